This is an optimization exercise on Yosys and OpenROAD, whose aim is small area, a short achievable clock period and few clock cycles, not a production implementation.
RTL that was checked went through simulation tests only; none was proved equivalent to the original.
Order is by start time. A run may have started before the one above it ended, and the first run may already hold edits.
The series may have gaps, and a smaller design here may also do less where the tests do not look.
Function not checked in run 6: the RTL went through the layout flow alone.
No activity file was given, so power comes from the tool's default toggle rates.

<file path="flow/config.mk">
export PLATFORM = sky130hd
export DESIGN_NAME = compressorTop
export DESIGN_NICKNAME = compressorTop
export VERILOG_FILES = /design/flow/design.v
export SDC_FILE = /design/flow/constraint.sdc
export NUM_CORES = 4
export LEC_CHECK = 0
export CAP_MARGIN = 20
export CORE_MARGIN = 2
export CORE_UTILIZATION = 40
export SLEW_MARGIN = 20
</file>
<file path="flow/constraint.sdc">
create_clock -name core_clock -period 12.0 [get_ports {clock}]
set_input_delay 2.4000 -clock core_clock [delete_from_list [all_inputs] [get_ports {clock}]]
set_output_delay 2.4000 -clock core_clock [all_outputs]
set_load 0.01 [all_outputs]
</file>
<file path="flow/design.v">
module historyBuffer (
  input  logic            clock,
  input  logic            arstN,
  input  logic            wrEn,
  input  logic [8-1:0] wrAddr,
  input  logic [7:0]      wrData,
  input  logic [8-1:0] winAddr,
  input  logic [8-1:0] cmpAddrA,
  input  logic [8-1:0] cmpAddrB,
  output logic [2:0][7:0] winBytes,
  output logic [7:0]      cmpByteA,
  output logic [7:0]      cmpByteB
);
  logic [7:0] mem [256];  
  always_ff @(posedge clock) begin
    if (wrEn) begin
      mem[wrAddr] <= wrData;  
    end
  end
  assign winBytes[0] = mem[winAddr];
  assign winBytes[1] = mem[winAddr + (8)'(1)];
  assign winBytes[2] = mem[winAddr + (8)'(2)];
  assign cmpByteA = mem[cmpAddrA];  
  assign cmpByteB = mem[cmpAddrB];  
endmodule
module hashTable (
  input  logic            clock,
  input  logic            arstN,
  input  logic            clearAll,
  input  logic [2:0][7:0] window,
  input  logic            insert,
  input  logic [8-1:0] insertPos,
  output logic            hit,
  output logic [8-1:0] candidate
);
  localparam int TableSize = 1 << 8;
  logic [7:0]               mix;               
  logic [8-1:0] idx;               
  logic [8-1:0] posMem [TableSize];  
  logic [TableSize-1:0]     valid;             
  assign mix = window[0] ^ window[1] ^ window[2];
  assign idx = mix[8-1:0];
  assign hit       = valid[idx];
  assign candidate = posMem[idx];
  always_ff @(posedge clock or negedge arstN) begin
    if (!arstN) begin
      valid <= '0;
    end else if (clearAll) begin
      valid <= '0;               
    end else if (insert) begin
      valid[idx] <= 1'b1;
    end
  end
  always_ff @(posedge clock) begin
    if (insert) begin
      posMem[idx] <= insertPos;  
    end
  end
endmodule
module matchComparator (
  input  logic                  clock,
  input  logic                  arstN,
  input  logic                  start,
  input  logic [8-1:0] curPos,
  input  logic [8-1:0] candPos,
  input  logic [8:0] blockLen,  
  input  logic [7:0]            cmpByteA,
  input  logic [7:0]            cmpByteB,
  output logic [8-1:0] addrA,
  output logic [8-1:0] addrB,
  output logic                  busy,
  output logic                  finished,
  output logic [3:0] matchLen
);
  logic [3:0] count;     
  logic [8:0] curSum;    
  logic                  keepGoing;
  assign addrA  = curPos + (8)'(count);
  assign addrB  = candPos + (8)'(count);
  assign curSum = {1'b0, curPos} + {{(8-3){1'b0}}, count};
  assign keepGoing = busy && (cmpByteA == cmpByteB)
                     && (count < 4'(15))
                     && (curSum < blockLen);
  assign finished = busy && !keepGoing;  
  assign matchLen = count;
  always_ff @(posedge clock or negedge arstN) begin
    if (!arstN) begin
      busy  <= 1'b0;
      count <= '0;
    end else if (start) begin
      busy  <= 1'b1;
      count <= '0;          
    end else if (keepGoing) begin
      count <= count + 4'(1);
    end else if (busy) begin
      busy <= 1'b0;         
    end
  end
endmodule
module creditCounter (
  input  logic clock,
  input  logic arstN,
  input  logic spend,
  input  logic creditReturn,
  output logic haveCredit
);
  localparam int CntBits = $clog2(4 + 1);
  logic [CntBits-1:0] credits;  
  always_ff @(posedge clock or negedge arstN) begin
    if (!arstN) begin
      credits <= CntBits'(4);  
    end else begin
      case ({spend, creditReturn})
        2'b10:   credits <= credits - CntBits'(1);
        2'b01:   credits <= credits + CntBits'(1);
        default: credits <= credits;  
      endcase
    end
  end
  assign haveCredit = (credits != '0);
endmodule
module matchController (
  input  logic                  clock,
  input  logic                  arstN,
  input  logic                  inValid,
  input  logic [7:0]            inByte,
  input  logic                  inLast,
  input  logic [7:0]            curByte,  
  input  logic                  hit,
  input  logic [8-1:0] candidate,
  input  logic                  finished,
  input  logic [3:0] matchLen,
  input  logic                  haveCredit,
  output logic                  inReady,
  output logic                  wrEn,
  output logic [8-1:0] wrAddr,
  output logic [7:0]            wrData,
  output logic [8-1:0] curPos,
  output logic                  insert,
  output logic                  clearAll,
  output logic                  start,
  output logic [8-1:0] candPos,
  output logic [8:0] blockLen,
  output logic                  spend,
  output logic                  tokenValid,
  output logic                  tokenIsCopy,
  output logic [7:0]            tokenLiteral,
  output logic [8-1:0] tokenOffset,
  output logic [3:0] tokenLength,
  output logic                  blockDone
);
  typedef enum logic [2:0] {
    sIdle,     
    sLoad,     
    sLookup,   
    sCompare,  
    sEmit,     
    sAdvance,  
    sDone      
  } ctrlState_t;
  ctrlState_t            state;
  logic [8:0] lenCnt;    
  logic [8:0] nextPos;   
  logic                  accept;    
  logic                  lastByte;  
  logic                  canHash;   
  logic                  lastTok;
  assign accept   = inValid && inReady;
  assign lastByte = inLast || (lenCnt == (8+1)'(256 - 1));
  assign canHash  = ({1'b0, curPos} + (8+1)'(2)) < blockLen;
  assign nextPos  = {1'b0, curPos} + {{(8-3){1'b0}}, tokenLength};
  assign lastTok  = nextPos >= blockLen;
  assign blockLen = lenCnt;
  assign wrEn   = accept;
  assign wrAddr = lenCnt[8-1:0];
  assign wrData = inByte;
  always_comb begin
    inReady    = (state == sIdle) || (state == sLoad);
    clearAll   = (state == sIdle) && accept;         
    insert     = (state == sLookup) && canHash;      
    start      = (state == sLookup) && canHash && hit;
    tokenValid = (state == sEmit) && haveCredit;     
    spend      = tokenValid;
    blockDone  = (state == sDone);
  end
  always_ff @(posedge clock or negedge arstN) begin
    if (!arstN) begin
      state        <= sIdle;
      lenCnt       <= '0;
      curPos       <= '0;
      candPos      <= '0;
      tokenIsCopy  <= 1'b0;
      tokenLiteral <= '0;
      tokenOffset  <= '0;
      tokenLength  <= '0;
    end else begin
      case (state)
        sIdle, sLoad: begin
          if (accept) begin
            lenCnt <= lenCnt + (8+1)'(1);
            state  <= lastByte ? sLookup : sLoad;
          end
        end
        sLookup: begin
          candPos      <= candidate;   
          tokenIsCopy  <= 1'b0;        
          tokenLiteral <= curByte;
          tokenOffset  <= '0;
          tokenLength  <= 4'(1);
          state        <= (canHash && hit) ? sCompare : sEmit;
        end
        sCompare: begin
          if (finished) begin
            if (matchLen >= 4'(3)) begin
              tokenIsCopy  <= 1'b1;
              tokenLiteral <= '0;
              tokenOffset  <= curPos - candPos;
              tokenLength  <= matchLen;
            end
            state <= sEmit;
          end
        end
        sEmit: begin
          if (haveCredit) begin    
            if (lastTok) begin
              curPos <= '0;        
              state  <= sDone;
            end else begin
              state <= sAdvance;
            end
          end
        end
        sAdvance: begin
          curPos <= nextPos[8-1:0];
          state  <= sLookup;
        end
        sDone: begin
          lenCnt <= '0;
          state  <= sIdle;
        end
        default: state <= sIdle;
      endcase
    end
  end
endmodule
module compressorTop (
  input  logic       clock,
  input  logic       arstN,
  input  logic       inValid,
  input  logic [7:0] inByte,
  input  logic       inLast,
  output logic       inReady,
  output logic       tokenValid,
  output logic       tokenIsCopy,
  output logic [7:0] tokenLiteral,
  output logic [8-1:0] tokenOffset,
  output logic [3:0] tokenLength,
  input  logic       creditReturn,
  output logic       blockDone
);
  logic                  wrEn;
  logic [8-1:0] wrAddr;
  logic [7:0]            wrData;
  logic [8-1:0] curPos;
  logic [8-1:0] candPos;
  logic [8-1:0] addrA;
  logic [8-1:0] addrB;
  logic [2:0][7:0]       winBytes;   
  logic [7:0]            cmpByteA;
  logic [7:0]            cmpByteB;
  logic                  clearAll;
  logic                  insert;
  logic                  hit;
  logic [8-1:0] candidate;
  logic                  start;
  logic                  finished;
  logic [3:0] matchLen;
  logic [8:0] blockLen;
  logic                  spend;
  logic                  haveCredit;
  historyBuffer i_historyBuffer (
    .clock    (clock),
    .arstN    (arstN),
    .wrEn     (wrEn),
    .wrAddr   (wrAddr),
    .wrData   (wrData),
    .winAddr  (curPos),
    .cmpAddrA (addrA),
    .cmpAddrB (addrB),
    .winBytes (winBytes),
    .cmpByteA (cmpByteA),
    .cmpByteB (cmpByteB)
  );
  hashTable i_hashTable (
    .clock     (clock),
    .arstN     (arstN),
    .clearAll  (clearAll),
    .window    (winBytes),
    .insert    (insert),
    .insertPos (curPos),
    .hit       (hit),
    .candidate (candidate)
  );
  matchComparator i_matchComparator (
    .clock    (clock),
    .arstN    (arstN),
    .start    (start),
    .curPos   (curPos),
    .candPos  (candPos),
    .blockLen (blockLen),
    .cmpByteA (cmpByteA),
    .cmpByteB (cmpByteB),
    .addrA    (addrA),
    .addrB    (addrB),
    .busy     (),
    .finished (finished),
    .matchLen (matchLen)
  );
  creditCounter i_creditCounter (
    .clock        (clock),
    .arstN        (arstN),
    .spend        (spend),
    .creditReturn (creditReturn),
    .haveCredit   (haveCredit)
  );
  matchController i_matchController (
    .clock        (clock),
    .arstN        (arstN),
    .inValid      (inValid),
    .inByte       (inByte),
    .inLast       (inLast),
    .curByte      (winBytes[0]),
    .hit          (hit),
    .candidate    (candidate),
    .finished     (finished),
    .matchLen     (matchLen),
    .haveCredit   (haveCredit),
    .inReady      (inReady),
    .wrEn         (wrEn),
    .wrAddr       (wrAddr),
    .wrData       (wrData),
    .curPos       (curPos),
    .insert       (insert),
    .clearAll     (clearAll),
    .start        (start),
    .candPos      (candPos),
    .blockLen     (blockLen),
    .spend        (spend),
    .tokenValid   (tokenValid),
    .tokenIsCopy  (tokenIsCopy),
    .tokenLiteral (tokenLiteral),
    .tokenOffset  (tokenOffset),
    .tokenLength  (tokenLength),
    .blockDone    (blockDone)
  );
endmodule
</file>
<file path="flow/run.sh">
#!/bin/bash
# synth_recipe.tcl (not shown) runs the flow's synth.tcl, then flattens the netlist and writes it again
# the make line also repeats each setting of config.mk as NAME=value (left out here)
make -C /OpenROAD-flow-scripts/flow DESIGN_CONFIG=/design/flow/config.mk WORK_HOME=/design/flow/orfs CLKGATE_MAP_FILE= SYNTH_SCRIPT=/design/flow/synth_recipe.tcl finish
</file>
==> results.txt, run 1 <==
* Combined area of the multi-input logic cells: 0.1043 mm²
- Critical Path AT: 10.97 ns
- In this run, post-CTS repair resized a total of 0 instances.
- Counting the fill cells in the layout gives 50630.
- Endpoint class of the critical path: flop
* Post-synthesis cell count: 12870
* Total number of H-tree levels: 5
* Maximum number of pins on one net before global-route repair: 180
* Launching element of the worst setup path: i_matchController.curPos[3]
- Slew at the pin closest to its max-slew limit: 1.391 ns
- The number of global-route vias before repair came to 145000.
- Fraction of registers with async set/reset: 7.099%
- Post-DP HPWL: 586.1 mm
* First-pass GRT wire length: 1238 mm
* Count of yosys warnings during synthesis: 5
- Count of max-cap constraint violations: 0
- The most used flip-flop cell after synthesis is sky130_fd_sc_hd__edfxtp_1.
- Critical path endpoint: i_matchController.candPos[7]
* Die width: 778.9 µm
- Post-Synthesis Cell Area: 0.2402 mm²
- At the end of the flow, the number of nets in the layout was between 10000 and 15000.
- Worst relative slew slack: 6.888%
- Of all nets on the critical path, the largest fanout is 54.
* Number of setup buffers added after CTS: 0
- Insertion delay to the later sink of the worst-skew pair: 1.12 ns
- The number of nets in the synthesized netlist is 12940.
* Clock net sink count: 4409
* Count of hold-fix buffers inserted at cts: 0
- The worst setup path is launched from a flop.
- The die is between 700 and 800 µm tall.
- Post-synthesis average cell area: 18.66 µm²
- The area growth from synthesis to layout is 11.21%.
* RSZ-0062 raised after global routing: no
- Most common cell after layout, fill and taps aside: sky130_fd_sc_hd__edfxtp_1
* Data required, critical path: 12.95 ns
* Max Freq: 99.81 MHz
- Clock skew on the completed layout was measured at about 0.12 ns.
- TritonCTS built the clock tree.
* Worst setup path class: reg -> reg
- Average wire length per cell after detail routing: roughly 42 µm
- The number of antenna violations at the first check in global routing is 57.
* Count of flip-flops with a built-in enable after synthesis: 4096
- The hold violation total from the final report is 0.
* Sequential share of the synthesized area: 54.47%
- DP Area: 0.2511 mm²
- Summed over all layers, the routed wires come to about 900 mm.
- Global routing used 29.23% of the available tracks.
- The initial utilization of the core area, before any placement, comes to 40.16%.
* Worst slack on hold paths: 0.4919 ns
- Summed area of non-filler cells in the final layout: 0.2671 mm²
* Max Buffers Root-to-Sink: 4
- Tightest Hold Check Type: reg -> reg
- Synth cell types: 101
- The top cell types in the final layout, fill and taps aside, are sky130_fd_sc_hd__edfxtp_1 (4096), sky130_fd_sc_hd__mux4_2 (3553), sky130_fd_sc_hd__nor2_1 (772).
- Registers take 0.1309 mm².
* Final critical-path share of the clock period: 83.49%
- In this run the register-to-register setup slack is 1.98 ns.
* Via/cell ratio: a little over 7
- The tree is rooted in a sky130_fd_sc_hd__clkbuf_16.
* Time the worst path needs with I/O delays and setup: 10.02 ns
- The run finished with no timing, DRC or antenna violations.
- Clock tree synthesis inserted a total of 466 buffers.
* Count of antenna-violating nets left after detailed routing: 0
* Max-slew violation total from the final report: 0
* Number of optimization iterations in the first detailed-route pass: 7
- Logic depth of the worst register-to-register path: 18
* Final setup violation count: 0
- Via count of the routed design: roughly 150k
- For this block, the initial DRC count from the detailed router was 24570.
* Clock-pin transition on the worst setup and hold timing paths: approximately 0.07 ns
* Reg2Reg Launch Point: i_matchController.curPos[3]
- Synthesis inferred ~4400 register bits.
- Number of core rows: 284
- The floorplan step defined a die boundary enclosing 0.6066 mm².
* Global route overflow: 0
* Total Negative Setup Slacks: 0 ns
- Final weighted congestion in routability-driven placement: 1.008
* Ports placed on the boundary: 37
- Buffers added on ports: 36
- In the routed design, unresolved DRC markers number 0.
- Of the cells placed in the final design, the portion with a size suffix greater than 1 is around two fifths.
- FF-to-FF End: i_matchController.candPos[7]
- Area of the core: 0.5980 mm²
-- layout make-up --
cell class,count,area share (%)
Antenna cell,65,0.06090
Clock buffer,560,4.567
Clock inverter,316,1.336
Inverter,57,0.08666
Multi-Input combinational cell,7228,39.04
Sequential cell,4409,49.00
Tap cell,8008,3.751
Timing Repair Buffer,625,2.167
-- worst min-delay path by stage --
stage / startpoint / endpoint / slack [ns] / cells after the start
finish: i_hashTable.valid[211] / i_hashTable.valid[211] / 0.49 / 2
global route: i_hashTable.valid[41] / i_hashTable.valid[41] / 0.50 / 2
CTS: i_matchController.lenCnt[8] / i_matchController.lenCnt[8] / 0.49 / 2
detailed placement: i_matchController.lenCnt[8] / i_matchController.lenCnt[8] / 0.48 / 2
global placement: i_matchController.lenCnt[8] / i_matchController.lenCnt[8] / 0.47 / 2
floorplan: i_matchController.lenCnt[8] / i_matchController.lenCnt[8] / 0.45 / 2
-- cells in the mapped netlist (all sizes together) (34+ instances only) --
master  instances  area (µm²)
a22oi         245        1839
ha             53       663.1
buf           774        4483
nand3         211        1061
a21oi         339        1704
nand4          40       250.2
a22o           39       341.6
o22ai          50       312.8
clkbuf        400        1501
xnor2          50       524.3
mux4         3555       80070
a31oi          54       337.8
nor2          939        3535
nor3           66       382.9
nand2         416        1579
and2           34       212.7
inv            52       195.2
edfxtp       4096      123000
o21ai          66       334.1
dfrtp         312        7807
mux2i         594        5946
-- state kept, by name, summed over array words and instances (netlist names), 8 cells and up --
register	count
i_matchController.candPos	8
i_hashTable.valid	256
i_hashTable.posMem	2048
i_historyBuffer.mem	2048
i_matchController.lenCnt	9
i_matchController.tokenOffset	8
i_matchController.tokenLiteral	8
i_matchController.curPos	8
-- worst max-delay path, cell delays in order (launching register included) --
cell and delay [ns]:
sky130_fd_sc_hd__dfrtp_4 0.69, sky130_fd_sc_hd__buf_12 0.51, sky130_fd_sc_hd__nand4_1 0.43, sky130_fd_sc_hd__xnor2_4 0.38
sky130_fd_sc_hd__buf_12 0.28, sky130_fd_sc_hd__nor2_1 1.03, sky130_fd_sc_hd__buf_4 0.37, sky130_fd_sc_hd__a22oi_1 0.14
sky130_fd_sc_hd__o211ai_1 0.57, sky130_fd_sc_hd__nand3_1 0.72, sky130_fd_sc_hd__a311oi_1 0.53, sky130_fd_sc_hd__xnor3_2 0.61
sky130_fd_sc_hd__clkinv_1 0.71, sky130_fd_sc_hd__nor2_4 1.03, sky130_fd_sc_hd__nand2_1 0.33, sky130_fd_sc_hd__o311a_1 0.42
sky130_fd_sc_hd__nor4b_1 0.14, sky130_fd_sc_hd__a21oi_1 0.66, sky130_fd_sc_hd__o31ai_1 0.14
-- through the flow --
step           setup slack, ns  cells  utilization, %
6_report                 1.981  21270           44.66
5_1_grt                  2.131  21230           44.65
4_1_cts                  2.240  21200           44.62
3_5_place_dp             2.205  20320           41.98
2_1_floorplan            2.397  12870               -
3_3_place_gp             1.844  20320           41.96
-- cells by family after synthesis --
group	after synthesis	share of synthesized area, %
AND/OR/NAND/NOR	1844	3.325
flip-flops	4409	54.47
AO/OA/AOI/OAI	1078	3.033
buffers and inverters	1231	2.581
XOR/XNOR	75	0.3428
multiplexers	4173	35.93
adder cells (fa/ha/maj)	58	0.3178
-- routing by layer --
layer / vias up / track usage [%] / wire [µm]
met1: 81330 / 38.58 / 325500
met5: - / 2.107 / 1341
li1: 55920 / - / -
met4: 48 / 14.39 / 56190
met2: 11880 / 42.25 / 393400
met3: 2299 / 11.23 / 126400
Testbench counts, summed over its fixed seeds: cycles 82,767.
Power of run 1 is not shown: the default activity estimate is doubtful for this run.
==> inputs of run 2 (changes only) <==
==> flow/design.v (replaced) <==
module compressorTop (
  input  logic       clock,
  input  logic       arstN,
  input  logic       inValid,
  input  logic [7:0] inByte,
  input  logic       inLast,
  output logic       inReady,
  output logic       tokenValid,
  output logic       tokenIsCopy,
  output logic [7:0] tokenLiteral,
  output logic [8-1:0] tokenOffset,
  output logic [3:0] tokenLength,
  input  logic       creditReturn,
  output logic       blockDone
);
  logic       inRdy;        
  logic [8:0] accCnt;       
  logic       accEnded;     
  logic       irV;          
  logic [7:0] irB;
  logic       irLast;
  logic [7:0] hist0 [64];   
  logic [7:0] hist1 [64];
  logic [7:0] hist2 [64];
  logic [7:0] hist3 [64];
  logic [7:0] ring  [16];   
  logic [7:0] hr    [16];   
  logic [7:0] b1, b2;       
  logic [8:0] wrPtr;        
  logic       ended;        
  logic [8:0] blkN;         
  logic [7:0]   tPos [256];
  logic [255:0] tVal;
  logic         clrV;       
  logic         pendV;      
  logic [7:0]   pendIdx;
  logic [7:0]   pendPos;
  logic [8:0] p;            
  logic       lk;           
  logic       hitP;
  logic [7:0] cP;           
  logic [1:0] m;            
  logic [5:0] rowB [4];     
  logic       oV, oCopy, oLast;
  logic [7:0] oLit, oOff;
  logic [3:0] oLen;
  logic [2:0] credits;
  logic       hcR;          
  logic accept, lastAcc, lim0, lim1;
  logic [8:0] lag;
  assign accept  = inValid & inRdy;
  assign lastAcc = inLast | (accCnt == 9'd255);
  assign lag     = accCnt - p;
  assign lim0    = (lag <= 9'd15);
  assign lim1    = (lag <= 9'd14);
  logic [8:0] aq;
  logic [9:0] aq3;
  logic       aHashOK, aNoHash, aAvail, aHit;
  logic [7:0] idx, aC, rawPos;
  logic       rawVal;
  assign aq      = lk ? (p + 9'd1) : p;
  assign aq3     = {1'b0, aq} + 10'd3;
  assign aHashOK = ({1'b0, wrPtr} >= aq3);
  assign aNoHash = ended & (aq3 > {1'b0, blkN});
  assign aAvail  = aHashOK | aNoHash;
  assign idx     = hr[aq[3:0]];
  assign rawPos  = tPos[idx];
  assign rawVal  = tVal[idx];
  always_comb begin
    if (pendV && pendIdx == idx) begin
      aC   = pendPos;
      aHit = 1'b1;
    end else begin
      aC   = rawPos;
      aHit = rawVal;
    end
    if (aNoHash) aHit = 1'b0;
  end
  logic [3:0] k0;           
  logic [9:0] need;
  logic       availB;
  logic [7:0] curB  [4];    
  logic [7:0] candB [4];    
  logic [3:0] eqB, eqK, inRng, mk;
  logic [2:0] cnt;
  logic [3:0] lCur;
  logic       cont, isCopy, outFree, go, emit, finish;
  logic [8:0] pNext;
  logic [7:0] litB;
  assign k0     = {m, 2'b00};
  assign need   = {1'b0, p} + ((m == 2'd3) ? 10'd15 : {4'd0, k0 + 4'd4});
  assign availB = ended | ({1'b0, wrPtr} >= need);
  assign candB[0] = hist0[rowB[0]];
  assign candB[1] = hist1[rowB[1]];
  assign candB[2] = hist2[rowB[2]];
  assign candB[3] = hist3[rowB[3]];
  always_comb begin
    for (int b = 0; b < 4; b++) begin
      logic [1:0] kb;
      logic [8:0] cp;
      kb      = 2'(b) - cP[1:0];
      cp      = p + {5'd0, k0} + {7'd0, kb};
      curB[b] = ring[cp[3:0]];
      eqB[b]  = (curB[b] == candB[b]);
    end
    for (int k = 0; k < 4; k++) begin
      logic [1:0] bk;
      logic [4:0] kk;
      bk       = 2'(k) + cP[1:0];
      eqK[k]   = eqB[bk];
      kk       = {1'b0, k0} + 5'(k);
      inRng[k] = (kk < 5'd15) & (~ended | (({4'd0, p} + {4'd0, kk}) < {4'd0, blkN}));
    end
  end
  assign mk   = eqK & inRng;
  assign cnt  = !mk[0] ? 3'd0 : !mk[1] ? 3'd1 : !mk[2] ? 3'd2 : !mk[3] ? 3'd3 : 3'd4;
  assign lCur = k0 + {1'b0, cnt};
  assign cont = hitP & (cnt == 3'd4);
  assign isCopy = hitP & ~cont & (lCur >= 4'd3);
  assign litB = ring[p[3:0]];
  assign outFree = ~oV | hcR;
  assign go      = lk & availB & outFree;
  assign emit    = go & ~cont;
  assign pNext   = isCopy ? (p + {5'd0, lCur}) : (p + 9'd1);
  assign finish  = emit & ended & (pNext >= blkN);
  assign inReady      = inRdy;
  assign tokenValid   = oV & hcR;
  assign blockDone    = oV & hcR & oLast;
  assign tokenIsCopy  = oCopy;
  assign tokenLiteral = oLit;
  assign tokenOffset  = oOff;
  assign tokenLength  = oLen;
  logic [2:0] cSp;
  assign cSp = credits - {2'd0, tokenValid};
  always_ff @(posedge clock or negedge arstN) begin
    if (!arstN) begin
      inRdy    <= 1'b1;
      accCnt   <= '0;
      accEnded <= 1'b0;
      irV      <= 1'b0;
      wrPtr    <= '0;
      ended    <= 1'b0;
      clrV     <= 1'b1;
      pendV    <= 1'b0;
      p        <= '0;
      lk       <= 1'b0;
      m        <= '0;
      oV       <= 1'b0;
      credits  <= 3'(4);
      hcR      <= 1'b1;
    end else begin
      credits <= cSp + {2'd0, creditReturn};
      hcR     <= creditReturn | (cSp != 3'd0);
      irV <= accept;
      if (finish) begin
        inRdy <= 1'b1;
      end else if (accept) begin
        inRdy <= lim1 & ~lastAcc;
      end else begin
        inRdy <= lim0 & ~accEnded;
      end
      if (finish) begin
        accCnt   <= '0;
        accEnded <= 1'b0;
      end else if (accept) begin
        accCnt <= accCnt + 9'd1;
        if (lastAcc) accEnded <= 1'b1;
      end
      if (finish) begin
        wrPtr <= '0;
        ended <= 1'b0;
      end else if (irV) begin
        wrPtr <= wrPtr + 9'd1;
        if (irLast) ended <= 1'b1;
      end
      clrV  <= finish;
      pendV <= 1'b0;
      if (emit) begin
        oV <= 1'b1;
      end else if (tokenValid) begin
        oV <= 1'b0;
      end
      if (finish) begin
        p  <= '0;
        lk <= 1'b0;
        m  <= '0;
      end else if (!lk) begin
        if (aAvail) begin
          lk    <= 1'b1;
          m     <= '0;
          pendV <= ~aNoHash;
        end
      end else if (go) begin
        if (cont) begin
          m <= m + 2'd1;
        end else if (isCopy) begin
          p  <= pNext;
          lk <= 1'b0;
          m  <= '0;
        end else begin
          p     <= p + 9'd1;
          lk    <= aAvail;
          m     <= '0;
          pendV <= aAvail & ~aNoHash;
        end
      end
    end
  end
  logic loadA;              
  assign loadA = finish ? 1'b0 : (!lk ? aAvail : (go & ~cont & ~isCopy & aAvail));
  always_ff @(posedge clock) begin
    if (accept) begin
      irB    <= inByte;
      irLast <= lastAcc;
    end
    if (irV) begin
      ring[wrPtr[3:0]] <= irB;
      b1 <= irB;
      b2 <= b1;
      if (wrPtr >= 9'd2) hr[4'(wrPtr - 9'd2)] <= b2 ^ b1 ^ irB;
      if (irLast) blkN <= wrPtr + 9'd1;
    end
    if (loadA) begin
      hitP    <= aHit;
      cP      <= aC;
      pendIdx <= idx;
      pendPos <= aq[7:0];
      for (int b = 0; b < 4; b++) begin
        rowB[b] <= aC[7:2] + ((2'(b) < aC[1:0]) ? 6'd1 : 6'd0);
      end
    end else if (go && cont) begin
      for (int b = 0; b < 4; b++) rowB[b] <= rowB[b] + 6'd1;
    end
    if (emit) begin
      oCopy <= isCopy;
      oLit  <= litB;
      oOff  <= p[7:0] - cP;
      oLen  <= isCopy ? lCur : 4'd1;
      oLast <= finish;
    end
  end
  always_ff @(posedge clock) begin
    if (irV && wrPtr[1:0] == 2'd0) hist0[wrPtr[7:2]] <= irB;
    if (irV && wrPtr[1:0] == 2'd1) hist1[wrPtr[7:2]] <= irB;
    if (irV && wrPtr[1:0] == 2'd2) hist2[wrPtr[7:2]] <= irB;
    if (irV && wrPtr[1:0] == 2'd3) hist3[wrPtr[7:2]] <= irB;
  end
  always_ff @(posedge clock) begin
    if (pendV) tPos[pendIdx] <= pendPos;
  end
  always_ff @(posedge clock) begin
    if (clrV) begin
      tVal <= '0;
    end else if (pendV) begin
      tVal[pendIdx] <= 1'b1;
    end
  end
endmodule
==> run 2 against run 1 <==
  * Design area down 17%
  * Register-to-register slack worse by 1.0 ns
  * Clock skew shrank 0.029 ns
  * Area after synthesis decreased by 17%
  * Clock-buffer cell count up 57
  * Worst hold slack worse by 0.028 ns
  * Sequential cell count grew 369
  * First-iteration DRC count shrank 33%
  * Synthesized cell count is 4.7% higher
  * Critical path type unchanged
  * Worst setup slack worse by 1.0 ns
==> results.txt, run 2 <==
- Outcome: no timing/DRC/antenna violations
* Leading cell types in the layout, fill and taps excluded: sky130_fd_sc_hd__edfxtp_1 (4457), sky130_fd_sc_hd__nand2_1 (2023), sky130_fd_sc_hd__nor2_1 (1019)
- The total negative slack was 0 ns (unchanged).
- The hold violation total from the final report came to 0 (unchanged).
* Top cell types by occurrence after synthesis: sky130_fd_sc_hd__edfxtp_1 (4457), sky130_fd_sc_hd__nand2_1 (2025), sky130_fd_sc_hd__nor2_1 (1056)
* Post-synthesis cell count: 13480 (+4.7%)
* Reg-to-reg slack, setup: 0.96 ns (-1.02 ns)
- Clock tree from TritonCTS: done
- Average wire length per cell after detail routing: 28.89 µm (-32%)
- From synthesis to final layout, the design area changed by 11.60%.
* Largest register by flop count: tPos
- Share of the core filled with cells in the final layout: 44.79% (+0.13 points)
- The layout net count came to 13560 (+5.4%).
* Number of core rows: 259 (-8.8%)
* Logic depth of the worst register-to-register path: 36 (+18)
* Via/cell ratio: 5.905 (-17%)
* Maximum number of pins on one net before global-route repair: 227 (+26%)
- The worst setup path is of the reg -> reg kind.
- Nets in the synthesized netlist: 13630 (+5.4%)
- Hold path endpoint: tVal[152]
* Full die area: 0.5047 mm² (-17%)
- Among cell families on the critical path, the largest total delay comes from compound AO/OA/AOI/OAI gates.
- Worst hold path stage count: 2 (unchanged)
* Startpoint type of the worst setup path: flop
- Count of yosys warnings during synthesis: 4 (-1)
* Max-slew violation total from the final report: 0 (unchanged)
- The number of global-route vias before repair came to 115300 (-20%).
* Summed area of non-filler cells in the final layout: 0.2228 mm² (-17%)
- Post-DP HPWL: 362.0 mm (-38%)
- The biggest area contributor in the post-synthesis netlist is sky130_fd_sc_hd__edfxtp_1.
* Endpoint class of the critical path: flop
* Wirelength, routed: 591.3 mm (-35%)
- Ports placed on the boundary: 37 (unchanged)
- The worst path required time was 12.93 ns (-0.02 ns).
- The placed instance area came to 0.2075 mm² (-17%).
- Final Skew: 0.08778 ns (-0.02851 ns)
* Number of flip-flops in the largest register: 2048
* Worst Hold Launch: tVal[152]
- The number of H-tree branching levels was 5 (unchanged).
* Die height: 710.4 µm (-8.8%)
- Sequential share of the synthesized area: 70.37% (+16 points)
* Combined area of the multi-input logic cells: 0.05497 mm² (-47%)
* Initial Utilization: 40.13% (about the same)
- The total iterations of the first detailed-routing run is 9 (+2).
- Cell with the most instances on the worst path: sky130_fd_sc_hd__a21o_1
* Post-Synthesis Cell Area: 0.1996 mm² (-17%)
* Number of setup buffers added after CTS: 0 (unchanged)
- Number of buffers inserted during clock tree synthesis: 482 (+3.4%)
- Critical Path AT: 11.97 ns (+1.00 ns)
- Launching element of the worst setup path: p[3]
- Insertion delay to the later sink of the worst-skew pair: 1.06 ns (-0.06 ns)
- Maximum fanout count along the critical path: 33 (-39%)
* Cell with the most instances after synthesis: sky130_fd_sc_hd__edfxtp_1
* First-pass GRT wire length: 845.3 mm (-32%)
- Synth top area cells: sky130_fd_sc_hd__edfxtp_1 (67%), sky130_fd_sc_hd__mux4_2 (7.1%), sky130_fd_sc_hd__nand2_1 (3.8%)
- Register bit count reported by yosys: 4778 (+8.4%)
- The port buffer count came to 36 (unchanged).
* Cell with the largest stage delay on the worst path: sky130_fd_sc_hd__xnor2_4
* Iter 0 DRT Violations: 16390 (-33%)
- The minimum clock period came to 11.04 ns (+1.021 ns).
* CP bufs+invs: 4 (unchanged)
* Max Freq: 90.58 MHz (-9.3%)
- Clock net sink count: 4778 (+8.4%)
- GRT Resource Usage Total: 22.79% (-6.4 points)
- Tightest Hold Check Type: reg -> reg
* Worst relative slew slack: 18.95% (+12 points)
- Final critical-path share of the clock period: 92.00% (+8.5 points)
- The buffer levels on the longest clock path is 4 (unchanged).
* Count of max-cap constraint violations: 0 (unchanged)
* Post-cts gate resize count: 0 (unchanged)
- The total congestion overflow came to 0 (unchanged).
* Pre-CTS WS: 1.271 ns (-0.9348 ns)
- For this run, the leading register cell type out of synthesis is sky130_fd_sc_hd__edfxtp_1.
* RSZ-0062 raised after global routing: no
- The measured slew at the worst slew-check pin was 1.214 ns (-0.1761 ns).
- The routed via count is 120900 (-20%).
- Synth cell types: 112 (+11%)
- CTS placed an instance of sky130_fd_sc_hd__clkbuf_16 at the clock tree root.
* Final setup violation count: 0 (unchanged)
- Count of flip-flops with a built-in enable after synthesis: 4457 (+8.8%)
- Clock-pin transition on the worst setup and hold timing paths: 0.06 ns (about the same)
- The number of antenna violations at the first check in global routing was 21 (-63%).
* Storage element area: 0.1405 mm² (+7.4%)
* Count of unresolved DRC violations after routing: 0 (unchanged)
* Count of antenna-violating nets left after detailed routing: 0 (unchanged)
- The async set-or-reset flop fraction in the synthesized netlist came to 0.8581% (-6.2 points).
- In this run the critical register-to-register path is launched from p[3].
- The final setup slack of the worst path came to 0.9599 ns (-1.021 ns).
- The final weighted congestion of routability-driven global placement was 0.9329 (-7.5%).
- The largest incremental delay on the critical path came to 0.92 ns (-0.11 ns).
- Post-synthesis average cell area: 14.81 µm² (-21%)
- Fraction of layout cells with a size suffix above 1: 13.27% (-26 points)
- The fraction of synthesized cell area taken by the top area cell type is 67.04% (+16 points).
- Most common cell after layout, fill and taps aside: sky130_fd_sc_hd__edfxtp_1
- Area of the core: 0.4974 mm² (-17%)
- Fill cell instance count of the final layout: 43720 (-14%)
* Count of hold-fix buffers inserted at cts: 0 (unchanged)
- The die span in x came to 710.4 µm (-8.8%).
-- run 2: cell count changes in the layout (fill, tap and decap cells not counted), sizes merged, moves of 275 or more --
cell,delta
dfrtp,-275
nand3,+629
mux4,-2924
nand2,+1612
edfxtp,+361
dfxtp,+280
-- run 2: logic make-up after synthesis --
kind of cell | count (synthesis) | share of synthesized area (%)
simple gates | 4532 | 9.842
buf+inv | 1030 | 2.296
xor+xnor | 188 | 0.8512
compound gates | 1605 | 5.698
mux | 1200 | 10.01
fa+ha+maj | 144 | 0.9364
flops | 4778 | 70.37
-- run 2: worst max-delay path by stage --
| stage | endpoint | depth (start not counted) | slack (ns) |
|---|---|---|---|
| 3_3_place_gp | flop | 35 | 0.88 |
| 3_5_place_dp | flop | 35 | 1.27 |
| 5_1_grt | flop | 36 | 0.25 |
| 6_report | flop | 36 | 0.96 |
| 4_1_cts | flop | 36 | 1.20 |
| 2_1_floorplan | rowB[0][5] | 36 | 2.79 |
-- run 2: per-layer routing --
metal | wire [µm] | vias up | global-route usage, %
li1 | - | 51640 | -
met1 | 240200 | 61980 | 31.68
met2 | 270300 | 6042 | 35.44
met3 | 53520 | 1182 | 4.352
met4 | 27160 | 16 | 9.122
met5 | 110 | - | 0
-- run 2: worst reg2reg max path: cells and delay by family (launching register included) --
| family | cells | cell delay, ns |
|---|---|---|
| AOI/OAI and AO/OA | 15 | 2.93 |
| xor gates and xnor gates | 4 | 2.24 |
| and+or+nand+nor | 8 | 1.96 |
| buffers and inverters | 4 | 1.24 |
| adders and majority gates | 3 | 1.12 |
| muxes | 2 | 0.94 |
| DFF | 1 | 0.55 |
-- run 2: area by class of cell --
cell class / instances / share of cell area, %
Clock inverter: 271 / 1.029
Clock buffer: 617 / 5.795
Multi-Input combinational cell: 7669 / 24.67
Antenna cell: 8 / 0.008986
Sequential cell: 4778 / 63.08
Inverter: 111 / 0.2072
Timing Repair Buffer: 357 / 1.472
Tap cell: 6655 / 3.738
-- run 2: stage by stage --
stage,instances,hold slack (ns)
after floorplan,13480,0.4366
after global placement,19570,0.4463
after detailed placement,19570,0.4529
after CTS,20450,0.4685
after global routing,20460,0.4828
final,20470,0.4639
Testbench counts for the RTL of run 2, summed over its fixed seeds: cycles 23,993.
Power of run 2 is not shown: the default activity estimate is doubtful for this run.
==> inputs of run 3 (changes only) <==
==> flow/design.v (replaced) <==
module compressorTop (
  input  logic       clock,
  input  logic       arstN,
  input  logic       inValid,
  input  logic [7:0] inByte,
  input  logic       inLast,
  output logic       inReady,
  output logic       tokenValid,
  output logic       tokenIsCopy,
  output logic [7:0] tokenLiteral,
  output logic [8-1:0] tokenOffset,
  output logic [3:0] tokenLength,
  input  logic       creditReturn,
  output logic       blockDone
);
  logic       inRdy;        
  logic [8:0] accCnt;       
  logic       accEnded;     
  logic       irV;          
  logic [7:0] irB;
  logic       irLast;
  logic [7:0] hist0 [64];   
  logic [7:0] hist1 [64];
  logic [7:0] hist2 [64];
  logic [7:0] hist3 [64];
  logic [7:0] ring  [16];   
  logic [7:0] hr    [16];   
  logic [7:0] b1, b2;       
  logic [8:0] wrPtr;        
  logic       ended;        
  logic [7:0]   tPos [256];
  logic [255:0] tVal;
  logic         clrV;       
  logic [8:0] aPos;         
  logic [7:0] idxA;         
  logic       idxOK;        
  logic       nhA;          
  logic       aHold;        
  logic       rV;
  logic [8:0] rPos;
  logic [1:0] rM;           
  logic [8:0] rPm;          
  logic       rOK;          
  logic       hitR;
  logic [7:0] cR;
  logic [5:0] rRow;         
  logic [7:0] idxRr;
  logic       nhR;
  logic       fin;          
  logic       bV;
  logic [8:0] p;            
  logic [8:0] pmB;          
  logic [1:0] m;
  logic       hitB;
  logic [7:0] cB;
  logic [5:0] bRow;
  logic [7:0] idxB;
  logic       nhB;
  logic [7:0] candB [4];    
  logic [7:0] curB  [4];    
  logic [3:0] rngB;         
  logic [7:0] litB;
  logic [7:0] offB;
  logic       lastLitB;     
  logic [3:0] lastCpB;      
  logic [7:0] hB [4];       
  logic [3:0] hvB;          
  logic [3:0] nhBj;         
  logic       oV, oCopy, oLast;
  logic [7:0] oLit, oOff;
  logic [3:0] oLen;
  logic [2:0] credits;
  logic       hcR;          
  logic       accept, lastAcc, lim0, lim1;
  logic [8:0] lag;
  assign accept  = inValid & inRdy;
  assign lastAcc = inLast | (accCnt == 9'd255);
  assign lag     = accCnt - p;
  assign lim0    = (lag <= 9'd15);
  assign lim1    = (lag <= 9'd14);
  logic [3:0] eqB, mkB, mkK;
  logic [2:0] cnt;
  logic [3:0] lCur;
  logic       cont, isCopy, outFree, go, emit, last, cpEmit, litEmit;
  logic [8:0] pmJ [4];
  logic [8:0] pNext;
  always_comb begin
    for (int b = 0; b < 4; b++) begin
      eqB[b] = (curB[b] == candB[b]);
    end
    mkB = eqB & rngB;
    for (int k = 0; k < 4; k++) begin
      logic [1:0] bk;
      bk     = 2'(k) + cB[1:0];
      mkK[k] = mkB[bk];
    end
    for (int j = 0; j < 4; j++) pmJ[j] = pmB + 9'(j);
  end
  assign cnt    = !mkK[0] ? 3'd0 : !mkK[1] ? 3'd1 : !mkK[2] ? 3'd2 : !mkK[3] ? 3'd3 : 3'd4;
  assign lCur   = {m, cnt[1:0]};
  assign cont   = hitB & cnt[2];
  assign isCopy = hitB & ~cnt[2] & ((m != 2'd0) | (cnt[1:0] == 2'd3));
  assign outFree = ~oV | hcR;
  assign go      = bV & outFree & ~fin;
  assign emit    = go & ~cont;
  assign cpEmit  = emit & isCopy;
  assign litEmit = emit & ~isCopy;
  assign last    = isCopy ? lastCpB[cnt[1:0]] : lastLitB;
  assign pNext   = isCopy ? pmJ[cnt[1:0]] : (p + 9'd1);
  logic [5:0] rowb  [4];
  logic [7:0] candRd [4];
  logic [7:0] curRd  [4];
  logic [3:0] rngK, rngRd;
  logic [8:0] pmR, avR;
  logic       rMove, rFree;
  logic [3:0] k0R;
  assign k0R = {rM, 2'b00};
  assign pmR = rPm;
  assign avR = wrPtr - rPos;
  always_comb begin
    for (int b = 0; b < 4; b++) begin
      rowb[b] = rRow + ((2'(b) < cR[1:0]) ? 6'd1 : 6'd0);
    end
    for (int k = 0; k < 4; k++) begin
      rngK[k] = ({1'b0, k0R} + 5'(k) < 5'd15) & (avR > 9'(k0R + 4'(k)));
    end
    for (int b = 0; b < 4; b++) begin
      logic [1:0] kb;
      logic [3:0] a;
      kb       = 2'(b) - cR[1:0];
      a        = pmR[3:0] + {2'b00, kb};
      curRd[b] = ring[a];
      rngRd[b] = rngK[kb];
    end
  end
  assign candRd[0] = hist0[rowb[0]];
  assign candRd[1] = hist1[rowb[1]];
  assign candRd[2] = hist2[rowb[2]];
  assign candRd[3] = hist3[rowb[3]];
  assign rMove = rV & rOK & ~fin & (~bV | litEmit);
  assign rFree = ~rV | rMove;
  logic [9:0] wrN;
  logic       endN, okC, okA, okH;
  assign wrN  = {1'b0, wrPtr} + {9'd0, irV};
  assign endN = ended | (irV & irLast);
  assign okC  = endN | (wrN >= {1'b0, pmB} + ((m == 2'd2) ? 10'd7 : 10'd8));
  assign okA  = endN | (wrN >= {1'b0, aPos} + 10'd4);
  assign okH  = endN | (wrN >= {1'b0, rPm} + ((rM == 2'd3) ? 10'd3 : 10'd4));
  logic       fwdR, fwdB, aHit, aGo;
  logic [7:0] aC;
  logic       avl0, avl1, nh0, nh1;
  assign fwdR = rV & ~nhR & (idxRr == idxA);
  assign fwdB = bV & ~nhB & (idxB == idxA);
  always_comb begin
    if (fwdR) begin
      aC = rPos[7:0];
    end else if (fwdB) begin
      aC = p[7:0];
    end else begin
      aC = tPos[idxA];
    end
    aHit = ~nhA & (fwdR | fwdB | tVal[idxA]);
  end
  assign aGo = idxOK & ~aHold & rFree & ~fin & ~(go & cont) & ~cpEmit;
  logic [9:0] aP3;
  assign aP3  = {1'b0, aPos} + 10'd3;
  assign avl0 = ended | ({1'b0, wrPtr} >= aP3);
  assign avl1 = ended | ({1'b0, wrPtr} >  aP3);
  assign nh0  = ended & ({1'b0, wrPtr} <  aP3);
  assign nh1  = ended & ({1'b0, wrPtr} <= aP3);
  logic [8:0] aPos1;
  assign aPos1 = aPos + 9'd1;
  assign inReady      = inRdy;
  assign tokenValid   = oV & hcR;
  assign blockDone    = oV & hcR & oLast;
  assign tokenIsCopy  = oCopy;
  assign tokenLiteral = oLit;
  assign tokenOffset  = oOff;
  assign tokenLength  = oLen;
  logic [2:0] cSp;
  assign cSp = credits - {2'd0, tokenValid};
  always_ff @(posedge clock or negedge arstN) begin
    if (!arstN) begin
      inRdy    <= 1'b1;
      accCnt   <= '0;
      accEnded <= 1'b0;
      irV      <= 1'b0;
      wrPtr    <= '0;
      ended    <= 1'b0;
      clrV     <= 1'b1;
      fin      <= 1'b0;
      aPos     <= '0;
      idxOK    <= 1'b0;
      aHold    <= 1'b0;
      rV       <= 1'b0;
      rOK      <= 1'b0;
      bV       <= 1'b0;
      p        <= '0;
      oV       <= 1'b0;
      credits  <= 3'(4);
      hcR      <= 1'b1;
    end else begin
      credits <= cSp + {2'd0, creditReturn};
      hcR     <= creditReturn | (cSp != 3'd0);
      irV <= accept;
      if (fin) begin
        inRdy <= 1'b1;
      end else if (accept) begin
        inRdy <= lim1 & ~lastAcc;
      end else begin
        inRdy <= lim0 & ~accEnded;
      end
      if (fin) begin
        accCnt   <= '0;
        accEnded <= 1'b0;
      end else if (accept) begin
        accCnt <= accCnt + 9'd1;
        if (lastAcc) accEnded <= 1'b1;
      end
      if (fin) begin
        wrPtr <= '0;
        ended <= 1'b0;
      end else if (irV) begin
        wrPtr <= wrPtr + 9'd1;
        if (irLast) ended <= 1'b1;
      end
      clrV <= fin;
      fin  <= emit & last;
      if (emit) begin
        oV <= 1'b1;
      end else if (tokenValid) begin
        oV <= 1'b0;
      end
      if (fin) begin
        p  <= '0;
        bV <= 1'b0;
      end else begin
        if (emit) p <= pNext;
        if (rMove) begin
          bV <= 1'b1;
        end else if (emit || (go && cont)) begin
          bV <= 1'b0;
        end
      end
      if (fin || cpEmit) begin
        rV <= 1'b0;
      end else if (go && cont) begin
        rV <= 1'b1;
      end else if (aGo) begin
        rV <= 1'b1;
      end else if (rMove) begin
        rV <= 1'b0;
      end
      if (go && cont) begin
        rOK <= okC;
      end else if (aGo) begin
        rOK <= okA;
      end else begin
        rOK <= okH;
      end
      if (fin) begin
        aPos  <= '0;
        idxOK <= 1'b0;
        aHold <= 1'b0;
      end else if (cpEmit) begin
        aPos  <= pNext;
        idxOK <= hvB[cnt[1:0]];
        aHold <= 1'b0;
      end else if (go && cont) begin
        idxOK <= 1'b0;
        aHold <= 1'b1;
      end else if (aGo) begin
        aPos  <= aPos1;
        idxOK <= avl1;
      end else begin
        idxOK <= avl0 & ~aHold;
      end
    end
  end
  always_ff @(posedge clock) begin
    if (accept) begin
      irB    <= inByte;
      irLast <= lastAcc;
    end
    if (irV) begin
      ring[wrPtr[3:0]] <= irB;
      b1 <= irB;
      b2 <= b1;
      if (wrPtr >= 9'd2) hr[4'(wrPtr - 9'd2)] <= b2 ^ b1 ^ irB;
    end
    if (cpEmit) begin
      idxA <= hB[cnt[1:0]];
      nhA  <= nhBj[cnt[1:0]];
    end else if (aGo) begin
      idxA <= hr[aPos1[3:0]];
      nhA  <= nh1;
    end else begin
      idxA <= hr[aPos[3:0]];
      nhA  <= nh0;
    end
    if (go && cont) begin
      rPos  <= p;
      rM    <= m + 2'd1;
      rPm   <= pmB + 9'd4;
      hitR  <= 1'b1;
      cR    <= cB;
      rRow  <= bRow + 6'd1;
      idxRr <= idxB;
      nhR   <= nhB;
    end else if (aGo) begin
      rPos  <= aPos;
      rM    <= 2'd0;
      rPm   <= aPos;
      hitR  <= aHit;
      cR    <= aC;
      rRow  <= aC[7:2];
      idxRr <= idxA;
      nhR   <= nhA;
    end
    if (rMove) begin
      pmB      <= pmR;
      m        <= rM;
      hitB     <= hitR;
      cB       <= cR;
      bRow     <= rRow;
      idxB     <= idxRr;
      nhB      <= nhR;
      for (int b = 0; b < 4; b++) begin
        candB[b] <= candRd[b];
        curB[b]  <= curRd[b];
      end
      rngB     <= rngRd;
      litB     <= ring[rPos[3:0]];
      offB     <= rPos[7:0] - cR;
      lastLitB <= ended & (avR == 9'd1);
      for (int j = 0; j < 4; j++) begin
        logic [3:0] ha;
        ha          = pmR[3:0] + 4'(j);
        lastCpB[j] <= ended & (avR == 9'({k0R} + 4'(j)));
        hB[j]      <= hr[ha];
        hvB[j]     <= ended | ({1'b0, wrPtr} >= {1'b0, pmR} + 10'(j + 3));
        nhBj[j]    <= ended & ({1'b0, wrPtr} <  {1'b0, pmR} + 10'(j + 3));
      end
    end
    if (emit) begin
      oCopy <= isCopy;
      oLit  <= litB;
      oOff  <= offB;
      oLen  <= isCopy ? lCur : 4'd1;
      oLast <= last;
    end
  end
  always_ff @(posedge clock) begin
    if (irV && wrPtr[1:0] == 2'd0) hist0[wrPtr[7:2]] <= irB;
    if (irV && wrPtr[1:0] == 2'd1) hist1[wrPtr[7:2]] <= irB;
    if (irV && wrPtr[1:0] == 2'd2) hist2[wrPtr[7:2]] <= irB;
    if (irV && wrPtr[1:0] == 2'd3) hist3[wrPtr[7:2]] <= irB;
  end
  always_ff @(posedge clock) begin
    if (bV && !nhB) tPos[idxB] <= p[7:0];
  end
  always_ff @(posedge clock) begin
    if (clrV) begin
      tVal <= '0;
    end else if (bV && !nhB) begin
      tVal[idxB] <= 1'b1;
    end
  end
endmodule
--- a/flow/config.mk
+++ b/flow/config.mk
@@ -8,4 +8,5 @@
 export CAP_MARGIN = 20
 export CORE_MARGIN = 2
 export CORE_UTILIZATION = 40
+export SETUP_SLACK_MARGIN = 5
 export SLEW_MARGIN = 20
==> run 3 against run 2 <==
  * Area after synthesis is 2.1% higher
  * Synthesized cell count is 26% lower
  * Sequential cell count is 146 higher
  * Sequential share of layout area is 0.13 points higher
  * First-iteration DRC count is 15% lower
  * Worst hold slack worse by 0.046 ns
  * Routed wire length is 8.2% lower
  * Design area is 3.0% higher
  * Largest cell class unchanged
==> results.txt, run 3 <==
* Global route overflow: 0 (unchanged)
* Die height: 717.9 µm (+1.1%)
- In this run the power density over the cells is 257.7 mW/mm².
- Number of buffers inserted during clock tree synthesis: 524 (+8.7%)
- From synthesis to final layout, the design area changed by 12.53%.
- The top cell types in the final layout, fill and taps aside, are sky130_fd_sc_hd__edfxtp_1 (4606), sky130_fd_sc_hd__mux4_2 (1869), sky130_fd_sc_hd__nor2_1 (906).
* Register bit count reported by yosys: 4924 (+3.1%)
- Final Skew: 0.07037 ns (-0.01741 ns)
- Insertion delay to the later sink of the worst-skew pair: 1.05 ns (about the same)
* Count of yosys warnings during synthesis: 8 (+4)
- Number of setup buffers added after CTS: 0 (unchanged)
* Via/cell ratio: 5.964 (+0.99%)
* Count of unresolved DRC violations after routing: 0 (unchanged)
* Time the worst path needs with I/O delays and setup: 5.970 ns (-5.070 ns)
* Proportion of total power due to net switching: 33.11%
- Maximum vdd ir drop: 0.2792 mV
- Fraction of registers with async set/reset: 1.056% (+0.20 points)
* Number of optimization iterations in the first detailed-route pass: 6 (-3)
- Post-DP HPWL: 334.4 mm (-7.6%)
- The setup slack after placement is 5.930 ns (+4.659 ns).
* Number of core rows: 262 (+1.2%)
- The setup path with the least slack is of type reg -> reg.
- First-pass GRT wire length: 775.9 mm (-8.2%)
* Die width: 717.9 µm (+1.1%)
- The first-iteration detailed-routing DRC count is 13920 (-15%).
- Least setup slack across all paths after layout: 6.030 ns (+5.070 ns)
- Sequential cell fraction of total power: between 30% and 40%
- STA classifies the critical path startpoint as a flop.
- Via count of the routed design: 103400 (-14%)
* Biggest area consumer among synthesized cells: sky130_fd_sc_hd__edfxtp_1
* Total Negative Setup Slacks: 0 ns (unchanged)
- The fraction of final layout cells sized beyond drive strength 1 is 27.80% (+15 points).
- RSZ-0062 raised after global routing: no
- The max-slew violation total from the final report was 0 (unchanged).
- Ports placed on the boundary: 37 (unchanged)
- Nets@finish: 10370 (-24%)
* Synth cell types: 77 (-31%)
- Buffers added on ports: 36 (unchanged)
- The buffer levels on the longest clock path is 4 (unchanged).
* Total number of H-tree levels: 6 (+1)
- The total global routing track utilization came to 20.65% (-2.1 points).
- CP bufs+invs: 2 (-2)
- Worst relative slew slack: 20.08% (+1.1 points)
- The min-delay analysis places its worst path in the category reg -> reg.
- The number of hold-repair buffers added at the cts stage came to 0 (unchanged).
- Number of antenna violations at the first check in global routing: 26 (+24%)
* Fill cell instance count of the final layout: 42070 (-3.8%)
- Final setup violation count: 0 (unchanged)
- The number of cells produced by synthesis was 10020 (-26%).
* Sequential share of the synthesized area: 71.10% (+0.73 points)
- The largest net degree at the start of global routing came to 182 (-20%).
- Share of total power in the clock network: 26.5%
- Static power due to leakage: ~70 nW
- The mean routed wirelength per cell is 31.31 µm (+8.4%).
- Yosys instantiated no cell more often than sky130_fd_sc_hd__edfxtp_1.
* Top cell types by occurrence after synthesis: sky130_fd_sc_hd__edfxtp_1 (4606), sky130_fd_sc_hd__mux4_2 (1869), sky130_fd_sc_hd__nor2_1 (956)
* Wirelength, routed: 542.5 mm (-8.2%)
- Root buffer cell: sky130_fd_sc_hd__clkbuf_16
- Final weighted congestion in routability-driven placement: 0.8417 (-9.8%)
- DP Area: 0.2126 mm² (+2.5%)
- The maximum operating frequency came to 167.5 MHz (+85%).
* Clock tree from TritonCTS: done
- Critical path, cell by cell: buf_4, buf_4, mux4_2, mux4_2, mux4_2, a22oi_1, a21oi_1, a21oi_1, nand2_1, o211ai_1, o21ai_0
- Count of max-cap constraint violations: 0 (unchanged)
- Number of flip-flops in the largest register: 2048 (unchanged)
* Final critical-path share of the clock period: 49.75% (-42 points)
- The number of resized instances in the post-cts repair step is 0 (unchanged).
* Portion of total power attributed to combinational logic: 37.2%
- In the post-synthesis netlist, the biggest area contributors are sky130_fd_sc_hd__edfxtp_1 (68%), sky130_fd_sc_hd__mux4_2 (21%), sky130_fd_sc_hd__dfxtp_1 (2.6%).
* Count of antenna-violating nets left after detailed routing: 0 (unchanged)
- P_int: 0.03954 W
- The starting density of the core came to 40.10% (about the same).
- The mean area per synthesized cell is 20.34 µm² (+37%).
- The largest fanout on the critical path was 48 (+45%).
- The library cell used most frequently in the layout, excluding fill and tap cells, is sky130_fd_sc_hd__edfxtp_1.
- Cell with the most instances on the worst path: sky130_fd_sc_hd__mux4_2
- Outcome: no timing/DRC/antenna violations
* NetSw: 0.01957 W
- Cell with the largest stage delay on the worst path: sky130_fd_sc_hd__buf_4
* Count of flip-flops with a built-in enable after synthesis: 4606 (+3.3%)
* Post-Synthesis Cell Area: 0.2039 mm² (+2.1%)
- The summed area of non-filler cells in the final layout came to 0.2294 mm² (+3.0%).
- Nets in the synthesized netlist: 10200 (-25%)
* Data required, critical path: 12.73 ns (-0.20 ns)
- On the critical path the largest part of the delay comes from multiplexers.
- The fraction of synthesized cell area taken by the top area cell type came to 67.84% (+0.80 points).
- Slew at the pin closest to its max-slew limit: 1.194 ns (-0.01997 ns)
- Largest stage delay on the critical path: 0.87 ns (-0.05 ns)
- The number of global-route vias before repair is 104300 (-9.5%).
- The number of sinks on the clock net was 4924 (+3.1%).
* Full die area: 0.5154 mm² (+2.1%)
- For this run, the leading register cell type out of synthesis is sky130_fd_sc_hd__edfxtp_1.
- The worst path arrival time came to 6.70 ns (-5.27 ns).
- The area of the placeable core was 0.5084 mm² (+2.2%).
- The clock transition at the register clock pins on the worst setup and hold paths after CTS is 0.06 ns (about the same).
- STA classifies the critical path endpoint as a flop.
- The hold violation total from the final report came to 0 (unchanged).
* Largest register by flop count: tPos
-- run 3: changes by cell type after synthesis, moves of 116 or more --
| cell | before | now |
|---|---|---|
| sky130_fd_sc_hd__mux2i_1 | 515 | 8 |
| sky130_fd_sc_hd__buf_2 | 367 | 33 |
| sky130_fd_sc_hd__mux4_2 | 631 | 1869 |
| sky130_fd_sc_hd__nand3_1 | 840 | 76 |
| sky130_fd_sc_hd__a311oi_1 | 246 | 7 |
| sky130_fd_sc_hd__a211oi_1 | 128 | 12 |
| sky130_fd_sc_hd__and3_1 | 200 | 15 |
| sky130_fd_sc_hd__edfxtp_1 | 4457 | 4606 |
| sky130_fd_sc_hd__nand2_1 | 2025 | 229 |
-- run 3: logic make-up after synthesis --
group | share of synthesized area (%)
adders and majority gates | 1.062
and+or+nand+nor | 3.150
xor gates and xnor gates | 0.8936
DFF | 71.10
buffers and inverters | 1.350
muxes | 20.71
AOI/OAI and AO/OA | 1.733
-- run 3: final timing paths --
path,from,cells after the start,end,slack [ns]
min in group asynchronous,arstN,1,wrPtr[0],1.41
worst max register to register,idxA[0],11,rRow[0],6.03
worst min-delay path,offB[3],0,oOff[3],0.42
max in group asynchronous,arstN,1,p[1],9.87
worst max-delay path,idxA[0],11,rRow[0],6.03
worst min register to register,offB[3],0,oOff[3],0.42
-- run 3: layout make-up --
class | count | area, µm² | share of cell area (%)
repair buffers | 270 | 2425 | 1.057
multi-input cells | 4379 | 56720 | 24.72
clock inverters | 256 | 2482 | 1.082
inverters | 87 | 326.6 | 0.1423
clock buffers | 667 | 13990 | 6.100
diodes | 15 | 37.54 | 0.01636
flip-flops and latches | 4924 | 145000 | 63.21
well taps | 6732 | 8423 | 3.672
-- run 3: layer usage --
metal / global-route usage (%) / up-vias / wire [µm]
li1: - / 41890 / -
met2: 32.71 / 4920 / 257600
met1: 28.94 / 55590 / 219800
met4: 5.892 / 24 / 17070
met3: 4.559 / 934 / 47860
met5: 0 / - / 154
-- run 3: worst reg2reg max path: cells and delay by family, from the launching register on --
| kind | cells | cell delay [ns] |
|---|---|---|
| buffers and inverters | 2 | 1.63 |
| and+or+nand+nor | 1 | 0.12 |
| AOI/OAI and AO/OA | 5 | 1.39 |
| DFF | 1 | 0.86 |
| muxes | 3 | 1.67 |
-- run 3: power groups by stage --
stage	Clock (W)	Combinational, W	Sequential [W]
2_1_floorplan	0	0.0146	0.0218
3_3_place_gp	0	0.0219	0.0218
3_5_place_dp	0	0.0221	0.0218
4_1_cts	0.0159	0.0222	0.0215
5_1_grt	0.0166	0.0231	0.0215
6_report	0.0157	0.0220	0.0215
-- run 3: through the flow --
| step | std cells | hold slack (ns) | power (W) | util, % |
|---|---|---|---|---|
| after floorplan | 10020 | 0.3936 | 0.03647 | - |
| after global placement | 16380 | 0.4083 | 0.04369 | 41.80 |
| after detailed placement | 16380 | 0.4057 | 0.04395 | 41.82 |
| after CTS | 17310 | 0.4208 | 0.05958 | 45.06 |
| after global routing | 17320 | 0.4255 | 0.06123 | 45.11 |
| final | 17330 | 0.4175 | 0.05911 | 45.12 |
Testbench counts for the RTL of run 3, summed over its fixed seeds: cycles 24,617.
==> inputs of run 4 (changes only) <==
==> flow/flow/run.sh (new file) <==
#!/bin/bash
# Standard synthesis and layout; only the setup repair margin differs from the
# standard flow, so repair_timing keeps improving paths below the 12 ns target.
set -euo pipefail
bash standard.sh synth > synth.log 2>&1
bash standard.sh SETUP_SLACK_MARGIN=8 finish > layout.log 2>&1
==> flow/standard.sh (new file) <==
#!/bin/bash
# synth_recipe.tcl (not shown) runs the flow's synth.tcl, then flattens the netlist and writes it again
# the make line also repeats each setting of config.mk as NAME=value (left out here)
make -C /OpenROAD-flow-scripts/flow DESIGN_CONFIG=/design/flow/config.mk WORK_HOME=/design/flow/orfs CLKGATE_MAP_FILE= SYNTH_SCRIPT=/design/flow/synth_recipe.tcl "${@:-finish}"
--- a/flow/config.mk
+++ b/flow/config.mk
@@ -8,5 +8,4 @@
 export CAP_MARGIN = 20
 export CORE_MARGIN = 2
 export CORE_UTILIZATION = 40
-export SETUP_SLACK_MARGIN = 5
 export SLEW_MARGIN = 20
removed: flow/run.sh
==> run 4 against run 3 <==
  * Clock-buffer cell count down 4
  * Final cell count up 0.96%
  * Utilization up 0.77 points
  * Critical path depth down 9
  * Via count up 2.0%
  * Design area up 1.7%
  * Sequential cell count unchanged
  * Worst setup slack better by 1.7 ns
  * Area after synthesis unchanged
  * Sequential power about the same
  * Die area unchanged
  * Routed wire length up 4.0%
  * Highest routed layer unchanged
==> results.txt, run 4 <==
- The flow ran to the end and the layout has no timing, DRC or antenna violations.
- The peak supply drop was 0.3392 mV (+21%).
- The die span in x was 717.9 µm (unchanged).
* Biggest area consumer among synthesized cells: sky130_fd_sc_hd__edfxtp_1
* P_int: 0.04092 W (+3.5%)
* Critical Path AT: 1.92 ns (-4.78 ns)
- Total number of H-tree levels: 6 (unchanged)
- Time the worst path needs with I/O delays and setup: 4.316 ns (-1.654 ns)
- The reported net switching power is 0.02046 W (+4.5%).
- Top cell types by occurrence after synthesis: sky130_fd_sc_hd__edfxtp_1 (4606), sky130_fd_sc_hd__mux4_2 (1869), sky130_fd_sc_hd__nor2_1 (956)
- Max Freq: 231.7 MHz (+38%)
* Post-synthesis cell count: 10020 (unchanged)
- The switching part of the total power was 33.34% (+0.22 points).
- GRT Resource Usage Total: 21.14% (+0.48 points)
- Most common cell after layout, fill and taps aside: sky130_fd_sc_hd__edfxtp_1
- Largest stage delay on the critical path: 0.54 ns (-0.33 ns)
- Clock-pin transition on the worst setup and hold timing paths: 0.06 ns (about the same)
* Synth cell types: 77 (unchanged)
- Worst path depth: 2 (-9)
* Met1 routing resource usage after global routing: 29.39% (+0.45 points)
- Via/cell ratio: 6.024 (+1.0%)
- The critical path is of the reg -> out type.
* Sum of internal, switching and leakage power: 0.06139 W (+3.8%)
- STA classifies the critical path endpoint as an output pin.
- The area of the placeable core was 0.5084 mm² (unchanged).
* Fill cell instance count of the final layout: 41700 (-0.88%)
- Leading cell types in the layout, fill and taps excluded: sky130_fd_sc_hd__edfxtp_1 (4606), sky130_fd_sc_hd__mux4_2 (1869), sky130_fd_sc_hd__nor2_1 (852)
- The mean routed wirelength per cell is 32.25 µm (+3.0%).
- The fraction of power consumed by the clock network is 26.1% (-0.4 points).
- The total congestion overflow is 0 (unchanged).
- Grouping stages by cell kind, the critical path spends the most delay in flip-flops.
- Met3 GRT Util: 4.790% (+0.23 points)
- Iter 0 DRT Violations: 13180 (-5.3%)
- The number of nets with antenna violations after routing was 0 (unchanged).
- Area share of the largest cell type after synthesis: 67.84% (unchanged)
- Largest register by flop count: tPos
- Full die area: 0.5154 mm² (unchanged)
- Nets@finish: 10520 (+1.5%)
- The total negative slack was 0 ns (unchanged).
- The cell depth of the worst hold path is 0 (unchanged).
- The vertical die dimension came to 717.9 µm (unchanged).
- The fraction of final layout cells sized beyond drive strength 1 came to 30.43% (+2.6 points).
- The mean area per synthesized cell is 20.34 µm² (unchanged).
* Root buffer cell: sky130_fd_sc_hd__clkbuf_16
- Slew at the pin closest to its max-slew limit: 1.218 ns (+0.02353 ns)
- Number of flip-flops in the largest register: 2048 (unchanged)
* Count of max-cap constraint violations: 0 (unchanged)
* Final Skew: 0.06276 ns (-0.007611 ns)
- Among all cell types in the netlist, the one instantiated most often is sky130_fd_sc_hd__edfxtp_1.
* Data required, critical path: 9.60 ns (-3.13 ns)
* Area overhead of the layout relative to synthesis: 14.44%
- The number of global-route vias before repair was 105300 (+1.0%).
- Fraction of registers with async set/reset: 1.056% (unchanged)
* CP bufs+invs: 1 (-1)
- Sequential share of the synthesized area: 71.10% (unchanged)
* Register bit count reported by yosys: 4924 (unchanged)
- The final cycle utilization of the critical path came to 35.97% (-14 points).
- Pwr/cell area: 263.1 mW/mm² (+2.1%)
- Maximum fanout count along the critical path: 3 (-94%)
- Walking the worst path, the cells encountered are and2_4, buf_6.
- Most frequently used flop master after synthesis: sky130_fd_sc_hd__edfxtp_1
* Buffers added on ports: 36 (unchanged)
* Endpoints failing hold: 0 (unchanged)
- Final setup violation count: 0 (unchanged)
- Worst relative slew slack: 18.80% (-1.3 points)
- TritonCTS built the clock tree.
- Cell with the largest stage delay on the worst path: sky130_fd_sc_hd__dfstp_2
- The number of rows in the core area is 262 (unchanged).
* Number of optimization iterations in the first detailed-route pass: 6 (unchanged)
- RSZ-0062 raised after global routing: yes
- The portion of total power attributed to sequential cells came to 34.9% (-1.4 points).
- Post-DP HPWL: 334.4 mm (about the same)
- Count of yosys warnings during synthesis: 8 (unchanged)
- The total standard cell area after synthesis is 0.2039 mm² (unchanged).
* Max Buffers Root-to-Sink: 4 (unchanged)
- The portion of total power attributed to combinational logic is 39.0% (+1.8 points).
- Static power due to leakage: 73.43 nW (+2.5%)
* Via count of the routed design: 105400 (+2.0%)
- The source-to-sink clock delay at the later pin of the worst-skew pair came to 1.05 ns (about the same).
- The worst setup path is launched from a flop.
- The max-slew violation total from the final report is 0 (unchanged).
- The final weighted congestion of routability-driven global placement came to 0.8590 (+2.1%).
- The cell depth of the worst flop-to-flop path is 5 (-6).
- The largest net degree at the start of global routing was 203 (+12%).
- Clock net sink count: 4924 (unchanged)
- The DRC violations left was 0 (unchanged).
- The number of antenna violations at the first check in global routing was 30 (+15%).
- The first-pass GRT wire length was 788.6 mm (+1.6%).
- Ports placed on the boundary: 37 (unchanged)
* Tightest Hold Check Type: reg -> reg
- The number of clock buffers inserted by TritonCTS was 525 (+0.19%).
* Synth top area cells: sky130_fd_sc_hd__edfxtp_1 (68%), sky130_fd_sc_hd__mux4_2 (21%), sky130_fd_sc_hd__dfxtp_1 (2.6%)
- The starting density of the core is 40.10% (unchanged).
- The number of flops mapped to enable cells by yosys was 4606 (unchanged).
* Most Used Layer, Global Route: met2
* Nets in the synthesized netlist: 10200 (unchanged)
* Wirelength, routed: 564.2 mm (+4.0%)
- The met2 usage was 33.58% (+0.87 points).
-- run 4: power groups by stage --
stage	clock, W	sequential (W)	combinational [W]
4_1_cts	0.0163	0.0214	0.0234
5_1_grt	0.0169	0.0215	0.0250
6_report	0.0160	0.0214	0.0239
3_3_place_gp	0	0.0218	0.0218
2_1_floorplan	0	0.0217	0.0147
3_5_place_dp	0	0.0218	0.0219
-- run 4: per-layer routing --
| metal | up-vias | part of all wire [%] |
|---|---|---|
| li1 | 42260 | - |
| met1 | 56730 | 40 |
| met2 | 5461 | 47 |
| met3 | 938 | 9.6 |
| met4 | 18 | 3.3 |
| met5 | - | 0.021 |
-- run 4: timing repair --
item / 4_1_cts / 5_1_grt
setup buffers: 46 / 67
gates cloned: 23 / 22
hold buffers: 0 / 0
pin swaps: 20 / 28
endpoints found under the setup margin: 1370 / 664
gates resized for setup: 297 / 132
-- run 4: worst register-to-register path: stages (launching register included) --
cell	delay, ns
sky130_fd_sc_hd__dfrtp_2	0.63
sky130_fd_sc_hd__inv_1	0.29
sky130_fd_sc_hd__nand2_1	0.23
sky130_fd_sc_hd__nor2_1	0.87
sky130_fd_sc_hd__nand2_1	0.82
sky130_fd_sc_hd__nor2_1	0.92
-- run 4: cell type report --
class / instances / area (µm²) / share of cell area, %
diodes: 14 / 35.03 / 0.01502
clock inverters: 271 / 2877 / 1.233
clock buffers: 663 / 13950 / 5.978
inverters: 87 / 346.6 / 0.1486
repair buffers: 425 / 5343 / 2.290
multi-input cells: 4381 / 57320 / 24.57
flip-flops and latches: 4924 / 145000 / 62.15
well taps: 6732 / 8423 / 3.610
-- run 4: logic make-up (layout without fill, tap and decap cells) --
kind of cell	Yosys count	count (layout)	share of synthesized area (%)
fa+ha+maj	167	167	1.062
simple gates	1517	1517	3.150
mux	1882	1882	20.71
xor+xnor	208	208	0.8936
compound gates	605	607	1.733
buf+inv	720	1446	1.350
flops	4924	4924	71.10
other cells	0	14	0
-- run 4: per-stage QoR --
stage	cells	hold WS, ns	cell area [µm²]	utilization [%]	setup slack (ns)
3_5_place_dp	16390	0.4051	212700	41.83	5.925
3_3_place_gp	16380	0.4091	212600	41.82	5.787
6_report	17500	0.4176	233300	45.89	7.684
2_1_floorplan	10020	0.3936	204100	-	7.333
5_1_grt	17490	0.4267	233300	45.88	7.638
4_1_cts	17390	0.4189	231500	45.54	7.612
-- run 4: path summary, 6_finish.rpt --
| kind | from | endpoint | slack [ns] |
|---|---|---|---|
| worst max-delay path | hcR | tokenValid | 7.68 |
| worst min-delay path | litB[6] | oLit[6] | 0.42 |
| worst max register to register | wrPtr[2] | hist1[50][0] | 7.90 |
| worst min register to register | litB[6] | oLit[6] | 0.42 |
| max in group asynchronous | arstN | p[2] | 9.96 |
| min in group asynchronous | arstN | wrPtr[0] | 1.42 |
==> inputs of run 5 (changes only) <==
--- a/flow/design.v
+++ b/flow/design.v
@@ -24,8 +24,6 @@
   logic [7:0] hist2 [64];
   logic [7:0] hist3 [64];
   logic [7:0] ring  [16];   
-  logic [7:0] hr    [16];   
-  logic [7:0] b1, b2;       
   logic [8:0] wrPtr;        
   logic       ended;        
   logic [7:0]   tPos [256];
@@ -110,6 +108,7 @@
   logic [5:0] rowb  [4];
   logic [7:0] candRd [4];
   logic [7:0] curRd  [4];
+  logic [7:0] rk     [6];    
   logic [3:0] rngK, rngRd;
   logic [8:0] pmR, avR;
   logic       rMove, rFree;
@@ -124,12 +123,15 @@
     for (int k = 0; k < 4; k++) begin
       rngK[k] = ({1'b0, k0R} + 5'(k) < 5'd15) & (avR > 9'(k0R + 4'(k)));
     end
+    for (int k = 0; k < 6; k++) begin
+      logic [3:0] a;
+      a     = pmR[3:0] + 4'(k);
+      rk[k] = ring[a];
+    end
     for (int b = 0; b < 4; b++) begin
       logic [1:0] kb;
-      logic [3:0] a;
       kb       = 2'(b) - cR[1:0];
-      a        = pmR[3:0] + {2'b00, kb};
-      curRd[b] = ring[a];
+      curRd[b] = rk[kb];
       rngRd[b] = rngK[kb];
     end
   end
@@ -170,6 +172,13 @@
   assign nh1  = ended & ({1'b0, wrPtr} <= aP3);
   logic [8:0] aPos1;
   assign aPos1 = aPos + 9'd1;
+  logic [7:0] ra [4];
+  logic [7:0] ha0, ha1;
+  always_comb begin
+    for (int k = 0; k < 4; k++) ra[k] = ring[4'(aPos[3:0] + 4'(k))];
+  end
+  assign ha0 = ra[0] ^ ra[1] ^ ra[2];
+  assign ha1 = ra[1] ^ ra[2] ^ ra[3];
   assign inReady      = inRdy;
   assign tokenValid   = oV & hcR;
   assign blockDone    = oV & hcR & oLast;
@@ -284,18 +293,15 @@
     end
     if (irV) begin
       ring[wrPtr[3:0]] <= irB;
-      b1 <= irB;
-      b2 <= b1;
-      if (wrPtr >= 9'd2) hr[4'(wrPtr - 9'd2)] <= b2 ^ b1 ^ irB;
     end
     if (cpEmit) begin
       idxA <= hB[cnt[1:0]];
       nhA  <= nhBj[cnt[1:0]];
     end else if (aGo) begin
-      idxA <= hr[aPos1[3:0]];
+      idxA <= ha1;
       nhA  <= nh1;
     end else begin
-      idxA <= hr[aPos[3:0]];
+      idxA <= ha0;
       nhA  <= nh0;
     end
     if (go && cont) begin
@@ -330,14 +336,12 @@
         curB[b]  <= curRd[b];
       end
       rngB     <= rngRd;
-      litB     <= ring[rPos[3:0]];
+      litB     <= rk[0];
       offB     <= rPos[7:0] - cR;
       lastLitB <= ended & (avR == 9'd1);
       for (int j = 0; j < 4; j++) begin
-        logic [3:0] ha;
-        ha          = pmR[3:0] + 4'(j);
         lastCpB[j] <= ended & (avR == 9'({k0R} + 4'(j)));
-        hB[j]      <= hr[ha];
+        hB[j]      <= rk[j] ^ rk[j+1] ^ rk[j+2];
         hvB[j]     <= ended | ({1'b0, wrPtr} >= {1'b0, pmR} + 10'(j + 3));
         nhBj[j]    <= ended & ({1'b0, wrPtr} <  {1'b0, pmR} + 10'(j + 3));
       end
==> flow/flow/run.sh (replaced) <==
#!/bin/bash
# Standard synthesis and layout; only the setup repair margin differs from the
# standard flow, so repair_timing keeps improving paths below the 12 ns target.
set -euo pipefail
bash standard.sh synth > synth.log 2>&1
bash standard.sh SETUP_SLACK_MARGIN=9 finish > layout.log 2>&1
==> run 5 against run 4 <==
  * Die area fell by 2.5%
  * Register-to-register slack improved by 0.05 ns
  * First-iteration DRC count rose by 10%
  * Sequential power fell by 2%
  * Synthesized cell count fell by 1.1%
  * Sequential share of layout area fell by 3.4 points
  * Highest routed layer unchanged
  * Clock skew rose by 0.047 ns
  * Clock-buffer cell count fell by 75
  * Routed wire length rose by 3.4%
  * Maximum frequency rose by 0.17%
==> results.txt, run 5 <==
* Largest stage delay on the critical path: 0.51 ns (-0.03 ns)
* Nets@finish: 10940 (+4.0%)
- Outcome: no timing/DRC/antenna violations
- Clock net sink count: 4784 (-2.8%)
- Full die area: 0.5026 mm² (-2.5%)
* Slew at the pin closest to its max-slew limit: 1.358 ns (+0.1398 ns)
* Worst relative slew slack: 9.484% (-9.3 points)
* Area of the core: 0.4942 mm² (-2.8%)
- Clock-pin transition on the worst setup and hold timing paths: 0.06 ns (about the same)
- CP bufs+invs: 1 (unchanged)
- The number of vias per cell was 6.051 (+0.44%).
* Worst slack on hold paths: 0.4101 ns (-0.007526 ns)
- Count of max-cap constraint violations: 0 (unchanged)
* Fraction of registers with async set/reset: 1.087% (+0.031 points)
- Area overhead of the layout relative to synthesis: 20.51%
* Post-synthesis average cell area: 20.04 µm² (-1.5%)
- The fraction of synthesized cell area taken by the top area cell type is 67.41% (-0.43 points).
- The slowest stage of the critical path belongs to the cell sky130_fd_sc_hd__edfxtp_1.
- The flip-flop count of the largest register, all copies and words added is 2048 (unchanged).
- Share of total power in the clock network: 23.1% (-3.0 points)
- The vertical die dimension is 708.9 µm (-1.3%).
- Share of the core filled with cells in the final layout: 48.47% (+2.6 points)
* Combined area of the multi-input logic cells: 0.06028 mm² (+5.2%)
* Die width: 708.9 µm (-1.3%)
- The hold violation total from the final report was 0 (unchanged).
- Iter 0 DRT Violations: 14570 (+10%)
* Number of optimization iterations in the first detailed-route pass: 11 (+5)
* Vias in the first global route: 106600 (+1.2%)
* Count of antenna-violating nets left after detailed routing: 0 (unchanged)
- Fraction of layout cells with a size suffix above 1: 39.12% (+8.7 points)
- The number of H-tree branching levels is 5 (-1).
* Count of hold-fix buffers inserted at cts: 0 (unchanged)
* Static power due to leakage: 76.32 nW (+3.9%)
* Fill cell instance count of the final layout: 39310 (-5.7%)
- P_int: 0.04298 W (+5.0%)
- Sum of internal, switching and leakage power: 0.06548 W (+6.7%)
- Synth top area cells: sky130_fd_sc_hd__edfxtp_1 (67%), sky130_fd_sc_hd__mux4_2 (20%), sky130_fd_sc_hd__dfxtp_1 (2.7%)
* Pwr/cell area: 273.4 mW/mm² (+3.9%)
* Proportion of total power due to net switching: 34.36% (+1.0 points)
- The portion of total power attributed to sequential cells is 31.9% (-3.0 points).
- The total length of routed wires is 583.4 mm (+3.4%).
* Startpoint type of the worst setup path: flop
* Nets in the synthesized netlist: 10090 (-1.1%)
* Max Buffers Root-to-Sink: 4 (unchanged)
- Traced cell by cell, the critical path runs through and3_4, buf_6.
- Via count of the routed design: 107900 (+2.4%)
- Endpoint class of the critical path: output pin
- Post-DP HPWL: 319.0 mm (-4.6%)
* Synth cell types: 75 (-2.6%)
- The minimum clock period is 4.309 ns (-0.007520 ns).
- Portion of total power attributed to combinational logic: 45.1% (+6.1 points)
- Among all cell types in the netlist, the one instantiated most often is sky130_fd_sc_hd__edfxtp_1.
- Data required, critical path: 9.60 ns (about the same)
* Global route overflow: 0 (unchanged)
- Ranked by flip-flop count, first place goes to tPos.
- Biggest area consumer among synthesized cells: sky130_fd_sc_hd__edfxtp_1
- Number of core rows: 258 (-1.5%)
- Final weighted congestion in routability-driven placement: 0.8715 (+1.5%)
* Max-slew violation total from the final report: 0 (unchanged)
- After synthesis, the most frequently instantiated cells are sky130_fd_sc_hd__edfxtp_1 (4462), sky130_fd_sc_hd__mux4_2 (1769), sky130_fd_sc_hd__nor2_1 (951).
- Most common cell after layout, fill and taps aside: sky130_fd_sc_hd__edfxtp_1
- The number of clock buffers inserted by TritonCTS was 476 (-9.3%).
* Number of antenna violations at the first check in global routing: 23 (-23%)
- The largest fanout on the critical path came to 1 (-2).
* Final Skew: 0.1094 ns (+0.04664 ns)
* Final critical-path share of the clock period: 35.91% (-0.063 points)
- The number of cells produced by synthesis came to 9916 (-1.1%).
* Storage element area: 0.1408 mm² (-2.9%)
- The largest net degree at the start of global routing is 228 (+12%).
* Maximum vdd ir drop: 0.1999 mV (-41%)
- The library cells used most frequently in the layout, excluding fill and tap cells, are sky130_fd_sc_hd__edfxtp_1 (4462), sky130_fd_sc_hd__mux4_2 (1769), sky130_fd_sc_hd__clkbuf_16 (497).
- Among all flip-flop cells after synthesis, the most frequent one is sky130_fd_sc_hd__edfxtp_1.
- Average wire length per cell after detail routing: 32.70 µm (+1.4%)
- Ports placed on the boundary: 37 (unchanged)
- Sequential share of the synthesized area: 70.79% (-0.31 points)
- Count of yosys warnings during synthesis: 10 (+2)
- The tree is rooted in a sky130_fd_sc_hd__clkbuf_16.
- Gate family responsible for the most delay along the worst path: flip-flops
* Post-Synthesis Cell Area: 0.1988 mm² (-2.5%)
* Register bit count reported by yosys: 4784 (-2.8%)
- Max Freq: 232.1 MHz (+0.17%)
- Tightest Hold Check Type: reg -> reg
- The number of flops mapped to enable cells by yosys was 4462 (-3.1%).
- The worst path arrival time is 1.91 ns (about the same).
* Final setup violation count: 0 (unchanged)
- Insertion delay to the later sink of the worst-skew pair: 1.06 ns (about the same)
* Worst setup path class: reg -> out
- NetSw: 0.02250 W (+9.9%)
- The first-pass GRT wire length was 814.9 mm (+3.3%).
- Buffers added on ports: 36 (unchanged)
* Count of unresolved DRC violations after routing: 0 (unchanged)
- Setup repair after global routing could not meet its margin everywhere.
- The total global routing track utilization is 22.61% (+1.5 points).
- Total Negative Setup Slacks: 0 ns (unchanged)
- Initial Utilization: 40.22% (+0.12 points)
- Clock tree from TritonCTS: done
## run 5: metal layers
layer / global-route usage, % / wire [µm] / vias to the layer above
met2: 35.76 / 274700 / 6150
met3: 4.635 / 58100 / 1168
met5: 0 / 343 / -
li1: - / - / 42880
met1: 31.66 / 227700 / 57730
met4: 7.095 / 22470 / 10
## run 5: layout make-up
cell class | count | area share, %
Antenna cell | 35 | 0.03656
Tap cell | 6630 | 3.463
Clock buffer | 588 | 5.234
Multi-Input combinational cell | 4412 | 25.16
Timing Repair inverter | 3 | 0.009402
Sequential cell | 4784 | 58.77
Inverter | 95 | 0.1901
Clock inverter | 297 | 1.339
Timing Repair Buffer | 994 | 5.795
## run 5: cell families after synthesis
family / after synthesis / synth area share [%]
fa+ha+maj: 163 / 1.049
buf+inv: 722 / 1.468
mux: 1839 / 20.41
flops: 4784 / 70.79
compound gates: 669 / 2.030
xor+xnor: 243 / 1.071
simple gates: 1496 / 3.185
## run 5: worst paths after layout
path / start / endpoint / slack, ns / depth (start not counted)
worst max register to register: idxA[4] / cR[5] / 7.95 / 8
worst min register to register: offB[1] / oOff[1] / 0.41 / 0
worst max-delay path: oLast / blockDone / 7.69 / 2
worst min-delay path: offB[1] / oOff[1] / 0.41 / 0
max in group asynchronous: arstN / aPos[1] / 9.70 / 1
min in group asynchronous: arstN / credits[0] / 1.43 / 1
## run 5: repair_timing
action	CTS	global route
gates resized for setup	1414	312
endpoints found under the setup margin	5130	2499
pin swaps	182	109
cloned	142	18
setup buffers	437	163
## run 5: per-stage QoR
| stage | setup WS (ns) | area, µm² | instances |
|---|---|---|---|
| 2_1_floorplan | 7.076 | 201000 | 9916 |
| 3_5_place_dp | 6.160 | 207600 | 16150 |
| 5_1_grt | 7.631 | 239500 | 17810 |
| 4_1_cts | 7.607 | 236000 | 17620 |
| 3_3_place_gp | 6.203 | 207300 | 16150 |
| 6_report | 7.691 | 239500 | 17840 |
## run 5: power by group through the flow
stage	sequential, W	combinational (W)	clock, W
3_5_place_dp	0.0214	0.0220	0
3_3_place_gp	0.0214	0.0217	0
6_report	0.0209	0.0295	0.0151
5_1_grt	0.0209	0.0305	0.0159
4_1_cts	0.0209	0.0282	0.0153
2_1_floorplan	0.0213	0.0157	0
## run 5: worst reg2reg max path: cells and delay by family (launching register included)
family	cells	cell delay, ns
AND/OR/NAND/NOR	2	0.19
AO/OA/AOI/OAI	1	0.24
flip-flops	1	0.73
multiplexers	3	1.73
buffers and inverters	2	0.91
Testbench counts for the RTL of run 5, summed over its fixed seeds: cycles 24,617.
==> inputs of run 6 (changes only) <==
--- a/flow/design.v
+++ b/flow/design.v
@@ -26,11 +26,14 @@
   logic [7:0] ring  [16];   
   logic [8:0] wrPtr;        
   logic       ended;        
+  logic [3:0] wBk;          
+  logic [7:0] wHi, wLo;     
   logic [7:0]   tPos [256];
   logic [255:0] tVal;
   logic         clrV;       
   logic [8:0] aPos;         
   logic [7:0] idxA;         
+  logic [7:0] idxQ [4];     
   logic       idxOK;        
   logic       nhA;          
   logic       aHold;        
@@ -42,6 +45,7 @@
   logic       hitR;
   logic [7:0] cR;
   logic [5:0] rRow;         
+  logic [5:0] rRow1;        
   logic [7:0] idxRr;
   logic       nhR;
   logic       fin;          
@@ -69,6 +73,7 @@
   logic [3:0] oLen;
   logic [2:0] credits;
   logic       hcR;          
+  logic       tvR, bdR;     
   logic       accept, lastAcc, lim0, lim1;
   logic [8:0] lag;
   assign accept  = inValid & inRdy;
@@ -118,7 +123,7 @@
   assign avR = wrPtr - rPos;
   always_comb begin
     for (int b = 0; b < 4; b++) begin
-      rowb[b] = rRow + ((2'(b) < cR[1:0]) ? 6'd1 : 6'd0);
+      rowb[b] = (2'(b) < cR[1:0]) ? rRow1 : rRow;
     end
     for (int k = 0; k < 4; k++) begin
       rngK[k] = ({1'b0, k0R} + 5'(k) < 5'd15) & (avR > 9'(k0R + 4'(k)));
@@ -151,6 +156,21 @@
   logic       fwdR, fwdB, aHit, aGo;
   logic [7:0] aC;
   logic       avl0, avl1, nh0, nh1;
+  localparam logic [31:0] K = 32'haa55ff00;    
+  logic [7:0] tRdQ [4];
+  logic [3:0] tVlQ;
+  logic [7:0] tRd;
+  logic       tVl;
+  always_comb begin
+    for (int q = 0; q < 4; q++) begin
+      logic [7:0] a;
+      a       = {2'(q), 6'(idxQ[q] ^ K[q*8 +: 8])};
+      tRdQ[q] = tPos[a];
+      tVlQ[q] = tVal[a];
+    end
+  end
+  assign tRd = tRdQ[idxA[7:6]];
+  assign tVl = tVlQ[idxA[7:6]];
   assign fwdR = rV & ~nhR & (idxRr == idxA);
   assign fwdB = bV & ~nhB & (idxB == idxA);
   always_comb begin
@@ -159,9 +179,9 @@
     end else if (fwdB) begin
       aC = p[7:0];
     end else begin
-      aC = tPos[idxA];
+      aC = tRd;
     end
-    aHit = ~nhA & (fwdR | fwdB | tVal[idxA]);
+    aHit = ~nhA & (fwdR | fwdB | tVl);
   end
   assign aGo = idxOK & ~aHold & rFree & ~fin & ~(go & cont) & ~cpEmit;
   logic [9:0] aP3;
@@ -180,17 +200,22 @@
   assign ha0 = ra[0] ^ ra[1] ^ ra[2];
   assign ha1 = ra[1] ^ ra[2] ^ ra[3];
   assign inReady      = inRdy;
-  assign tokenValid   = oV & hcR;
-  assign blockDone    = oV & hcR & oLast;
+  assign tokenValid   = tvR;
+  assign blockDone    = bdR;
   assign tokenIsCopy  = oCopy;
   assign tokenLiteral = oLit;
   assign tokenOffset  = oOff;
   assign tokenLength  = oLen;
   logic [2:0] cSp;
   assign cSp = credits - {2'd0, tokenValid};
+  logic oVN, hcN;
+  assign oVN = emit | (oV & ~tokenValid);
+  assign hcN = creditReturn | (cSp != 3'd0);
   always_ff @(posedge clock or negedge arstN) begin
     if (!arstN) begin
-      inRdy    <= 1'b1;
+      inRdy    <= 1'b0;
+      tvR      <= 1'b0;
+      bdR      <= 1'b0;
       accCnt   <= '0;
       accEnded <= 1'b0;
       irV      <= 1'b0;
@@ -202,6 +227,9 @@
       idxOK    <= 1'b0;
       aHold    <= 1'b0;
       rV       <= 1'b0;
+      wBk      <= '0;
+      wHi      <= 8'd1;
+      wLo      <= 8'd1;
       rOK      <= 1'b0;
       bV       <= 1'b0;
       p        <= '0;
@@ -210,7 +238,7 @@
       hcR      <= 1'b1;
     end else begin
       credits <= cSp + {2'd0, creditReturn};
-      hcR     <= creditReturn | (cSp != 3'd0);
+      hcR     <= hcN;
       irV <= accept;
       if (fin) begin
         inRdy <= 1'b1;
@@ -226,6 +254,13 @@
         accCnt <= accCnt + 9'd1;
         if (lastAcc) accEnded <= 1'b1;
       end
+      begin
+        logic [8:0] wn;
+        wn  = fin ? 9'd0 : (wrPtr + {8'd0, irV});
+        wBk <= accept ? (4'b0001 << wn[1:0]) : 4'b0000;
+        wHi <= 8'b00000001 << wn[7:5];
+        wLo <= 8'b00000001 << wn[4:2];
+      end
       if (fin) begin
         wrPtr <= '0;
         ended <= 1'b0;
@@ -240,6 +275,8 @@
       end else if (tokenValid) begin
         oV <= 1'b0;
       end
+      tvR <= oVN & hcN;
+      bdR <= oVN & hcN & (emit ? last : oLast);
       if (fin) begin
         p  <= '0;
         bV <= 1'b0;
@@ -287,7 +324,7 @@
     end
   end
   always_ff @(posedge clock) begin
-    if (accept) begin
+    if (inRdy) begin
       irB    <= inByte;
       irLast <= lastAcc;
     end
@@ -297,12 +334,15 @@
     if (cpEmit) begin
       idxA <= hB[cnt[1:0]];
       nhA  <= nhBj[cnt[1:0]];
+      for (int q = 0; q < 4; q++) idxQ[q] <= hB[cnt[1:0]] ^ K[q*8 +: 8];
     end else if (aGo) begin
       idxA <= ha1;
       nhA  <= nh1;
+      for (int q = 0; q < 4; q++) idxQ[q] <= ha1 ^ K[q*8 +: 8];
     end else begin
       idxA <= ha0;
       nhA  <= nh0;
+      for (int q = 0; q < 4; q++) idxQ[q] <= ha0 ^ K[q*8 +: 8];
     end
     if (go && cont) begin
       rPos  <= p;
@@ -311,6 +351,7 @@
       hitR  <= 1'b1;
       cR    <= cB;
       rRow  <= bRow + 6'd1;
+      rRow1 <= bRow + 6'd2;
       idxRr <= idxB;
       nhR   <= nhB;
     end else if (aGo) begin
@@ -320,6 +361,7 @@
       hitR  <= aHit;
       cR    <= aC;
       rRow  <= aC[7:2];
+      rRow1 <= aC[7:2] + 6'd1;
       idxRr <= idxA;
       nhR   <= nhA;
     end
@@ -355,10 +397,12 @@
     end
   end
   always_ff @(posedge clock) begin
-    if (irV && wrPtr[1:0] == 2'd0) hist0[wrPtr[7:2]] <= irB;
-    if (irV && wrPtr[1:0] == 2'd1) hist1[wrPtr[7:2]] <= irB;
-    if (irV && wrPtr[1:0] == 2'd2) hist2[wrPtr[7:2]] <= irB;
-    if (irV && wrPtr[1:0] == 2'd3) hist3[wrPtr[7:2]] <= irB;
+    for (int r = 0; r < 64; r++) begin
+      if (wBk[0] && wHi[r / 8] && wLo[r % 8]) hist0[r] <= irB;
+      if (wBk[1] && wHi[r / 8] && wLo[r % 8]) hist1[r] <= irB;
+      if (wBk[2] && wHi[r / 8] && wLo[r % 8]) hist2[r] <= irB;
+      if (wBk[3] && wHi[r / 8] && wLo[r % 8]) hist3[r] <= irB;
+    end
   end
   always_ff @(posedge clock) begin
     if (bV && !nhB) tPos[idxB] <= p[7:0];
==> run 6 against run 5 <==
  * Die area is 0.63% lower
  * Sequential share of layout area is 0.44 points lower
  * Largest cell class unchanged
  * Register-to-register slack worse by 0.24 ns
  * Global-route usage is 4.4 points higher
  * Via count is 15% higher
  * Sequential cell count is 34 higher
  * Routed wire length is 20% higher
==> results.txt, run 6 <==
- Combined area of the multi-input logic cells: 0.06161 mm² (+2.2%)
- Die height: 706.7 µm (-0.32%)
- Max Buffers Root-to-Sink: 4 (unchanged)
* Average wire length per cell after detail routing: 36.71 µm (+12%)
- Max Freq: 221.7 MHz (-4.5%)
- Among cell families on the critical path, the largest total delay comes from flip-flops.
- Pwr/cell area: 256.3 mW/mm² (-6.2%)
- Leaving out fill and tap cells, the most frequent cell in the layout is sky130_fd_sc_hd__edfxtp_1.
- The critical path goes through buf_2.
* RSZ-0062 raised after global routing: yes
- Count of max-cap constraint violations: 0 (unchanged)
- Maximum vdd ir drop: 0.1844 mV (-7.8%)
- TritonCTS built the clock tree.
- The synthesized net count came to 11330 (+12%).
- The die outline area came to 0.4994 mm² (-0.63%).
- Via/cell ratio: 6.467 (+6.9%)
- Insertion delay to the later sink of the worst-skew pair: 1.06 ns (about the same)
- Time the worst path needs with I/O delays and setup: 4.511 ns (+0.2026 ns)
* Endpoint class of the critical path: output pin
* Sequential share of the synthesized area: 71.67% (+0.88 points)
* Outcome: no timing/DRC/antenna violations
- Pre-CTS WS: 6.145 ns (-0.01523 ns)
- The top cell types in the final layout, fill and taps aside, are sky130_fd_sc_hd__edfxtp_1 (4467), sky130_fd_sc_hd__mux4_2 (1063), sky130_fd_sc_hd__buf_4 (560).
- Maximum fanout count along the critical path: 1 (unchanged)
* Simple-gate area share of the yosys netlist: 5.456% (+2.3 points)
- The final setup slack of the worst path was 7.489 ns (-0.2026 ns).
* Area share of the largest cell type after synthesis: 67.92% (+0.51 points)
- The clock skew came to 0.08752 ns (-0.02188 ns).
- Area overhead of the layout relative to synthesis: 22.95%
- The async set-or-reset flop fraction in the synthesized netlist was 1.536% (+0.45 points).
- Vias in the first global route: 118200 (+11%)
- Sorting the synthesized cells by area gives the leading types as sky130_fd_sc_hd__edfxtp_1 (68%), sky130_fd_sc_hd__mux4_2 (12%), sky130_fd_sc_hd__dfxtp_1 (2.8%).
* Xor and xnor area share after synthesis: 1.055% (-0.015 points)
- Root buffer cell: sky130_fd_sc_hd__clkbuf_16
- Largest stage delay on the critical path: 0.83 ns (+0.32 ns)
- Logic depth of the worst register-to-register path: 16 (+8)
* Critical Path AT: 2.11 ns (+0.20 ns)
- Top cell types by occurrence after synthesis: sky130_fd_sc_hd__edfxtp_1 (4467), sky130_fd_sc_hd__mux4_2 (1063), sky130_fd_sc_hd__nor2_1 (907)
- Register bit count reported by yosys: 4818 (+0.71%)
- The number of hold-repair buffers added at the cts stage was 0 (unchanged).
* Reg-to-reg slack, setup: 7.71 ns (-0.24 ns)
- Nets@finish: 12360 (+13%)
- The final cycle utilization of the critical path is 37.59% (+1.7 points).
- Slew at the pin closest to its max-slew limit: 1.265 ns (-0.09319 ns)
* Number of core rows: 258 (unchanged)
- Yosys instantiated no cell more often than sky130_fd_sc_hd__edfxtp_1.
- Storage element area: 0.1416 mm² (+0.62%)
- Wirelength, routed: 702.1 mm (+20%)
- Clock net sink count: 4818 (+0.71%)
* Total Negative Setup Slacks: 0 ns (unchanged)
* CP bufs+invs: 1 (unchanged)
- Post-synthesis cell count: 11150 (+12%)
- The number of clock buffers inserted by TritonCTS came to 521 (+9.5%).
- Cell with the largest stage delay on the worst path: sky130_fd_sc_hd__edfxtp_1
- The total congestion overflow is 0 (unchanged).
- The routed via count was 123700 (+15%).
- The worst hold path belongs to the class reg -> reg.
- The number of distinct standard cells referenced by the synthesized netlist was 92 (+23%).
* Data required, critical path: 9.60 ns (about the same)
* Fill cell instance count of the final layout: 39540 (+0.59%)
* Worst hold path stage count: 0 (unchanged)
* Maximum number of pins on one net before global-route repair: 241 (+5.7%)
* Fraction of the mapped netlist area in compound gates: 6.450% (+4.4 points)
- The area of the placeable core was 0.4926 mm² (-0.33%).
- Post-synthesis adder-cell area fraction: 1.030% (-0.019 points)
* Count of antenna-violating nets left after detailed routing: 0 (unchanged)
- Number of antenna violations at the first check in global routing: 27 (+17%)
- Main combinational cell family by area after synthesis: multiplexers
- First-pass GRT wire length: 953.1 mm (+17%)
- The total standard cell area after synthesis is 0.1975 mm² (-0.63%).
- Number of optimization iterations in the first detailed-route pass: 8 (-3)
- The critical path is of the reg -> out type.
- Count of yosys warnings during synthesis: 16 (+6)
- Biggest area consumer among synthesized cells: sky130_fd_sc_hd__edfxtp_1
- The mean area per synthesized cell was 17.71 µm² (-12%).
- The static power due to leakage is 80.23 nW (+5.1%).
- The total global routing track utilization came to 27.00% (+4.4 points).
- The final weighted congestion of routability-driven global placement is 0.9570 (+9.8%).
* Count of flip-flops with a built-in enable after synthesis: 4467 (+0.11%)
* Total number of H-tree levels: 6 (+1)
* Most frequently used flop master after synthesis: sky130_fd_sc_hd__edfxtp_1
* Die width: 706.7 µm (-0.32%)
- Final setup violation count: 0 (unchanged)
- Fraction of layout cells with a size suffix above 1: 33.91% (-5.2 points)
- Largest register by flop count: tPos
* Buffers added on ports: 36 (unchanged)
- STA classifies the critical path startpoint as a flop.
* Post-DP HPWL: 417.3 mm (+31%)
- Share of cell area taken by muxes after synthesis: 12.85% (-7.6 points)
* Count of unresolved DRC violations after routing: 0 (unchanged)
* Max-slew violation total from the final report: 0 (unchanged)
* Worst path depth: 1 (-1)
- The clock transition at the register clock pins on the worst setup and hold paths after CTS is 0.06 ns (about the same).
* Number of flip-flops in the largest register: 2048 (unchanged)
- The starting density of the core came to 40.09% (-0.12 points).
* Endpoints failing hold: 0 (unchanged)
* Iter 0 DRT Violations: 20250 (+39%)
- The remaining max-slew budget at the tightest pin is 15.70% (+6.2 points).
- The number of placed I/O pins is 37 (unchanged).
[run 6: cell types whose count changed in the layout (fill, tap and decap cells not counted), moves of 95 or more]
cell                      change
sky130_fd_sc_hd__a22o_1     +192
sky130_fd_sc_hd__a22oi_1    +466
sky130_fd_sc_hd__a22oi_2    +111
sky130_fd_sc_hd__and3_1     +273
sky130_fd_sc_hd__buf_4      +107
sky130_fd_sc_hd__mux4_2     -706
sky130_fd_sc_hd__nand4_1    +157
sky130_fd_sc_hd__nor2_2      -95
[run 6: metal layers]
metal | global-route usage (%) | wire length (µm) | vias to the layer above | part of all wire [%]
li1 | - | - | 48140 | -
met1 | 37.00 | 262400 | 64580 | 37
met2 | 41.20 | 318300 | 9217 | 45
met3 | 6.976 | 86980 | 1731 | 12
met4 | 11.02 | 34380 | 6 | 4.9
met5 | 0 | 68 | - | 0.0097
[run 6: final timing paths]
check,start,end
worst max-delay path,oOff[1],tokenOffset[1]
worst min-delay path,litB[7],oLit[7]
worst max register to register,candB[2][1],idxQ[3][0]
worst min register to register,litB[7],oLit[7]
max in group asynchronous,arstN,p[6]
min in group asynchronous,arstN,wBk[3]
[run 6: logic make-up after synthesis]
logic type | count (synthesis)
multiplexers | 1201
XOR/XNOR | 238
AND/OR/NAND/NOR | 2228
buffers and inverters | 740
flip-flops | 4818
adder cells (fa/ha/maj) | 159
AO/OA/AOI/OAI | 1770
[run 6: power by group]
part,internal (W),switching [W]
Sequential,0.0205,0.000749
Clock,0.00926,0.00679
Combinational,0.0107,0.0142
[run 6: layout make-up]
type,count,share of cell area (%)
sequential,4818,58.33
multi-input combinational,5598,25.37
clock buffer,647,5.762
timing repair buffer,1127,5.698
tap,6500,3.349
clock inverter,275,1.178
inverter,111,0.2262
timing repair inverter,6,0.04328
antenna,41,0.04225
[run 6: what timing repair did]
action	CTS	global route
pin swaps	268	325
endpoints found under the setup margin	2802	2027
gates resized for setup	1817	668
gates cloned	90	10
setup buffers	413	226
[run 6: per-stage QoR]
stage	cells	cell area, µm²	util (%)	power [W]	hold WS (ns)
finish	19120	242800	49.30	0.06224	0.4159
global placement	17420	207100	42.03	0.03920	0.4028
global route	19100	242800	49.28	0.06377	0.4238
detailed placement	17420	207100	42.04	0.03943	0.4045
CTS	18840	237400	48.18	0.06025	0.4170
floorplan	11150	199100	-	0.03296	0.4003
==> inputs of run 7 (changes only) <==
--- a/flow/design.v
+++ b/flow/design.v
@@ -77,8 +77,10 @@
   logic       accept, lastAcc, lim0, lim1;
   logic [8:0] lag;
   assign accept  = inValid & inRdy;
-  assign lastAcc = inLast | (accCnt == 9'd255);
-  assign lag     = accCnt - p;
+  assign lastAcc = inLast | (~fin & (accCnt == 9'd255));
+  logic [8:0] rBase;
+  assign rBase   = !aHold ? p : (rV ? rPm : pmB);
+  assign lag     = accCnt - rBase;
   assign lim0    = (lag <= 9'd15);
   assign lim1    = (lag <= 9'd14);
   logic [3:0] eqB, mkB, mkK;
@@ -234,22 +236,29 @@
       bV       <= 1'b0;
       p        <= '0;
       oV       <= 1'b0;
+      oCopy    <= 1'b0;
+      oLit     <= '0;
+      oOff     <= '0;
+      oLen     <= '0;
+      oLast    <= 1'b0;
       credits  <= 3'(4);
       hcR      <= 1'b1;
     end else begin
       credits <= cSp + {2'd0, creditReturn};
       hcR     <= hcN;
       irV <= accept;
-      if (fin) begin
+      if (emit && last) begin
         inRdy <= 1'b1;
+      end else if (fin) begin
+        inRdy <= ~(accept & lastAcc);
       end else if (accept) begin
         inRdy <= lim1 & ~lastAcc;
       end else begin
         inRdy <= lim0 & ~accEnded;
       end
       if (fin) begin
-        accCnt   <= '0;
-        accEnded <= 1'b0;
+        accCnt   <= accept ? 9'd1 : 9'd0;
+        accEnded <= accept & lastAcc;
       end else if (accept) begin
         accCnt <= accCnt + 9'd1;
         if (lastAcc) accEnded <= 1'b1;
@@ -271,6 +280,13 @@
       clrV <= fin;
       fin  <= emit & last;
       if (emit) begin
+        oCopy <= isCopy;
+        oLit  <= litB;
+        oOff  <= offB;
+        oLen  <= isCopy ? lCur : 4'd1;
+        oLast <= last;
+      end
+      if (emit) begin
         oV <= 1'b1;
       end else if (tokenValid) begin
         oV <= 1'b0;
@@ -388,13 +404,6 @@
         nhBj[j]    <= ended & ({1'b0, wrPtr} <  {1'b0, pmR} + 10'(j + 3));
       end
     end
-    if (emit) begin
-      oCopy <= isCopy;
-      oLit  <= litB;
-      oOff  <= offB;
-      oLen  <= isCopy ? lCur : 4'd1;
-      oLast <= last;
-    end
   end
   always_ff @(posedge clock) begin
     for (int r = 0; r < 64; r++) begin
==> flow/flow/run.sh (replaced) <==
#!/bin/bash
# Standard synthesis and layout; only the setup repair margin differs from the
# standard flow, so repair_timing keeps improving paths below the 12 ns target.
set -euo pipefail
bash standard.sh synth > synth.log 2>&1
bash standard.sh SETUP_SLACK_MARGIN=8 finish > layout.log 2>&1
==> run 7 against run 6 <==
  * Utilization down 3.0 points
  * Critical path depth unchanged
  * Global-route usage down 0.093 points
  * Synthesized cell count up 1.6%
  * Sequential power about the same
  * Total power down 5.6%
  * Still clean
  * Final cell count down 1.5%
  * Via count down 0.85%
  * Sequential cell count unchanged
  * Largest power group unchanged
==> results.txt, run 7 <==
- Walking the worst path, the cells encountered are buf_6.
- The buffers plus inverters on the worst setup path came to 1 (unchanged).
- The total iterations of the first detailed-routing run is 11 (+3).
* Total Negative Setup Slacks: 0 ns (unchanged)
- The layout net count came to 12060 (-2.4%).
- Max-slew violation total from the final report: 0 (unchanged)
* Root buffer cell: sky130_fd_sc_hd__clkbuf_16
* Final Skew: 0.09516 ns (+0.007638 ns)
* Number of buffers inserted during clock tree synthesis: 484 (-7.1%)
* Worst relative slew slack: 10.88% (-4.8 points)
- The worst path required time was 9.60 ns (about the same).
- The number of rows in the core area is 258 (unchanged).
- First-pass GRT wire length: 951.3 mm (-0.18%)
- The worst setup path is of the reg -> out kind.
- Full die area: 0.5013 mm² (+0.38%)
- Register bit count reported by yosys: 4818 (unchanged)
- The startpoint identified for the worst hold timing path is idxRr[7].
* Least setup slack across all paths after layout: 7.844 ns (+0.3551 ns)
- Maximum fanout count along the critical path: 2 (+1)
- Count of unresolved DRC violations after routing: 0 (unchanged)
- The source-to-sink clock delay at the later pin of the worst-skew pair is 1.09 ns (+0.03 ns).
- The mean routed wirelength per cell came to 37.00 µm (+0.79%).
- The summed area of non-filler cells in the final layout is 0.2286 mm² (-5.9%).
* Die width: 708.0 µm (+0.19%)
- Via/cell ratio: 6.510 (+0.66%)
- The largest net degree at the start of global routing came to 257 (+6.6%).
* Cell with the largest stage delay on the worst path: sky130_fd_sc_hd__dfrtp_2
* Top cell types by occurrence after synthesis: sky130_fd_sc_hd__edfxtp_1 (4446), sky130_fd_sc_hd__mux4_2 (972), sky130_fd_sc_hd__nor2_1 (969)
- Pwr/cell area: 257.2 mW/mm² (+0.33%)
* Via count of the routed design: 122600 (-0.85%)
* Nets in the synthesized netlist: 11510 (+1.6%)
- Clock net sink count: 4818 (unchanged)
- GRT Resource Usage Total: 26.91% (-0.093 points)
* Final weighted congestion in routability-driven placement: 0.9605 (+0.37%)
- Leaving out fill and tap cells, the most frequent cell in the layout is sky130_fd_sc_hd__edfxtp_1.
- Count of antenna-violating nets left after detailed routing: 0 (unchanged)
- The largest incremental delay on the critical path was 0.56 ns (-0.27 ns).
* Fraction of layout cells with a size suffix above 1: 23.08% (-11 points)
- Ports placed on the boundary: 37 (unchanged)
* Biggest area consumer among synthesized cells: sky130_fd_sc_hd__edfxtp_1
* Time the worst path needs with I/O delays and setup: 4.156 ns (-0.3551 ns)
- The clock transition at the register clock pins on the worst setup and hold paths after CTS came to 0.06 ns (about the same).
* Initial Utilization: 40.17% (+0.073 points)
- Post-synthesis average cell area: 17.49 µm² (-1.2%)
- Buffers added on ports: 36 (unchanged)
- Number of flip-flops in the largest register: 2048 (unchanged)
- Area share of the largest cell type after synthesis: 67.34% (-0.58 points)
- Setup repair after global routing could not meet its margin everywhere.
- Synth top area cells: sky130_fd_sc_hd__edfxtp_1 (67%), sky130_fd_sc_hd__mux4_2 (11%), sky130_fd_sc_hd__dfxtp_1 (2.8%)
- Critical Path AT: 1.76 ns (-0.35 ns)
- The first-iteration detailed-routing DRC count came to 21420 (+5.8%).
* Final setup violation count: 0 (unchanged)
- Count of max-cap constraint violations: 0 (unchanged)
- Endpoints failing hold: 0 (unchanged)
- The worst hold path belongs to the class reg -> reg.
* Post-Synthesis Cell Area: 0.1983 mm² (+0.38%)
* Post-DP HPWL: 433.2 mm (+3.8%)
- The count of placed standard cells in the final layout, fillers left out was 18840 (-1.5%).
- Area of the core: 0.4936 mm² (+0.20%)
- Sequential share of the synthesized area: 71.34% (-0.32 points)
- Vias in the first global route: 117200 (-0.87%)
* Largest register by flop count: tPos
- Share of the core filled with cells in the final layout: 46.31% (-3.0 points)
* Count of flip-flops with a built-in enable after synthesis: 4446 (-0.47%)
- Launching element of the worst setup path: oOff[1]
- Yosys instantiated no cell more often than sky130_fd_sc_hd__edfxtp_1.
- Static power due to leakage: 74.71 nW (-6.9%)
- The measured slew at the worst slew-check pin was 1.337 ns (+0.07222 ns).
- Die height: 708.0 µm (+0.19%)
- Global route overflow: 0 (unchanged)
* Area overhead of the layout relative to synthesis: 15.30%
- Wirelength, routed: 697.0 mm (-0.72%)
- The async set-or-reset flop fraction in the synthesized netlist came to 1.993% (+0.46 points).
* Count of yosys warnings during synthesis: 16 (unchanged)
- DP Area: 0.2076 mm² (+0.25%)
* Max Buffers Root-to-Sink: 4 (unchanged)
- The maximum operating frequency came to 240.6 MHz (+8.5%).
- Reg2Reg Launch Point: cR[1]
- Post-synthesis cell count: 11330 (+1.6%)
- The worst setup path is launched from a flop.
- Final critical-path share of the clock period: 34.63% (-3.0 points)
- The run finished with no timing, DRC or antenna violations.
- The number of placed instances with taps included was 17690 (+1.6%).
- The worst setup path is captured at an output pin.
- The peak supply drop came to 0.2869 mV (+56%).
- Synth cell types: 100 (+8.7%)
* Fill cell instance count of the final layout: 41420 (+4.8%)
- Clock tree from TritonCTS: done
- Leading cell types in the layout, fill and taps excluded: sky130_fd_sc_hd__edfxtp_1 (4446), sky130_fd_sc_hd__mux4_2 (972), sky130_fd_sc_hd__nor2_1 (858)
- Number of antenna violations at the first check in global routing: 58 (+110%)
* Total number of H-tree levels: 5 (-1)
- The setup slack after placement came to 6.181 ns (+0.03588 ns).
* Most frequently used flop master after synthesis: sky130_fd_sc_hd__edfxtp_1
* Gate family responsible for the most delay along the worst path: flip-flops
==> run 7: cell types whose count changed in the layout (fill, tap and decap cells not counted), sizes merged, moves of 31 or more <==
cell	change
nand2	+65
clkbuf	-52
xnor2	+31
a22o	+113
a22oi	-112
buf	-467
a221oi	+104
nor2	+60
nor3	+47
and3	-72
mux4	-71
==> run 7: cell families (layout without fill, tap and decap cells) <==
kind of cell	count (synthesis)	count (layout)	share of synthesized area, %
flip-flops	4818	4818	71.34
adder cells (fa/ha/maj)	159	159	1.026
other	0	34	0
AO/OA/AOI/OAI	1897	1898	7.092
buffers and inverters	695	1663	1.616
AND/OR/NAND/NOR	2379	2379	5.760
multiplexers	1140	1140	12.08
XOR/XNOR	245	245	1.082
==> run 7: layout make-up <==
| cell class | count | area, µm² | share of cell area [%] |
|---|---|---|---|
| Sequential cell | 4818 | 141600 | 61.93 |
| Multi-Input combinational cell | 5821 | 55670 | 24.35 |
| Clock buffer | 589 | 12670 | 5.543 |
| Tap cell | 6500 | 8133 | 3.558 |
| Timing Repair Buffer | 664 | 6914 | 3.025 |
| Clock inverter | 310 | 3159 | 1.382 |
| Inverter | 100 | 392.9 | 0.1719 |
| Antenna cell | 34 | 85.08 | 0.03722 |
==> run 7: through the flow <==
step	hold slack [ns]	total power, W
detailed placement	0.4176	0.04092
finish	0.3904	0.05879
CTS	0.3908	0.05737
global route	0.4059	0.06012
global placement	0.4216	0.04070
floorplan	0.3497	0.03286
==> run 7: power by group <==
group	switching, W	internal (W)
Combinational	0.0139	0.00827
Clock	0.00668	0.00856
Sequential	0.000979	0.0204
==> run 7: timing repair <==
| item | 4_1_cts | 5_1_grt |
|---|---|---|
| gates cloned | 21 | 11 |
| setup endpoints to repair | 677 | 657 |
| pin swaps | 24 | 67 |
| hold buffers | 0 | 0 |
| gates resized for setup | 425 | 212 |
| setup buffers | 75 | 101 |
==> run 7: worst paths after layout <==
| check | to | slack (ns) | cells after the start |
|---|---|---|---|
| worst max-delay path | tokenOffset[1] | 7.84 | 1 |
| worst min register to register | idxB[7] | 0.39 | 0 |
| worst max register to register | candB[0][5] | 7.90 | 15 |
| max in group asynchronous | wHi[7] | 9.30 | 2 |
| worst min-delay path | idxB[7] | 0.39 | 0 |
| min in group asynchronous | irV | 1.42 | 1 |
==> run 7: layer usage <==
layer  wire [µm]  GRT usage (%)
met4       33030          10.55
met2      308300          40.37
met3       90200          7.393
met5         312              0
met1      265100          37.33
Testbench counts for the RTL of run 7, summed over its fixed seeds: cycles 23,904.
==> inputs of run 8 (changes only) <==
--- a/flow/design.v
+++ b/flow/design.v
@@ -18,6 +18,7 @@
   logic       accEnded;     
   logic       irV;          
   logic [7:0] irB;
+  logic [7:0] irBn;         
   logic       irLast;
   logic [7:0] hist0 [64];   
   logic [7:0] hist1 [64];
@@ -51,6 +52,7 @@
   logic       fin;          
   logic       bV;
   logic [8:0] p;            
+  logic [7:0] pN;           
   logic [8:0] pmB;          
   logic [1:0] m;
   logic       hitB;
@@ -144,8 +146,8 @@
   end
   assign candRd[0] = hist0[rowb[0]];
   assign candRd[1] = hist1[rowb[1]];
-  assign candRd[2] = hist2[rowb[2]];
-  assign candRd[3] = hist3[rowb[3]];
+  assign candRd[2] = ~hist2[rowb[2]];
+  assign candRd[3] = ~hist3[rowb[3]];
   assign rMove = rV & rOK & ~fin & (~bV | litEmit);
   assign rFree = ~rV | rMove;
   logic [9:0] wrN;
@@ -167,7 +169,7 @@
     for (int q = 0; q < 4; q++) begin
       logic [7:0] a;
       a       = {2'(q), 6'(idxQ[q] ^ K[q*8 +: 8])};
-      tRdQ[q] = tPos[a];
+      tRdQ[q] = (q >= 2) ? ~tPos[a] : tPos[a];
       tVlQ[q] = tVal[a];
     end
   end
@@ -235,6 +237,7 @@
       rOK      <= 1'b0;
       bV       <= 1'b0;
       p        <= '0;
+      pN       <= 8'hff;
       oV       <= 1'b0;
       oCopy    <= 1'b0;
       oLit     <= '0;
@@ -295,9 +298,13 @@
       bdR <= oVN & hcN & (emit ? last : oLast);
       if (fin) begin
         p  <= '0;
+        pN <= 8'hff;
         bV <= 1'b0;
       end else begin
-        if (emit) p <= pNext;
+        if (emit) begin
+          p  <= pNext;
+          pN <= ~pNext[7:0];
+        end
         if (rMove) begin
           bV <= 1'b1;
         end else if (emit || (go && cont)) begin
@@ -342,6 +349,7 @@
   always_ff @(posedge clock) begin
     if (inRdy) begin
       irB    <= inByte;
+      irBn   <= ~inByte;
       irLast <= lastAcc;
     end
     if (irV) begin
@@ -409,12 +417,12 @@
     for (int r = 0; r < 64; r++) begin
       if (wBk[0] && wHi[r / 8] && wLo[r % 8]) hist0[r] <= irB;
       if (wBk[1] && wHi[r / 8] && wLo[r % 8]) hist1[r] <= irB;
-      if (wBk[2] && wHi[r / 8] && wLo[r % 8]) hist2[r] <= irB;
-      if (wBk[3] && wHi[r / 8] && wLo[r % 8]) hist3[r] <= irB;
+      if (wBk[2] && wHi[r / 8] && wLo[r % 8]) hist2[r] <= irBn;
+      if (wBk[3] && wHi[r / 8] && wLo[r % 8]) hist3[r] <= irBn;
     end
   end
   always_ff @(posedge clock) begin
-    if (bV && !nhB) tPos[idxB] <= p[7:0];
+    if (bV && !nhB) tPos[idxB] <= idxB[7] ? pN : p[7:0];
   end
   always_ff @(posedge clock) begin
     if (clrV) begin
==> run 8 against run 7 <==
  * Still clean
  * Non-clock buffer count shrank 54
  * Routed wire length grew 1.4%
  * Sequential cell count grew 16
  * Die area grew 0.44%
  * Maximum frequency shrank 1.9%
  * Design area grew 0.71%
  * Register-to-register slack lost 0.14 ns
  * Largest power group unchanged
  * Highest routed layer unchanged
==> results.txt, run 8 <==
- The flow ran to the end and the layout has no timing, DRC or antenna violations.
- Nets@finish: 12140 (+0.65%)
* Final critical-path share of the clock period: 35.30% (+0.67 points)
* Synth cell types: 88 (-12%)
- Post-synthesis cell count: 11570 (+2.0%)
* Area overhead of the layout relative to synthesis: 15.61%
- Number of antenna violations at the first check in global routing: 32 (-45%)
* Count of flip-flops with a built-in enable after synthesis: 4454 (+0.18%)
- The static power due to leakage was 75.45 nW (+1.0%).
* Total Negative Setup Slacks: 0 ns (unchanged)
* Endpoints failing hold: 0 (unchanged)
- Met1 routing resource usage after global routing: 36.65% (-0.68 points)
- In the synthesized netlist the dominant register cell turns out to be sky130_fd_sc_hd__edfxtp_1.
* GRT Resource Usage Total: 27.25% (+0.35 points)
- The cell sitting at the root of the clock tree is a sky130_fd_sc_hd__clkbuf_16.
- Worst relative slew slack: 17.69% (+6.8 points)
- Ports placed on the boundary: 37 (unchanged)
- The placed instance area came to 0.2080 mm² (+0.20%).
* Worst setup path class: reg -> reg
* Total number of H-tree levels: 5 (unchanged)
- Number of optimization iterations in the first detailed-route pass: 13 (+2)
- Most common cell after layout, fill and taps aside: sky130_fd_sc_hd__edfxtp_1
- Time the worst path needs with I/O delays and setup: 4.236 ns (+0.08013 ns)
- The proportion of synthesized chip area in sequential cells came to 71.26% (-0.084 points).
* RSZ-0062 raised after global routing: yes
- met2 is the most crowded layer.
- Area share of the largest cell type after synthesis: 67.17% (-0.17 points)
* Data required, critical path: 12.79 ns (+3.19 ns)
* Clock tree from TritonCTS: done
- The total congestion overflow was 0 (unchanged).
- The number of clock buffers inserted by TritonCTS was 480 (-0.83%).
- Number of core rows: 259 (+0.39%)
- Tightest Hold Check Type: reg -> reg
- Max-slew violation total from the final report: 0 (unchanged)
* Maximum number of pins on one net before global-route repair: 170 (-34%)
- The source-to-sink clock delay at the later pin of the worst-skew pair was 1.08 ns (about the same).
- Initial Utilization: 40.08% (-0.085 points)
* Summed area of non-filler cells in the final layout: 0.2302 mm² (+0.71%)
- The total length of routed wires is 706.8 mm (+1.4%).
- Final weighted congestion in routability-driven placement: 0.9500 (-1.1%)
* Largest stage delay on the critical path: 0.85 ns (+0.29 ns)
* Die width: 709.6 µm (+0.22%)
* CP bufs+invs: 1 (unchanged)
- The measured slew at the worst slew-check pin was 1.230 ns (-0.1067 ns).
* Vias in the first global route: 117500 (+0.23%)
- Register bit count reported by yosys: 4834 (+0.33%)
- Count of max-cap constraint violations: 0 (unchanged)
- The mean area per synthesized cell came to 17.22 µm² (-1.6%).
- Clock-pin transition on the worst setup and hold timing paths: 0.06 ns (about the same)
- Counting flops per register, the top entry is tPos.
- Area of the core: 0.4968 mm² (+0.65%)
- Fraction of layout cells with a size suffix above 1: 23.04% (-0.033 points)
- Final Skew: 0.04637 ns (-0.04879 ns)
- Maximum vdd ir drop: 0.2138 mV (-25%)
* Biggest area consumer among synthesized cells: sky130_fd_sc_hd__edfxtp_1
- Endpoint class of the critical path: flop
- The maximum operating frequency was 236.1 MHz (-1.9%).
- The number of vias per cell was 6.410 (-1.5%).
* Count of unresolved DRC violations after routing: 0 (unchanged)
* Full die area: 0.5035 mm² (+0.44%)
- Iter 0 DRT Violations: 19330 (-9.8%)
* Post-DP HPWL: 436.0 mm (+0.63%)
- Combined area of the multi-input logic cells: 0.05637 mm² (+1.3%)
- The vertical die dimension came to 709.6 µm (+0.22%).
- Nets in the synthesized netlist: 11740 (+2.0%)
* Cell with the largest stage delay on the worst path: sky130_fd_sc_hd__nor2b_1
- The total standard cell area after synthesis is 0.1991 mm² (+0.44%).
* Max Buffers Root-to-Sink: 4 (unchanged)
* Count of yosys warnings during synthesis: 16 (unchanged)
* Maximum fanout count along the critical path: 35 (+33)
- In the post-synthesis netlist, the biggest area contributors are sky130_fd_sc_hd__edfxtp_1 (67%), sky130_fd_sc_hd__mux4_2 (11%), sky130_fd_sc_hd__dfxtp_1 (2.8%).
* Met3 GRT Util: 5.875% (-1.5 points)
* First-pass GRT wire length: 962.8 mm (+1.2%)
* Via count of the routed design: 122200 (-0.36%)
- Met2 track utilization from global routing: 42.78% (+2.4 points)
* Final setup violation count: 0 (unchanged)
- Critical Path AT: 5.03 ns (+3.27 ns)
- Grouping stages by cell kind, the critical path spends the most delay in compound AO/OA/AOI/OAI gates.
* Cell with the most instances after synthesis: sky130_fd_sc_hd__edfxtp_1
- Storage element area: 0.1420 mm² (+0.30%)
- The flip-flop count of the largest register, all copies and words added came to 2048 (unchanged).
- Fill cell instance count of the final layout: 41690 (+0.65%)
* Count of antenna-violating nets left after detailed routing: 0 (unchanged)
- The number of sinks on the clock net came to 4834 (+0.33%).
* Pwr/cell area: 262.5 mW/mm² (+2.1%)
- The worst setup path is launched from a flop.
* Top cell types by occurrence after synthesis: sky130_fd_sc_hd__edfxtp_1 (4454), sky130_fd_sc_hd__mux4_2 (968), sky130_fd_sc_hd__nor2_1 (870)
* Buffers added on ports: 36 (unchanged)
- Critical path, cell by cell: buf_8, nor2b_1, a22oi_1, o31ai_1, a31oi_2, and4_1, a221o_2, nand3b_1, xor2_1, a21oi_1
* Average wire length per cell after detail routing: 37.08 µm (+0.21%)
- The utilization after layout was 46.34% (about the same).
- Count of hold-fix buffers inserted at cts: 0 (unchanged)
- Fraction of registers with async set/reset: 2.151% (+0.16 points)
- The library cells used most frequently in the layout, excluding fill and tap cells, are sky130_fd_sc_hd__edfxtp_1 (4454), sky130_fd_sc_hd__mux4_2 (968), sky130_fd_sc_hd__nor2_1 (804).
run 8: cell types whose count changed in the layout (fill, tap and decap cells not counted), moves of 31 or more:
| cell | before | now |
|---|---|---|
| sky130_fd_sc_hd__mux2i_1 | 104 | 162 |
| sky130_fd_sc_hd__xnor2_1 | 167 | 135 |
| sky130_fd_sc_hd__a22o_1 | 320 | 286 |
| sky130_fd_sc_hd__nand2_1 | 338 | 411 |
| sky130_fd_sc_hd__buf_4 | 487 | 429 |
| sky130_fd_sc_hd__o21ai_0 | 92 | 137 |
| sky130_fd_sc_hd__nor3_1 | 73 | 42 |
| sky130_fd_sc_hd__and3_2 | 0 | 32 |
| sky130_fd_sc_hd__a22oi_1 | 456 | 416 |
| sky130_fd_sc_hd__nor2_1 | 858 | 804 |
| sky130_fd_sc_hd__nor2_2 | 98 | 56 |
run 8: cell type report:
type | count | area share, %
clock buffers | 587 | 5.530
diodes | 16 | 0.01739
well taps | 6655 | 3.617
clock inverters | 317 | 1.537
multi-input cells | 5905 | 24.49
flip-flops and latches | 4834 | 61.67
repair buffers | 610 | 2.901
inverters | 136 | 0.2353
run 8: worst paths after layout:
path                                  from        to  slack, ns  cells after the start
worst min-delay path               offB[2]   oOff[2]       0.44                      2
min in group asynchronous            arstN   oLit[0]       1.31                      1
worst max-delay path            idxQ[3][4]  rRow1[5]       7.76                     10
max in group asynchronous            arstN    wHi[3]       9.31                      2
worst max register to register  idxQ[3][4]  rRow1[5]       7.76                     10
worst min register to register     offB[2]   oOff[2]       0.44                      2
run 8: logic make-up after synthesis:
| logic type | synth area share, % |
|---|---|
| AND/OR/NAND/NOR | 5.746 |
| flip-flops | 71.26 |
| XOR/XNOR | 1.086 |
| adder cells (fa/ha/maj) | 1.022 |
| AO/OA/AOI/OAI | 7.001 |
| buffers and inverters | 1.751 |
| multiplexers | 12.13 |
run 8: where the power goes:
part           internal (W)  switching [W]
Combinational       0.00862         0.0144
Clock               0.00892        0.00677
Sequential           0.0209       0.000894
Total                0.0384         0.0220
run 8: stage by stage:
stage,instances,total power (W),hold slack (ns),setup slack (ns)
6_report,19060,0.06042,0.4390,7.764
5_1_grt,19050,0.06191,0.4546,7.735
4_1_cts,18950,0.05946,0.4399,7.703
3_5_place_dp,17910,0.04175,0.4233,5.908
3_3_place_gp,17900,0.04143,0.4233,5.697
2_1_floorplan,11570,0.03362,0.3528,8.019
run 8: worst register-to-register path: stages (launching register included):
cell,delay (ns)
sky130_fd_sc_hd__dfxtp_2,0.43
sky130_fd_sc_hd__buf_8,0.29
sky130_fd_sc_hd__nor2b_1,0.89
sky130_fd_sc_hd__a22oi_1,0.32
sky130_fd_sc_hd__o31ai_1,0.67
sky130_fd_sc_hd__a31oi_2,0.23
sky130_fd_sc_hd__and4_1,0.36
sky130_fd_sc_hd__a221o_2,0.41
sky130_fd_sc_hd__nand3b_1,0.14
sky130_fd_sc_hd__xor2_1,0.17
sky130_fd_sc_hd__a21oi_1,0.09
run 8: timing repair:
action                     CTS  global route
resized for setup          567           188
setup buffers               97            83
setup endpoints to repair  696           359
gates cloned                35             9
pin swaps                   42            57
run 8: routing by layer:
metal | vias up | routed length [µm]
li1 | 48120 | -
met1 | 64230 | 267300
met2 | 8242 | 326300
met3 | 1566 | 75520
met4 | 20 | 37490
met5 | - | 130
Testbench counts for the RTL of run 8, summed over its fixed seeds: cycles 23,904.
==> inputs of run 9 (changes only) <==
--- a/flow/config.mk
+++ b/flow/config.mk
@@ -7,5 +7,5 @@
 export LEC_CHECK = 0
 export CAP_MARGIN = 20
 export CORE_MARGIN = 2
-export CORE_UTILIZATION = 40
+export CORE_UTILIZATION = 50
 export SLEW_MARGIN = 20
==> run 9 against run 8 <==
  * Still clean on timing, DRC and antenna
  * Clock skew rose by 0.090 ns
  * Worst setup slack gained 0.095 ns
  * Via count up 0.35%
  * Critical path depth increased by 5
  * Register-to-register slack better by 0.09 ns
  * Maximum frequency rose by 2.3%
  * Largest power group unchanged
==> results.txt, run 9 <==
- The run finished with no timing, DRC or antenna violations.
* Top cell types by occurrence after synthesis: sky130_fd_sc_hd__edfxtp_1 (4454), sky130_fd_sc_hd__mux4_2 (968), sky130_fd_sc_hd__nor2_1 (870)
- Highest metal layer used by the detailed router: met5
- Fraction of layout cells with a size suffix above 1: 22.78% (-0.27 points)
* Fraction of registers with async set/reset: 2.151% (unchanged)
- Startpoint type of the worst setup path: flop
- The area growth from synthesis to layout is 14.66%.
- The total iterations of the first detailed-routing run was 10 (-3).
- Length of routed wiring on met1: 258.5 mm (-3.3%)
- Of all cell types, the one taking the most synthesized area is sky130_fd_sc_hd__edfxtp_1.
- The mean routed wirelength per cell was 39.53 µm (+6.6%).
* Wirelength, routed: 699.2 mm (-1.1%)
* GRT Resource Usage Total: 33.83% (+6.6 points)
* Total Negative Setup Slacks: 0 ns (unchanged)
* Endpoints failing hold: 0 (unchanged)
- The number of flops mapped to enable cells by yosys was 4454 (unchanged).
- Tightest Hold Check Type: reg -> reg
* Max-slew violation total from the final report: 0 (unchanged)
* Full die area: 0.4033 mm² (-20%)
* Via count of the routed design: 122600 (+0.35%)
* Synth top area cells: sky130_fd_sc_hd__edfxtp_1 (67%), sky130_fd_sc_hd__mux4_2 (11%), sky130_fd_sc_hd__dfxtp_1 (2.8%)
* Register bit count reported by yosys: 4834 (unchanged)
* Critical path, cell by cell: buf_12, buf_12, buf_16, buf_6, buf_4, mux4_2, mux4_2, a31oi_1, a22o_2, o211ai_1, o21ai_2, nand3_1, nand3b_1, xor2_1, a21oi_1
* Endpoint class of the critical path: flop
- Die width: 635.1 µm (-10%)
* Met2 WL: 320.3 mm (-1.8%)
- Sequential share of the synthesized area: 71.26% (unchanged)
- Number of buffers inserted during clock tree synthesis: 482 (+0.42%)
- The fraction of synthesized cell area taken by the top area cell type was 67.17% (unchanged).
- Among all flip-flop cells after synthesis, the most frequent one is sky130_fd_sc_hd__edfxtp_1.
- Count of hold-fix buffers inserted at cts: 0 (unchanged)
- The reported max-cap violation count is 0 (unchanged).
- Maximum vdd ir drop: 0.2560 mV (+20%)
- The most common cell in the synthesized netlist is sky130_fd_sc_hd__edfxtp_1.
- Max Freq: 241.5 MHz (+2.3%)
- The number of rows in the core area was 231 (-11%).
- Via/cell ratio: 6.931 (+8.1%)
- Worst setup path class: reg -> reg
* Final setup violation count: 0 (unchanged)
- Gate family responsible for the most delay along the worst path: compound AO/OA/AOI/OAI gates
- Leading cell types in the layout, fill and taps excluded: sky130_fd_sc_hd__edfxtp_1 (4454), sky130_fd_sc_hd__mux4_2 (968), sky130_fd_sc_hd__nor2_1 (791)
- Maximum number of pins on one net before global-route repair: 170 (unchanged)
* First-pass GRT wire length: 955.0 mm (-0.81%)
- The number of cells produced by synthesis came to 11570 (unchanged).
- Count of antenna-violating nets left after detailed routing: 0 (unchanged)
- tPos holds more flip-flops than any other register.
- Least setup slack across all paths after layout: 7.859 ns (+0.09487 ns)
- TritonCTS built the clock tree.
- Initial Utilization: 50.25% (+10 points)
- Time the worst path needs with I/O delays and setup: 4.141 ns (-0.09487 ns)
- Count of unresolved DRC violations after routing: 0 (unchanged)
- Ports placed on the boundary: 37 (unchanged)
- The port buffer count was 36 (unchanged).
- Total length of routed met3 wires: 80.39 mm (+6.5%)
- The remaining max-slew budget at the tightest pin is 17.19% (-0.50 points).
- Most common cell after layout, fill and taps aside: sky130_fd_sc_hd__edfxtp_1
* Largest stage delay on the critical path: 0.52 ns (-0.33 ns)
* Post-Synthesis Cell Area: 0.1991 mm² (unchanged)
- The synthesized net count is 11740 (unchanged).
- The final weighted congestion of routability-driven global placement came to 1.007 (+6.0%).
- Root buffer cell: sky130_fd_sc_hd__clkbuf_16
- The clock skew is 0.1368 ns (+0.09048 ns).
- The number of antenna violations at the first check in global routing came to 28 (-13%).
* Synth cell types: 88 (unchanged)
- Count of yosys warnings during synthesis: 16 (unchanged)
* Area of the core: 0.3963 mm² (-20%)
- Max Buffers Root-to-Sink: 4 (unchanged)
* Pwr/cell area: 261.9 mW/mm² (-0.23%)
* Slew at the pin closest to its max-slew limit: 1.238 ns (+0.007775 ns)
- Setup repair after global routing could not meet its margin everywhere.
- Clock net sink count: 4834 (unchanged)
- The vertical die dimension is 635.1 µm (-10%).
* CP bufs+invs: 5 (+4)
- The setup slack after placement was 5.655 ns (-0.2525 ns).
* Data required, critical path: 12.73 ns (-0.06 ns)
- The worst path arrival time was 4.88 ns (-0.15 ns).
- The source-to-sink clock delay at the later pin of the worst-skew pair came to 1.04 ns (-0.04 ns).
- The static power due to leakage is 75.60 nW (+0.20%).
- Global route overflow: 0 (unchanged)
- Final critical-path share of the clock period: 34.51% (-0.79 points)
* Number of flip-flops in the largest register: 2048 (unchanged)
- Vias in the first global route: 117800 (+0.26%)
- Total number of H-tree levels: 5 (unchanged)
- On the critical path, the stage with the largest delay is an instance of sky130_fd_sc_hd__mux4_2.
- The clock transition at the register clock pins on the worst setup and hold paths after CTS came to 0.06 ns (about the same).
* Post-synthesis average cell area: 17.22 µm² (unchanged)
* Iter 0 DRT Violations: 20070 (+3.8%)
- The HPWL after detailed placement is 436.8 mm (+0.20%).
- The layout net count is 12180 (+0.35%).
- Maximum fanout count along the critical path: 7 (-80%)
-- run 9: cell counts after synthesis --
Identical to the previous run, type by type.
-- run 9: kinds of logic (layout without fill, tap and decap cells) --
logic type | Yosys count | in the layout | share of synthesized area [%]
AO/OA/AOI/OAI | 1919 | 1921 | 7.001
XOR/XNOR | 247 | 247 | 1.086
adder cells (fa/ha/maj) | 159 | 159 | 1.022
buffers and inverters | 830 | 1681 | 1.751
flip-flops | 4834 | 4834 | 71.26
multiplexers | 1196 | 1196 | 12.13
other | 0 | 27 | 0
AND/OR/NAND/NOR | 2380 | 2382 | 5.746
-- run 9: worst min-delay path: stages (launching register included) --
cell and delay, ns:
sky130_fd_sc_hd__edfxtp_1 0.32, sky130_fd_sc_hd__nand2_1 0.05, sky130_fd_sc_hd__nand2_1 0.05
-- run 9: path summary, 6_finish.rpt --
path	end	cells after the start	slack (ns)	startpoint
worst max register to register	rRow1[5]	15	7.86	idxQ[2][0]
worst max-delay path	rRow1[5]	15	7.86	idxQ[2][0]
max in group asynchronous	tvR	2	9.36	arstN
worst min-delay path	oOff[4]	2	0.42	offB[4]
min in group asynchronous	oLit[0]	1	1.38	arstN
worst min register to register	oOff[4]	2	0.42	offB[4]
-- run 9: per-layer routing --
layer  global-route usage [%]  up-vias
met1                    45.70    63880
li1                         -    48190
met5                        0        -
met2                    52.22     8818
met4                    15.90       18
met3                    8.049     1703
-- run 9: report_power, final --
part           total [W]  internal [W]  leakage [nW]  switching, W
sequential        0.0217        0.0209          43.6      0.000803
combinational     0.0228       0.00847          24.2        0.0143
clock             0.0153       0.00871          7.77       0.00661
total             0.0598        0.0380          75.6        0.0218
-- run 9: timing repair --
action                                  CTS  global route
gates resized for setup                 485           237
setup buffers                           115           100
cloned                                   33             8
pin swaps                                34            82
endpoints found under the setup margin  449           321
-- run 9: cell type report --
type,instances,area [µm²]
fillers,29580,167900
flip-flops and latches,4834,142000
multi-input cells,5905,56180
clock buffers,597,12890
repair buffers,650,7057
well taps,5242,6559
clock inverters,298,3050
inverters,136,538.0
diodes,27,67.56
-- run 9: per-stage QoR --
step                      utilization (%)  area, µm²  std cells  total power (W)  hold WS [ns]
after floorplan                         -     199200      11570          0.03362        0.3528
after CTS                           57.03     226000      17550          0.05871        0.4282
after global placement              52.04     206200      16500          0.04134        0.4225
final                               57.62     228300      17690          0.05979        0.4236
after global routing                57.60     228200      17660          0.06126        0.4520
after detailed placement            52.07     206300      16510          0.04166        0.4262
==> inputs of run 10 (changes only) <==
--- a/flow/design.v
+++ b/flow/design.v
@@ -18,7 +18,6 @@
   logic       accEnded;     
   logic       irV;          
   logic [7:0] irB;
-  logic [7:0] irBn;         
   logic       irLast;
   logic [7:0] hist0 [64];   
   logic [7:0] hist1 [64];
@@ -52,7 +51,6 @@
   logic       fin;          
   logic       bV;
   logic [8:0] p;            
-  logic [7:0] pN;           
   logic [8:0] pmB;          
   logic [1:0] m;
   logic       hitB;
@@ -146,8 +144,8 @@
   end
   assign candRd[0] = hist0[rowb[0]];
   assign candRd[1] = hist1[rowb[1]];
-  assign candRd[2] = ~hist2[rowb[2]];
-  assign candRd[3] = ~hist3[rowb[3]];
+  assign candRd[2] = hist2[rowb[2]];
+  assign candRd[3] = hist3[rowb[3]];
   assign rMove = rV & rOK & ~fin & (~bV | litEmit);
   assign rFree = ~rV | rMove;
   logic [9:0] wrN;
@@ -169,7 +167,7 @@
     for (int q = 0; q < 4; q++) begin
       logic [7:0] a;
       a       = {2'(q), 6'(idxQ[q] ^ K[q*8 +: 8])};
-      tRdQ[q] = (q >= 2) ? ~tPos[a] : tPos[a];
+      tRdQ[q] = tPos[a];
       tVlQ[q] = tVal[a];
     end
   end
@@ -237,7 +235,6 @@
       rOK      <= 1'b0;
       bV       <= 1'b0;
       p        <= '0;
-      pN       <= 8'hff;
       oV       <= 1'b0;
       oCopy    <= 1'b0;
       oLit     <= '0;
@@ -298,13 +295,9 @@
       bdR <= oVN & hcN & (emit ? last : oLast);
       if (fin) begin
         p  <= '0;
-        pN <= 8'hff;
         bV <= 1'b0;
       end else begin
-        if (emit) begin
-          p  <= pNext;
-          pN <= ~pNext[7:0];
-        end
+        if (emit) p <= pNext;
         if (rMove) begin
           bV <= 1'b1;
         end else if (emit || (go && cont)) begin
@@ -349,7 +342,6 @@
   always_ff @(posedge clock) begin
     if (inRdy) begin
       irB    <= inByte;
-      irBn   <= ~inByte;
       irLast <= lastAcc;
     end
     if (irV) begin
@@ -417,12 +409,12 @@
     for (int r = 0; r < 64; r++) begin
       if (wBk[0] && wHi[r / 8] && wLo[r % 8]) hist0[r] <= irB;
       if (wBk[1] && wHi[r / 8] && wLo[r % 8]) hist1[r] <= irB;
-      if (wBk[2] && wHi[r / 8] && wLo[r % 8]) hist2[r] <= irBn;
-      if (wBk[3] && wHi[r / 8] && wLo[r % 8]) hist3[r] <= irBn;
+      if (wBk[2] && wHi[r / 8] && wLo[r % 8]) hist2[r] <= irB;
+      if (wBk[3] && wHi[r / 8] && wLo[r % 8]) hist3[r] <= irB;
     end
   end
   always_ff @(posedge clock) begin
-    if (bV && !nhB) tPos[idxB] <= idxB[7] ? pN : p[7:0];
+    if (bV && !nhB) tPos[idxB] <= p[7:0];
   end
   always_ff @(posedge clock) begin
     if (clrV) begin
==> run 10 against run 9 <==
  * Routed wire length is 0.82% lower
  * Clock-buffer cell count fell by 9
  * Worst setup slack improved by 0.030 ns
  * Largest power group unchanged
  * Final cell count is 0.72% lower
  * Total power is 2.4% lower
  * Worst hold slack better by 0.038 ns
  * Critical path type unchanged
  * Sequential cell count decreased by 16
  * Global-route usage grew 0.086 points
  * Design area down 0.88%
==> results.txt, run 10 <==
- Nets@finish: 12010 (-1.4%)
- Endpoints failing hold: 0 (unchanged)
* Logic depth of the worst register-to-register path: 11 (-4)
- Maximum vdd ir drop: 0.2172 mV (-15%)
- The final-report setup violation count came to 0 (unchanged).
* Insertion delay to the later sink of the worst-skew pair: 1.10 ns (+0.06 ns)
- The worst path arrival time was 4.84 ns (-0.04 ns).
- The synthesized net count is 11510 (-2.0%).
* Post-DP HPWL: 434.4 mm (-0.54%)
* Tightest Hold Check Type: reg -> reg
* Maximum number of pins on one net before global-route repair: 256 (+51%)
- STA classifies the critical path startpoint as a flop.
* Share of the core filled with cells in the final layout: 57.23% (-0.38 points)
- Endpoint class of the critical path: flop
- The max-slew violation total from the final report was 0 (unchanged).
- Simple-gate area share of the yosys netlist: 5.760% (+0.013 points)
- First-pass GRT wire length: 946.2 mm (-0.93%)
- Via/cell ratio: 7.009 (+1.1%)
- Root buffer cell: sky130_fd_sc_hd__clkbuf_16
* Share of cell area taken by muxes after synthesis: 12.08% (-0.055 points)
- Count of yosys warnings during synthesis: 16 (unchanged)
* Final Skew: 0.08671 ns (-0.05013 ns)
- Vias in the first global route: 116200 (-1.3%)
* Fraction of the mapped netlist area in compound gates: 7.092% (+0.092 points)
- Storage element area: 0.1416 mm² (-0.29%)
* Count of antenna-violating nets left after detailed routing: 0 (unchanged)
- Hold path endpoint: tVal[62]
- Area share of the largest cell type after synthesis: 67.34% (+0.17 points)
- Reg-to-reg slack, setup: 7.89 ns (+0.03 ns)
- Leaving out fill and tap cells, the most frequent cells in the layout are sky130_fd_sc_hd__edfxtp_1 (4446), sky130_fd_sc_hd__mux4_2 (972), sky130_fd_sc_hd__nor2_1 (874).
- RSZ-0062 raised after global routing: yes
- Most frequently used flop master after synthesis: sky130_fd_sc_hd__edfxtp_1
- The largest fanout on the critical path is 13 (+6).
- The number of distinct standard cells referenced by the synthesized netlist came to 100 (+14%).
- Post-synthesis cell count: 11330 (-2.0%)
- The commonest cells after synthesis are sky130_fd_sc_hd__edfxtp_1 (4446), sky130_fd_sc_hd__mux4_2 (972), sky130_fd_sc_hd__nor2_1 (969).
- Clock tree from TritonCTS: done
* Static power due to leakage: 74.34 nW (-1.7%)
* Slew at the pin closest to its max-slew limit: 1.347 ns (+0.1088 ns)
- Max Buffers Root-to-Sink: 4 (unchanged)
- GRT Resource Usage Total: 33.91% (+0.086 points)
- Post-synthesis adder-cell area fraction: 1.026% (+0.0045 points)
- Worst setup path class: reg -> reg
- Fraction of registers with async set/reset: 1.993% (-0.16 points)
- Number of flip-flops in the largest register: 2048 (unchanged)
* Data required, critical path: 12.73 ns (about the same)
- Full die area: 0.4016 mm² (-0.43%)
* Number of placed instances with taps included: 16410 (-0.56%)
* Number of core rows: 231 (unchanged)
- The mean routed wirelength per cell is 39.49 µm (-0.10%).
- Register bit count reported by yosys: 4818 (-0.33%)
* Number of buffers inserted during clock tree synthesis: 481 (-0.21%)
- Largest register by flop count: tPos
- The total standard cell area after synthesis came to 0.1983 mm² (-0.44%).
* Xor and xnor area share after synthesis: 1.082% (-0.0041 points)
- The starting density of the core came to 50.14% (-0.11 points).
- FF-to-FF End: candB[3][0]
- Synth top area cells: sky130_fd_sc_hd__edfxtp_1 (67%), sky130_fd_sc_hd__mux4_2 (11%), sky130_fd_sc_hd__dfxtp_1 (2.8%)
- The clock transition at the register clock pins on the worst setup and hold paths after CTS is 0.06 ns (about the same).
- Pwr/cell area: 257.8 mW/mm² (-1.6%)
- The proportion of synthesized chip area in sequential cells came to 71.34% (+0.084 points).
- Ports placed on the boundary: 37 (unchanged)
- Cell Count, Final, Fillers Out: 17560 (-0.72%)
* Cell with the most instances after synthesis: sky130_fd_sc_hd__edfxtp_1
- Worst hold path stage count: 2 (unchanged)
- The final cycle utilization of the critical path was 34.26% (-0.25 points).
* Die height: 633.7 µm (-0.22%)
- The total length of routed wires came to 693.5 mm (-0.82%).
- The number of flops mapped to enable cells by yosys is 4446 (-0.18%).
* Worst relative slew slack: 10.22% (-7.0 points)
- Fraction of layout cells with a size suffix above 1: 22.52% (-0.26 points)
- Fill cell instance count of the final layout: 30030 (+1.5%)
- Outcome: no timing/DRC/antenna violations
* Most common cell after layout, fill and taps aside: sky130_fd_sc_hd__edfxtp_1
- Number of antenna violations at the first check in global routing: 51 (+82%)
* Worst Hold Launch: tVal[62]
- The total congestion overflow came to 0 (unchanged).
- The port buffer count came to 36 (unchanged).
- The die span in x was 633.7 µm (-0.22%).
* Count of unresolved DRC violations after routing: 0 (unchanged)
* Post-synthesis average cell area: 17.49 µm² (+1.6%)
* Clock net sink count: 4818 (-0.33%)
- Number of optimization iterations in the first detailed-route pass: 12 (+2)
- Count of max-cap constraint violations: 0 (unchanged)
* Total Negative Setup Slacks: 0 ns (unchanged)
- Max Freq: 243.2 MHz (+0.74%)
* Iter 0 DRT Violations: 20890 (+4.1%)
- The minimum clock period was 4.111 ns (-0.03027 ns).
- Total number of H-tree levels: 5 (unchanged)
* Main combinational cell family by area after synthesis: multiplexers
- The total area of multi-input combinational cells is 0.05557 mm² (-1.1%).
* Final weighted congestion in routability-driven placement: 0.9906 (-1.6%)
- Area overhead of the layout relative to synthesis: 14.15%
- Summed over all instances, the cell type with the most area after synthesis is sky130_fd_sc_hd__edfxtp_1.
- The area of the placeable core came to 0.3954 mm² (-0.22%).
- The routed via count was 123100 (+0.39%).
- In this run the critical register-to-register path is launched from rRow[5].
## run 10: worst max-delay path by stage
stage                      from     endpoint  slack, ns  cells past startpoint
CTS                     rRow[5]  candB[0][0]       7.87                     14
finish                  rRow[5]  candB[3][0]       7.89                     11
global placement          cR[1]  candB[0][0]       5.47                     12
floorplan           candB[2][6]           rV       5.58                     10
detailed placement        cR[1]  candB[0][0]       5.86                     12
global route            idxB[2]     tVal[24]       7.84                      9
## run 10: cell type report
cell class                 instances  area share [%]
clock buffer                     588           5.630
inverter                         100          0.1764
timing repair buffer             616           2.766
clock inverter                   313           1.352
antenna                           65         0.07188
tap                             5242           2.898
sequential                      4818           62.55
multi-input combinational       5820           24.56
## run 10: repair_timing
item                       CTS  global route
hold buffers                 0             0
gates resized for setup    408           196
pin swaps                   33            38
setup endpoints to repair  352           461
gates cloned                16             9
setup buffers              102            46
## run 10: logic make-up after synthesis
| family | count (synthesis) |
|---|---|
| flip-flops | 4818 |
| buffers and inverters | 695 |
| adder cells (fa/ha/maj) | 159 |
| AND/OR/NAND/NOR | 2379 |
| XOR/XNOR | 245 |
| AO/OA/AOI/OAI | 1897 |
| multiplexers | 1140 |
## run 10: critical path, cell delays in order (launching register included)
cell	delay, ns
sky130_fd_sc_hd__edfxtp_1	0.50
sky130_fd_sc_hd__buf_4	0.21
sky130_fd_sc_hd__buf_4	0.17
sky130_fd_sc_hd__nand2b_4	0.09
sky130_fd_sc_hd__buf_12	0.12
sky130_fd_sc_hd__buf_4	0.24
sky130_fd_sc_hd__nor2_1	0.08
sky130_fd_sc_hd__buf_4	0.20
sky130_fd_sc_hd__a22oi_1	0.68
sky130_fd_sc_hd__nand3_1	0.19
sky130_fd_sc_hd__nor4_1	1.06
sky130_fd_sc_hd__a21oi_1	0.20
## run 10: layer usage
layer	track usage (%)	share of wire, %	up-vias
met5	0	0.013	-
met4	13.23	4.5	14
met1	49.06	38	64300
li1	-	-	47820
met2	48.72	43	9515
met3	9.786	14	1434
## run 10: through the flow
step | instance area, µm² | setup slack (ns) | hold slack (ns) | total power, W
detailed placement | 205900 | 5.856 | 0.4363 | 0.04084
floorplan | 198300 | 5.581 | 0.3497 | 0.03286
CTS | 224500 | 7.870 | 0.4665 | 0.05729
global route | 226200 | 7.841 | 0.4681 | 0.05972
global placement | 205700 | 5.475 | 0.4420 | 0.04054
finish | 226300 | 7.889 | 0.4614 | 0.05834
## run 10: where the power goes
part | internal, W | total, W | switching (W)
registers | 0.0204 | 0.0212 | 0.000818
clock network | 0.00860 | 0.0152 | 0.00662
logic | 0.00811 | 0.0219 | 0.0138
total | 0.0371 | 0.0583 | 0.0212
Testbench counts for the RTL of run 10, summed over its fixed seeds: cycles 23,904.
==> inputs of run 11 (changes only) <==
--- a/flow/config.mk
+++ b/flow/config.mk
@@ -7,5 +7,6 @@
 export LEC_CHECK = 0
 export CAP_MARGIN = 20
 export CORE_MARGIN = 2
-export CORE_UTILIZATION = 50
+export CORE_UTILIZATION = 55
+export PLACE_DENSITY = 0.65
 export SLEW_MARGIN = 20
==> run 11 against run 10 <==
  * Still clean
  * Routed wire length down 3.5%
  * Area after synthesis unchanged
  * Combinational power down 3%
==> results.txt, run 11 <==
* Biggest area consumer among synthesized cells: sky130_fd_sc_hd__edfxtp_1
* Final weighted congestion in routability-driven placement: 1.014 (+2.3%)
* Ports placed on the boundary: 37 (unchanged)
- Synth cell types: 100 (unchanged)
- Synth top area cells: sky130_fd_sc_hd__edfxtp_1 (67%), sky130_fd_sc_hd__mux4_2 (11%), sky130_fd_sc_hd__dfxtp_1 (2.8%)
* Top cell types by occurrence after synthesis: sky130_fd_sc_hd__edfxtp_1 (4446), sky130_fd_sc_hd__mux4_2 (972), sky130_fd_sc_hd__nor2_1 (969)
- The final setup slack of the worst path was 7.728 ns (-0.1607 ns).
* Via/cell ratio: 7.204 (+2.8%)
- The total iterations of the first detailed-routing run came to 9 (-3).
- Total Negative Setup Slacks: 0 ns (unchanged)
* GRT Resource Usage Total: 36.10% (+2.2 points)
* Clock tree from TritonCTS: done
* Number of antenna violations at the first check in global routing: 48 (-5.9%)
* Nets in the synthesized netlist: 11510 (unchanged)
- Vias in the first global route: 117200 (+0.84%)
- The tightest min-delay check is of the reg -> reg type.
- Maximum number of pins on one net before global-route repair: 242 (-5.5%)
* Post-synthesis cell count: 11330 (unchanged)
- Compared with the post-synthesis result, the final layout area differs by 13.61%.
- The flow ran to the end and the layout has no timing, DRC or antenna violations.
- Reg-to-reg slack, setup: 7.73 ns (-0.16 ns)
- The tree is rooted in a sky130_fd_sc_hd__clkbuf_16.
- The total power density per cell area came to 256.0 mW/mm² (-0.72%).
- The async set-or-reset flop fraction in the synthesized netlist is 1.993% (unchanged).
- The number of H-tree branching levels is 5 (unchanged).
* Fraction of layout cells with a size suffix above 1: 21.48% (-1.0 points)
* Endpoints failing hold: 0 (unchanged)
- Register bit count reported by yosys: 4818 (unchanged)
* Final critical-path share of the clock period: 35.60% (+1.3 points)
- Nets@finish: 11970 (-0.29%)
* Static power due to leakage: 74.16 nW (-0.25%)
- The minimum clock period came to 4.272 ns (+0.1607 ns).
- Pre-CTS WS: 5.987 ns (+0.1306 ns)
* Number of core rows: 220 (-4.8%)
- By startpoint and endpoint, the worst setup path is classified as reg -> reg.
- The cell depth of the worst flop-to-flop path came to 8 (-3).
* Max-slew violation total from the final report: 0 (unchanged)
* FF-to-FF End: candB[2][3]
* Startpoint type of the worst setup path: flop
- The most used flip-flop cell after synthesis is sky130_fd_sc_hd__edfxtp_1.
- Reg2Reg Launch Point: rRow1[2]
- Global route overflow: 0 (unchanged)
* Full die area: 0.3653 mm² (-9.0%)
- Endpoint class of the critical path: flop
- Cell with the largest stage delay on the worst path: sky130_fd_sc_hd__nor2_1
- The library cell used most frequently in the layout, excluding fill and tap cells, is sky130_fd_sc_hd__edfxtp_1.
- RSZ-0062 raised after global routing: yes
* Cell with the most instances on the worst path: sky130_fd_sc_hd__nand2_1
- tPos holds more flip-flops than any other register.
- The total length of routed wires is 669.4 mm (-3.5%).
* Area of the core: 0.3589 mm² (-9.2%)
- Count of max-cap constraint violations: 0 (unchanged)
* Cell with the most instances after synthesis: sky130_fd_sc_hd__edfxtp_1
* Post-Synthesis Cell Area: 0.1983 mm² (unchanged)
- Count of yosys warnings during synthesis: 16 (unchanged)
* Slew at the pin closest to its max-slew limit: 1.255 ns (-0.09172 ns)
* Leading cell types in the layout, fill and taps excluded: sky130_fd_sc_hd__edfxtp_1 (4446), sky130_fd_sc_hd__mux4_2 (972), sky130_fd_sc_hd__nor2_1 (896)
- Sequential share of the synthesized area: 71.34% (unchanged)
- The buffer levels on the longest clock path came to 4 (unchanged).
- Final setup violation count: 0 (unchanged)
* First-pass GRT wire length: 921.3 mm (-2.6%)
- In this run the most critical hold path is launched from hitR.
* Maximum vdd ir drop: 0.3012 mV (+39%)
- The number of clock buffers inserted by TritonCTS came to 474 (-1.5%).
* Via count of the routed design: 122500 (-0.51%)
* Clock-pin transition on the worst setup and hold timing paths: 0.06 ns (about the same)
- The largest fanout on the critical path is 8 (-5).
- The HPWL after detailed placement was 412.8 mm (-5.0%).
- The mean area per synthesized cell is 17.49 µm² (unchanged).
- The number of flops mapped to enable cells by yosys came to 4446 (unchanged).
- Traced cell by cell, the critical path runs through nor2b_1, nand2_1, o21ai_1, nand2_1, nor2_1, a221oi_1, nand4_1, o41a_1.
- Area share of the largest cell type after synthesis: 67.34% (unchanged)
- The source-to-sink clock delay at the later pin of the worst-skew pair is 1.02 ns (-0.08 ns).
- Clock net sink count: 4818 (unchanged)
- The flip-flop count of the largest register, all copies and words added came to 2048 (unchanged).
- The largest incremental delay on the critical path was 0.97 ns (-0.09 ns).
- The mean routed wirelength per cell came to 39.38 µm (-0.27%).
- The die span in x was 604.4 µm (-4.6%).
- Count of antenna-violating nets left after detailed routing: 0 (unchanged)
* Worst hold path stage count: 0 (-2)
* Initial Utilization: 55.23% (+5.1 points)
- For hold timing, the worst endpoint is hitB.
- Iter 0 DRT Violations: 21240 (+1.7%)
* Max Freq: 234.1 MHz (-3.8%)
- The worst path required time was 12.77 ns (+0.04 ns).
* Worst relative slew slack: 16.03% (+5.8 points)
- Die height: 604.4 µm (-4.6%)
- Critical Path AT: 5.05 ns (+0.21 ns)
* Count of unresolved DRC violations after routing: 0 (unchanged)
- Buffers added on ports: 36 (unchanged)
- The number of hold-repair buffers added at the cts stage was 0 (unchanged).
- The clock skew came to 0.07747 ns (-0.009248 ns).
==> run 11: per-layer routing <==
layer | part of all wire, % | vias to the layer above | global-route usage (%)
met2 | 45 | 9921 | 53.85
met1 | 36 | 62940 | 49.51
met3 | 13 | 1896 | 9.164
met5 | 0.027 | - | 0
li1 | - | 47670 | -
met4 | 6.5 | 24 | 18.90
==> run 11: cell families after synthesis <==
family | after synthesis | synth area share [%]
buf+inv | 695 | 1.616
fa+ha+maj | 159 | 1.026
xor+xnor | 245 | 1.082
flops | 4818 | 71.34
mux | 1140 | 12.08
simple gates | 2379 | 5.760
compound gates | 1897 | 7.092
==> run 11: area by class of cell <==
class	count	area, µm²
sequential	4818	141600
fill	25080	133700
timing repair buffer	587	6410
tap	4773	5972
antenna	18	45.04
clock buffer	589	12520
multi-input combinational	5821	55270
clock inverter	293	3095
inverter	100	382.9
==> run 11: what timing repair did <==
action                     CTS  global route
setup buffers               94            49
pin swaps                   27            29
hold endpoints to repair     0             0
cloned                      25             6
gates resized for setup    418           126
setup endpoints to repair  531           572
==> run 11: critical path: cells and delay by family (launching register included) <==
kind | cells | cell delay, ns
flops | 1 | 0.62
simple gates | 5 | 2.26
compound gates | 3 | 1.19
==> run 11: how the worst max path moves through the flow <==
stage          slack, ns        start  depth (start not counted)     endpoint
2_1_floorplan       5.58  candB[2][6]                         10           rV
3_3_place_gp        5.95   idxQ[3][1]                         12     rRow1[5]
3_5_place_dp        5.99   idxQ[3][0]                         13     rRow1[4]
4_1_cts             7.80   idxQ[3][4]                         12     rRow1[4]
5_1_grt             7.84      idxB[3]                         11     rRow1[4]
6_report            7.73     rRow1[2]                          8  candB[2][3]
==> run 11: per-stage QoR <==
| stage | cells | utilization [%] | cell area, µm² | hold WS [ns] | power (W) |
|---|---|---|---|---|---|
| after CTS | 16920 | 62.41 | 224000 | 0.4273 | 0.05658 |
| after floorplan | 11330 | - | 198300 | 0.3497 | 0.03286 |
| after global routing | 16980 | 62.74 | 225200 | 0.4358 | 0.05900 |
| after detailed placement | 15920 | 57.16 | 205200 | 0.4149 | 0.04008 |
| after global placement | 15920 | 57.14 | 205100 | 0.4198 | 0.03976 |
| final | 17000 | 62.75 | 225200 | 0.4299 | 0.05765 |
==> run 11: report_power, final <==
part           leakage, nW  switching, W  total (W)  internal (W)
registers             43.7       0.00101     0.0214        0.0204
clock network         7.61       0.00649     0.0151       0.00858
logic                 22.8        0.0130     0.0212       0.00816

-- port drivers added, routing unchanged --
The flow's constraints put no driver on any port. The routed layouts listed below were extracted and timed again, unchanged, in two steps. Step 1 sets driving cells, clkbuf_16 on the clock port and buf_2 on the other inputs (assumed; they add their load-dependent delay and slew). Step 2, shift: input delay + t, output delay - t, t = (earliest + latest rising clock arrival at the registers) / 2. This alone moves slack from input paths to output paths. Slacks: ideal / step 1 / step 2; pairs: ideal / step 1.
| run | t (ns) | setup slack, ns | worst setup path after step 2 | clock arrival spread, ns | worst register clock-pin slew, ns |
|---|---|---|---|---|---|
| run 1 | 1.191 | 1.981 / 1.981 / 1.981 | register to register | 0.117 / 0.116 | 0.07 / 0.07 |
| run 2 | 1.150 | 0.960 / 0.960 / 0.960 | register to register | 0.101 / 0.102 | 0.07 / 0.07 |
| run 3 | 1.132 | 6.030 / 6.030 / 6.030 | register to register | 0.079 / 0.079 | 0.07 / 0.07 |
| run 4 | 1.140 | 7.684 / 7.573 / 7.534 | input to register | 0.075 / 0.075 | 0.07 / 0.07 |
| run 5 | 1.119 | 7.691 / 7.575 / 7.804 | input to register | 0.111 / 0.111 | 0.07 / 0.07 |
| run 6 | 1.143 | 7.489 / 7.373 / 7.707 | register to register | 0.099 / 0.099 | 0.07 / 0.07 |
| run 7 | 1.175 | 7.844 / 7.726 / 7.415 | input to register | 0.127 / 0.127 | 0.07 / 0.07 |
| run 8 | 1.154 | 7.764 / 7.659 / 7.427 | input to register | 0.067 / 0.067 | 0.09 / 0.09 |
| run 9 | 1.087 | 7.859 / 7.764 / 7.299 | input to register | 0.146 / 0.146 | 0.07 / 0.07 |
| run 10 | 1.152 | 7.889 / 7.870 / 7.475 | input to register | 0.090 / 0.090 | 0.07 / 0.07 |
| run 11 | 1.107 | 7.728 / 7.728 / 7.335 | input to register | 0.095 / 0.095 | 0.07 / 0.07 |
After both steps every run listed still meets setup and hold. The setup slack of run 9, which loses most, moves by -0.095 ns with the drivers and by -0.560 ns with both steps.
